Background: an optimization exercise with open tools, aiming at small area. Do not read the settings as production practice. Only simulation tests tie the RTL to the original design; equivalence was not proved. The runs stand in the order in which they began. Some may have run side by side, so a run need not build on the results above it, and the first need not be the original design. The series may have gaps, and a smaller design here may also do less where the tests do not look.

===== flow/design.v =====
`default_nettype none
package mlacc_pkg;
    localparam int word_len = 32;
    localparam int frac_len = 15;
    localparam int num_lanes = 4;
    localparam int spad_addr_bits = 4;
    typedef logic [word_len-1:0] word_t;
    typedef logic [num_lanes*word_len-1:0] vec_t;
    typedef logic [num_lanes-1:0] lane_mask_t;
    typedef logic [spad_addr_bits-1:0] row_addr_t;
    typedef logic [$clog2(num_lanes)-1:0] word_sel_t;
    typedef enum logic [2:0] {
        op_nop,
        op_vadd,
        op_vsub,
        op_vmul,
        op_vsgt,
        op_mvmul
    } op_t;
    localparam word_t fixed_one = 32'h0000_8000;
endpackage
`default_nettype wire
`timescale 1ns/1ns
`default_nettype none
module mlacc_decode #(
    parameter int result_credits = 4
) (
    input  wire logic                  in_clk,
    input  wire logic                  arst_n,
    input  wire logic                  valid,
    input  wire logic [2:0]            op,
    input  wire logic [3:0]            mask,
    input  wire logic [127:0]          x,
    input  wire logic [127:0]          y,
    input  wire logic [3:0]            row,
    input  wire logic [1:0]            word,
    input  wire logic                  first,
    input  wire logic                  credit_return,
    output logic                       ready,
    output logic                       dec_valid,
    output logic [2:0]                 dec_op,
    output logic [3:0]                 dec_mask,
    output logic [127:0]               dec_x,
    output logic [127:0]               dec_y,
    output logic [3:0]                 dec_row,
    output logic [1:0]                 dec_word,
    output logic                       dec_first,
    output logic [3:0]                 dec_flip,
    output logic [3:0]                 dec_sub,
    output logic [3:0]                 dec_inc
);
    logic [3:0] x_gt_y;
    for (genvar l = 0; l < 4; l++) begin : g_cmp
        logic [31:0] c;
        assign c[0] = 1'b0;
        for (genvar i = 0; i < 31; i++) begin : g_bit
            assign c[i+1] = (x[l*32+i] & ~y[l*32+i]) | (x[l*32+i] & c[i]) | (~y[l*32+i] & c[i]);
        end
        assign x_gt_y[l] = c[31];
    end
    localparam int credit_bits = $clog2(result_credits + 1);
    logic [credit_bits-1:0] credits;
    logic                   accept;
    assign ready  = (credits != '0);
    assign accept = valid && ready;
    always_ff @(posedge in_clk or negedge arst_n) begin
        if (!arst_n) begin
            credits <= credit_bits'(result_credits);
        end else if (accept && !credit_return) begin
            credits <= credits - 1'b1;
        end else if (!accept && credit_return) begin
            credits <= credits + 1'b1;
        end
    end
    always_ff @(posedge in_clk or negedge arst_n) begin
        if (!arst_n) begin
            dec_valid <= 1'b0;
        end else begin
            dec_valid <= accept;
        end
    end
    always_ff @(posedge in_clk) begin
        dec_op    <= op;
        dec_mask  <= mask;
        dec_x     <= x;
        dec_y     <= y;
        dec_row   <= row;
        dec_word  <= word;
        dec_first <= first;
        for (int l = 0; l < 4; l++) begin
            dec_flip[l] <= (op == 3'd5) && (x[l*32+31] ^ y[l*32+31]);
            dec_sub[l]  <= x[l*32+31] ^ y[l*32+31] ^ ((op == 3'd2) || (op == 3'd4));
            dec_inc[l]  <= (x[l*32+31] ^ y[l*32+31] ^ ((op == 3'd2) || (op == 3'd4))) && x_gt_y[l];
        end
    end
endmodule
`default_nettype wire
`timescale 1ns/1ns
module fixedp_mul (
    input  wire [31:0] a,
    input  wire [31:0] b,
    input  wire        flip,
    output wire [31:0] c
);
    wire [30:0] am = a[30:0];
    wire [30:0] bm = b[30:0];
    wire [30:0] mag;
    wire one0 = bm[0] ^ 1'b0;
    wire two0 = (bm[1] & ~bm[0] & ~1'b0) | (~bm[1] & bm[0] & 1'b0);
    wire neg0 = bm[1] ^ flip;
    wire one1 = bm[2] ^ bm[1];
    wire two1 = (bm[3] & ~bm[2] & ~bm[1]) | (~bm[3] & bm[2] & bm[1]);
    wire neg1 = bm[3] ^ flip;
    wire one2 = bm[4] ^ bm[3];
    wire two2 = (bm[5] & ~bm[4] & ~bm[3]) | (~bm[5] & bm[4] & bm[3]);
    wire neg2 = bm[5] ^ flip;
    wire one3 = bm[6] ^ bm[5];
    wire two3 = (bm[7] & ~bm[6] & ~bm[5]) | (~bm[7] & bm[6] & bm[5]);
    wire neg3 = bm[7] ^ flip;
    wire one4 = bm[8] ^ bm[7];
    wire two4 = (bm[9] & ~bm[8] & ~bm[7]) | (~bm[9] & bm[8] & bm[7]);
    wire neg4 = bm[9] ^ flip;
    wire one5 = bm[10] ^ bm[9];
    wire two5 = (bm[11] & ~bm[10] & ~bm[9]) | (~bm[11] & bm[10] & bm[9]);
    wire neg5 = bm[11] ^ flip;
    wire one6 = bm[12] ^ bm[11];
    wire two6 = (bm[13] & ~bm[12] & ~bm[11]) | (~bm[13] & bm[12] & bm[11]);
    wire neg6 = bm[13] ^ flip;
    wire one7 = bm[14] ^ bm[13];
    wire two7 = (bm[15] & ~bm[14] & ~bm[13]) | (~bm[15] & bm[14] & bm[13]);
    wire neg7 = bm[15] ^ flip;
    wire one8 = bm[16] ^ bm[15];
    wire two8 = (bm[17] & ~bm[16] & ~bm[15]) | (~bm[17] & bm[16] & bm[15]);
    wire neg8 = bm[17] ^ flip;
    wire one9 = bm[18] ^ bm[17];
    wire two9 = (bm[19] & ~bm[18] & ~bm[17]) | (~bm[19] & bm[18] & bm[17]);
    wire neg9 = bm[19] ^ flip;
    wire one10 = bm[20] ^ bm[19];
    wire two10 = (bm[21] & ~bm[20] & ~bm[19]) | (~bm[21] & bm[20] & bm[19]);
    wire neg10 = bm[21] ^ flip;
    wire one11 = bm[22] ^ bm[21];
    wire two11 = (bm[23] & ~bm[22] & ~bm[21]) | (~bm[23] & bm[22] & bm[21]);
    wire neg11 = bm[23] ^ flip;
    wire one12 = bm[24] ^ bm[23];
    wire two12 = (bm[25] & ~bm[24] & ~bm[23]) | (~bm[25] & bm[24] & bm[23]);
    wire neg12 = bm[25] ^ flip;
    wire one13 = bm[26] ^ bm[25];
    wire two13 = (bm[27] & ~bm[26] & ~bm[25]) | (~bm[27] & bm[26] & bm[25]);
    wire neg13 = bm[27] ^ flip;
    wire one14 = bm[28] ^ bm[27];
    wire two14 = (bm[29] & ~bm[28] & ~bm[27]) | (~bm[29] & bm[28] & bm[27]);
    wire neg14 = bm[29] ^ flip;
    wire one15 = bm[30] ^ bm[29];
    wire two15 = (1'b0 & ~bm[30] & ~bm[29]) | (~1'b0 & bm[30] & bm[29]);
    wire neg15 = 1'b0 ^ flip;
    wire pp0_0 = (one0 & am[0]) ^ neg0;
    wire pp0_1 = ((one0 & am[1]) | (two0 & am[0])) ^ neg0;
    wire pp0_2 = ((one0 & am[2]) | (two0 & am[1])) ^ neg0;
    wire pp0_3 = ((one0 & am[3]) | (two0 & am[2])) ^ neg0;
    wire pp0_4 = ((one0 & am[4]) | (two0 & am[3])) ^ neg0;
    wire pp0_5 = ((one0 & am[5]) | (two0 & am[4])) ^ neg0;
    wire pp0_6 = ((one0 & am[6]) | (two0 & am[5])) ^ neg0;
    wire pp0_7 = ((one0 & am[7]) | (two0 & am[6])) ^ neg0;
    wire pp0_8 = ((one0 & am[8]) | (two0 & am[7])) ^ neg0;
    wire pp0_9 = ((one0 & am[9]) | (two0 & am[8])) ^ neg0;
    wire pp0_10 = ((one0 & am[10]) | (two0 & am[9])) ^ neg0;
    wire pp0_11 = ((one0 & am[11]) | (two0 & am[10])) ^ neg0;
    wire pp0_12 = ((one0 & am[12]) | (two0 & am[11])) ^ neg0;
    wire pp0_13 = ((one0 & am[13]) | (two0 & am[12])) ^ neg0;
    wire pp0_14 = ((one0 & am[14]) | (two0 & am[13])) ^ neg0;
    wire pp0_15 = ((one0 & am[15]) | (two0 & am[14])) ^ neg0;
    wire pp0_16 = ((one0 & am[16]) | (two0 & am[15])) ^ neg0;
    wire pp0_17 = ((one0 & am[17]) | (two0 & am[16])) ^ neg0;
    wire pp0_18 = ((one0 & am[18]) | (two0 & am[17])) ^ neg0;
    wire pp0_19 = ((one0 & am[19]) | (two0 & am[18])) ^ neg0;
    wire pp0_20 = ((one0 & am[20]) | (two0 & am[19])) ^ neg0;
    wire pp0_21 = ((one0 & am[21]) | (two0 & am[20])) ^ neg0;
    wire pp0_22 = ((one0 & am[22]) | (two0 & am[21])) ^ neg0;
    wire pp0_23 = ((one0 & am[23]) | (two0 & am[22])) ^ neg0;
    wire pp0_24 = ((one0 & am[24]) | (two0 & am[23])) ^ neg0;
    wire pp0_25 = ((one0 & am[25]) | (two0 & am[24])) ^ neg0;
    wire pp0_26 = ((one0 & am[26]) | (two0 & am[25])) ^ neg0;
    wire pp0_27 = ((one0 & am[27]) | (two0 & am[26])) ^ neg0;
    wire pp0_28 = ((one0 & am[28]) | (two0 & am[27])) ^ neg0;
    wire pp0_29 = ((one0 & am[29]) | (two0 & am[28])) ^ neg0;
    wire pp0_30 = ((one0 & am[30]) | (two0 & am[29])) ^ neg0;
    wire pp0_31 = (two0 & am[30]) ^ neg0;
    wire nneg0 = ~neg0;
    wire pp1_0 = (one1 & am[0]) ^ neg1;
    wire pp1_1 = ((one1 & am[1]) | (two1 & am[0])) ^ neg1;
    wire pp1_2 = ((one1 & am[2]) | (two1 & am[1])) ^ neg1;
    wire pp1_3 = ((one1 & am[3]) | (two1 & am[2])) ^ neg1;
    wire pp1_4 = ((one1 & am[4]) | (two1 & am[3])) ^ neg1;
    wire pp1_5 = ((one1 & am[5]) | (two1 & am[4])) ^ neg1;
    wire pp1_6 = ((one1 & am[6]) | (two1 & am[5])) ^ neg1;
    wire pp1_7 = ((one1 & am[7]) | (two1 & am[6])) ^ neg1;
    wire pp1_8 = ((one1 & am[8]) | (two1 & am[7])) ^ neg1;
    wire pp1_9 = ((one1 & am[9]) | (two1 & am[8])) ^ neg1;
    wire pp1_10 = ((one1 & am[10]) | (two1 & am[9])) ^ neg1;
    wire pp1_11 = ((one1 & am[11]) | (two1 & am[10])) ^ neg1;
    wire pp1_12 = ((one1 & am[12]) | (two1 & am[11])) ^ neg1;
    wire pp1_13 = ((one1 & am[13]) | (two1 & am[12])) ^ neg1;
    wire pp1_14 = ((one1 & am[14]) | (two1 & am[13])) ^ neg1;
    wire pp1_15 = ((one1 & am[15]) | (two1 & am[14])) ^ neg1;
    wire pp1_16 = ((one1 & am[16]) | (two1 & am[15])) ^ neg1;
    wire pp1_17 = ((one1 & am[17]) | (two1 & am[16])) ^ neg1;
    wire pp1_18 = ((one1 & am[18]) | (two1 & am[17])) ^ neg1;
    wire pp1_19 = ((one1 & am[19]) | (two1 & am[18])) ^ neg1;
    wire pp1_20 = ((one1 & am[20]) | (two1 & am[19])) ^ neg1;
    wire pp1_21 = ((one1 & am[21]) | (two1 & am[20])) ^ neg1;
    wire pp1_22 = ((one1 & am[22]) | (two1 & am[21])) ^ neg1;
    wire pp1_23 = ((one1 & am[23]) | (two1 & am[22])) ^ neg1;
    wire pp1_24 = ((one1 & am[24]) | (two1 & am[23])) ^ neg1;
    wire pp1_25 = ((one1 & am[25]) | (two1 & am[24])) ^ neg1;
    wire pp1_26 = ((one1 & am[26]) | (two1 & am[25])) ^ neg1;
    wire pp1_27 = ((one1 & am[27]) | (two1 & am[26])) ^ neg1;
    wire pp1_28 = ((one1 & am[28]) | (two1 & am[27])) ^ neg1;
    wire pp1_29 = ((one1 & am[29]) | (two1 & am[28])) ^ neg1;
    wire pp1_30 = ((one1 & am[30]) | (two1 & am[29])) ^ neg1;
    wire pp1_31 = (two1 & am[30]) ^ neg1;
    wire nneg1 = ~neg1;
    wire pp2_0 = (one2 & am[0]) ^ neg2;
    wire pp2_1 = ((one2 & am[1]) | (two2 & am[0])) ^ neg2;
    wire pp2_2 = ((one2 & am[2]) | (two2 & am[1])) ^ neg2;
    wire pp2_3 = ((one2 & am[3]) | (two2 & am[2])) ^ neg2;
    wire pp2_4 = ((one2 & am[4]) | (two2 & am[3])) ^ neg2;
    wire pp2_5 = ((one2 & am[5]) | (two2 & am[4])) ^ neg2;
    wire pp2_6 = ((one2 & am[6]) | (two2 & am[5])) ^ neg2;
    wire pp2_7 = ((one2 & am[7]) | (two2 & am[6])) ^ neg2;
    wire pp2_8 = ((one2 & am[8]) | (two2 & am[7])) ^ neg2;
    wire pp2_9 = ((one2 & am[9]) | (two2 & am[8])) ^ neg2;
    wire pp2_10 = ((one2 & am[10]) | (two2 & am[9])) ^ neg2;
    wire pp2_11 = ((one2 & am[11]) | (two2 & am[10])) ^ neg2;
    wire pp2_12 = ((one2 & am[12]) | (two2 & am[11])) ^ neg2;
    wire pp2_13 = ((one2 & am[13]) | (two2 & am[12])) ^ neg2;
    wire pp2_14 = ((one2 & am[14]) | (two2 & am[13])) ^ neg2;
    wire pp2_15 = ((one2 & am[15]) | (two2 & am[14])) ^ neg2;
    wire pp2_16 = ((one2 & am[16]) | (two2 & am[15])) ^ neg2;
    wire pp2_17 = ((one2 & am[17]) | (two2 & am[16])) ^ neg2;
    wire pp2_18 = ((one2 & am[18]) | (two2 & am[17])) ^ neg2;
    wire pp2_19 = ((one2 & am[19]) | (two2 & am[18])) ^ neg2;
    wire pp2_20 = ((one2 & am[20]) | (two2 & am[19])) ^ neg2;
    wire pp2_21 = ((one2 & am[21]) | (two2 & am[20])) ^ neg2;
    wire pp2_22 = ((one2 & am[22]) | (two2 & am[21])) ^ neg2;
    wire pp2_23 = ((one2 & am[23]) | (two2 & am[22])) ^ neg2;
    wire pp2_24 = ((one2 & am[24]) | (two2 & am[23])) ^ neg2;
    wire pp2_25 = ((one2 & am[25]) | (two2 & am[24])) ^ neg2;
    wire pp2_26 = ((one2 & am[26]) | (two2 & am[25])) ^ neg2;
    wire pp2_27 = ((one2 & am[27]) | (two2 & am[26])) ^ neg2;
    wire pp2_28 = ((one2 & am[28]) | (two2 & am[27])) ^ neg2;
    wire pp2_29 = ((one2 & am[29]) | (two2 & am[28])) ^ neg2;
    wire pp2_30 = ((one2 & am[30]) | (two2 & am[29])) ^ neg2;
    wire pp2_31 = (two2 & am[30]) ^ neg2;
    wire nneg2 = ~neg2;
    wire pp3_0 = (one3 & am[0]) ^ neg3;
    wire pp3_1 = ((one3 & am[1]) | (two3 & am[0])) ^ neg3;
    wire pp3_2 = ((one3 & am[2]) | (two3 & am[1])) ^ neg3;
    wire pp3_3 = ((one3 & am[3]) | (two3 & am[2])) ^ neg3;
    wire pp3_4 = ((one3 & am[4]) | (two3 & am[3])) ^ neg3;
    wire pp3_5 = ((one3 & am[5]) | (two3 & am[4])) ^ neg3;
    wire pp3_6 = ((one3 & am[6]) | (two3 & am[5])) ^ neg3;
    wire pp3_7 = ((one3 & am[7]) | (two3 & am[6])) ^ neg3;
    wire pp3_8 = ((one3 & am[8]) | (two3 & am[7])) ^ neg3;
    wire pp3_9 = ((one3 & am[9]) | (two3 & am[8])) ^ neg3;
    wire pp3_10 = ((one3 & am[10]) | (two3 & am[9])) ^ neg3;
    wire pp3_11 = ((one3 & am[11]) | (two3 & am[10])) ^ neg3;
    wire pp3_12 = ((one3 & am[12]) | (two3 & am[11])) ^ neg3;
    wire pp3_13 = ((one3 & am[13]) | (two3 & am[12])) ^ neg3;
    wire pp3_14 = ((one3 & am[14]) | (two3 & am[13])) ^ neg3;
    wire pp3_15 = ((one3 & am[15]) | (two3 & am[14])) ^ neg3;
    wire pp3_16 = ((one3 & am[16]) | (two3 & am[15])) ^ neg3;
    wire pp3_17 = ((one3 & am[17]) | (two3 & am[16])) ^ neg3;
    wire pp3_18 = ((one3 & am[18]) | (two3 & am[17])) ^ neg3;
    wire pp3_19 = ((one3 & am[19]) | (two3 & am[18])) ^ neg3;
    wire pp3_20 = ((one3 & am[20]) | (two3 & am[19])) ^ neg3;
    wire pp3_21 = ((one3 & am[21]) | (two3 & am[20])) ^ neg3;
    wire pp3_22 = ((one3 & am[22]) | (two3 & am[21])) ^ neg3;
    wire pp3_23 = ((one3 & am[23]) | (two3 & am[22])) ^ neg3;
    wire pp3_24 = ((one3 & am[24]) | (two3 & am[23])) ^ neg3;
    wire pp3_25 = ((one3 & am[25]) | (two3 & am[24])) ^ neg3;
    wire pp3_26 = ((one3 & am[26]) | (two3 & am[25])) ^ neg3;
    wire pp3_27 = ((one3 & am[27]) | (two3 & am[26])) ^ neg3;
    wire pp3_28 = ((one3 & am[28]) | (two3 & am[27])) ^ neg3;
    wire pp3_29 = ((one3 & am[29]) | (two3 & am[28])) ^ neg3;
    wire pp3_30 = ((one3 & am[30]) | (two3 & am[29])) ^ neg3;
    wire pp3_31 = (two3 & am[30]) ^ neg3;
    wire nneg3 = ~neg3;
    wire pp4_0 = (one4 & am[0]) ^ neg4;
    wire pp4_1 = ((one4 & am[1]) | (two4 & am[0])) ^ neg4;
    wire pp4_2 = ((one4 & am[2]) | (two4 & am[1])) ^ neg4;
    wire pp4_3 = ((one4 & am[3]) | (two4 & am[2])) ^ neg4;
    wire pp4_4 = ((one4 & am[4]) | (two4 & am[3])) ^ neg4;
    wire pp4_5 = ((one4 & am[5]) | (two4 & am[4])) ^ neg4;
    wire pp4_6 = ((one4 & am[6]) | (two4 & am[5])) ^ neg4;
    wire pp4_7 = ((one4 & am[7]) | (two4 & am[6])) ^ neg4;
    wire pp4_8 = ((one4 & am[8]) | (two4 & am[7])) ^ neg4;
    wire pp4_9 = ((one4 & am[9]) | (two4 & am[8])) ^ neg4;
    wire pp4_10 = ((one4 & am[10]) | (two4 & am[9])) ^ neg4;
    wire pp4_11 = ((one4 & am[11]) | (two4 & am[10])) ^ neg4;
    wire pp4_12 = ((one4 & am[12]) | (two4 & am[11])) ^ neg4;
    wire pp4_13 = ((one4 & am[13]) | (two4 & am[12])) ^ neg4;
    wire pp4_14 = ((one4 & am[14]) | (two4 & am[13])) ^ neg4;
    wire pp4_15 = ((one4 & am[15]) | (two4 & am[14])) ^ neg4;
    wire pp4_16 = ((one4 & am[16]) | (two4 & am[15])) ^ neg4;
    wire pp4_17 = ((one4 & am[17]) | (two4 & am[16])) ^ neg4;
    wire pp4_18 = ((one4 & am[18]) | (two4 & am[17])) ^ neg4;
    wire pp4_19 = ((one4 & am[19]) | (two4 & am[18])) ^ neg4;
    wire pp4_20 = ((one4 & am[20]) | (two4 & am[19])) ^ neg4;
    wire pp4_21 = ((one4 & am[21]) | (two4 & am[20])) ^ neg4;
    wire pp4_22 = ((one4 & am[22]) | (two4 & am[21])) ^ neg4;
    wire pp4_23 = ((one4 & am[23]) | (two4 & am[22])) ^ neg4;
    wire pp4_24 = ((one4 & am[24]) | (two4 & am[23])) ^ neg4;
    wire pp4_25 = ((one4 & am[25]) | (two4 & am[24])) ^ neg4;
    wire pp4_26 = ((one4 & am[26]) | (two4 & am[25])) ^ neg4;
    wire pp4_27 = ((one4 & am[27]) | (two4 & am[26])) ^ neg4;
    wire pp4_28 = ((one4 & am[28]) | (two4 & am[27])) ^ neg4;
    wire pp4_29 = ((one4 & am[29]) | (two4 & am[28])) ^ neg4;
    wire pp4_30 = ((one4 & am[30]) | (two4 & am[29])) ^ neg4;
    wire pp4_31 = (two4 & am[30]) ^ neg4;
    wire nneg4 = ~neg4;
    wire pp5_0 = (one5 & am[0]) ^ neg5;
    wire pp5_1 = ((one5 & am[1]) | (two5 & am[0])) ^ neg5;
    wire pp5_2 = ((one5 & am[2]) | (two5 & am[1])) ^ neg5;
    wire pp5_3 = ((one5 & am[3]) | (two5 & am[2])) ^ neg5;
    wire pp5_4 = ((one5 & am[4]) | (two5 & am[3])) ^ neg5;
    wire pp5_5 = ((one5 & am[5]) | (two5 & am[4])) ^ neg5;
    wire pp5_6 = ((one5 & am[6]) | (two5 & am[5])) ^ neg5;
    wire pp5_7 = ((one5 & am[7]) | (two5 & am[6])) ^ neg5;
    wire pp5_8 = ((one5 & am[8]) | (two5 & am[7])) ^ neg5;
    wire pp5_9 = ((one5 & am[9]) | (two5 & am[8])) ^ neg5;
    wire pp5_10 = ((one5 & am[10]) | (two5 & am[9])) ^ neg5;
    wire pp5_11 = ((one5 & am[11]) | (two5 & am[10])) ^ neg5;
    wire pp5_12 = ((one5 & am[12]) | (two5 & am[11])) ^ neg5;
    wire pp5_13 = ((one5 & am[13]) | (two5 & am[12])) ^ neg5;
    wire pp5_14 = ((one5 & am[14]) | (two5 & am[13])) ^ neg5;
    wire pp5_15 = ((one5 & am[15]) | (two5 & am[14])) ^ neg5;
    wire pp5_16 = ((one5 & am[16]) | (two5 & am[15])) ^ neg5;
    wire pp5_17 = ((one5 & am[17]) | (two5 & am[16])) ^ neg5;
    wire pp5_18 = ((one5 & am[18]) | (two5 & am[17])) ^ neg5;
    wire pp5_19 = ((one5 & am[19]) | (two5 & am[18])) ^ neg5;
    wire pp5_20 = ((one5 & am[20]) | (two5 & am[19])) ^ neg5;
    wire pp5_21 = ((one5 & am[21]) | (two5 & am[20])) ^ neg5;
    wire pp5_22 = ((one5 & am[22]) | (two5 & am[21])) ^ neg5;
    wire pp5_23 = ((one5 & am[23]) | (two5 & am[22])) ^ neg5;
    wire pp5_24 = ((one5 & am[24]) | (two5 & am[23])) ^ neg5;
    wire pp5_25 = ((one5 & am[25]) | (two5 & am[24])) ^ neg5;
    wire pp5_26 = ((one5 & am[26]) | (two5 & am[25])) ^ neg5;
    wire pp5_27 = ((one5 & am[27]) | (two5 & am[26])) ^ neg5;
    wire pp5_28 = ((one5 & am[28]) | (two5 & am[27])) ^ neg5;
    wire pp5_29 = ((one5 & am[29]) | (two5 & am[28])) ^ neg5;
    wire pp5_30 = ((one5 & am[30]) | (two5 & am[29])) ^ neg5;
    wire pp5_31 = (two5 & am[30]) ^ neg5;
    wire nneg5 = ~neg5;
    wire pp6_0 = (one6 & am[0]) ^ neg6;
    wire pp6_1 = ((one6 & am[1]) | (two6 & am[0])) ^ neg6;
    wire pp6_2 = ((one6 & am[2]) | (two6 & am[1])) ^ neg6;
    wire pp6_3 = ((one6 & am[3]) | (two6 & am[2])) ^ neg6;
    wire pp6_4 = ((one6 & am[4]) | (two6 & am[3])) ^ neg6;
    wire pp6_5 = ((one6 & am[5]) | (two6 & am[4])) ^ neg6;
    wire pp6_6 = ((one6 & am[6]) | (two6 & am[5])) ^ neg6;
    wire pp6_7 = ((one6 & am[7]) | (two6 & am[6])) ^ neg6;
    wire pp6_8 = ((one6 & am[8]) | (two6 & am[7])) ^ neg6;
    wire pp6_9 = ((one6 & am[9]) | (two6 & am[8])) ^ neg6;
    wire pp6_10 = ((one6 & am[10]) | (two6 & am[9])) ^ neg6;
    wire pp6_11 = ((one6 & am[11]) | (two6 & am[10])) ^ neg6;
    wire pp6_12 = ((one6 & am[12]) | (two6 & am[11])) ^ neg6;
    wire pp6_13 = ((one6 & am[13]) | (two6 & am[12])) ^ neg6;
    wire pp6_14 = ((one6 & am[14]) | (two6 & am[13])) ^ neg6;
    wire pp6_15 = ((one6 & am[15]) | (two6 & am[14])) ^ neg6;
    wire pp6_16 = ((one6 & am[16]) | (two6 & am[15])) ^ neg6;
    wire pp6_17 = ((one6 & am[17]) | (two6 & am[16])) ^ neg6;
    wire pp6_18 = ((one6 & am[18]) | (two6 & am[17])) ^ neg6;
    wire pp6_19 = ((one6 & am[19]) | (two6 & am[18])) ^ neg6;
    wire pp6_20 = ((one6 & am[20]) | (two6 & am[19])) ^ neg6;
    wire pp6_21 = ((one6 & am[21]) | (two6 & am[20])) ^ neg6;
    wire pp6_22 = ((one6 & am[22]) | (two6 & am[21])) ^ neg6;
    wire pp6_23 = ((one6 & am[23]) | (two6 & am[22])) ^ neg6;
    wire pp6_24 = ((one6 & am[24]) | (two6 & am[23])) ^ neg6;
    wire pp6_25 = ((one6 & am[25]) | (two6 & am[24])) ^ neg6;
    wire pp6_26 = ((one6 & am[26]) | (two6 & am[25])) ^ neg6;
    wire pp6_27 = ((one6 & am[27]) | (two6 & am[26])) ^ neg6;
    wire pp6_28 = ((one6 & am[28]) | (two6 & am[27])) ^ neg6;
    wire pp6_29 = ((one6 & am[29]) | (two6 & am[28])) ^ neg6;
    wire pp6_30 = ((one6 & am[30]) | (two6 & am[29])) ^ neg6;
    wire pp6_31 = (two6 & am[30]) ^ neg6;
    wire nneg6 = ~neg6;
    wire pp7_0 = (one7 & am[0]) ^ neg7;
    wire pp7_1 = ((one7 & am[1]) | (two7 & am[0])) ^ neg7;
    wire pp7_2 = ((one7 & am[2]) | (two7 & am[1])) ^ neg7;
    wire pp7_3 = ((one7 & am[3]) | (two7 & am[2])) ^ neg7;
    wire pp7_4 = ((one7 & am[4]) | (two7 & am[3])) ^ neg7;
    wire pp7_5 = ((one7 & am[5]) | (two7 & am[4])) ^ neg7;
    wire pp7_6 = ((one7 & am[6]) | (two7 & am[5])) ^ neg7;
    wire pp7_7 = ((one7 & am[7]) | (two7 & am[6])) ^ neg7;
    wire pp7_8 = ((one7 & am[8]) | (two7 & am[7])) ^ neg7;
    wire pp7_9 = ((one7 & am[9]) | (two7 & am[8])) ^ neg7;
    wire pp7_10 = ((one7 & am[10]) | (two7 & am[9])) ^ neg7;
    wire pp7_11 = ((one7 & am[11]) | (two7 & am[10])) ^ neg7;
    wire pp7_12 = ((one7 & am[12]) | (two7 & am[11])) ^ neg7;
    wire pp7_13 = ((one7 & am[13]) | (two7 & am[12])) ^ neg7;
    wire pp7_14 = ((one7 & am[14]) | (two7 & am[13])) ^ neg7;
    wire pp7_15 = ((one7 & am[15]) | (two7 & am[14])) ^ neg7;
    wire pp7_16 = ((one7 & am[16]) | (two7 & am[15])) ^ neg7;
    wire pp7_17 = ((one7 & am[17]) | (two7 & am[16])) ^ neg7;
    wire pp7_18 = ((one7 & am[18]) | (two7 & am[17])) ^ neg7;
    wire pp7_19 = ((one7 & am[19]) | (two7 & am[18])) ^ neg7;
    wire pp7_20 = ((one7 & am[20]) | (two7 & am[19])) ^ neg7;
    wire pp7_21 = ((one7 & am[21]) | (two7 & am[20])) ^ neg7;
    wire pp7_22 = ((one7 & am[22]) | (two7 & am[21])) ^ neg7;
    wire pp7_23 = ((one7 & am[23]) | (two7 & am[22])) ^ neg7;
    wire pp7_24 = ((one7 & am[24]) | (two7 & am[23])) ^ neg7;
    wire pp7_25 = ((one7 & am[25]) | (two7 & am[24])) ^ neg7;
    wire pp7_26 = ((one7 & am[26]) | (two7 & am[25])) ^ neg7;
    wire pp7_27 = ((one7 & am[27]) | (two7 & am[26])) ^ neg7;
    wire pp7_28 = ((one7 & am[28]) | (two7 & am[27])) ^ neg7;
    wire pp7_29 = ((one7 & am[29]) | (two7 & am[28])) ^ neg7;
    wire pp7_30 = ((one7 & am[30]) | (two7 & am[29])) ^ neg7;
    wire pp7_31 = (two7 & am[30]) ^ neg7;
    wire pp8_0 = (one8 & am[0]) ^ neg8;
    wire pp8_1 = ((one8 & am[1]) | (two8 & am[0])) ^ neg8;
    wire pp8_2 = ((one8 & am[2]) | (two8 & am[1])) ^ neg8;
    wire pp8_3 = ((one8 & am[3]) | (two8 & am[2])) ^ neg8;
    wire pp8_4 = ((one8 & am[4]) | (two8 & am[3])) ^ neg8;
    wire pp8_5 = ((one8 & am[5]) | (two8 & am[4])) ^ neg8;
    wire pp8_6 = ((one8 & am[6]) | (two8 & am[5])) ^ neg8;
    wire pp8_7 = ((one8 & am[7]) | (two8 & am[6])) ^ neg8;
    wire pp8_8 = ((one8 & am[8]) | (two8 & am[7])) ^ neg8;
    wire pp8_9 = ((one8 & am[9]) | (two8 & am[8])) ^ neg8;
    wire pp8_10 = ((one8 & am[10]) | (two8 & am[9])) ^ neg8;
    wire pp8_11 = ((one8 & am[11]) | (two8 & am[10])) ^ neg8;
    wire pp8_12 = ((one8 & am[12]) | (two8 & am[11])) ^ neg8;
    wire pp8_13 = ((one8 & am[13]) | (two8 & am[12])) ^ neg8;
    wire pp8_14 = ((one8 & am[14]) | (two8 & am[13])) ^ neg8;
    wire pp8_15 = ((one8 & am[15]) | (two8 & am[14])) ^ neg8;
    wire pp8_16 = ((one8 & am[16]) | (two8 & am[15])) ^ neg8;
    wire pp8_17 = ((one8 & am[17]) | (two8 & am[16])) ^ neg8;
    wire pp8_18 = ((one8 & am[18]) | (two8 & am[17])) ^ neg8;
    wire pp8_19 = ((one8 & am[19]) | (two8 & am[18])) ^ neg8;
    wire pp8_20 = ((one8 & am[20]) | (two8 & am[19])) ^ neg8;
    wire pp8_21 = ((one8 & am[21]) | (two8 & am[20])) ^ neg8;
    wire pp8_22 = ((one8 & am[22]) | (two8 & am[21])) ^ neg8;
    wire pp8_23 = ((one8 & am[23]) | (two8 & am[22])) ^ neg8;
    wire pp8_24 = ((one8 & am[24]) | (two8 & am[23])) ^ neg8;
    wire pp8_25 = ((one8 & am[25]) | (two8 & am[24])) ^ neg8;
    wire pp8_26 = ((one8 & am[26]) | (two8 & am[25])) ^ neg8;
    wire pp8_27 = ((one8 & am[27]) | (two8 & am[26])) ^ neg8;
    wire pp8_28 = ((one8 & am[28]) | (two8 & am[27])) ^ neg8;
    wire pp8_29 = ((one8 & am[29]) | (two8 & am[28])) ^ neg8;
    wire pp9_0 = (one9 & am[0]) ^ neg9;
    wire pp9_1 = ((one9 & am[1]) | (two9 & am[0])) ^ neg9;
    wire pp9_2 = ((one9 & am[2]) | (two9 & am[1])) ^ neg9;
    wire pp9_3 = ((one9 & am[3]) | (two9 & am[2])) ^ neg9;
    wire pp9_4 = ((one9 & am[4]) | (two9 & am[3])) ^ neg9;
    wire pp9_5 = ((one9 & am[5]) | (two9 & am[4])) ^ neg9;
    wire pp9_6 = ((one9 & am[6]) | (two9 & am[5])) ^ neg9;
    wire pp9_7 = ((one9 & am[7]) | (two9 & am[6])) ^ neg9;
    wire pp9_8 = ((one9 & am[8]) | (two9 & am[7])) ^ neg9;
    wire pp9_9 = ((one9 & am[9]) | (two9 & am[8])) ^ neg9;
    wire pp9_10 = ((one9 & am[10]) | (two9 & am[9])) ^ neg9;
    wire pp9_11 = ((one9 & am[11]) | (two9 & am[10])) ^ neg9;
    wire pp9_12 = ((one9 & am[12]) | (two9 & am[11])) ^ neg9;
    wire pp9_13 = ((one9 & am[13]) | (two9 & am[12])) ^ neg9;
    wire pp9_14 = ((one9 & am[14]) | (two9 & am[13])) ^ neg9;
    wire pp9_15 = ((one9 & am[15]) | (two9 & am[14])) ^ neg9;
    wire pp9_16 = ((one9 & am[16]) | (two9 & am[15])) ^ neg9;
    wire pp9_17 = ((one9 & am[17]) | (two9 & am[16])) ^ neg9;
    wire pp9_18 = ((one9 & am[18]) | (two9 & am[17])) ^ neg9;
    wire pp9_19 = ((one9 & am[19]) | (two9 & am[18])) ^ neg9;
    wire pp9_20 = ((one9 & am[20]) | (two9 & am[19])) ^ neg9;
    wire pp9_21 = ((one9 & am[21]) | (two9 & am[20])) ^ neg9;
    wire pp9_22 = ((one9 & am[22]) | (two9 & am[21])) ^ neg9;
    wire pp9_23 = ((one9 & am[23]) | (two9 & am[22])) ^ neg9;
    wire pp9_24 = ((one9 & am[24]) | (two9 & am[23])) ^ neg9;
    wire pp9_25 = ((one9 & am[25]) | (two9 & am[24])) ^ neg9;
    wire pp9_26 = ((one9 & am[26]) | (two9 & am[25])) ^ neg9;
    wire pp9_27 = ((one9 & am[27]) | (two9 & am[26])) ^ neg9;
    wire pp10_0 = (one10 & am[0]) ^ neg10;
    wire pp10_1 = ((one10 & am[1]) | (two10 & am[0])) ^ neg10;
    wire pp10_2 = ((one10 & am[2]) | (two10 & am[1])) ^ neg10;
    wire pp10_3 = ((one10 & am[3]) | (two10 & am[2])) ^ neg10;
    wire pp10_4 = ((one10 & am[4]) | (two10 & am[3])) ^ neg10;
    wire pp10_5 = ((one10 & am[5]) | (two10 & am[4])) ^ neg10;
    wire pp10_6 = ((one10 & am[6]) | (two10 & am[5])) ^ neg10;
    wire pp10_7 = ((one10 & am[7]) | (two10 & am[6])) ^ neg10;
    wire pp10_8 = ((one10 & am[8]) | (two10 & am[7])) ^ neg10;
    wire pp10_9 = ((one10 & am[9]) | (two10 & am[8])) ^ neg10;
    wire pp10_10 = ((one10 & am[10]) | (two10 & am[9])) ^ neg10;
    wire pp10_11 = ((one10 & am[11]) | (two10 & am[10])) ^ neg10;
    wire pp10_12 = ((one10 & am[12]) | (two10 & am[11])) ^ neg10;
    wire pp10_13 = ((one10 & am[13]) | (two10 & am[12])) ^ neg10;
    wire pp10_14 = ((one10 & am[14]) | (two10 & am[13])) ^ neg10;
    wire pp10_15 = ((one10 & am[15]) | (two10 & am[14])) ^ neg10;
    wire pp10_16 = ((one10 & am[16]) | (two10 & am[15])) ^ neg10;
    wire pp10_17 = ((one10 & am[17]) | (two10 & am[16])) ^ neg10;
    wire pp10_18 = ((one10 & am[18]) | (two10 & am[17])) ^ neg10;
    wire pp10_19 = ((one10 & am[19]) | (two10 & am[18])) ^ neg10;
    wire pp10_20 = ((one10 & am[20]) | (two10 & am[19])) ^ neg10;
    wire pp10_21 = ((one10 & am[21]) | (two10 & am[20])) ^ neg10;
    wire pp10_22 = ((one10 & am[22]) | (two10 & am[21])) ^ neg10;
    wire pp10_23 = ((one10 & am[23]) | (two10 & am[22])) ^ neg10;
    wire pp10_24 = ((one10 & am[24]) | (two10 & am[23])) ^ neg10;
    wire pp10_25 = ((one10 & am[25]) | (two10 & am[24])) ^ neg10;
    wire pp11_0 = (one11 & am[0]) ^ neg11;
    wire pp11_1 = ((one11 & am[1]) | (two11 & am[0])) ^ neg11;
    wire pp11_2 = ((one11 & am[2]) | (two11 & am[1])) ^ neg11;
    wire pp11_3 = ((one11 & am[3]) | (two11 & am[2])) ^ neg11;
    wire pp11_4 = ((one11 & am[4]) | (two11 & am[3])) ^ neg11;
    wire pp11_5 = ((one11 & am[5]) | (two11 & am[4])) ^ neg11;
    wire pp11_6 = ((one11 & am[6]) | (two11 & am[5])) ^ neg11;
    wire pp11_7 = ((one11 & am[7]) | (two11 & am[6])) ^ neg11;
    wire pp11_8 = ((one11 & am[8]) | (two11 & am[7])) ^ neg11;
    wire pp11_9 = ((one11 & am[9]) | (two11 & am[8])) ^ neg11;
    wire pp11_10 = ((one11 & am[10]) | (two11 & am[9])) ^ neg11;
    wire pp11_11 = ((one11 & am[11]) | (two11 & am[10])) ^ neg11;
    wire pp11_12 = ((one11 & am[12]) | (two11 & am[11])) ^ neg11;
    wire pp11_13 = ((one11 & am[13]) | (two11 & am[12])) ^ neg11;
    wire pp11_14 = ((one11 & am[14]) | (two11 & am[13])) ^ neg11;
    wire pp11_15 = ((one11 & am[15]) | (two11 & am[14])) ^ neg11;
    wire pp11_16 = ((one11 & am[16]) | (two11 & am[15])) ^ neg11;
    wire pp11_17 = ((one11 & am[17]) | (two11 & am[16])) ^ neg11;
    wire pp11_18 = ((one11 & am[18]) | (two11 & am[17])) ^ neg11;
    wire pp11_19 = ((one11 & am[19]) | (two11 & am[18])) ^ neg11;
    wire pp11_20 = ((one11 & am[20]) | (two11 & am[19])) ^ neg11;
    wire pp11_21 = ((one11 & am[21]) | (two11 & am[20])) ^ neg11;
    wire pp11_22 = ((one11 & am[22]) | (two11 & am[21])) ^ neg11;
    wire pp11_23 = ((one11 & am[23]) | (two11 & am[22])) ^ neg11;
    wire pp12_0 = (one12 & am[0]) ^ neg12;
    wire pp12_1 = ((one12 & am[1]) | (two12 & am[0])) ^ neg12;
    wire pp12_2 = ((one12 & am[2]) | (two12 & am[1])) ^ neg12;
    wire pp12_3 = ((one12 & am[3]) | (two12 & am[2])) ^ neg12;
    wire pp12_4 = ((one12 & am[4]) | (two12 & am[3])) ^ neg12;
    wire pp12_5 = ((one12 & am[5]) | (two12 & am[4])) ^ neg12;
    wire pp12_6 = ((one12 & am[6]) | (two12 & am[5])) ^ neg12;
    wire pp12_7 = ((one12 & am[7]) | (two12 & am[6])) ^ neg12;
    wire pp12_8 = ((one12 & am[8]) | (two12 & am[7])) ^ neg12;
    wire pp12_9 = ((one12 & am[9]) | (two12 & am[8])) ^ neg12;
    wire pp12_10 = ((one12 & am[10]) | (two12 & am[9])) ^ neg12;
    wire pp12_11 = ((one12 & am[11]) | (two12 & am[10])) ^ neg12;
    wire pp12_12 = ((one12 & am[12]) | (two12 & am[11])) ^ neg12;
    wire pp12_13 = ((one12 & am[13]) | (two12 & am[12])) ^ neg12;
    wire pp12_14 = ((one12 & am[14]) | (two12 & am[13])) ^ neg12;
    wire pp12_15 = ((one12 & am[15]) | (two12 & am[14])) ^ neg12;
    wire pp12_16 = ((one12 & am[16]) | (two12 & am[15])) ^ neg12;
    wire pp12_17 = ((one12 & am[17]) | (two12 & am[16])) ^ neg12;
    wire pp12_18 = ((one12 & am[18]) | (two12 & am[17])) ^ neg12;
    wire pp12_19 = ((one12 & am[19]) | (two12 & am[18])) ^ neg12;
    wire pp12_20 = ((one12 & am[20]) | (two12 & am[19])) ^ neg12;
    wire pp12_21 = ((one12 & am[21]) | (two12 & am[20])) ^ neg12;
    wire pp13_0 = (one13 & am[0]) ^ neg13;
    wire pp13_1 = ((one13 & am[1]) | (two13 & am[0])) ^ neg13;
    wire pp13_2 = ((one13 & am[2]) | (two13 & am[1])) ^ neg13;
    wire pp13_3 = ((one13 & am[3]) | (two13 & am[2])) ^ neg13;
    wire pp13_4 = ((one13 & am[4]) | (two13 & am[3])) ^ neg13;
    wire pp13_5 = ((one13 & am[5]) | (two13 & am[4])) ^ neg13;
    wire pp13_6 = ((one13 & am[6]) | (two13 & am[5])) ^ neg13;
    wire pp13_7 = ((one13 & am[7]) | (two13 & am[6])) ^ neg13;
    wire pp13_8 = ((one13 & am[8]) | (two13 & am[7])) ^ neg13;
    wire pp13_9 = ((one13 & am[9]) | (two13 & am[8])) ^ neg13;
    wire pp13_10 = ((one13 & am[10]) | (two13 & am[9])) ^ neg13;
    wire pp13_11 = ((one13 & am[11]) | (two13 & am[10])) ^ neg13;
    wire pp13_12 = ((one13 & am[12]) | (two13 & am[11])) ^ neg13;
    wire pp13_13 = ((one13 & am[13]) | (two13 & am[12])) ^ neg13;
    wire pp13_14 = ((one13 & am[14]) | (two13 & am[13])) ^ neg13;
    wire pp13_15 = ((one13 & am[15]) | (two13 & am[14])) ^ neg13;
    wire pp13_16 = ((one13 & am[16]) | (two13 & am[15])) ^ neg13;
    wire pp13_17 = ((one13 & am[17]) | (two13 & am[16])) ^ neg13;
    wire pp13_18 = ((one13 & am[18]) | (two13 & am[17])) ^ neg13;
    wire pp13_19 = ((one13 & am[19]) | (two13 & am[18])) ^ neg13;
    wire pp14_0 = (one14 & am[0]) ^ neg14;
    wire pp14_1 = ((one14 & am[1]) | (two14 & am[0])) ^ neg14;
    wire pp14_2 = ((one14 & am[2]) | (two14 & am[1])) ^ neg14;
    wire pp14_3 = ((one14 & am[3]) | (two14 & am[2])) ^ neg14;
    wire pp14_4 = ((one14 & am[4]) | (two14 & am[3])) ^ neg14;
    wire pp14_5 = ((one14 & am[5]) | (two14 & am[4])) ^ neg14;
    wire pp14_6 = ((one14 & am[6]) | (two14 & am[5])) ^ neg14;
    wire pp14_7 = ((one14 & am[7]) | (two14 & am[6])) ^ neg14;
    wire pp14_8 = ((one14 & am[8]) | (two14 & am[7])) ^ neg14;
    wire pp14_9 = ((one14 & am[9]) | (two14 & am[8])) ^ neg14;
    wire pp14_10 = ((one14 & am[10]) | (two14 & am[9])) ^ neg14;
    wire pp14_11 = ((one14 & am[11]) | (two14 & am[10])) ^ neg14;
    wire pp14_12 = ((one14 & am[12]) | (two14 & am[11])) ^ neg14;
    wire pp14_13 = ((one14 & am[13]) | (two14 & am[12])) ^ neg14;
    wire pp14_14 = ((one14 & am[14]) | (two14 & am[13])) ^ neg14;
    wire pp14_15 = ((one14 & am[15]) | (two14 & am[14])) ^ neg14;
    wire pp14_16 = ((one14 & am[16]) | (two14 & am[15])) ^ neg14;
    wire pp14_17 = ((one14 & am[17]) | (two14 & am[16])) ^ neg14;
    wire pp15_0 = (one15 & am[0]) ^ neg15;
    wire pp15_1 = ((one15 & am[1]) | (two15 & am[0])) ^ neg15;
    wire pp15_2 = ((one15 & am[2]) | (two15 & am[1])) ^ neg15;
    wire pp15_3 = ((one15 & am[3]) | (two15 & am[2])) ^ neg15;
    wire pp15_4 = ((one15 & am[4]) | (two15 & am[3])) ^ neg15;
    wire pp15_5 = ((one15 & am[5]) | (two15 & am[4])) ^ neg15;
    wire pp15_6 = ((one15 & am[6]) | (two15 & am[5])) ^ neg15;
    wire pp15_7 = ((one15 & am[7]) | (two15 & am[6])) ^ neg15;
    wire pp15_8 = ((one15 & am[8]) | (two15 & am[7])) ^ neg15;
    wire pp15_9 = ((one15 & am[9]) | (two15 & am[8])) ^ neg15;
    wire pp15_10 = ((one15 & am[10]) | (two15 & am[9])) ^ neg15;
    wire pp15_11 = ((one15 & am[11]) | (two15 & am[10])) ^ neg15;
    wire pp15_12 = ((one15 & am[12]) | (two15 & am[11])) ^ neg15;
    wire pp15_13 = ((one15 & am[13]) | (two15 & am[12])) ^ neg15;
    wire pp15_14 = ((one15 & am[14]) | (two15 & am[13])) ^ neg15;
    wire pp15_15 = ((one15 & am[15]) | (two15 & am[14])) ^ neg15;
    wire s1 = pp0_24 ^ pp1_22;
    wire c1 = pp0_24 & pp1_22;
    wire s2 = pp0_25 ^ pp1_23;
    wire c2 = pp0_25 & pp1_23;
    wire s3 = pp0_26 ^ pp1_24 ^ pp2_22;
    wire c3 = (pp0_26 & pp1_24) | (pp0_26 & pp2_22) | (pp1_24 & pp2_22);
    wire s4 = pp3_20 ^ pp4_18;
    wire c4 = pp3_20 & pp4_18;
    wire s5 = pp0_27 ^ pp1_25 ^ pp2_23;
    wire c5 = (pp0_27 & pp1_25) | (pp0_27 & pp2_23) | (pp1_25 & pp2_23);
    wire s6 = pp3_21 ^ pp4_19;
    wire c6 = pp3_21 & pp4_19;
    wire s7 = pp0_28 ^ pp1_26 ^ pp2_24;
    wire c7 = (pp0_28 & pp1_26) | (pp0_28 & pp2_24) | (pp1_26 & pp2_24);
    wire s8 = pp3_22 ^ pp4_20 ^ pp5_18;
    wire c8 = (pp3_22 & pp4_20) | (pp3_22 & pp5_18) | (pp4_20 & pp5_18);
    wire s9 = pp6_16 ^ pp7_14;
    wire c9 = pp6_16 & pp7_14;
    wire s10 = pp0_29 ^ pp1_27 ^ pp2_25;
    wire c10 = (pp0_29 & pp1_27) | (pp0_29 & pp2_25) | (pp1_27 & pp2_25);
    wire s11 = pp3_23 ^ pp4_21 ^ pp5_19;
    wire c11 = (pp3_23 & pp4_21) | (pp3_23 & pp5_19) | (pp4_21 & pp5_19);
    wire s12 = pp6_17 ^ pp7_15;
    wire c12 = pp6_17 & pp7_15;
    wire s13 = pp0_30 ^ pp1_28 ^ pp2_26;
    wire c13 = (pp0_30 & pp1_28) | (pp0_30 & pp2_26) | (pp1_28 & pp2_26);
    wire s14 = pp3_24 ^ pp4_22 ^ pp5_20;
    wire c14 = (pp3_24 & pp4_22) | (pp3_24 & pp5_20) | (pp4_22 & pp5_20);
    wire s15 = pp6_18 ^ pp7_16 ^ pp8_14;
    wire c15 = (pp6_18 & pp7_16) | (pp6_18 & pp8_14) | (pp7_16 & pp8_14);
    wire s16 = pp9_12 ^ pp10_10;
    wire c16 = pp9_12 & pp10_10;
    wire s17 = pp0_31 ^ pp1_29 ^ pp2_27;
    wire c17 = (pp0_31 & pp1_29) | (pp0_31 & pp2_27) | (pp1_29 & pp2_27);
    wire s18 = pp3_25 ^ pp4_23 ^ pp5_21;
    wire c18 = (pp3_25 & pp4_23) | (pp3_25 & pp5_21) | (pp4_23 & pp5_21);
    wire s19 = pp6_19 ^ pp7_17 ^ pp8_15;
    wire c19 = (pp6_19 & pp7_17) | (pp6_19 & pp8_15) | (pp7_17 & pp8_15);
    wire s20 = pp9_13 ^ pp10_11;
    wire c20 = pp9_13 & pp10_11;
    wire s21 = ~(nneg0 ^ pp1_30);
    wire c21 = nneg0 | pp1_30;
    wire s22 = pp2_28 ^ pp3_26 ^ pp4_24;
    wire c22 = (pp2_28 & pp3_26) | (pp2_28 & pp4_24) | (pp3_26 & pp4_24);
    wire s23 = pp5_22 ^ pp6_20 ^ pp7_18;
    wire c23 = (pp5_22 & pp6_20) | (pp5_22 & pp7_18) | (pp6_20 & pp7_18);
    wire s24 = pp8_16 ^ pp9_14 ^ pp10_12;
    wire c24 = (pp8_16 & pp9_14) | (pp8_16 & pp10_12) | (pp9_14 & pp10_12);
    wire s25 = ~(pp1_31 ^ pp2_29);
    wire c25 = pp1_31 | pp2_29;
    wire s26 = pp3_27 ^ pp4_25 ^ pp5_23;
    wire c26 = (pp3_27 & pp4_25) | (pp3_27 & pp5_23) | (pp4_25 & pp5_23);
    wire s27 = pp6_21 ^ pp7_19 ^ pp8_17;
    wire c27 = (pp6_21 & pp7_19) | (pp6_21 & pp8_17) | (pp7_19 & pp8_17);
    wire s28 = pp9_15 ^ pp10_13;
    wire c28 = pp9_15 & pp10_13;
    wire s29 = nneg1 ^ pp2_30 ^ pp3_28;
    wire c29 = (nneg1 & pp2_30) | (nneg1 & pp3_28) | (pp2_30 & pp3_28);
    wire s30 = pp4_26 ^ pp5_24 ^ pp6_22;
    wire c30 = (pp4_26 & pp5_24) | (pp4_26 & pp6_22) | (pp5_24 & pp6_22);
    wire s31 = pp7_20 ^ pp8_18 ^ pp9_16;
    wire c31 = (pp7_20 & pp8_18) | (pp7_20 & pp9_16) | (pp8_18 & pp9_16);
    wire s32 = ~(pp2_31 ^ pp3_29);
    wire c32 = pp2_31 | pp3_29;
    wire s33 = pp4_27 ^ pp5_25 ^ pp6_23;
    wire c33 = (pp4_27 & pp5_25) | (pp4_27 & pp6_23) | (pp5_25 & pp6_23);
    wire s34 = pp7_21 ^ pp8_19;
    wire c34 = pp7_21 & pp8_19;
    wire s35 = nneg2 ^ pp3_30 ^ pp4_28;
    wire c35 = (nneg2 & pp3_30) | (nneg2 & pp4_28) | (pp3_30 & pp4_28);
    wire s36 = pp5_26 ^ pp6_24 ^ pp7_22;
    wire c36 = (pp5_26 & pp6_24) | (pp5_26 & pp7_22) | (pp6_24 & pp7_22);
    wire s37 = ~(pp3_31 ^ pp4_29);
    wire c37 = pp3_31 | pp4_29;
    wire s38 = pp5_27 ^ pp6_25;
    wire c38 = pp5_27 & pp6_25;
    wire s39 = nneg3 ^ pp4_30 ^ pp5_28;
    wire c39 = (nneg3 & pp4_30) | (nneg3 & pp5_28) | (pp4_30 & pp5_28);
    wire s40 = ~pp4_31;
    wire c40 = pp4_31;
    wire s41 = pp0_14 ^ pp1_12;
    wire c41 = pp0_14 & pp1_12;
    wire s42 = pp0_16 ^ pp1_14;
    wire c42 = pp0_16 & pp1_14;
    wire s43 = pp0_17 ^ pp1_15;
    wire c43 = pp0_17 & pp1_15;
    wire s44 = pp0_18 ^ pp1_16 ^ pp2_14;
    wire c44 = (pp0_18 & pp1_16) | (pp0_18 & pp2_14) | (pp1_16 & pp2_14);
    wire s45 = pp3_12 ^ pp4_10;
    wire c45 = pp3_12 & pp4_10;
    wire s46 = pp0_19 ^ pp1_17 ^ pp2_15;
    wire c46 = (pp0_19 & pp1_17) | (pp0_19 & pp2_15) | (pp1_17 & pp2_15);
    wire s47 = pp3_13 ^ pp4_11;
    wire c47 = pp3_13 & pp4_11;
    wire s48 = pp0_20 ^ pp1_18 ^ pp2_16;
    wire c48 = (pp0_20 & pp1_18) | (pp0_20 & pp2_16) | (pp1_18 & pp2_16);
    wire s49 = pp3_14 ^ pp4_12 ^ pp5_10;
    wire c49 = (pp3_14 & pp4_12) | (pp3_14 & pp5_10) | (pp4_12 & pp5_10);
    wire s50 = pp6_8 ^ pp7_6;
    wire c50 = pp6_8 & pp7_6;
    wire s51 = pp0_21 ^ pp1_19 ^ pp2_17;
    wire c51 = (pp0_21 & pp1_19) | (pp0_21 & pp2_17) | (pp1_19 & pp2_17);
    wire s52 = pp3_15 ^ pp4_13 ^ pp5_11;
    wire c52 = (pp3_15 & pp4_13) | (pp3_15 & pp5_11) | (pp4_13 & pp5_11);
    wire s53 = pp6_9 ^ pp7_7;
    wire c53 = pp6_9 & pp7_7;
    wire s54 = pp0_22 ^ pp1_20 ^ pp2_18;
    wire c54 = (pp0_22 & pp1_20) | (pp0_22 & pp2_18) | (pp1_20 & pp2_18);
    wire s55 = pp3_16 ^ pp4_14 ^ pp5_12;
    wire c55 = (pp3_16 & pp4_14) | (pp3_16 & pp5_12) | (pp4_14 & pp5_12);
    wire s56 = pp6_10 ^ pp7_8 ^ pp8_6;
    wire c56 = (pp6_10 & pp7_8) | (pp6_10 & pp8_6) | (pp7_8 & pp8_6);
    wire s57 = pp9_4 ^ pp10_2;
    wire c57 = pp9_4 & pp10_2;
    wire s58 = pp0_23 ^ pp1_21 ^ pp2_19;
    wire c58 = (pp0_23 & pp1_21) | (pp0_23 & pp2_19) | (pp1_21 & pp2_19);
    wire s59 = pp3_17 ^ pp4_15 ^ pp5_13;
    wire c59 = (pp3_17 & pp4_15) | (pp3_17 & pp5_13) | (pp4_15 & pp5_13);
    wire s60 = pp6_11 ^ pp7_9 ^ pp8_7;
    wire c60 = (pp6_11 & pp7_9) | (pp6_11 & pp8_7) | (pp7_9 & pp8_7);
    wire s61 = pp9_5 ^ pp10_3;
    wire c61 = pp9_5 & pp10_3;
    wire s62 = pp2_20 ^ pp3_18 ^ pp4_16;
    wire c62 = (pp2_20 & pp3_18) | (pp2_20 & pp4_16) | (pp3_18 & pp4_16);
    wire s63 = pp5_14 ^ pp6_12 ^ pp7_10;
    wire c63 = (pp5_14 & pp6_12) | (pp5_14 & pp7_10) | (pp6_12 & pp7_10);
    wire s64 = pp8_8 ^ pp9_6 ^ pp10_4;
    wire c64 = (pp8_8 & pp9_6) | (pp8_8 & pp10_4) | (pp9_6 & pp10_4);
    wire s65 = pp11_2 ^ pp12_0 ^ neg12;
    wire c65 = (pp11_2 & pp12_0) | (pp11_2 & neg12) | (pp12_0 & neg12);
    wire s66 = pp2_21 ^ pp3_19 ^ pp4_17;
    wire c66 = (pp2_21 & pp3_19) | (pp2_21 & pp4_17) | (pp3_19 & pp4_17);
    wire s67 = pp5_15 ^ pp6_13 ^ pp7_11;
    wire c67 = (pp5_15 & pp6_13) | (pp5_15 & pp7_11) | (pp6_13 & pp7_11);
    wire s68 = pp8_9 ^ pp9_7 ^ pp10_5;
    wire c68 = (pp8_9 & pp9_7) | (pp8_9 & pp10_5) | (pp9_7 & pp10_5);
    wire s69 = pp11_3 ^ pp12_1 ^ s2;
    wire c69 = (pp11_3 & pp12_1) | (pp11_3 & s2) | (pp12_1 & s2);
    wire s70 = pp5_16 ^ pp6_14 ^ pp7_12;
    wire c70 = (pp5_16 & pp6_14) | (pp5_16 & pp7_12) | (pp6_14 & pp7_12);
    wire s71 = pp8_10 ^ pp9_8 ^ pp10_6;
    wire c71 = (pp8_10 & pp9_8) | (pp8_10 & pp10_6) | (pp9_8 & pp10_6);
    wire s72 = pp11_4 ^ pp12_2 ^ pp13_0;
    wire c72 = (pp11_4 & pp12_2) | (pp11_4 & pp13_0) | (pp12_2 & pp13_0);
    wire s73 = neg13 ^ s3 ^ s4;
    wire c73 = (neg13 & s3) | (neg13 & s4) | (s3 & s4);
    wire s74 = pp5_17 ^ pp6_15 ^ pp7_13;
    wire c74 = (pp5_17 & pp6_15) | (pp5_17 & pp7_13) | (pp6_15 & pp7_13);
    wire s75 = pp8_11 ^ pp9_9 ^ pp10_7;
    wire c75 = (pp8_11 & pp9_9) | (pp8_11 & pp10_7) | (pp9_9 & pp10_7);
    wire s76 = pp11_5 ^ pp12_3 ^ pp13_1;
    wire c76 = (pp11_5 & pp12_3) | (pp11_5 & pp13_1) | (pp12_3 & pp13_1);
    wire s77 = s5 ^ s6 ^ c3;
    wire c77 = (s5 & s6) | (s5 & c3) | (s6 & c3);
    wire s78 = pp8_12 ^ pp9_10 ^ pp10_8;
    wire c78 = (pp8_12 & pp9_10) | (pp8_12 & pp10_8) | (pp9_10 & pp10_8);
    wire s79 = pp11_6 ^ pp12_4 ^ pp13_2;
    wire c79 = (pp11_6 & pp12_4) | (pp11_6 & pp13_2) | (pp12_4 & pp13_2);
    wire s80 = pp14_0 ^ neg14 ^ s7;
    wire c80 = (pp14_0 & neg14) | (pp14_0 & s7) | (neg14 & s7);
    wire s81 = s8 ^ s9 ^ c5;
    wire c81 = (s8 & s9) | (s8 & c5) | (s9 & c5);
    wire s82 = pp8_13 ^ pp9_11 ^ pp10_9;
    wire c82 = (pp8_13 & pp9_11) | (pp8_13 & pp10_9) | (pp9_11 & pp10_9);
    wire s83 = pp11_7 ^ pp12_5 ^ pp13_3;
    wire c83 = (pp11_7 & pp12_5) | (pp11_7 & pp13_3) | (pp12_5 & pp13_3);
    wire s84 = pp14_1 ^ s10 ^ s11;
    wire c84 = (pp14_1 & s10) | (pp14_1 & s11) | (s10 & s11);
    wire s85 = s12 ^ c7 ^ c8;
    wire c85 = (s12 & c7) | (s12 & c8) | (c7 & c8);
    wire s86 = pp11_8 ^ pp12_6 ^ pp13_4;
    wire c86 = (pp11_8 & pp12_6) | (pp11_8 & pp13_4) | (pp12_6 & pp13_4);
    wire s87 = pp14_2 ^ pp15_0 ^ neg15;
    wire c87 = (pp14_2 & pp15_0) | (pp14_2 & neg15) | (pp15_0 & neg15);
    wire s88 = s13 ^ s14 ^ s15;
    wire c88 = (s13 & s14) | (s13 & s15) | (s14 & s15);
    wire s89 = s16 ^ c10 ^ c11;
    wire c89 = (s16 & c10) | (s16 & c11) | (c10 & c11);
    wire s90 = pp11_9 ^ pp12_7 ^ pp13_5;
    wire c90 = (pp11_9 & pp12_7) | (pp11_9 & pp13_5) | (pp12_7 & pp13_5);
    wire s91 = pp14_3 ^ pp15_1 ^ s17;
    wire c91 = (pp14_3 & pp15_1) | (pp14_3 & s17) | (pp15_1 & s17);
    wire s92 = s18 ^ s19 ^ s20;
    wire c92 = (s18 & s19) | (s18 & s20) | (s19 & s20);
    wire s93 = c13 ^ c14 ^ c15;
    wire c93 = (c13 & c14) | (c13 & c15) | (c14 & c15);
    wire s94 = pp11_10 ^ pp12_8 ^ pp13_6;
    wire c94 = (pp11_10 & pp12_8) | (pp11_10 & pp13_6) | (pp12_8 & pp13_6);
    wire s95 = pp14_4 ^ pp15_2 ^ s21;
    wire c95 = (pp14_4 & pp15_2) | (pp14_4 & s21) | (pp15_2 & s21);
    wire s96 = s22 ^ s23 ^ s24;
    wire c96 = (s22 & s23) | (s22 & s24) | (s23 & s24);
    wire s97 = c17 ^ c18 ^ c19;
    wire c97 = (c17 & c18) | (c17 & c19) | (c18 & c19);
    wire s98 = pp11_11 ^ pp12_9 ^ pp13_7;
    wire c98 = (pp11_11 & pp12_9) | (pp11_11 & pp13_7) | (pp12_9 & pp13_7);
    wire s99 = pp14_5 ^ pp15_3 ^ s25;
    wire c99 = (pp14_5 & pp15_3) | (pp14_5 & s25) | (pp15_3 & s25);
    wire s100 = s26 ^ s27 ^ s28;
    wire c100 = (s26 & s27) | (s26 & s28) | (s27 & s28);
    wire s101 = c21 ^ c22 ^ c23;
    wire c101 = (c21 & c22) | (c21 & c23) | (c22 & c23);
    wire s102 = pp10_14 ^ pp11_12 ^ pp12_10;
    wire c102 = (pp10_14 & pp11_12) | (pp10_14 & pp12_10) | (pp11_12 & pp12_10);
    wire s103 = pp13_8 ^ pp14_6 ^ pp15_4;
    wire c103 = (pp13_8 & pp14_6) | (pp13_8 & pp15_4) | (pp14_6 & pp15_4);
    wire s104 = s29 ^ s30 ^ s31;
    wire c104 = (s29 & s30) | (s29 & s31) | (s30 & s31);
    wire s105 = c25 ^ c26 ^ c27;
    wire c105 = (c25 & c26) | (c25 & c27) | (c26 & c27);
    wire s106 = pp9_17 ^ pp10_15 ^ pp11_13;
    wire c106 = (pp9_17 & pp10_15) | (pp9_17 & pp11_13) | (pp10_15 & pp11_13);
    wire s107 = pp12_11 ^ pp13_9 ^ pp14_7;
    wire c107 = (pp12_11 & pp13_9) | (pp12_11 & pp14_7) | (pp13_9 & pp14_7);
    wire s108 = pp15_5 ^ s32 ^ s33;
    wire c108 = (pp15_5 & s32) | (pp15_5 & s33) | (s32 & s33);
    wire s109 = s34 ^ c29 ^ c30;
    wire c109 = (s34 & c29) | (s34 & c30) | (c29 & c30);
    wire s110 = pp8_20 ^ pp9_18 ^ pp10_16;
    wire c110 = (pp8_20 & pp9_18) | (pp8_20 & pp10_16) | (pp9_18 & pp10_16);
    wire s111 = pp11_14 ^ pp12_12 ^ pp13_10;
    wire c111 = (pp11_14 & pp12_12) | (pp11_14 & pp13_10) | (pp12_12 & pp13_10);
    wire s112 = pp14_8 ^ pp15_6 ^ s35;
    wire c112 = (pp14_8 & pp15_6) | (pp14_8 & s35) | (pp15_6 & s35);
    wire s113 = s36 ^ c32 ^ c33;
    wire c113 = (s36 & c32) | (s36 & c33) | (c32 & c33);
    wire s114 = pp7_23 ^ pp8_21 ^ pp9_19;
    wire c114 = (pp7_23 & pp8_21) | (pp7_23 & pp9_19) | (pp8_21 & pp9_19);
    wire s115 = pp10_17 ^ pp11_15 ^ pp12_13;
    wire c115 = (pp10_17 & pp11_15) | (pp10_17 & pp12_13) | (pp11_15 & pp12_13);
    wire s116 = pp13_11 ^ pp14_9 ^ pp15_7;
    wire c116 = (pp13_11 & pp14_9) | (pp13_11 & pp15_7) | (pp14_9 & pp15_7);
    wire s117 = s37 ^ s38 ^ c35;
    wire c117 = (s37 & s38) | (s37 & c35) | (s38 & c35);
    wire s118 = pp6_26 ^ pp7_24 ^ pp8_22;
    wire c118 = (pp6_26 & pp7_24) | (pp6_26 & pp8_22) | (pp7_24 & pp8_22);
    wire s119 = pp9_20 ^ pp10_18 ^ pp11_16;
    wire c119 = (pp9_20 & pp10_18) | (pp9_20 & pp11_16) | (pp10_18 & pp11_16);
    wire s120 = pp12_14 ^ pp13_12 ^ pp14_10;
    wire c120 = (pp12_14 & pp13_12) | (pp12_14 & pp14_10) | (pp13_12 & pp14_10);
    wire s121 = pp15_8 ^ s39 ^ c37;
    wire c121 = (pp15_8 & s39) | (pp15_8 & c37) | (s39 & c37);
    wire s122 = pp5_29 ^ pp6_27 ^ pp7_25;
    wire c122 = (pp5_29 & pp6_27) | (pp5_29 & pp7_25) | (pp6_27 & pp7_25);
    wire s123 = pp8_23 ^ pp9_21 ^ pp10_19;
    wire c123 = (pp8_23 & pp9_21) | (pp8_23 & pp10_19) | (pp9_21 & pp10_19);
    wire s124 = pp11_17 ^ pp12_15 ^ pp13_13;
    wire c124 = (pp11_17 & pp12_15) | (pp11_17 & pp13_13) | (pp12_15 & pp13_13);
    wire s125 = pp14_11 ^ pp15_9 ^ s40;
    wire c125 = (pp14_11 & pp15_9) | (pp14_11 & s40) | (pp15_9 & s40);
    wire s126 = nneg4 ^ pp5_30 ^ pp6_28;
    wire c126 = (nneg4 & pp5_30) | (nneg4 & pp6_28) | (pp5_30 & pp6_28);
    wire s127 = pp7_26 ^ pp8_24 ^ pp9_22;
    wire c127 = (pp7_26 & pp8_24) | (pp7_26 & pp9_22) | (pp8_24 & pp9_22);
    wire s128 = pp10_20 ^ pp11_18 ^ pp12_16;
    wire c128 = (pp10_20 & pp11_18) | (pp10_20 & pp12_16) | (pp11_18 & pp12_16);
    wire s129 = pp13_14 ^ pp14_12 ^ pp15_10;
    wire c129 = (pp13_14 & pp14_12) | (pp13_14 & pp15_10) | (pp14_12 & pp15_10);
    wire s130 = ~(pp5_31 ^ pp6_29);
    wire c130 = pp5_31 | pp6_29;
    wire s131 = pp7_27 ^ pp8_25 ^ pp9_23;
    wire c131 = (pp7_27 & pp8_25) | (pp7_27 & pp9_23) | (pp8_25 & pp9_23);
    wire s132 = pp10_21 ^ pp11_19 ^ pp12_17;
    wire c132 = (pp10_21 & pp11_19) | (pp10_21 & pp12_17) | (pp11_19 & pp12_17);
    wire s133 = pp13_15 ^ pp14_13;
    wire c133 = pp13_15 & pp14_13;
    wire s134 = nneg5 ^ pp6_30 ^ pp7_28;
    wire c134 = (nneg5 & pp6_30) | (nneg5 & pp7_28) | (pp6_30 & pp7_28);
    wire s135 = pp8_26 ^ pp9_24 ^ pp10_22;
    wire c135 = (pp8_26 & pp9_24) | (pp8_26 & pp10_22) | (pp9_24 & pp10_22);
    wire s136 = pp11_20 ^ pp12_18 ^ pp13_16;
    wire c136 = (pp11_20 & pp12_18) | (pp11_20 & pp13_16) | (pp12_18 & pp13_16);
    wire s137 = ~(pp6_31 ^ pp7_29);
    wire c137 = pp6_31 | pp7_29;
    wire s138 = pp8_27 ^ pp9_25 ^ pp10_23;
    wire c138 = (pp8_27 & pp9_25) | (pp8_27 & pp10_23) | (pp9_25 & pp10_23);
    wire s139 = pp11_21 ^ pp12_19;
    wire c139 = pp11_21 & pp12_19;
    wire s140 = nneg6 ^ pp7_30 ^ pp8_28;
    wire c140 = (nneg6 & pp7_30) | (nneg6 & pp8_28) | (pp7_30 & pp8_28);
    wire s141 = pp9_26 ^ pp10_24 ^ pp11_22;
    wire c141 = (pp9_26 & pp10_24) | (pp9_26 & pp11_22) | (pp10_24 & pp11_22);
    wire s142 = ~(pp7_31 ^ pp8_29);
    wire c142 = pp7_31 | pp8_29;
    wire s143 = pp9_27 ^ pp10_25;
    wire c143 = pp9_27 & pp10_25;
    wire s144 = pp0_8 ^ pp1_6;
    wire c144 = pp0_8 & pp1_6;
    wire s145 = pp0_9 ^ pp1_7;
    wire c145 = pp0_9 & pp1_7;
    wire s146 = pp0_10 ^ pp1_8 ^ pp2_6;
    wire c146 = (pp0_10 & pp1_8) | (pp0_10 & pp2_6) | (pp1_8 & pp2_6);
    wire s147 = pp3_4 ^ pp4_2;
    wire c147 = pp3_4 & pp4_2;
    wire s148 = pp0_11 ^ pp1_9 ^ pp2_7;
    wire c148 = (pp0_11 & pp1_9) | (pp0_11 & pp2_7) | (pp1_9 & pp2_7);
    wire s149 = pp3_5 ^ pp4_3;
    wire c149 = pp3_5 & pp4_3;
    wire s150 = pp0_12 ^ pp1_10 ^ pp2_8;
    wire c150 = (pp0_12 & pp1_10) | (pp0_12 & pp2_8) | (pp1_10 & pp2_8);
    wire s151 = pp3_6 ^ pp4_4 ^ pp5_2;
    wire c151 = (pp3_6 & pp4_4) | (pp3_6 & pp5_2) | (pp4_4 & pp5_2);
    wire s152 = pp6_0 ^ neg6;
    wire c152 = pp6_0 & neg6;
    wire s153 = pp0_13 ^ pp1_11 ^ pp2_9;
    wire c153 = (pp0_13 & pp1_11) | (pp0_13 & pp2_9) | (pp1_11 & pp2_9);
    wire s154 = pp3_7 ^ pp4_5 ^ pp5_3;
    wire c154 = (pp3_7 & pp4_5) | (pp3_7 & pp5_3) | (pp4_5 & pp5_3);
    wire s155 = pp6_1 ^ flip;
    wire c155 = pp6_1 & flip;
    wire s156 = pp2_10 ^ pp3_8 ^ pp4_6;
    wire c156 = (pp2_10 & pp3_8) | (pp2_10 & pp4_6) | (pp3_8 & pp4_6);
    wire s157 = pp5_4 ^ pp6_2 ^ pp7_0;
    wire c157 = (pp5_4 & pp6_2) | (pp5_4 & pp7_0) | (pp6_2 & pp7_0);
    wire s158 = neg7 ^ flip ^ s41;
    wire c158 = (neg7 & flip) | (neg7 & s41) | (flip & s41);
    wire s159 = pp0_15 ^ pp1_13 ^ pp2_11;
    wire c159 = (pp0_15 & pp1_13) | (pp0_15 & pp2_11) | (pp1_13 & pp2_11);
    wire s160 = pp3_9 ^ pp4_7 ^ pp5_5;
    wire c160 = (pp3_9 & pp4_7) | (pp3_9 & pp5_5) | (pp4_7 & pp5_5);
    wire s161 = pp6_3 ^ pp7_1 ^ c41;
    wire c161 = (pp6_3 & pp7_1) | (pp6_3 & c41) | (pp7_1 & c41);
    wire s162 = pp2_12 ^ pp3_10 ^ pp4_8;
    wire c162 = (pp2_12 & pp3_10) | (pp2_12 & pp4_8) | (pp3_10 & pp4_8);
    wire s163 = pp5_6 ^ pp6_4 ^ pp7_2;
    wire c163 = (pp5_6 & pp6_4) | (pp5_6 & pp7_2) | (pp6_4 & pp7_2);
    wire s164 = pp8_0 ^ neg8 ^ s42;
    wire c164 = (pp8_0 & neg8) | (pp8_0 & s42) | (neg8 & s42);
    wire s165 = pp2_13 ^ pp3_11 ^ pp4_9;
    wire c165 = (pp2_13 & pp3_11) | (pp2_13 & pp4_9) | (pp3_11 & pp4_9);
    wire s166 = pp5_7 ^ pp6_5 ^ pp7_3;
    wire c166 = (pp5_7 & pp6_5) | (pp5_7 & pp7_3) | (pp6_5 & pp7_3);
    wire s167 = pp8_1 ^ s43 ^ c42;
    wire c167 = (pp8_1 & s43) | (pp8_1 & c42) | (s43 & c42);
    wire s168 = pp5_8 ^ pp6_6 ^ pp7_4;
    wire c168 = (pp5_8 & pp6_6) | (pp5_8 & pp7_4) | (pp6_6 & pp7_4);
    wire s169 = pp8_2 ^ pp9_0 ^ neg9;
    wire c169 = (pp8_2 & pp9_0) | (pp8_2 & neg9) | (pp9_0 & neg9);
    wire s170 = s44 ^ s45 ^ c43;
    wire c170 = (s44 & s45) | (s44 & c43) | (s45 & c43);
    wire s171 = pp5_9 ^ pp6_7 ^ pp7_5;
    wire c171 = (pp5_9 & pp6_7) | (pp5_9 & pp7_5) | (pp6_7 & pp7_5);
    wire s172 = pp8_3 ^ pp9_1 ^ s46;
    wire c172 = (pp8_3 & pp9_1) | (pp8_3 & s46) | (pp9_1 & s46);
    wire s173 = s47 ^ c44 ^ c45;
    wire c173 = (s47 & c44) | (s47 & c45) | (c44 & c45);
    wire s174 = pp8_4 ^ pp9_2 ^ pp10_0;
    wire c174 = (pp8_4 & pp9_2) | (pp8_4 & pp10_0) | (pp9_2 & pp10_0);
    wire s175 = neg10 ^ s48 ^ s49;
    wire c175 = (neg10 & s48) | (neg10 & s49) | (s48 & s49);
    wire s176 = s50 ^ c46 ^ c47;
    wire c176 = (s50 & c46) | (s50 & c47) | (c46 & c47);
    wire s177 = pp8_5 ^ pp9_3 ^ pp10_1;
    wire c177 = (pp8_5 & pp9_3) | (pp8_5 & pp10_1) | (pp9_3 & pp10_1);
    wire s178 = s51 ^ s52 ^ s53;
    wire c178 = (s51 & s52) | (s51 & s53) | (s52 & s53);
    wire s179 = c48 ^ c49 ^ c50;
    wire c179 = (c48 & c49) | (c48 & c50) | (c49 & c50);
    wire s180 = pp11_0 ^ neg11 ^ s54;
    wire c180 = (pp11_0 & neg11) | (pp11_0 & s54) | (neg11 & s54);
    wire s181 = s55 ^ s56 ^ s57;
    wire c181 = (s55 & s56) | (s55 & s57) | (s56 & s57);
    wire s182 = c51 ^ c52 ^ c53;
    wire c182 = (c51 & c52) | (c51 & c53) | (c52 & c53);
    wire s183 = pp11_1 ^ s58 ^ s59;
    wire c183 = (pp11_1 & s58) | (pp11_1 & s59) | (s58 & s59);
    wire s184 = s60 ^ s61 ^ c54;
    wire c184 = (s60 & s61) | (s60 & c54) | (s61 & c54);
    wire s185 = c55 ^ c56 ^ c57;
    wire c185 = (c55 & c56) | (c55 & c57) | (c56 & c57);
    wire s186 = s1 ^ s62 ^ s63;
    wire c186 = (s1 & s62) | (s1 & s63) | (s62 & s63);
    wire s187 = s64 ^ s65 ^ c58;
    wire c187 = (s64 & s65) | (s64 & c58) | (s65 & c58);
    wire s188 = c59 ^ c60 ^ c61;
    wire c188 = (c59 & c60) | (c59 & c61) | (c60 & c61);
    wire s189 = c1 ^ s66 ^ s67;
    wire c189 = (c1 & s66) | (c1 & s67) | (s66 & s67);
    wire s190 = s68 ^ s69 ^ c62;
    wire c190 = (s68 & s69) | (s68 & c62) | (s69 & c62);
    wire s191 = c63 ^ c64 ^ c65;
    wire c191 = (c63 & c64) | (c63 & c65) | (c64 & c65);
    wire s192 = c2 ^ s70 ^ s71;
    wire c192 = (c2 & s70) | (c2 & s71) | (s70 & s71);
    wire s193 = s72 ^ s73 ^ c66;
    wire c193 = (s72 & s73) | (s72 & c66) | (s73 & c66);
    wire s194 = c67 ^ c68 ^ c69;
    wire c194 = (c67 & c68) | (c67 & c69) | (c68 & c69);
    wire s195 = c4 ^ s74 ^ s75;
    wire c195 = (c4 & s74) | (c4 & s75) | (s74 & s75);
    wire s196 = s76 ^ s77 ^ c70;
    wire c196 = (s76 & s77) | (s76 & c70) | (s77 & c70);
    wire s197 = c71 ^ c72 ^ c73;
    wire c197 = (c71 & c72) | (c71 & c73) | (c72 & c73);
    wire s198 = c6 ^ s78 ^ s79;
    wire c198 = (c6 & s78) | (c6 & s79) | (s78 & s79);
    wire s199 = s80 ^ s81 ^ c74;
    wire c199 = (s80 & s81) | (s80 & c74) | (s81 & c74);
    wire s200 = c75 ^ c76 ^ c77;
    wire c200 = (c75 & c76) | (c75 & c77) | (c76 & c77);
    wire s201 = c9 ^ s82 ^ s83;
    wire c201 = (c9 & s82) | (c9 & s83) | (s82 & s83);
    wire s202 = s84 ^ s85 ^ c78;
    wire c202 = (s84 & s85) | (s84 & c78) | (s85 & c78);
    wire s203 = c79 ^ c80 ^ c81;
    wire c203 = (c79 & c80) | (c79 & c81) | (c80 & c81);
    wire s204 = c12 ^ s86 ^ s87;
    wire c204 = (c12 & s86) | (c12 & s87) | (s86 & s87);
    wire s205 = s88 ^ s89 ^ c82;
    wire c205 = (s88 & s89) | (s88 & c82) | (s89 & c82);
    wire s206 = c83 ^ c84 ^ c85;
    wire c206 = (c83 & c84) | (c83 & c85) | (c84 & c85);
    wire s207 = c16 ^ s90 ^ s91;
    wire c207 = (c16 & s90) | (c16 & s91) | (s90 & s91);
    wire s208 = s92 ^ s93 ^ c86;
    wire c208 = (s92 & s93) | (s92 & c86) | (s93 & c86);
    wire s209 = c87 ^ c88 ^ c89;
    wire c209 = (c87 & c88) | (c87 & c89) | (c88 & c89);
    wire s210 = c20 ^ s94 ^ s95;
    wire c210 = (c20 & s94) | (c20 & s95) | (s94 & s95);
    wire s211 = s96 ^ s97 ^ c90;
    wire c211 = (s96 & s97) | (s96 & c90) | (s97 & c90);
    wire s212 = c91 ^ c92 ^ c93;
    wire c212 = (c91 & c92) | (c91 & c93) | (c92 & c93);
    wire s213 = c24 ^ s98 ^ s99;
    wire c213 = (c24 & s98) | (c24 & s99) | (s98 & s99);
    wire s214 = s100 ^ s101 ^ c94;
    wire c214 = (s100 & s101) | (s100 & c94) | (s101 & c94);
    wire s215 = c95 ^ c96 ^ c97;
    wire c215 = (c95 & c96) | (c95 & c97) | (c96 & c97);
    wire s216 = c28 ^ s102 ^ s103;
    wire c216 = (c28 & s102) | (c28 & s103) | (s102 & s103);
    wire s217 = s104 ^ s105 ^ c98;
    wire c217 = (s104 & s105) | (s104 & c98) | (s105 & c98);
    wire s218 = c99 ^ c100 ^ c101;
    wire c218 = (c99 & c100) | (c99 & c101) | (c100 & c101);
    wire s219 = c31 ^ s106 ^ s107;
    wire c219 = (c31 & s106) | (c31 & s107) | (s106 & s107);
    wire s220 = s108 ^ s109 ^ c102;
    wire c220 = (s108 & s109) | (s108 & c102) | (s109 & c102);
    wire s221 = c103 ^ c104 ^ c105;
    wire c221 = (c103 & c104) | (c103 & c105) | (c104 & c105);
    wire s222 = c34 ^ s110 ^ s111;
    wire c222 = (c34 & s110) | (c34 & s111) | (s110 & s111);
    wire s223 = s112 ^ s113 ^ c106;
    wire c223 = (s112 & s113) | (s112 & c106) | (s113 & c106);
    wire s224 = c107 ^ c108 ^ c109;
    wire c224 = (c107 & c108) | (c107 & c109) | (c108 & c109);
    wire s225 = c36 ^ s114 ^ s115;
    wire c225 = (c36 & s114) | (c36 & s115) | (s114 & s115);
    wire s226 = s116 ^ s117 ^ c110;
    wire c226 = (s116 & s117) | (s116 & c110) | (s117 & c110);
    wire s227 = c111 ^ c112 ^ c113;
    wire c227 = (c111 & c112) | (c111 & c113) | (c112 & c113);
    wire s228 = c38 ^ s118 ^ s119;
    wire c228 = (c38 & s118) | (c38 & s119) | (s118 & s119);
    wire s229 = s120 ^ s121 ^ c114;
    wire c229 = (s120 & s121) | (s120 & c114) | (s121 & c114);
    wire s230 = c115 ^ c116 ^ c117;
    wire c230 = (c115 & c116) | (c115 & c117) | (c116 & c117);
    wire s231 = c39 ^ s122 ^ s123;
    wire c231 = (c39 & s122) | (c39 & s123) | (s122 & s123);
    wire s232 = s124 ^ s125 ^ c118;
    wire c232 = (s124 & s125) | (s124 & c118) | (s125 & c118);
    wire s233 = c119 ^ c120 ^ c121;
    wire c233 = (c119 & c120) | (c119 & c121) | (c120 & c121);
    wire s234 = c40 ^ s126 ^ s127;
    wire c234 = (c40 & s126) | (c40 & s127) | (s126 & s127);
    wire s235 = s128 ^ s129 ^ c122;
    wire c235 = (s128 & s129) | (s128 & c122) | (s129 & c122);
    wire s236 = c123 ^ c124 ^ c125;
    wire c236 = (c123 & c124) | (c123 & c125) | (c124 & c125);
    wire s237 = pp15_11 ^ s130 ^ s131;
    wire c237 = (pp15_11 & s130) | (pp15_11 & s131) | (s130 & s131);
    wire s238 = s132 ^ s133 ^ c126;
    wire c238 = (s132 & s133) | (s132 & c126) | (s133 & c126);
    wire s239 = c127 ^ c128 ^ c129;
    wire c239 = (c127 & c128) | (c127 & c129) | (c128 & c129);
    wire s240 = pp14_14 ^ pp15_12 ^ s134;
    wire c240 = (pp14_14 & pp15_12) | (pp14_14 & s134) | (pp15_12 & s134);
    wire s241 = s135 ^ s136 ^ c130;
    wire c241 = (s135 & s136) | (s135 & c130) | (s136 & c130);
    wire s242 = c131 ^ c132 ^ c133;
    wire c242 = (c131 & c132) | (c131 & c133) | (c132 & c133);
    wire s243 = pp13_17 ^ pp14_15 ^ pp15_13;
    wire c243 = (pp13_17 & pp14_15) | (pp13_17 & pp15_13) | (pp14_15 & pp15_13);
    wire s244 = s137 ^ s138 ^ s139;
    wire c244 = (s137 & s138) | (s137 & s139) | (s138 & s139);
    wire s245 = c134 ^ c135 ^ c136;
    wire c245 = (c134 & c135) | (c134 & c136) | (c135 & c136);
    wire s246 = pp12_20 ^ pp13_18 ^ pp14_16;
    wire c246 = (pp12_20 & pp13_18) | (pp12_20 & pp14_16) | (pp13_18 & pp14_16);
    wire s247 = pp15_14 ^ s140 ^ s141;
    wire c247 = (pp15_14 & s140) | (pp15_14 & s141) | (s140 & s141);
    wire s248 = c137 ^ c138 ^ c139;
    wire c248 = (c137 & c138) | (c137 & c139) | (c138 & c139);
    wire s249 = pp11_23 ^ pp12_21 ^ pp13_19;
    wire c249 = (pp11_23 & pp12_21) | (pp11_23 & pp13_19) | (pp12_21 & pp13_19);
    wire s250 = pp14_17 ^ pp15_15 ^ s142;
    wire c250 = (pp14_17 & pp15_15) | (pp14_17 & s142) | (pp15_15 & s142);
    wire s251 = s143 ^ c140 ^ c141;
    wire c251 = (s143 & c140) | (s143 & c141) | (c140 & c141);
    wire s252 = pp0_4 ^ pp1_2;
    wire c252 = pp0_4 & pp1_2;
    wire s253 = pp0_5 ^ pp1_3;
    wire c253 = pp0_5 & pp1_3;
    wire s254 = pp0_6 ^ pp1_4 ^ pp2_2;
    wire c254 = (pp0_6 & pp1_4) | (pp0_6 & pp2_2) | (pp1_4 & pp2_2);
    wire s255 = pp3_0 ^ neg3;
    wire c255 = pp3_0 & neg3;
    wire s256 = pp0_7 ^ pp1_5 ^ pp2_3;
    wire c256 = (pp0_7 & pp1_5) | (pp0_7 & pp2_3) | (pp1_5 & pp2_3);
    wire s257 = pp3_1 ^ flip;
    wire c257 = pp3_1 & flip;
    wire s258 = pp2_4 ^ pp3_2 ^ pp4_0;
    wire c258 = (pp2_4 & pp3_2) | (pp2_4 & pp4_0) | (pp3_2 & pp4_0);
    wire s259 = neg4 ^ flip ^ s144;
    wire c259 = (neg4 & flip) | (neg4 & s144) | (flip & s144);
    wire s260 = pp2_5 ^ pp3_3 ^ pp4_1;
    wire c260 = (pp2_5 & pp3_3) | (pp2_5 & pp4_1) | (pp3_3 & pp4_1);
    wire s261 = flip ^ s145 ^ c144;
    wire c261 = (flip & s145) | (flip & c144) | (s145 & c144);
    wire s262 = pp5_0 ^ neg5 ^ flip;
    wire c262 = (pp5_0 & neg5) | (pp5_0 & flip) | (neg5 & flip);
    wire s263 = s146 ^ s147 ^ c145;
    wire c263 = (s146 & s147) | (s146 & c145) | (s147 & c145);
    wire s264 = pp5_1 ^ flip ^ s148;
    wire c264 = (pp5_1 & flip) | (pp5_1 & s148) | (flip & s148);
    wire s265 = s149 ^ c146 ^ c147;
    wire c265 = (s149 & c146) | (s149 & c147) | (c146 & c147);
    wire s266 = flip ^ s150 ^ s151;
    wire c266 = (flip & s150) | (flip & s151) | (s150 & s151);
    wire s267 = s152 ^ c148 ^ c149;
    wire c267 = (s152 & c148) | (s152 & c149) | (c148 & c149);
    wire s268 = s153 ^ s154 ^ s155;
    wire c268 = (s153 & s154) | (s153 & s155) | (s154 & s155);
    wire s269 = c150 ^ c151 ^ c152;
    wire c269 = (c150 & c151) | (c150 & c152) | (c151 & c152);
    wire s270 = s156 ^ s157 ^ s158;
    wire c270 = (s156 & s157) | (s156 & s158) | (s157 & s158);
    wire s271 = c153 ^ c154 ^ c155;
    wire c271 = (c153 & c154) | (c153 & c155) | (c154 & c155);
    wire s272 = s159 ^ s160 ^ s161;
    wire c272 = (s159 & s160) | (s159 & s161) | (s160 & s161);
    wire s273 = c156 ^ c157 ^ c158;
    wire c273 = (c156 & c157) | (c156 & c158) | (c157 & c158);
    wire s274 = s162 ^ s163 ^ s164;
    wire c274 = (s162 & s163) | (s162 & s164) | (s163 & s164);
    wire s275 = c159 ^ c160 ^ c161;
    wire c275 = (c159 & c160) | (c159 & c161) | (c160 & c161);
    wire s276 = s165 ^ s166 ^ s167;
    wire c276 = (s165 & s166) | (s165 & s167) | (s166 & s167);
    wire s277 = c162 ^ c163 ^ c164;
    wire c277 = (c162 & c163) | (c162 & c164) | (c163 & c164);
    wire s278 = s168 ^ s169 ^ s170;
    wire c278 = (s168 & s169) | (s168 & s170) | (s169 & s170);
    wire s279 = c165 ^ c166 ^ c167;
    wire c279 = (c165 & c166) | (c165 & c167) | (c166 & c167);
    wire s280 = s171 ^ s172 ^ s173;
    wire c280 = (s171 & s172) | (s171 & s173) | (s172 & s173);
    wire s281 = c168 ^ c169 ^ c170;
    wire c281 = (c168 & c169) | (c168 & c170) | (c169 & c170);
    wire s282 = s174 ^ s175 ^ s176;
    wire c282 = (s174 & s175) | (s174 & s176) | (s175 & s176);
    wire s283 = c171 ^ c172 ^ c173;
    wire c283 = (c171 & c172) | (c171 & c173) | (c172 & c173);
    wire s284 = s177 ^ s178 ^ s179;
    wire c284 = (s177 & s178) | (s177 & s179) | (s178 & s179);
    wire s285 = c174 ^ c175 ^ c176;
    wire c285 = (c174 & c175) | (c174 & c176) | (c175 & c176);
    wire s286 = s180 ^ s181 ^ s182;
    wire c286 = (s180 & s181) | (s180 & s182) | (s181 & s182);
    wire s287 = c177 ^ c178 ^ c179;
    wire c287 = (c177 & c178) | (c177 & c179) | (c178 & c179);
    wire s288 = s183 ^ s184 ^ s185;
    wire c288 = (s183 & s184) | (s183 & s185) | (s184 & s185);
    wire s289 = c180 ^ c181 ^ c182;
    wire c289 = (c180 & c181) | (c180 & c182) | (c181 & c182);
    wire s290 = s186 ^ s187 ^ s188;
    wire c290 = (s186 & s187) | (s186 & s188) | (s187 & s188);
    wire s291 = c183 ^ c184 ^ c185;
    wire c291 = (c183 & c184) | (c183 & c185) | (c184 & c185);
    wire s292 = s189 ^ s190 ^ s191;
    wire c292 = (s189 & s190) | (s189 & s191) | (s190 & s191);
    wire s293 = c186 ^ c187 ^ c188;
    wire c293 = (c186 & c187) | (c186 & c188) | (c187 & c188);
    wire s294 = s192 ^ s193 ^ s194;
    wire c294 = (s192 & s193) | (s192 & s194) | (s193 & s194);
    wire s295 = c189 ^ c190 ^ c191;
    wire c295 = (c189 & c190) | (c189 & c191) | (c190 & c191);
    wire s296 = s195 ^ s196 ^ s197;
    wire c296 = (s195 & s196) | (s195 & s197) | (s196 & s197);
    wire s297 = c192 ^ c193 ^ c194;
    wire c297 = (c192 & c193) | (c192 & c194) | (c193 & c194);
    wire s298 = s198 ^ s199 ^ s200;
    wire c298 = (s198 & s199) | (s198 & s200) | (s199 & s200);
    wire s299 = c195 ^ c196 ^ c197;
    wire c299 = (c195 & c196) | (c195 & c197) | (c196 & c197);
    wire s300 = s201 ^ s202 ^ s203;
    wire c300 = (s201 & s202) | (s201 & s203) | (s202 & s203);
    wire s301 = c198 ^ c199 ^ c200;
    wire c301 = (c198 & c199) | (c198 & c200) | (c199 & c200);
    wire s302 = s204 ^ s205 ^ s206;
    wire c302 = (s204 & s205) | (s204 & s206) | (s205 & s206);
    wire s303 = c201 ^ c202 ^ c203;
    wire c303 = (c201 & c202) | (c201 & c203) | (c202 & c203);
    wire s304 = s207 ^ s208 ^ s209;
    wire c304 = (s207 & s208) | (s207 & s209) | (s208 & s209);
    wire s305 = c204 ^ c205 ^ c206;
    wire c305 = (c204 & c205) | (c204 & c206) | (c205 & c206);
    wire s306 = s210 ^ s211 ^ s212;
    wire c306 = (s210 & s211) | (s210 & s212) | (s211 & s212);
    wire s307 = c207 ^ c208 ^ c209;
    wire c307 = (c207 & c208) | (c207 & c209) | (c208 & c209);
    wire s308 = s213 ^ s214 ^ s215;
    wire c308 = (s213 & s214) | (s213 & s215) | (s214 & s215);
    wire s309 = c210 ^ c211 ^ c212;
    wire c309 = (c210 & c211) | (c210 & c212) | (c211 & c212);
    wire s310 = s216 ^ s217 ^ s218;
    wire c310 = (s216 & s217) | (s216 & s218) | (s217 & s218);
    wire s311 = c213 ^ c214 ^ c215;
    wire c311 = (c213 & c214) | (c213 & c215) | (c214 & c215);
    wire s312 = s219 ^ s220 ^ s221;
    wire c312 = (s219 & s220) | (s219 & s221) | (s220 & s221);
    wire s313 = c216 ^ c217 ^ c218;
    wire c313 = (c216 & c217) | (c216 & c218) | (c217 & c218);
    wire s314 = s222 ^ s223 ^ s224;
    wire c314 = (s222 & s223) | (s222 & s224) | (s223 & s224);
    wire s315 = c219 ^ c220 ^ c221;
    wire c315 = (c219 & c220) | (c219 & c221) | (c220 & c221);
    wire s316 = s225 ^ s226 ^ s227;
    wire c316 = (s225 & s226) | (s225 & s227) | (s226 & s227);
    wire s317 = c222 ^ c223 ^ c224;
    wire c317 = (c222 & c223) | (c222 & c224) | (c223 & c224);
    wire s318 = s228 ^ s229 ^ s230;
    wire c318 = (s228 & s229) | (s228 & s230) | (s229 & s230);
    wire s319 = c225 ^ c226 ^ c227;
    wire c319 = (c225 & c226) | (c225 & c227) | (c226 & c227);
    wire s320 = s231 ^ s232 ^ s233;
    wire c320 = (s231 & s232) | (s231 & s233) | (s232 & s233);
    wire s321 = c228 ^ c229 ^ c230;
    wire c321 = (c228 & c229) | (c228 & c230) | (c229 & c230);
    wire s322 = s234 ^ s235 ^ s236;
    wire c322 = (s234 & s235) | (s234 & s236) | (s235 & s236);
    wire s323 = c231 ^ c232 ^ c233;
    wire c323 = (c231 & c232) | (c231 & c233) | (c232 & c233);
    wire s324 = s237 ^ s238 ^ s239;
    wire c324 = (s237 & s238) | (s237 & s239) | (s238 & s239);
    wire s325 = c234 ^ c235 ^ c236;
    wire c325 = (c234 & c235) | (c234 & c236) | (c235 & c236);
    wire s326 = s240 ^ s241 ^ s242;
    wire c326 = (s240 & s241) | (s240 & s242) | (s241 & s242);
    wire s327 = c237 ^ c238 ^ c239;
    wire c327 = (c237 & c238) | (c237 & c239) | (c238 & c239);
    wire s328 = s243 ^ s244 ^ s245;
    wire c328 = (s243 & s244) | (s243 & s245) | (s244 & s245);
    wire s329 = c240 ^ c241 ^ c242;
    wire c329 = (c240 & c241) | (c240 & c242) | (c241 & c242);
    wire s330 = s246 ^ s247 ^ s248;
    wire c330 = (s246 & s247) | (s246 & s248) | (s247 & s248);
    wire s331 = c243 ^ c244 ^ c245;
    wire c331 = (c243 & c244) | (c243 & c245) | (c244 & c245);
    wire s332 = s249 ^ s250 ^ s251;
    wire c332 = (s249 & s250) | (s249 & s251) | (s250 & s251);
    wire s333 = c246 ^ c247 ^ c248;
    wire c333 = (c246 & c247) | (c246 & c248) | (c247 & c248);
    wire s334 = pp0_2 ^ pp1_0;
    wire c334 = pp0_2 & pp1_0;
    wire s335 = pp0_3 ^ pp1_1;
    wire c335 = pp0_3 & pp1_1;
    wire s336 = pp2_0 ^ neg2 ^ flip;
    wire c336 = (pp2_0 & neg2) | (pp2_0 & flip) | (neg2 & flip);
    wire s337 = pp2_1 ^ flip ^ s253;
    wire c337 = (pp2_1 & flip) | (pp2_1 & s253) | (flip & s253);
    wire s338 = flip ^ s254 ^ s255;
    wire c338 = (flip & s254) | (flip & s255) | (s254 & s255);
    wire s339 = s256 ^ s257 ^ c254;
    wire c339 = (s256 & s257) | (s256 & c254) | (s257 & c254);
    wire s340 = s258 ^ s259 ^ c256;
    wire c340 = (s258 & s259) | (s258 & c256) | (s259 & c256);
    wire s341 = s260 ^ s261 ^ c258;
    wire c341 = (s260 & s261) | (s260 & c258) | (s261 & c258);
    wire s342 = s262 ^ s263 ^ c260;
    wire c342 = (s262 & s263) | (s262 & c260) | (s263 & c260);
    wire s343 = s264 ^ s265 ^ c262;
    wire c343 = (s264 & s265) | (s264 & c262) | (s265 & c262);
    wire s344 = s266 ^ s267 ^ c264;
    wire c344 = (s266 & s267) | (s266 & c264) | (s267 & c264);
    wire s345 = s268 ^ s269 ^ c266;
    wire c345 = (s268 & s269) | (s268 & c266) | (s269 & c266);
    wire s346 = s270 ^ s271 ^ c268;
    wire c346 = (s270 & s271) | (s270 & c268) | (s271 & c268);
    wire s347 = s272 ^ s273 ^ c270;
    wire c347 = (s272 & s273) | (s272 & c270) | (s273 & c270);
    wire s348 = s274 ^ s275 ^ c272;
    wire c348 = (s274 & s275) | (s274 & c272) | (s275 & c272);
    wire s349 = s276 ^ s277 ^ c274;
    wire c349 = (s276 & s277) | (s276 & c274) | (s277 & c274);
    wire s350 = s278 ^ s279 ^ c276;
    wire c350 = (s278 & s279) | (s278 & c276) | (s279 & c276);
    wire s351 = s280 ^ s281 ^ c278;
    wire c351 = (s280 & s281) | (s280 & c278) | (s281 & c278);
    wire s352 = s282 ^ s283 ^ c280;
    wire c352 = (s282 & s283) | (s282 & c280) | (s283 & c280);
    wire s353 = s284 ^ s285 ^ c282;
    wire c353 = (s284 & s285) | (s284 & c282) | (s285 & c282);
    wire s354 = s286 ^ s287 ^ c284;
    wire c354 = (s286 & s287) | (s286 & c284) | (s287 & c284);
    wire s355 = s288 ^ s289 ^ c286;
    wire c355 = (s288 & s289) | (s288 & c286) | (s289 & c286);
    wire s356 = s290 ^ s291 ^ c288;
    wire c356 = (s290 & s291) | (s290 & c288) | (s291 & c288);
    wire s357 = s292 ^ s293 ^ c290;
    wire c357 = (s292 & s293) | (s292 & c290) | (s293 & c290);
    wire s358 = s294 ^ s295 ^ c292;
    wire c358 = (s294 & s295) | (s294 & c292) | (s295 & c292);
    wire s359 = s296 ^ s297 ^ c294;
    wire c359 = (s296 & s297) | (s296 & c294) | (s297 & c294);
    wire s360 = s298 ^ s299 ^ c296;
    wire c360 = (s298 & s299) | (s298 & c296) | (s299 & c296);
    wire s361 = s300 ^ s301 ^ c298;
    wire c361 = (s300 & s301) | (s300 & c298) | (s301 & c298);
    wire s362 = s302 ^ s303 ^ c300;
    wire c362 = (s302 & s303) | (s302 & c300) | (s303 & c300);
    wire s363 = s304 ^ s305 ^ c302;
    wire c363 = (s304 & s305) | (s304 & c302) | (s305 & c302);
    wire s364 = s306 ^ s307 ^ c304;
    wire c364 = (s306 & s307) | (s306 & c304) | (s307 & c304);
    wire s365 = s308 ^ s309 ^ c306;
    wire c365 = (s308 & s309) | (s308 & c306) | (s309 & c306);
    wire s366 = s310 ^ s311 ^ c308;
    wire c366 = (s310 & s311) | (s310 & c308) | (s311 & c308);
    wire s367 = s312 ^ s313 ^ c310;
    wire c367 = (s312 & s313) | (s312 & c310) | (s313 & c310);
    wire s368 = s314 ^ s315 ^ c312;
    wire c368 = (s314 & s315) | (s314 & c312) | (s315 & c312);
    wire s369 = s316 ^ s317 ^ c314;
    wire c369 = (s316 & s317) | (s316 & c314) | (s317 & c314);
    wire s370 = s318 ^ s319 ^ c316;
    wire c370 = (s318 & s319) | (s318 & c316) | (s319 & c316);
    wire s371 = s320 ^ s321 ^ c318;
    wire c371 = (s320 & s321) | (s320 & c318) | (s321 & c318);
    wire s372 = s322 ^ s323 ^ c320;
    wire c372 = (s322 & s323) | (s322 & c320) | (s323 & c320);
    wire s373 = s324 ^ s325 ^ c322;
    wire c373 = (s324 & s325) | (s324 & c322) | (s325 & c322);
    wire s374 = s326 ^ s327 ^ c324;
    wire c374 = (s326 & s327) | (s326 & c324) | (s327 & c324);
    wire s375 = s328 ^ s329 ^ c326;
    wire c375 = (s328 & s329) | (s328 & c326) | (s329 & c326);
    wire s376 = s330 ^ s331 ^ c328;
    wire c376 = (s330 & s331) | (s330 & c328) | (s331 & c328);
    wire s377 = s332 ^ s333 ^ c330;
    wire c377 = (s332 & s333) | (s332 & c330) | (s333 & c330);
    wire s378 = pp0_0 ^ neg0;
    wire c378 = pp0_0 & neg0;
    wire s379 = pp0_1 ^ flip;
    wire c379 = pp0_1 & flip;
    wire s380 = neg1 ^ flip ^ s334;
    wire c380 = (neg1 & flip) | (neg1 & s334) | (flip & s334);
    wire s381 = flip ^ s335 ^ c334;
    wire c381 = (flip & s335) | (flip & c334) | (s335 & c334);
    wire s382 = s252 ^ s336 ^ c335;
    wire c382 = (s252 & s336) | (s252 & c335) | (s336 & c335);
    wire s383 = c252 ^ s337 ^ c336;
    wire c383 = (c252 & s337) | (c252 & c336) | (s337 & c336);
    wire s384 = c253 ^ s338 ^ c337;
    wire c384 = (c253 & s338) | (c253 & c337) | (s338 & c337);
    wire s385 = c255 ^ s339 ^ c338;
    wire c385 = (c255 & s339) | (c255 & c338) | (s339 & c338);
    wire s386 = c257 ^ s340 ^ c339;
    wire c386 = (c257 & s340) | (c257 & c339) | (s340 & c339);
    wire s387 = c259 ^ s341 ^ c340;
    wire c387 = (c259 & s341) | (c259 & c340) | (s341 & c340);
    wire s388 = c261 ^ s342 ^ c341;
    wire c388 = (c261 & s342) | (c261 & c341) | (s342 & c341);
    wire s389 = c263 ^ s343 ^ c342;
    wire c389 = (c263 & s343) | (c263 & c342) | (s343 & c342);
    wire s390 = c265 ^ s344 ^ c343;
    wire c390 = (c265 & s344) | (c265 & c343) | (s344 & c343);
    wire s391 = c267 ^ s345 ^ c344;
    wire c391 = (c267 & s345) | (c267 & c344) | (s345 & c344);
    wire s392 = c269 ^ s346 ^ c345;
    wire c392 = (c269 & s346) | (c269 & c345) | (s346 & c345);
    wire s393 = c271 ^ s347 ^ c346;
    wire c393 = (c271 & s347) | (c271 & c346) | (s347 & c346);
    wire s394 = c273 ^ s348 ^ c347;
    wire c394 = (c273 & s348) | (c273 & c347) | (s348 & c347);
    wire s395 = c275 ^ s349 ^ c348;
    wire c395 = (c275 & s349) | (c275 & c348) | (s349 & c348);
    wire s396 = c277 ^ s350 ^ c349;
    wire c396 = (c277 & s350) | (c277 & c349) | (s350 & c349);
    wire s397 = c279 ^ s351 ^ c350;
    wire c397 = (c279 & s351) | (c279 & c350) | (s351 & c350);
    wire s398 = c281 ^ s352 ^ c351;
    wire c398 = (c281 & s352) | (c281 & c351) | (s352 & c351);
    wire s399 = c283 ^ s353 ^ c352;
    wire c399 = (c283 & s353) | (c283 & c352) | (s353 & c352);
    wire s400 = c285 ^ s354 ^ c353;
    wire c400 = (c285 & s354) | (c285 & c353) | (s354 & c353);
    wire s401 = c287 ^ s355 ^ c354;
    wire c401 = (c287 & s355) | (c287 & c354) | (s355 & c354);
    wire s402 = c289 ^ s356 ^ c355;
    wire c402 = (c289 & s356) | (c289 & c355) | (s356 & c355);
    wire s403 = c291 ^ s357 ^ c356;
    wire c403 = (c291 & s357) | (c291 & c356) | (s357 & c356);
    wire s404 = c293 ^ s358 ^ c357;
    wire c404 = (c293 & s358) | (c293 & c357) | (s358 & c357);
    wire s405 = c295 ^ s359 ^ c358;
    wire c405 = (c295 & s359) | (c295 & c358) | (s359 & c358);
    wire s406 = c297 ^ s360 ^ c359;
    wire c406 = (c297 & s360) | (c297 & c359) | (s360 & c359);
    wire s407 = c299 ^ s361 ^ c360;
    wire c407 = (c299 & s361) | (c299 & c360) | (s361 & c360);
    wire s408 = c301 ^ s362 ^ c361;
    wire c408 = (c301 & s362) | (c301 & c361) | (s362 & c361);
    wire s409 = c303 ^ s363 ^ c362;
    wire c409 = (c303 & s363) | (c303 & c362) | (s363 & c362);
    wire s410 = c305 ^ s364 ^ c363;
    wire c410 = (c305 & s364) | (c305 & c363) | (s364 & c363);
    wire s411 = c307 ^ s365 ^ c364;
    wire c411 = (c307 & s365) | (c307 & c364) | (s365 & c364);
    wire s412 = c309 ^ s366 ^ c365;
    wire c412 = (c309 & s366) | (c309 & c365) | (s366 & c365);
    wire s413 = c311 ^ s367 ^ c366;
    wire c413 = (c311 & s367) | (c311 & c366) | (s367 & c366);
    wire s414 = c313 ^ s368 ^ c367;
    wire c414 = (c313 & s368) | (c313 & c367) | (s368 & c367);
    wire s415 = c315 ^ s369 ^ c368;
    wire c415 = (c315 & s369) | (c315 & c368) | (s369 & c368);
    wire s416 = c317 ^ s370 ^ c369;
    wire c416 = (c317 & s370) | (c317 & c369) | (s370 & c369);
    wire s417 = c319 ^ s371 ^ c370;
    wire c417 = (c319 & s371) | (c319 & c370) | (s371 & c370);
    wire s418 = c321 ^ s372 ^ c371;
    wire c418 = (c321 & s372) | (c321 & c371) | (s372 & c371);
    wire s419 = c323 ^ s373 ^ c372;
    wire c419 = (c323 & s373) | (c323 & c372) | (s373 & c372);
    wire s420 = c325 ^ s374 ^ c373;
    wire c420 = (c325 & s374) | (c325 & c373) | (s374 & c373);
    wire s421 = c327 ^ s375 ^ c374;
    wire c421 = (c327 & s375) | (c327 & c374) | (s375 & c374);
    wire s422 = c329 ^ s376 ^ c375;
    wire c422 = (c329 & s376) | (c329 & c375) | (s376 & c375);
    wire s423 = c331 ^ s377 ^ c376;
    wire c423 = (c331 & s377) | (c331 & c376) | (s377 & c376);
    wire s424 = flip ^ s378;
    wire c424 = flip & s378;
    wire r0 = s424;
    wire s425 = s379 ^ c378 ^ c424;
    wire c425 = (s379 & c378) | (s379 & c424) | (c378 & c424);
    wire r1 = s425;
    wire s426 = s380 ^ c379 ^ c425;
    wire c426 = (s380 & c379) | (s380 & c425) | (c379 & c425);
    wire r2 = s426;
    wire s427 = s381 ^ c380 ^ c426;
    wire c427 = (s381 & c380) | (s381 & c426) | (c380 & c426);
    wire r3 = s427;
    wire s428 = s382 ^ c381 ^ c427;
    wire c428 = (s382 & c381) | (s382 & c427) | (c381 & c427);
    wire r4 = s428;
    wire s429 = s383 ^ c382 ^ c428;
    wire c429 = (s383 & c382) | (s383 & c428) | (c382 & c428);
    wire r5 = s429;
    wire s430 = s384 ^ c383 ^ c429;
    wire c430 = (s384 & c383) | (s384 & c429) | (c383 & c429);
    wire r6 = s430;
    wire s431 = s385 ^ c384 ^ c430;
    wire c431 = (s385 & c384) | (s385 & c430) | (c384 & c430);
    wire r7 = s431;
    wire s432 = s386 ^ c385 ^ c431;
    wire c432 = (s386 & c385) | (s386 & c431) | (c385 & c431);
    wire r8 = s432;
    wire s433 = s387 ^ c386 ^ c432;
    wire c433 = (s387 & c386) | (s387 & c432) | (c386 & c432);
    wire r9 = s433;
    wire s434 = s388 ^ c387 ^ c433;
    wire c434 = (s388 & c387) | (s388 & c433) | (c387 & c433);
    wire r10 = s434;
    wire s435 = s389 ^ c388 ^ c434;
    wire c435 = (s389 & c388) | (s389 & c434) | (c388 & c434);
    wire r11 = s435;
    wire s436 = s390 ^ c389 ^ c435;
    wire c436 = (s390 & c389) | (s390 & c435) | (c389 & c435);
    wire r12 = s436;
    wire s437 = s391 ^ c390 ^ c436;
    wire c437 = (s391 & c390) | (s391 & c436) | (c390 & c436);
    wire r13 = s437;
    wire s438 = s392 ^ c391 ^ c437;
    wire c438 = (s392 & c391) | (s392 & c437) | (c391 & c437);
    wire r14 = s438;
    wire s439 = s393 ^ c392 ^ c438;
    wire c439 = (s393 & c392) | (s393 & c438) | (c392 & c438);
    wire r15 = s439;
    wire s440 = s394 ^ c393 ^ c439;
    wire c440 = (s394 & c393) | (s394 & c439) | (c393 & c439);
    wire r16 = s440;
    wire s441 = s395 ^ c394 ^ c440;
    wire c441 = (s395 & c394) | (s395 & c440) | (c394 & c440);
    wire r17 = s441;
    wire s442 = s396 ^ c395 ^ c441;
    wire c442 = (s396 & c395) | (s396 & c441) | (c395 & c441);
    wire r18 = s442;
    wire s443 = s397 ^ c396 ^ c442;
    wire c443 = (s397 & c396) | (s397 & c442) | (c396 & c442);
    wire r19 = s443;
    wire s444 = s398 ^ c397 ^ c443;
    wire c444 = (s398 & c397) | (s398 & c443) | (c397 & c443);
    wire r20 = s444;
    wire s445 = s399 ^ c398 ^ c444;
    wire c445 = (s399 & c398) | (s399 & c444) | (c398 & c444);
    wire r21 = s445;
    wire s446 = s400 ^ c399 ^ c445;
    wire c446 = (s400 & c399) | (s400 & c445) | (c399 & c445);
    wire r22 = s446;
    wire s447 = s401 ^ c400 ^ c446;
    wire c447 = (s401 & c400) | (s401 & c446) | (c400 & c446);
    wire r23 = s447;
    wire s448 = s402 ^ c401 ^ c447;
    wire c448 = (s402 & c401) | (s402 & c447) | (c401 & c447);
    wire r24 = s448;
    wire s449 = s403 ^ c402 ^ c448;
    wire c449 = (s403 & c402) | (s403 & c448) | (c402 & c448);
    wire r25 = s449;
    wire s450 = s404 ^ c403 ^ c449;
    wire c450 = (s404 & c403) | (s404 & c449) | (c403 & c449);
    wire r26 = s450;
    wire s451 = s405 ^ c404 ^ c450;
    wire c451 = (s405 & c404) | (s405 & c450) | (c404 & c450);
    wire r27 = s451;
    wire s452 = s406 ^ c405 ^ c451;
    wire c452 = (s406 & c405) | (s406 & c451) | (c405 & c451);
    wire r28 = s452;
    wire s453 = s407 ^ c406 ^ c452;
    wire c453 = (s407 & c406) | (s407 & c452) | (c406 & c452);
    wire r29 = s453;
    wire [15:0] hx = {s423, s422, s421, s420, s419, s418, s417, s416, s415, s414, s413, s412, s411, s410, s409, s408};
    wire [15:0] hy = {c422, c421, c420, c419, c418, c417, c416, c415, c414, c413, c412, c411, c410, c409, c408, c407};
    wire [16:0] h0c, h1c;
    wire [15:0] h0, h1;
    assign h0c[0] = 1'b0;
    assign h1c[0] = 1'b1;
    for (genvar gi = 0; gi < 16; gi++) begin : g_hi
        assign h0[gi] = hx[gi] ^ hy[gi] ^ h0c[gi];
        assign h0c[gi+1] = (hx[gi] & hy[gi]) | (hx[gi] & h0c[gi]) | (hy[gi] & h0c[gi]);
        assign h1[gi] = hx[gi] ^ hy[gi] ^ h1c[gi];
        assign h1c[gi+1] = (hx[gi] & hy[gi]) | (hx[gi] & h1c[gi]) | (hy[gi] & h1c[gi]);
    end
    wire [15:0] hs = c453 ? h1 : h0;
    wire r30 = hs[0];
    wire r31 = hs[1];
    wire r32 = hs[2];
    wire r33 = hs[3];
    wire r34 = hs[4];
    wire r35 = hs[5];
    wire r36 = hs[6];
    wire r37 = hs[7];
    wire r38 = hs[8];
    wire r39 = hs[9];
    wire r40 = hs[10];
    wire r41 = hs[11];
    wire r42 = hs[12];
    wire r43 = hs[13];
    wire r44 = hs[14];
    wire r45 = hs[15];
    assign mag = {r45, r44, r43, r42, r41, r40, r39, r38, r37, r36, r35, r34, r33, r32, r31, r30, r29, r28, r27, r26, r25, r24, r23, r22, r21, r20, r19, r18, r17, r16, r15};
    assign c = {a[31] ^ b[31], mag};
endmodule
`timescale 1ns/1ns
`default_nettype none
module mlacc_execute (
    input  wire logic         in_clk,
    input  wire logic         arst_n,
    input  wire logic         dec_valid,
    input  wire logic [2:0]   dec_op,
    input  wire logic [3:0]   dec_mask,
    input  wire logic [127:0] dec_x,
    input  wire logic [127:0] dec_y,
    input  wire logic [3:0]   dec_row,
    input  wire logic [1:0]   dec_word,
    input  wire logic         dec_first,
    input  wire logic [3:0]   dec_flip,
    input  wire logic [3:0]   dec_sub,
    input  wire logic [3:0]   dec_inc,
    output logic              exe_valid,
    output logic              exe_mv,
    output logic              exe_sgt,
    output logic [127:0]      exe_lane,
    output logic [15:0]       exe_row_sel,
    output logic [1:0]        exe_word,
    output logic              exe_first
);
    logic [127:0] lane_next;
    logic         is_add;
    logic         is_neg;
    logic         is_mul;
    logic         is_sgt;
    logic         is_mv;
    assign is_add = (dec_op == 3'd1) || (dec_op == 3'd2);
    assign is_neg = (dec_op == 3'd2) || (dec_op == 3'd4);
    assign is_mul = (dec_op == 3'd3) || (dec_op == 3'd5);
    assign is_sgt = (dec_op == 3'd4);
    assign is_mv  = (dec_op == 3'd5);
    for (genvar l = 0; l < 4; l++) begin : g_lane
        logic [31:0] xl;
        logic [31:0] yl;
        logic [31:0] prod;
        logic [31:0] sum;
        assign xl = dec_x[l*32 +: 32];
        assign yl = {dec_y[l*32+31] ^ is_neg, dec_y[l*32 +: 31]};
        fixedp_mul u_mul (
            .a    (xl),
            .b    (dec_y[l*32 +: 32]),
            .flip (dec_flip[l]),
            .c    (prod)
        );
        fixedp_add u_add (.a(xl), .b(yl), .sub(dec_sub[l]), .inc(dec_inc[l]), .s(sum));
        assign lane_next[l*32 +: 32] =
            {32{dec_mask[l]}} & (({32{is_mul}} & prod) |
                                 ({32{is_add | is_sgt}} & sum));
    end
    always_ff @(posedge in_clk or negedge arst_n) begin
        if (!arst_n) begin
            exe_valid <= 1'b0;
        end else begin
            exe_valid <= dec_valid;
        end
    end
    always_ff @(posedge in_clk) begin
        exe_mv      <= is_mv;
        exe_sgt     <= is_sgt;
        exe_lane    <= lane_next;
        exe_word    <= dec_word;
        exe_first   <= dec_first;
        for (int r = 0; r < 16; r++) begin
            exe_row_sel[r] <= (dec_row == 4'(r));
        end
    end
endmodule
`default_nettype wire
`timescale 1ns/1ns
`default_nettype none
module mlacc_rca #(
    parameter int W = 31
) (
    input  wire logic [W-1:0] a,
    input  wire logic [W-1:0] b,
    input  wire logic         ci,
    output logic      [W-1:0] s,
    output logic              co
);
    logic [W:0] c;
    assign c[0] = ci;
    for (genvar i = 0; i < W; i++) begin : g_bit
        assign s[i]   = a[i] ^ b[i] ^ c[i];
        assign c[i+1] = (a[i] & b[i]) | (a[i] & c[i]) | (b[i] & c[i]);
    end
    assign co = c[W];
endmodule
module mlacc_csadd #(
    parameter int W = 31,
    parameter int L = 16
) (
    input  wire logic [W-1:0] a,
    input  wire logic [W-1:0] b,
    input  wire logic         ci,
    output logic      [W-1:0] s,
    output logic              co
);
    logic         c_lo;
    logic [W-L-1:0] s0;
    logic [W-L-1:0] s1;
    logic         c0;
    logic         c1;
    mlacc_rca #(.W(L))   u_lo (.a(a[L-1:0]), .b(b[L-1:0]), .ci(ci),   .s(s[L-1:0]), .co(c_lo));
    mlacc_rca #(.W(W-L)) u_h0 (.a(a[W-1:L]), .b(b[W-1:L]), .ci(1'b0), .s(s0),       .co(c0));
    mlacc_rca #(.W(W-L)) u_h1 (.a(a[W-1:L]), .b(b[W-1:L]), .ci(1'b1), .s(s1),       .co(c1));
    assign s[W-1:L] = c_lo ? s1 : s0;
    assign co       = c_lo ? c1 : c0;
endmodule
module fixedp_add (
    input  wire mlacc_pkg::word_t a,
    input  wire mlacc_pkg::word_t b,
    input  wire logic             sub,
    input  wire logic             inc,
    output mlacc_pkg::word_t      s
);
    logic [30:0] bx;
    logic [30:0] t;
    logic        c;
    logic        inv;
    assign bx  = b[30:0] ^ {31{sub}};
    assign inv = sub & ~inc;
    mlacc_rca #(.W(31)) u_add (.a(a[30:0]), .b(bx), .ci(inc), .s(t), .co(c));
    assign s = {inv ? b[31] : a[31], t ^ {31{inv}}};
endmodule
`default_nettype wire
`timescale 1ns/1ns
`default_nettype none
module mlacc_result (
    input  wire logic         in_clk,
    input  wire logic         arst_n,
    input  wire logic         exe_valid,
    input  wire logic         exe_mv,
    input  wire logic         exe_sgt,
    input  wire logic [127:0] exe_lane,
    input  wire logic [15:0]  exe_row_sel,
    input  wire logic [1:0]   exe_word,
    input  wire logic         exe_first,
    output logic              result_valid,
    output logic [127:0]      z
);
    logic [127:0] rows [16];
    logic [127:0] row_rd;
    logic [31:0]  psum;
    logic [3:0]   lane_nz;
    logic [127:0] lane;
    logic [127:0] lane_z;
    logic [31:0]  a0;
    logic [31:0]  a1;
    logic [31:0]  a2;
    logic [31:0]  a3;
    logic         ps;
    logic [30:0]  xp;
    logic [30:0]  t0_lo;
    logic [30:0]  t1_lo;
    logic [30:0]  t2_lo;
    logic [30:0]  d_lo;
    logic         k0;
    logic         kc1;
    logic         k3;
    logic         kd;
    logic [30:0]  s1;
    logic [30:0]  m1;
    logic [30:0]  c1;
    logic [30:0]  s2;
    logic [30:0]  m2;
    logic [30:0]  c2;
    logic [30:0]  s3;
    logic [30:0]  m3;
    logic [30:0]  c3;
    logic         k1;
    logic         k2;
    logic         t0_s;
    logic         t1_s;
    logic         t2_s;
    logic         d_neg;
    logic [30:0]  d_or;
    logic [31:0]  dot;
    logic [127:0] new_row;
    logic [127:0] z_next;
    logic         spad_we;
    assign spad_we = exe_valid && exe_mv;
    for (genvar r = 0; r < 16; r++) begin : g_row
        logic [127:0] q;
        always_ff @(posedge in_clk) begin
            if (spad_we && exe_row_sel[r]) begin
                q <= new_row;
            end
        end
        assign rows[r] = q;
    end
    always_comb begin
        row_rd = '0;
        for (int r = 0; r < 16; r++) begin
            row_rd = row_rd | ({128{exe_row_sel[r]}} & rows[r]);
        end
    end
    assign psum = exe_first ? '0 : row_rd[(3 - exe_word)*32 +: 32];
    for (genvar l = 0; l < 4; l++) begin : g_lane
        assign lane_nz[l] = |exe_lane[l*32 +: 31];
        assign lane[l*32 +: 32] = {exe_lane[l*32+31] & lane_nz[l], exe_lane[l*32 +: 31]};
        assign lane_z[l*32 +: 32] = exe_sgt ? {16'd0, !exe_lane[l*32+31] & lane_nz[l], 15'd0}
                                            : lane[l*32 +: 32];
    end
    assign a0 = lane[96 +: 32];
    assign a1 = lane[64 +: 32];
    assign a2 = lane[32 +: 32];
    assign a3 = lane[0 +: 32];
    assign ps = psum[31];
    assign xp = psum[30:0] ^ {31{ps}};
    mlacc_csadd #(.W(31), .L(16)) u_t0 (.a(a0[30:0]), .b(xp), .ci(ps), .s(t0_lo), .co(k0));
    assign s1 = a0[30:0] ^ a2[30:0] ^ xp;
    assign m1 = (a0[30:0] & a2[30:0]) | (a0[30:0] & xp) | (a2[30:0] & xp);
    assign c1 = {m1[29:0], ps};
    mlacc_csadd #(.W(31), .L(16)) u_t1 (.a(s1), .b(c1), .ci(1'b0), .s(t1_lo), .co(kc1));
    assign s2 = s1 ^ c1 ^ a1[30:0];
    assign m2 = (s1 & c1) | (s1 & a1[30:0]) | (c1 & a1[30:0]);
    assign c2 = {m2[29:0], 1'b0};
    assign s3 = s2 ^ c2 ^ a3[30:0];
    assign m3 = (s2 & c2) | (s2 & a3[30:0]) | (c2 & a3[30:0]);
    assign c3 = {m3[29:0], 1'b0};
    mlacc_csadd #(.W(31), .L(16)) u_d (.a(s3), .b(c3), .ci(1'b0), .s(d_lo), .co(kd));
    mlacc_rca #(.W(31)) u_t2 (.a(a1[30:0]), .b(a3[30:0]), .ci(1'b0), .s(t2_lo), .co(k3));
    assign k1 = m1[30] ^ kc1 ^ k0;
    assign k2 = m2[30] ^ m3[30] ^ kd ^ kc1 ^ k3;
    assign t0_s  = ((a0[31] & ps) | ((a0[31] | ps) & ~k0)) & (|t0_lo);
    assign t1_s  = ((t0_s & a2[31]) | ((t0_s | a2[31]) & ~k1)) & (|t1_lo);
    assign t2_s  = ((a1[31] & a3[31]) | ((a1[31] | a3[31]) & ~k3)) & (|t2_lo);
    assign d_neg = (t1_s & t2_s) | ((t1_s | t2_s) & ~k2);
    assign d_or[0] = 1'b0;
    for (genvar i = 1; i < 31; i++) begin : g_neg
        assign d_or[i] = d_or[i-1] | d_lo[i-1];
    end
    assign dot = {d_neg & (|d_lo), d_lo ^ (d_or & {31{d_neg}})};
    always_comb begin
        for (int w = 0; w < 4; w++) begin
            if (exe_word == 2'(w)) begin
                new_row[(3-w)*32 +: 32] = dot;
            end else if (exe_first) begin
                new_row[(3-w)*32 +: 32] = '0;
            end else begin
                new_row[(3-w)*32 +: 32] = row_rd[(3-w)*32 +: 32];
            end
        end
    end
    assign z_next = exe_mv ? new_row : lane_z;
    always_ff @(posedge in_clk or negedge arst_n) begin
        if (!arst_n) begin
            result_valid <= 1'b0;
        end else begin
            result_valid <= exe_valid;
        end
    end
    always_ff @(posedge in_clk) begin
        z <= z_next;
    end
endmodule
`default_nettype wire
`timescale 1ns/1ns
`default_nettype none
module mlacc_datapath #(
    parameter int result_credits = 4
) (
    input  wire logic                  in_clk,
    input  wire logic                  arst_n,
    input  wire logic                  valid,
    input  wire logic [2:0]            op,
    input  wire logic [3:0]            mask,
    input  wire logic [127:0]          x,
    input  wire logic [127:0]          y,
    input  wire logic [3:0]            row,
    input  wire logic [1:0]            word,
    input  wire logic                  first,
    input  wire logic                  credit_return,
    output logic                       ready,
    output logic                       result_valid,
    output logic [127:0]               z
);
    logic         dec_valid;
    logic [2:0]   dec_op;
    logic [3:0]   dec_mask;
    logic [127:0] dec_x;
    logic [127:0] dec_y;
    logic [3:0]   dec_row;
    logic [1:0]   dec_word;
    logic         dec_first;
    logic [3:0]   dec_flip;
    logic [3:0]   dec_sub;
    logic [3:0]   dec_inc;
    logic         exe_valid;
    logic         exe_mv;
    logic         exe_sgt;
    logic [127:0] exe_lane;
    logic [15:0]  exe_row_sel;
    logic [1:0]   exe_word;
    logic         exe_first;
    mlacc_decode #(
        .result_credits (result_credits)
    ) u_decode (
        .in_clk        (in_clk),
        .arst_n        (arst_n),
        .valid         (valid),
        .op            (op),
        .mask          (mask),
        .x             (x),
        .y             (y),
        .row           (row),
        .word          (word),
        .first         (first),
        .credit_return (credit_return),
        .ready         (ready),
        .dec_valid     (dec_valid),
        .dec_op        (dec_op),
        .dec_mask      (dec_mask),
        .dec_x         (dec_x),
        .dec_y         (dec_y),
        .dec_row       (dec_row),
        .dec_word      (dec_word),
        .dec_first     (dec_first),
        .dec_flip      (dec_flip),
        .dec_sub       (dec_sub),
        .dec_inc       (dec_inc)
    );
    mlacc_execute u_execute (
        .in_clk    (in_clk),
        .arst_n    (arst_n),
        .dec_valid (dec_valid),
        .dec_op    (dec_op),
        .dec_mask  (dec_mask),
        .dec_x     (dec_x),
        .dec_y     (dec_y),
        .dec_row   (dec_row),
        .dec_word  (dec_word),
        .dec_first (dec_first),
        .dec_flip  (dec_flip),
        .dec_sub   (dec_sub),
        .dec_inc   (dec_inc),
        .exe_valid (exe_valid),
        .exe_mv    (exe_mv),
        .exe_sgt   (exe_sgt),
        .exe_lane  (exe_lane),
        .exe_row_sel (exe_row_sel),
        .exe_word  (exe_word),
        .exe_first (exe_first)
    );
    mlacc_result u_result (
        .in_clk       (in_clk),
        .arst_n       (arst_n),
        .exe_valid    (exe_valid),
        .exe_mv       (exe_mv),
        .exe_sgt      (exe_sgt),
        .exe_lane     (exe_lane),
        .exe_row_sel  (exe_row_sel),
        .exe_word     (exe_word),
        .exe_first    (exe_first),
        .result_valid (result_valid),
        .z            (z)
    );
endmodule
`default_nettype wire

===== flow/run.sh =====
#!/bin/bash
# synth_recipe.tcl (not shown) runs the flow's synth.tcl, then flattens the netlist and writes it again
# the make line also repeats each setting of config.mk as NAME=value (left out here)
make -C /OpenROAD-flow-scripts/flow DESIGN_CONFIG=/design/flow/config.mk WORK_HOME=/design/flow/orfs CLKGATE_MAP_FILE= SYNTH_SCRIPT=/design/flow/synth_recipe.tcl finish

===== flow/config.mk =====
export PLATFORM = sky130hd
export DESIGN_NAME = mlacc_datapath
export DESIGN_NICKNAME = mlacc_datapath
export VERILOG_FILES = /design/flow/design.v
export SDC_FILE = /design/flow/constraint.sdc
export NUM_CORES = 8
export LEC_CHECK = 0
export ABC_AREA = 1
export CAP_MARGIN = 20
export CORE_MARGIN = 2
export CORE_UTILIZATION = 60
export SLEW_MARGIN = 20

===== flow/constraint.sdc =====
create_clock -name core_clock -period 16.0 [get_ports {in_clk}]
set_input_delay 3.2000 -clock core_clock [delete_from_list [all_inputs] [get_ports {in_clk}]]
set_output_delay 3.2000 -clock core_clock [all_outputs]
set_load 0.01 [all_outputs]

==> results of run 1 <==
## metrics by stage
step                cells  utilization  hold WS (ns)
CTS                 21179        0.665         0.334
floorplan           16899            -         0.310
global route        21193        0.665         0.336
global placement    20661        0.633         0.315
detailed placement  20662        0.633         0.314
finish              21231        0.666         0.335
## sequential cells by signal, summed over array words and instances, names as in the netlist, 2 cells and up
register and flops:
u_execute.exe_row_sel 16, u_decode.credits 3, u_result.z 128, u_decode.dec_op 3
u_execute.exe_lane 128, u_execute.exe_word 2, u_decode.dec_word 2, u_decode.dec_mask 4
u_decode.dec_sub 4, u_decode.dec_x 128, u_result.g_row.q 2048, u_decode.dec_row 4
u_decode.dec_inc 4, u_decode.dec_flip 4, u_decode.dec_y 128
## final cells by class
class,instances,area (um^2)
Clock inverter,154,1820
Multi-Input combinational cell,10917,94700
Timing Repair Buffer,987,8650
Clock buffer,363,7620
Fill cell,23557,100000
Sequential cell,2613,72900
Antenna cell,50,125
Inverter,2189,8220
Tap cell,3958,4950
## cell families (layout without fill, tap and decap cells)
group                      Yosys count  count (layout)  share of synthesized area
AOI/OAI and AO/OA                 2892            2892                      0.107
xor gates and xnor gates          2248            2248                      0.109
buffers and inverters             3369            3693                     0.0734
muxes                               13              13                   0.000751
and+or+nand+nor                   3686            3686                     0.0862
DFF                               2613            2613                      0.405
other                                0              50                          0
adders and majority gates         2078            2078                      0.219
## cells in the final DEF (no fill, tap or decap), types with 240 or more instances in the layout
master,n
xor2_1,1956
o21ai_0,240
clkdlybuf4s50_1,403
nand3_1,278
a22o_1,271
nor2_1,502
edfxtp_1,2048
dfxtp_1,533
a221oi_1,276
inv_1,2095
fa_1,1787
clkbuf_16,285
buf_4,567
ha_1,286
nand2_1,2381
o22ai_1,1685
xnor2_1,244
## worst paths after layout
check / from / endpoint / slack, ns / cells after the start
min reg2reg: u_decode.dec_first / u_execute.exe_first / 0.34 / 0
max: u_execute.exe_lane[0] / u_result.g_row[13].q[4] / 0.43 / 44
max in group asynchronous: arst_n / u_decode.credits[2] / 13.15 / 1
min: u_decode.dec_first / u_execute.exe_first / 0.34 / 0
max reg2reg: u_execute.exe_lane[0] / u_result.g_row[13].q[4] / 0.43 / 44
min in group asynchronous: arst_n / u_result.result_valid / 2.58 / 1
## layer usage
layer	vias up	GRT usage
li1	56946	-
met2	9961	0.676
met1	67738	0.559
met4	52	0.279
met5	-	0.00328
met3	2346	0.133
==> summary.txt, run 1 <==
top routing layer in use=met5; Layout area overhead=10.6%; IO Port Bufs=~400; Rows=201; Startpoint Class=flip-flop; GP Congestion=1.02; worst min-delay path category=flip-flop to flip-flop; ys async rst share=0.00230; synthesized net count=about 19000; area leader, netlist=edfxtp_1; minimum clock period=between 15 and 20 ns; CP Data Arrival Time=16.12 ns; Yosys cell types=70; first-pass GRT wire length=966 mm; Crit Path Class=flip-flop to flip-flop; largest net degree at the start of global routing=98; Design Area, Final=0.199 mm^2; most common cell in the netlist=nand2_1; clock root cell=clkbuf_16; GRT Util Overall=0.445; status=timing/DRC/antenna clean; Die Y-Extent=552 um; post-synthesis cell area=0.180 mm^2; Seq/Total Area, Yosys=0.405; synthesized flop and latch total=2613; hold buffer count at cts=0; vias in the first global route=133992; setup slack after layout=around 0.43 ns; clk buf depth=4; Final Skew=0.0822 ns; CTS buffer count=281; routed len/inst=32.1 um; H-tree depth=5; DRT antenna net count=0; vias=137043; num ports=404; clk slew on worst S/H paths=around 0.07 ns; Synth Instances=approximately 17000; top cells by area, synth=edfxtp_1 34%, fa_1 20%, xor2_1 9.5%, dfxtp_1 6.2%, o22ai_1 5.9%; number of clock sinks=2613; core area=roughly 0.30 mm^2; Worst-Margin Slew=1.24 ns; DRC Markers=0; final hold viol count=0; RSZ-0062 raised after global routing=false; Max-slew headroom=0.177; max_cap viols=0; Clk Latency, worst-skew pair=0.94 ns; Post-CTS Resized=0; Starting Density=0.602; antenna violations before repair=between 50 and 60; M1 WL=approximately 240 mm; GR Overflow Total=0; TritonCTS clock tree=done; Die ar.=approximately 0.3 mm^2; Iter 0 DRT Violations=between 15000 and 20000; EDFF count, synth=2048; detailed-route wire length=just under 700 mm; most used cell, CP=fa_1; Nets=19336; CP max stage cell=fa_1; die width=552 um; top cell family by delay on the critical path=adder cells; DR WL met3=88.3 mm; number of setup buffers added after CTS=0; commonest cells in the netlist=2392 x nand2_1, 2112 x inv_1, 2048 x edfxtp_1, 1956 x xor2_1, 1787 x fa_1; sum of buffers and inverters on the critical path=2; Final Slew Violations=0; Peak Freq=64.2 MHz; Setup TNS=0 ns; Worst Path Max Fanout=61; First-pass DRT Iterations=9; share of layout cells above drive strength 1=0.0829; Post-Syn Area per Cell=10.6 um^2; Yosys warning count=4; via/cell ratio=6.45; share of the synthesized area in the top cell type=0.342; CP peak stage delay=0.53 ns; placed cell area=between 0.15 and 0.2 mm^2; DP HPWL=465 mm; worst path required time=between 15 and 20 ns; Setup crit end kind=flip-flop; Setup Viol. Count Final=0; dpl ws=0.712 ns; Most used DFF post-synth=edfxtp_1; met2 WL=299 mm; fin crit share=0.973
Power of run 1 is not shown: default switching activity piles up to over one toggle a cycle in this logic, so the estimate is an artifact.
==> run 2, diff against run 1 <==
--- a/flow/config.mk
+++ b/flow/config.mk
@@ -8,5 +8,5 @@
 export ABC_AREA = 1
 export CAP_MARGIN = 20
 export CORE_MARGIN = 2
-export CORE_UTILIZATION = 60
+export CORE_UTILIZATION = 40
 export SLEW_MARGIN = 20
==> run 2 against run 1 <==
  * Still clean on timing, DRC and antenna
  * Cell count increased by 9.3%
  * Sequential share of layout area decreased by 0.39 points
  * Critical path depth unchanged
  * Non-clock buffer count decreased by 44
  * Via count decreased by 0.61%
  * Count of clock-buffer cells in the layout increased by 14
==> summary.txt, run 2 <==
hold buffer count at cts=0; synthesized flop and latch total=approximately 2600; Die ar.=0.455 mm^2; Setup TNS=0 ns; GP Congestion=1.01; max_cap viols=0; top cell family by delay on the critical path=adder cells; DP HPWL=around 460 mm; Crit Path Class=flip-flop to flip-flop; via/cell ratio=about 5.9; largest net degree at the start of global routing=104; Largest register FFs=just over 2000; CP max stage cell=fa_1; GRT Util Overall=0.299; area leader, netlist=edfxtp_1; vias=136201; first-pass GRT wire length=983 mm; core area=0.448 mm^2; Peak Freq=63.8 MHz; clk buf depth=4; DRC Markers=0; CP Data Arrival Time=roughly 16 ns; ys async rst share=0.00230; Iter 0 DRT Violations=17965; Most used DFF post-synth=edfxtp_1; Biggest register=u_result.g_row.q; minimum clock period=roughly 16 ns; commonest cells in the netlist=2392 x nand2_1, 2112 x inv_1, 2048 x edfxtp_1, 1956 x xor2_1, 1787 x fa_1; vias in the first global route=132924; EDFF count, synth=2048; final hold viol count=0; worst path required time=approximately 17 ns; Die Y-Extent=675 um; detailed-route wire length=approximately 690 mm; register area=0.0729 mm^2; die width=just under 700 um; number of setup buffers added after CTS=0; Layout area overhead=11.8%; post-synthesis cell area=0.180 mm^2; top cells by area, synth=edfxtp_1 34%, fa_1 20%, xor2_1 9.5%, dfxtp_1 6.2%, o22ai_1 5.9%; IO Port Bufs=403; Yosys cell types=70; CTS buffer count=285; worst min-delay path category=flip-flop to flip-flop; number of clock sinks=2613; share of the synthesized area in the top cell type=0.342; CP peak stage delay=0.47 ns; Rows=between 200 and 250; sum of buffers and inverters on the critical path=2; routed len/inst=29.9 um; Worst Path Max Fanout=49; antenna violations before repair=59; WHS=0.326 ns; commonest non-fill, non-tap cells in the layout=2380 x nand2_1, 2089 x inv_1, 2048 x edfxtp_1; Clk Latency, worst-skew pair=0.96 ns; fillers=41533; most used cell, CP=fa_1; Final Skew=0.0517 ns; RSZ-0062 raised after global routing=false; num ports=404; Seq/Total Area, Yosys=0.405; synthesized net count=approximately 19000; share of layout cells above drive strength 1=0.0808; TritonCTS clock tree=done; Final Slew Violations=0; Nets=19296; Startpoint Class=flip-flop; status=timing/DRC/antenna clean; Worst-Margin Slew=1.32 ns; Synth Instances=16899; fin crit share=0.980; Setup crit end kind=flip-flop; most common cell in the netlist=nand2_1; area of the multi-input gates=0.0948 mm^2; H-tree depth=5; Setup Viol. Count Final=0; Post-Syn Area per Cell=10.6 um^2; GR Overflow Total=0; First-pass DRT Iterations=7; Starting Density=0.401; Max-slew headroom=0.115; clock root cell=clkbuf_16; DRT antenna net count=0; most common cell after layout, fill and taps aside=nand2_1; Post-CTS Resized=0; Yosys warning count=4; clk slew on worst S/H paths=0.06 ns
[run 2: cell count changes in the layout (fill, tap and decap cells not counted), sizes merged]
cell           change
inv                -1
buf               -45
bufinv            -10
clkinv             -4
diode             +20
clkbuf            +14
clkdlybuf4s18      +1
clkinvlp           +6
[run 2: per-layer routing]
metal | GRT usage | wire length, um | vias up
met5 | 0 | 241 | -
met4 | 0.189 | 52800 | 34
met3 | 0.0770 | 81200 | 1870
met2 | 0.447 | 300000 | 9040
met1 | 0.387 | 259000 | 68341
li1 | - | - | 56916
[run 2: per-stage QoR]
stage | instance area [um^2] | cells | util | worst slack (ns)
floorplan | 180000 | 16899 | - | 1.71
detailed placement | 192000 | 22613 | 0.427 | 0.730
global route | 201000 | 23178 | 0.448 | 0.0260
global placement | 192000 | 22611 | 0.427 | 0.838
finish | 201000 | 23206 | 0.449 | 0.326
CTS | 201000 | 23135 | 0.448 | 0.658
[run 2: worst paths after layout]
path	startpoint	to	slack, ns	depth (start not counted)
worst max register to register	u_execute.exe_lane[0]	u_result.g_row[4].q[10]	0.33	44
worst max-delay path	u_execute.exe_lane[0]	u_result.g_row[4].q[10]	0.33	44
worst min-delay path	u_decode.dec_first	u_execute.exe_first	0.33	0
max in group asynchronous	arst_n	u_decode.credits[2]	13.22	1
worst min register to register	u_decode.dec_first	u_execute.exe_first	0.33	0
min in group asynchronous	arst_n	u_execute.exe_valid	2.51	1
[run 2: final cells by class]
| cell class | count | area share |
|---|---|---|
| multi-input combinational | 10917 | 0.471 |
| sequential | 2613 | 0.362 |
| timing repair buffer | 943 | 0.0413 |
| inverter | 2189 | 0.0409 |
| clock buffer | 377 | 0.0391 |
| tap | 5952 | 0.0370 |
| clock inverter | 145 | 0.00735 |
| antenna | 70 | 0.000871 |
[run 2: kinds of logic after synthesis]
family,share of synthesized area
AO/OA/AOI/OAI,0.107
AND/OR/NAND/NOR,0.0862
XOR/XNOR,0.109
buffers and inverters,0.0734
multiplexers,0.000751
adder cells (fa/ha/maj),0.219
flip-flops,0.405
[run 2: worst register-to-register path, delay by kind of cell (launching register included)]
kind,cells,cell delay [ns]
AOI/OAI and AO/OA,2,0.33
DFF,1,0.35
adders and majority gates,31,12.60
and+or+nand+nor,9,1.52
buffers and inverters,2,0.45
Power of run 2 is left out for the same reason.
==> run 3, diff against run 2 <==
--- a/flow/design.v
+++ b/flow/design.v
@@ -1793,17 +1793,25 @@
     assign m3 = (s2 & c2) | (s2 & a3[30:0]) | (c2 & a3[30:0]);
     assign c3 = {m3[29:0], 1'b0};
     mlacc_csadd #(.W(31), .L(16)) u_d (.a(s3), .b(c3), .ci(1'b0), .s(d_lo), .co(kd));
-    mlacc_rca #(.W(31)) u_t2 (.a(a1[30:0]), .b(a3[30:0]), .ci(1'b0), .s(t2_lo), .co(k3));
+    mlacc_csadd #(.W(31), .L(16)) u_t2 (.a(a1[30:0]), .b(a3[30:0]), .ci(1'b0), .s(t2_lo), .co(k3));
     assign k1 = m1[30] ^ kc1 ^ k0;
     assign k2 = m2[30] ^ m3[30] ^ kd ^ kc1 ^ k3;
     assign t0_s  = ((a0[31] & ps) | ((a0[31] | ps) & ~k0)) & (|t0_lo);
     assign t1_s  = ((t0_s & a2[31]) | ((t0_s | a2[31]) & ~k1)) & (|t1_lo);
     assign t2_s  = ((a1[31] & a3[31]) | ((a1[31] | a3[31]) & ~k3)) & (|t2_lo);
     assign d_neg = (t1_s & t2_s) | ((t1_s | t2_s) & ~k2);
-    assign d_or[0] = 1'b0;
-    for (genvar i = 1; i < 31; i++) begin : g_neg
-        assign d_or[i] = d_or[i-1] | d_lo[i-1];
+    logic [30:0] pre [6];
+    assign pre[0] = {d_lo[29:0], 1'b0};
+    for (genvar k = 0; k < 5; k++) begin : g_lvl
+        for (genvar i = 0; i < 31; i++) begin : g_bit
+            if ((i >> k) & 1) begin : g_or
+                assign pre[k+1][i] = pre[k][i] | pre[k][((i >> k) << k) - 1];
+            end else begin : g_keep
+                assign pre[k+1][i] = pre[k][i];
+            end
+        end
     end
+    assign d_or = pre[5];
     assign dot = {d_neg & (|d_lo), d_lo ^ (d_or & {31{d_neg}})};
     always_comb begin
         for (int w = 0; w < 4; w++) begin
==> flow/flow/run.sh (new file) <==
#!/bin/bash
# Layout flow: the standard synthesis; then flow/polarity.py, which
# removes inverters between full adders by letting some full adders work on
# inverted signals (the logic is unchanged, registers are untouched); then
# the standard layout of that netlist, with single-strength port buffers.
# Each tool's full output goes to a log file of its own in this folder.
set -euo pipefail
R=orfs/results/${FLOW_PLATFORM}/mlacc_datapath/base
bash standard.sh synth > flow_synth.log 2>&1
python3 flow/polarity.py "$R/1_2_yosys.v" "$R/1_2_yosys_pol.v" > flow_polarity.log 2>&1
mv "$R/1_2_yosys_pol.v" "$R/1_2_yosys.v"
rm -f "$R/1_synth.odb" "$R/1_synth.sdc"
bash standard.sh "BUFFER_PORTS_ARGS=-buffer_cell sky130_fd_sc_hd__buf_1" finish > flow_layout.log 2>&1
==> flow/flow/polarity.py (new file) <==
#!/usr/bin/env python3
"""Remove inverters between full adders of a Yosys netlist.

A full adder is self-dual: with all three inputs inverted, both outputs are
inverted. Each full adder may therefore work on inverted signals, and an
inverter is then needed only where a signal is wanted in the polarity its
driver does not give. This picks, by local search, which full adders work
inverted so that the fewest inverters remain, and rewrites the netlist.
The logic function of every register input and output port is unchanged.

usage: polarity.py IN.v OUT.v
"""
import re
import sys

LIB = "sky130_fd_sc_hd__"
INV_RE = re.compile(r"^" + LIB + r"(inv|clkinv)_\d+$")
FA_RE = re.compile(r"^" + LIB + r"fa_\d+$")
OUT_PINS = {"X", "Y", "Q", "Q_N", "SUM", "COUT", "HI", "LO"}
FA_IN = ("A", "B", "CIN")
FA_OUT = ("COUT", "SUM")

def main(src, dst):
    text = open(src).read()
    m = re.search(r"^\s*" + LIB, text, re.M)
    head, body = text[:m.start()], text[m.start():]
    endm = body.rindex("endmodule")
    body, tail = body[:endm], body[endm:]
    cells = []
    for cm in re.finditer(r"(" + LIB + r"\w+)\s+(\S+)\s*\((.*?)\);", body, re.S):
        typ, name, pins = cm.group(1), cm.group(2), cm.group(3)
        pl = [(p, n.strip()) for p, n in re.findall(r"\.(\w+)\(([^()]*)\)", pins)]
        cells.append([typ, name, pl])
    # ports: names declared as input/output in the header
    ports = set()
    for pm in re.finditer(r"^\s*(input|output)\s+(\[[^\]]*\]\s*)?(\S+);", head, re.M):
        ports.add(pm.group(3))
    def is_port(net):
        base = net.split("[")[0].strip()
        return base in ports or net in ports

    driver = {}
    for ci, (typ, name, pl) in enumerate(cells):
        for p, n in pl:
            if p in OUT_PINS and n:
                driver[n] = (ci, p)
    inv_cells = [ci for ci, c in enumerate(cells) if INV_RE.match(c[0])]
    fa_cells = [ci for ci, c in enumerate(cells) if FA_RE.match(c[0])]

    # base signal and polarity of every net
    memo = {}
    def base(net):
        if net in memo:
            return memo[net]
        d = driver.get(net)
        if d and INV_RE.match(cells[d[0]][0]) and not is_port(net):
            a = dict(cells[d[0]][2]).get("A", "")
            if a and a not in ("1'b0", "1'b1"):
                b, p = base(a)
                memo[net] = (b, p ^ 1)
                return memo[net]
        memo[net] = (net, 0)
        return memo[net]

    # consumers of each base signal: (cell index, pin, required polarity)
    cons = {}
    frozen = set()
    for ci, (typ, name, pl) in enumerate(cells):
        if INV_RE.match(typ):
            continue
        for p, n in pl:
            if p in OUT_PINS or not n or n.startswith("1'b"):
                continue
            b, pol = base(n)
            cons.setdefault(b, []).append((ci, p, pol))
    # nets that are ports, and inverter outputs that are ports, stay as they are
    for ci in inv_cells:
        pl = dict(cells[ci][2])
        y = pl.get("Y", "")
        if is_port(y) or is_port(pl.get("A", "")):
            frozen.add(base(pl.get("A", ""))[0])
    for n in list(driver):
        if is_port(n):
            frozen.add(base(n)[0])

    mode = {ci: 0 for ci in fa_cells}
    fa_out_base = {}      # base signal -> driving FA
    for ci in fa_cells:
        for p, n in cells[ci][2]:
            if p in FA_OUT and n:
                fa_out_base[n] = ci
    def drv_pol(b):
        ci = fa_out_base.get(b)
        return mode[ci] if ci is not None else 0
    def need_pol(c):
        ci, p, pol = c
        if ci in mode and p in FA_IN:
            return pol ^ mode[ci]
        return pol
    def cost(b):
        if b in frozen:
            return 0
        d = drv_pol(b)
        return 1 if any(need_pol(c) != d for c in cons.get(b, [])) else 0
    # signals touched by each FA
    touch = {}
    for ci in fa_cells:
        s = set()
        for p, n in cells[ci][2]:
            if not n or n.startswith("1'b"):
                continue
            if p in FA_OUT:
                s.add(n)
            elif p in FA_IN:
                s.add(base(n)[0])
        touch[ci] = [b for b in s if b not in frozen]
    def fa_frozen(ci):
        for p, n in cells[ci][2]:
            if n and not n.startswith("1'b") and base(n)[0] in frozen:
                return True
        return False
    movable = [ci for ci in fa_cells if not fa_frozen(ci)]
    import random, math
    rng = random.Random(1)
    def flip_delta(ci):
        t = touch[ci]
        c0 = sum(cost(b) for b in t)
        mode[ci] ^= 1
        c1 = sum(cost(b) for b in t)
        mode[ci] ^= 1
        return c1 - c0
    # greedy first, then simulated annealing, keeping the best assignment
    cur = sum(cost(b) for b in cons)
    best, best_mode = cur, dict(mode)
    temp = 1.0
    steps = 60 * len(movable)
    for it in range(steps):
        ci = movable[rng.randrange(len(movable))]
        dlt = flip_delta(ci)
        if dlt <= 0 or rng.random() < math.exp(-dlt / temp):
            mode[ci] ^= 1
            cur += dlt
            if cur < best:
                best, best_mode = cur, dict(mode)
        temp = max(0.02, 1.0 * (1 - it / steps))
    mode.update(best_mode)
    improved = True
    while improved:
        improved = False
        for ci in movable:
            if flip_delta(ci) < 0:
                mode[ci] ^= 1
                improved = True
    after = sum(cost(b) for b in cons)

    # rewrite
    newwires = []
    cnt = [0]
    def fresh():
        cnt[0] += 1
        w = f"_pol{cnt[0]}_"
        newwires.append(w)
        return w
    keep_inv = set()
    for ci in inv_cells:
        pl = dict(cells[ci][2])
        if base(pl.get("A", ""))[0] in frozen or is_port(pl.get("Y", "")):
            keep_inv.add(ci)
    # physical net of each (base, polarity)
    phys = {}
    new_cells = []
    for b, cl in cons.items():
        if b in frozen:
            continue
        d = drv_pol(b)
        needs = {need_pol(c) for c in cl}
        if d == 0:
            phys[(b, 0)] = b
        else:
            phys[(b, 1)] = b + "" if False else None
    # driver output nets for flipped FAs
    out_net = {}
    for b in set(list(cons.keys()) + list(fa_out_base.keys())):
        if b in frozen:
            continue
        d = drv_pol(b)
        if d == 0:
            phys[(b, 0)] = b
        else:
            w = fresh()
            phys[(b, 1)] = w
            out_net[b] = w
    def get_phys(b, pol):
        key = (b, pol)
        if key in phys and phys[key]:
            return phys[key]
        src_net = phys.get((b, pol ^ 1))
        if not src_net:
            src_net = b
        w = fresh()
        phys[key] = w
        new_cells.append([LIB + "inv_1", f"_polinv{cnt[0]}_", [("A", src_net), ("Y", w)]])
        return w
    out = []
    for ci, (typ, name, pl) in enumerate(cells):
        if INV_RE.match(typ) and ci not in keep_inv:
            continue
        npl = []
        for p, n in pl:
            if not n or n.startswith("1'b"):
                npl.append((p, n)); continue
            if p in OUT_PINS:
                if ci in mode and p in FA_OUT and n in out_net:
                    npl.append((p, out_net[n]))
                else:
                    npl.append((p, n))
                continue
            b, pol = base(n)
            if b in frozen or (INV_RE.match(typ) and ci in keep_inv):
                npl.append((p, n)); continue
            want = pol ^ (mode[ci] if (ci in mode and p in FA_IN) else 0)
            npl.append((p, get_phys(b, want)))
        out.append([typ, name, npl])
    out += new_cells
    lines = [head.rstrip("\n")]
    for w in newwires:
        lines.append(f"  wire {w};")
    for typ, name, pl in out:
        lines.append(f"  {typ} {name} (")
        lines.append(",\n".join(f"    .{p}({n + ' ' if n.startswith(chr(92)) else n})" for p, n in pl))
        lines.append("  );")
    lines.append(tail)
    open(dst, "w").write("\n".join(lines) + "\n")
    ninv_before = len(inv_cells)
    ninv_after = sum(1 for c in out if INV_RE.match(c[0]))
    sys.stderr.write(f"polarity: {len(fa_cells)} full adders, {sum(mode.values())} inverted; "
                     f"inverters {ninv_before} -> {ninv_after}\n")

if __name__ == "__main__":
    main(sys.argv[1], sys.argv[2])
==> flow/standard.sh (new file) <==
#!/bin/bash
# synth_recipe.tcl (not shown) runs the flow's synth.tcl, then flattens the netlist and writes it again
# the make line also repeats each setting of config.mk as NAME=value (left out here)
make -C /OpenROAD-flow-scripts/flow DESIGN_CONFIG=/design/flow/config.mk WORK_HOME=/design/flow/orfs CLKGATE_MAP_FILE= SYNTH_SCRIPT=/design/flow/synth_recipe.tcl "${@:-finish}"
--- a/flow/config.mk
+++ b/flow/config.mk
@@ -6,7 +6,10 @@
 export NUM_CORES = 8
 export LEC_CHECK = 0
 export ABC_AREA = 1
-export CAP_MARGIN = 20
+export CAP_MARGIN = 10
 export CORE_MARGIN = 2
 export CORE_UTILIZATION = 40
-export SLEW_MARGIN = 20
+export CTS_BUF_LIST = sky130_fd_sc_hd__clkbuf_8
+export CTS_CLUSTER_DIAMETER = 80
+export CTS_CLUSTER_SIZE = 15
+export SLEW_MARGIN = 10
removed: flow/run.sh
==> run 3 against run 2 <==
  * Hold slack improved by 0.011 ns
  * Count of clock-buffer cells in the layout decreased by 160
  * Still clean on timing, DRC and antenna
  * Fmax increased by 5.6%
==> summary.txt, run 3 <==
worst min-delay path category=flip-flop to flip-flop; Die ar.=roughly 0.45 mm^2; FF-to-FF Start=u_execute.exe_row_sel[1]; CTS buffer count=212; Synth Instances=16341; Die Y-Extent=672 um; First-pass DRT Iterations=7; Post-Syn Area per Cell=roughly 11 um^2; hold buffer count at cts=0; Nets=18682; vias in the first global route=131437; Clk Latency, worst-skew pair=1.24 ns; post-synthesis cell area=roughly 0.18 mm^2; FF-to-FF End=u_result.g_row[5].q[120]; Worst Path Max Fanout=41; Worst-Margin Slew=between 1 and 1.5 ns; Biggest register=u_result.g_row.q; routed len/inst=30.7 um; Startpoint Class=flip-flop; Layout area overhead=7.13%; M1 GR Usage=0.384; Peak Freq=67.4 MHz; clock root cell=clkbuf_8; Largest register FFs=2048; GR Util met3=0.0775; via/cell ratio=a little under 6; FF-to-FF setup slack=1.16 ns; max_cap viols=0; setup slack after layout=1.16 ns; num ports=slightly above 400; fin crit share=0.927; DRC Markers=0; Post-CTS Resized=0; Setup crit end kind=flip-flop; synthesized net count=18689; DP HPWL=462 mm; Final Slew Violations=0; antenna violations before repair=39; final hold viol count=0; DRT antenna net count=0; minimum clock period=14.84 ns; GR Overflow Total=0; detailed-route wire length=691 mm; Reg2Reg Depth=a little under 60; number of clock sinks=roughly 2600; vias=between 100k and 150k; Setup TNS=0 ns; Final Skew=0.181 ns; first-pass GRT wire length=979 mm; worst path required time=16.89 ns; status=timing/DRC/antenna clean; GRT Util Overall=0.300; Yosys warning count=5; Setup Viol. Count Final=0; Final Util=0.430; most common cell after layout, fill and taps aside=nand2_1; most used cell, CP=fa_1; clk slew on worst S/H paths=0.10 ns; Crit Path Class=flip-flop to flip-flop; RSZ-0062 raised after global routing=false; core area=0.445 mm^2; WHS=0.337 ns; GP Congestion=1.00; number of setup buffers added after CTS=0; CP Data Arrival Time=around 16 ns; Rows=245; Starting Density=0.401; die width=about 670 um; fillers=42018; IO Port Bufs=403; share of layout cells above drive strength 1=0.0808; clk buf depth=4; CP peak stage delay=0.56 ns; dpl ws=approximately 1.2 ns; Iter 0 DRT Violations=18415; CP max stage cell=dfxtp_4; Max-slew headroom=0.158; Critical Path End=u_result.g_row[5].q[120]; layer with the highest usage=met2; met2 GRT Util=0.450; commonest non-fill, non-tap cells in the layout=2375 x nand2_1, 2048 x edfxtp_1, 1937 x xor2_1; H-tree depth=4; Worst Setup SP=u_execute.exe_row_sel[1]; largest net degree at the start of global routing=103; TritonCTS clock tree=done
[run 3: layer usage]
layer / part of all wire / up-vias
met5: 0.00029 / -
met4: 0.079 / 28
met3: 0.12 / 1866
met2: 0.43 / 8893
met1: 0.37 / 67189
li1: - / 55624
[run 3: metrics by stage]
stage               area (um^2)  cells
global placement         187000  22045
CTS                      191000  22432
floorplan                179000  16341
finish                   191000  22464
detailed placement       187000  22047
global route             191000  22443
[run 3: worst min-delay path by stage]
stage	from	to	slack (ns)	cells past startpoint
global route	u_decode.dec_first	u_execute.exe_first	0.35	0
floorplan	u_decode.dec_first	u_execute.exe_first	0.31	0
finish	u_decode.dec_first	u_execute.exe_first	0.34	0
CTS	u_decode.dec_first	u_execute.exe_first	0.36	0
detailed placement	u_decode.dec_valid	u_execute.exe_valid	0.34	0
global placement	u_decode.dec_valid	u_execute.exe_valid	0.34	0
[run 3: layout make-up]
class | instances | area [um^2] | area share
multi-input combinational | 11065 | 95600 | 0.500
sequential | 2613 | 72900 | 0.381
tap | 5928 | 7420 | 0.0388
timing repair buffer | 958 | 5870 | 0.0307
inverter | 1484 | 5570 | 0.0291
clock buffer | 217 | 2990 | 0.0156
clock inverter | 168 | 931 | 0.00486
antenna | 31 | 77.6 | 0.000405
[run 3: critical path: cells and delay by family, from the launching register on]
family / cells / cell delay (ns)
adders and majority gates: 17 / 6.64
AOI/OAI and AO/OA: 18 / 3.58
and+or+nand+nor: 20 / 2.94
DFF: 1 / 0.56
buffers and inverters: 3 / 0.53
xor gates and xnor gates: 1 / 0.17
Power of run 3 is left out for the same reason.
==> run 4, diff against run 3 <==
==> flow/run.sh (new file) <==
#!/bin/bash
# synth_recipe.tcl (not shown) runs the flow's synth.tcl, then flattens the netlist and writes it again
# the make line also repeats each setting of config.mk as NAME=value (left out here)
make -C /OpenROAD-flow-scripts/flow DESIGN_CONFIG=/design/flow/config.mk WORK_HOME=/design/flow/orfs CLKGATE_MAP_FILE= SYNTH_SCRIPT=/design/flow/synth_recipe.tcl finish
removed: flow/flow/run.sh
removed: flow/flow/polarity.py
removed: flow/standard.sh
==> run 4 against run 3 <==
  * Still clean
  * Count of clock-buffer cells in the layout increased by 1
  * Final area grew 2.7%
  * First-iteration DRC count up 2.7%
  * Synthesized area increased by 1.6%
  * Clock skew fell by 0.054 ns
  * Via count rose by 2.0%
  * Register-to-register slack got worse by 0.15 ns
  * Fmax decreased by 0.99%
  * Non-clock buffer count shrank 30
  * Critical endpoint is now u_execute.exe_lane[94]
==> summary.txt, run 4 <==
H-tree depth=4; first-pass GRT wire length=987 mm; detailed-route wire length=just under 700 mm; largest net degree at the start of global routing=between 100 and 150; share of layout cells above drive strength 1=0.0775; Biggest register=u_result.g_row.q; synthesized net count=approximately 19000; top cells by area, synth=edfxtp_1 34%, fa_1 20%, xor2_1 9.3%, dfxtp_1 6.2%, o22ai_1 5.8%; most common cell after layout, fill and taps aside=nand2_1; number of clock sinks=2613; Clk Latency, worst-skew pair=1.17 ns; Peak Freq=66.7 MHz; IO Port Bufs=403; GR Overflow Total=0; Final Slew Violations=0; RSZ-0062 raised after global routing=false; Startpoint Class=flip-flop; Post-Syn Area per Cell=10.6 um^2; Worst-Margin Slew=1.29 ns; DRT antenna net count=0; EDFF count, synth=around 2000; Setup Viol. Count Final=0; DRC Markers=0; Layout area overhead=8.30%; worst min-delay path category=flip-flop to flip-flop; worst path required time=roughly 17 ns; post-synthesis cell area=0.182 mm^2; CP peak stage delay=0.74 ns; Iter 0 DRT Violations=18914; Final Util=0.435; number of setup buffers added after CTS=0; commonest cells in the netlist=2388 x nand2_1, 2169 x inv_1, 2048 x edfxtp_1, 1937 x xor2_1, 1772 x fa_1; minimum clock period=14.99 ns; ys async rst share=0.00230; Worst Path Max Fanout=18; final hold viol count=0; fin crit share=0.937; Crit Path Class=flip-flop to flip-flop; clk buf depth=4; antenna violations before repair=39; share of the synthesized area in the top cell type=0.339; via/cell ratio=5.86; TritonCTS clock tree=done; Starting Density=0.401; Setup crit end kind=flip-flop; vias in the first global route=approximately 130k; Yosys cell types=74; clk slew on worst S/H paths=0.10 ns; clock root cell=clkbuf_8; area of the multi-input gates=0.0956 mm^2; Setup TNS=0 ns; max_cap viols=0; status=timing/DRC/antenna clean; die width=678 um; most used cell, CP=nor2_1; Rows=247; Die Y-Extent=678 um; fillers=42656; CP Data Arrival Time=15.99 ns; core area=roughly 0.45 mm^2; Final Skew=0.127 ns; Post-CTS Resized=0; hold buffer count at cts=0; routed len/inst=29.9 um; Synth Instances=17100; Largest register FFs=2048; Max-slew headroom=0.132; Most used DFF post-synth=edfxtp_1; GRT Util Overall=0.296; Nets=between 15000 and 20000; num ports=404; Seq/Total Area, Yosys=0.401; Yosys warning count=5; most common cell in the netlist=nand2_1; GP Congestion=0.977; CTS buffer count=212; DP HPWL=~470 mm; Die ar.=0.459 mm^2; vias=around 140k; First-pass DRT Iterations=6; synthesized flop and latch total=2613; register area=0.0729 mm^2; area leader, netlist=edfxtp_1; CP max stage cell=o21ai_2; commonest non-fill, non-tap cells in the layout=2370 x nand2_1, 2280 x inv_1, 2048 x edfxtp_1
[run 4: cell count changes in the layout (fill, tap and decap cells not counted), sizes merged]
cell,delta
inv,+714
clkbuf,+1
buf,-433
diode,+16
bufinv,+1
clkinv,+39
clkdlybuf4s50,+403
clkinvlp,+1
[run 4: cells by family after synthesis]
group                      synth area share
buffers and inverters                0.0764
DFF                                   0.401
xor gates and xnor gates              0.109
AOI/OAI and AO/OA                     0.105
and+or+nand+nor                      0.0918
muxes                              0.000579
adders and majority gates             0.216
[run 4: metrics by stage]
step	worst slack, ns	hold slack [ns]	area [um^2]	cells
after floorplan	1.74	0.310	182000	17100
after global placement	1.23	0.315	193000	22825
after detailed placement	1.33	0.313	193000	22825
after CTS	1.23	0.332	196000	23207
after global routing	0.0849	0.339	197000	23247
final	1.01	0.331	197000	23254
[run 4: path summary, 6_finish.rpt]
path,to,slack [ns],depth (start not counted),startpoint
setup / recovery,u_execute.exe_lane[94],1.01,64,u_decode.dec_y[67]
max in group asynchronous,u_decode.credits[2],13.40,1,arst_n
hold / removal,u_execute.exe_first,0.33,0,u_decode.dec_first
min in group asynchronous,u_decode.dec_valid,2.33,1,arst_n
setup reg to reg,u_execute.exe_lane[94],1.01,64,u_decode.dec_y[67]
hold reg to reg,u_execute.exe_first,0.33,0,u_decode.dec_first
[run 4: worst max-delay path: cells and delay by family, from the launching register on]
| family | cells | cell delay, ns |
|---|---|---|
| DFF | 1 | 0.51 |
| adders and majority gates | 19 | 8.24 |
| xor gates and xnor gates | 1 | 0.25 |
| and+or+nand+nor | 28 | 3.18 |
| AOI/OAI and AO/OA | 12 | 2.32 |
| buffers and inverters | 4 | 0.33 |
[run 4: metal layers]
layer,vias to the layer above,wire length [um],global-route usage
li1,57118,-,-
met1,68492,265000,0.393
met2,8983,300000,0.441
met3,1650,77600,0.0635
met4,16,52700,0.184
met5,-,112,0
[run 4: final cells by class]
type,instances,area share
diodes,47,0.000598
clock inverters,164,0.00466
well taps,5976,0.0380
inverters,2243,0.0429
repair buffers,928,0.0411
multi-input cells,11065,0.487
clock buffers,218,0.0153
flip-flops and latches,2613,0.371
Power of run 4 is left out for the same reason.
==> run 5, diff against run 4 <==
--- a/flow/design.v
+++ b/flow/design.v
@@ -61,6 +61,8 @@
     localparam int credit_bits = $clog2(result_credits + 1);
     logic [credit_bits-1:0] credits;
     logic                   accept;
+    logic [127:0]           dec_xn;
+    assign dec_x = ~dec_xn;
     assign ready  = (credits != '0);
     assign accept = valid && ready;
     always_ff @(posedge in_clk or negedge arst_n) begin
@@ -82,7 +84,7 @@
     always_ff @(posedge in_clk) begin
         dec_op    <= op;
         dec_mask  <= mask;
-        dec_x     <= x;
+        dec_xn    <= ~x;
         dec_y     <= y;
         dec_row   <= row;
         dec_word  <= word;
@@ -1757,7 +1759,7 @@
         logic [127:0] q;
         always_ff @(posedge in_clk) begin
             if (spad_we && exe_row_sel[r]) begin
-                q <= new_row;
+                q <= z_next;
             end
         end
         assign rows[r] = q;
==> flow/flow/run.sh (new file) <==
#!/bin/bash
# Layout flow: the standard synthesis; then flow/polarity.py, which
# removes inverters from the synthesized netlist (full adders, XOR gates and
# half adders are switched to variants that work on the inverted signals,
# and an inverter that drives a single NAND/NOR/AND/OR input is folded into
# that gate; registers and ports are untouched and the logic is unchanged);
# then the standard layout of that netlist, with single-strength port
# buffers and a clock tree of clkbuf_8 clusters of at most 14 sinks without
# dummy loads. Each tool's full output goes to a log file of its own here.
set -euo pipefail
R=orfs/results/${FLOW_PLATFORM}/mlacc_datapath/base
bash standard.sh synth > flow_synth.log 2>&1
python3 flow/polarity.py "$R/1_2_yosys.v" "$R/1_2_yosys_pol.v" > flow_polarity.log 2>&1
mv "$R/1_2_yosys_pol.v" "$R/1_2_yosys.v"
rm -f "$R/1_synth.odb" "$R/1_synth.sdc"
CTS="-sink_clustering_enable -repair_clock_nets -sink_clustering_size 14"
CTS="$CTS -sink_clustering_max_diameter 80 -buf_list sky130_fd_sc_hd__clkbuf_8 -dont_use_dummy_load"
bash standard.sh "BUFFER_PORTS_ARGS=-buffer_cell sky130_fd_sc_hd__buf_1" "CTS_ARGS=$CTS" finish > flow_layout.log 2>&1
==> flow/flow/polarity.py (new file) <==
#!/usr/bin/env python3
"""Remove inverters from a Yosys gate netlist by choosing signal polarities,
and fold an inverter that drives a single gate input into that gate.

Some cells can work on inverted signals without any extra area:
  * a full adder is self-dual: with all three inputs inverted, both outputs
    are inverted;
  * an XOR2 or XNOR2 takes either polarity of each input, and gives either
    polarity of its output by choosing between XOR2 and XNOR2;
  * a half adder (sum a^b, carry a&b) may be split, at the same area, into an
    XOR2 or XNOR2 for the sum and a NAND2 (inverted carry) or a NOR2 of the
    inverted inputs for the carry.
An inverter is then needed only where a signal is wanted in the polarity that
its driver does not give. A local search picks each such cell's variant so
that the fewest inverters remain. Registers, ports and every other cell are
left as they are, and the function of every net the rest of the netlist reads
is unchanged.

usage: polarity2.py IN.v OUT.v
"""
import math
import random
import re
import sys

LIB = "sky130_fd_sc_hd__"
INV_RE = re.compile(r"^" + LIB + r"(inv|clkinv)_\d+$")
FA_RE = re.compile(r"^" + LIB + r"fa_(\d+)$")
XOR_RE = re.compile(r"^" + LIB + r"(xor2|xnor2)_(\d+)$")
HA_RE = re.compile(r"^" + LIB + r"ha_1$")
OUT_PINS = {"X", "Y", "Q", "Q_N", "SUM", "COUT", "HI", "LO"}

# variants: name -> (input polarity per input pin or None for any,
#                    output polarity per output pin or None for free)
FA_VARIANTS = [
    ({"A": 0, "B": 0, "CIN": 0}, {"SUM": 0, "COUT": 0}),
    ({"A": 1, "B": 1, "CIN": 1}, {"SUM": 1, "COUT": 1}),
]
XOR_VARIANTS = [
    ({"A": None, "B": None}, {"X": 0, "Y": 0}),
    ({"A": None, "B": None}, {"X": 1, "Y": 1}),
]
# half adder: HA; XOR/XNOR + NAND2; XOR/XNOR + NOR2 of inverted inputs
HA_VARIANTS = [
    ({"A": 0, "B": 0}, {"SUM": 0, "COUT": 0}),   # ha_1
    ({"A": 0, "B": 0}, {"SUM": 0, "COUT": 1}),   # xor2 + nand2
    ({"A": 0, "B": 0}, {"SUM": 1, "COUT": 1}),   # xnor2 + nand2
    ({"A": 1, "B": 1}, {"SUM": 0, "COUT": 0}),   # xor2 + nor2
    ({"A": 1, "B": 1}, {"SUM": 1, "COUT": 0}),   # xnor2 + nor2
]


def parse(text):
    m = re.search(r"^\s*" + LIB, text, re.M)
    head, body = text[:m.start()], text[m.start():]
    endm = body.rindex("endmodule")
    body, tail = body[:endm], body[endm:]
    cells = []
    for cm in re.finditer(r"(" + LIB + r"\w+)\s+(\S+)\s*\((.*?)\);", body, re.S):
        pl = [(p, n.strip()) for p, n in re.findall(r"\.(\w+)\(([^()]*)\)", cm.group(3))]
        cells.append([cm.group(1), cm.group(2), pl])
    return head, cells, tail


# gates that can take one inverted input at lower area than gate + inverter:
# type -> (pin order, variant with the first pin inverted and its pins)
ABSORB = {
    "nand2_1": (["A", "B"], "nand2b_1", ["A_N", "B"]),
    "nor2_1": (["A", "B"], "nor2b_1", ["B_N", "A"]),
    "nand3_1": (["A", "B", "C"], "nand3b_1", ["A_N", "B", "C"]),
    "nand4_1": (["A", "B", "C", "D"], "nand4b_1", ["A_N", "B", "C", "D"]),
    "and2_1": (["A", "B"], "and2b_1", ["A_N", "B"]),
    "or2_1": (["A", "B"], "or2b_1", ["B_N", "A"]),
}
# two inverted inputs: nand2(~a, ~b) = or2(a, b), nor2(~a, ~b) = and2(a, b)
ABSORB2 = {"nand2_1": ("or2_1", "X"), "nor2_1": ("and2_1", "X")}


def absorb(out, is_port):
    """Fold inverters that drive a single gate input into the gate."""
    drv = {}
    nload = {}
    for i, (typ, name, pl) in enumerate(out):
        for p, n in pl:
            if p in OUT_PINS:
                if n:
                    drv[n] = i
            elif n:
                nload[n] = nload.get(n, 0) + 1
    dead = set()
    for i, (typ, name, pl) in enumerate(out):
        short = typ[len(LIB):]
        if short not in ABSORB:
            continue
        order, btyp, bpins = ABSORB[short]
        pins = dict(pl)
        inv_in = []
        for p in order:
            n = pins.get(p, "")
            j = drv.get(n)
            if (j is not None and j not in dead and INV_RE.match(out[j][0]) and nload.get(n, 0) == 1
                    and not is_port(n)):
                a = dict(out[j][2]).get("A", "")
                if a and not a.startswith("1'b"):
                    inv_in.append((p, j, a))
        if not inv_in:
            continue
        opin = "Y" if "Y" in pins else "X"
        if len(inv_in) >= 2 and short in ABSORB2:
            (p1, j1, a1), (p2, j2, a2) = inv_in[:2]
            ntyp, npin = ABSORB2[short]
            out[i] = [LIB + ntyp, name, [("A", a1), ("B", a2), (npin, pins[opin])]]
            dead.update((j1, j2))
            continue
        p, j, a = inv_in[0]
        rest = [q for q in order if q != p]
        npl = [(bpins[0], a)] + [(bp, pins[q]) for bp, q in zip(bpins[1:], rest)] + [(opin, pins[opin])]
        out[i] = [LIB + btyp, name, npl]
        dead.add(j)
    return [c for k, c in enumerate(out) if k not in dead]


def main(src, dst):
    head, cells, tail = parse(open(src).read())
    ports = set()
    for pm in re.finditer(r"^\s*(input|output)\s+(\[[^\]]*\]\s*)?(\S+);", head, re.M):
        ports.add(pm.group(3))

    def is_port(net):
        return net.split("[")[0].strip() in ports or net in ports

    def const(net):
        return net.startswith("1'b") or not net

    driver = {}
    for ci, (typ, name, pl) in enumerate(cells):
        for p, n in pl:
            if p in OUT_PINS and n:
                driver[n] = (ci, p)

    memo = {}

    def base(net):
        if net in memo:
            return memo[net]
        d = driver.get(net)
        res = (net, 0)
        if d and INV_RE.match(cells[d[0]][0]) and not is_port(net):
            a = dict(cells[d[0]][2]).get("A", "")
            if a and not const(a):
                b, p = base(a)
                res = (b, p ^ 1)
        memo[net] = res
        return res

    # flexible cells and their variants
    variants = {}
    for ci, (typ, name, pl) in enumerate(cells):
        if FA_RE.match(typ):
            variants[ci] = FA_VARIANTS
        elif XOR_RE.match(typ):
            variants[ci] = XOR_VARIANTS
        elif HA_RE.match(typ):
            variants[ci] = HA_VARIANTS
    state = {ci: 0 for ci in variants}

    # signals driven by flexible cells: base net -> (cell, pin)
    flex_out = {}
    for ci in variants:
        for p, n in cells[ci][2]:
            if p in OUT_PINS and n:
                flex_out[n] = (ci, p)

    cons = {}
    for ci, (typ, name, pl) in enumerate(cells):
        if INV_RE.match(typ):
            continue
        for p, n in pl:
            if p in OUT_PINS or const(n):
                continue
            b, pol = base(n)
            cons.setdefault(b, []).append((ci, p, pol))

    frozen = set()
    for ci, (typ, name, pl) in enumerate(cells):
        if INV_RE.match(typ):
            d = dict(pl)
            if is_port(d.get("Y", "")) or is_port(d.get("A", "")):
                frozen.add(base(d.get("A", ""))[0])
    for n in list(driver):
        if is_port(n):
            frozen.add(base(n)[0])
    # a flexible cell touching a frozen signal stays as it is
    fixed_cells = set()
    for ci in variants:
        for p, n in cells[ci][2]:
            if not const(n) and base(n)[0] in frozen:
                fixed_cells.add(ci)
        # constant inputs: keep as is
        for p, n in cells[ci][2]:
            if p not in OUT_PINS and const(n):
                fixed_cells.add(ci)

    def drv_pol(b):
        f = flex_out.get(b)
        if f is None:
            return 0
        ci, p = f
        return variants[ci][state[ci]][1][p]

    def need(c):
        ci, p, pol = c
        if ci in variants:
            r = variants[ci][state[ci]][0].get(p)
            if r is None:
                return None
            return pol ^ r
        return pol

    def cost(b):
        if b in frozen:
            return 0
        d = drv_pol(b)
        for c in cons.get(b, ()):
            nd = need(c)
            if nd is not None and nd != d:
                return 1
        return 0

    touch = {}
    for ci in variants:
        s = set()
        for p, n in cells[ci][2]:
            if const(n):
                continue
            if p in OUT_PINS:
                s.add(n)
            else:
                s.add(base(n)[0])
        touch[ci] = [b for b in s if b not in frozen]
    movable = [ci for ci in variants if ci not in fixed_cells]

    def local_cost(ci):
        return sum(cost(b) for b in touch[ci])

    rng = random.Random(1)
    total = sum(cost(b) for b in cons)
    best, best_state = total, dict(state)
    steps = 80 * len(movable)
    for it in range(steps):
        ci = movable[rng.randrange(len(movable))]
        nv = len(variants[ci])
        old = state[ci]
        new = rng.randrange(nv - 1)
        if new >= old:
            new += 1
        c0 = local_cost(ci)
        state[ci] = new
        dlt = local_cost(ci) - c0
        temp = max(0.02, 1.0 - it / steps)
        if dlt <= 0 or rng.random() < math.exp(-dlt / temp):
            total += dlt
            if total < best:
                best, best_state = total, dict(state)
        else:
            state[ci] = old
    state.update(best_state)
    improved = True
    while improved:
        improved = False
        for ci in movable:
            c0 = local_cost(ci)
            old = state[ci]
            for v in range(len(variants[ci])):
                if v == old:
                    continue
                state[ci] = v
                if local_cost(ci) < c0:
                    improved = True
                    break
                state[ci] = old

    # rewrite
    newwires = []
    cnt = [0]

    def fresh(tag):
        cnt[0] += 1
        w = f"_{tag}{cnt[0]}_"
        newwires.append(w)
        return w

    phys = {}
    new_cells = []
    out_net = {}
    for b in set(cons) | set(flex_out):
        if b in frozen:
            continue
        d = drv_pol(b)
        if d == 0:
            phys[(b, 0)] = b
        else:
            w = fresh("pn")
            phys[(b, 1)] = w
            out_net[b] = w

    def native(b):
        return 0 if (b, 0) in phys else 1

    def get_phys(b, pol):
        key = (b, pol)
        if key in phys:
            return phys[key]
        srcn = phys.get((b, pol ^ 1), b)
        w = fresh("pi")
        phys[key] = w
        new_cells.append([LIB + "inv_1", f"_polinv{cnt[0]}_", [("A", srcn), ("Y", w)]])
        return w

    keep_inv = set()
    for ci, (typ, name, pl) in enumerate(cells):
        if INV_RE.match(typ):
            d = dict(pl)
            if base(d.get("A", ""))[0] in frozen or is_port(d.get("Y", "")):
                keep_inv.add(ci)

    out = []
    for ci, (typ, name, pl) in enumerate(cells):
        if INV_RE.match(typ) and ci not in keep_inv:
            continue
        if ci in keep_inv or ci in fixed_cells or ci not in variants:
            # plain cell: inputs in the polarity it reads
            npl = []
            for p, n in pl:
                if const(n) or p in OUT_PINS:
                    npl.append((p, n))
                    continue
                b, pol = base(n)
                if b in frozen or ci in keep_inv:
                    npl.append((p, n))
                else:
                    npl.append((p, get_phys(b, pol)))
            out.append([typ, name, npl])
            continue
        vin, vout = variants[ci][state[ci]]
        pins = dict(pl)
        # physical input nets and their polarity relative to the logical input
        pin_net = {}
        pin_rel = {}
        for p, n in pl:
            if p in OUT_PINS:
                continue
            b, pol = base(n)
            r = vin.get(p)
            if r is None:
                nb = native(b)
                pin_net[p] = get_phys(b, nb)
                pin_rel[p] = nb ^ pol
            else:
                pin_net[p] = get_phys(b, pol ^ r)
                pin_rel[p] = r
        def onet(p):
            n = pins.get(p, "")
            if not n:
                return ""
            return out_net.get(n, n)
        m = FA_RE.match(typ)
        if m:
            out.append([typ, name, [("A", pin_net["A"]), ("B", pin_net["B"]), ("CIN", pin_net["CIN"]),
                                    ("COUT", onet("COUT")), ("SUM", onet("SUM"))]])
            continue
        m = XOR_RE.match(typ)
        if m:
            opin = "X" if m.group(1) == "xor2" else "Y"
            orig_t = 0 if m.group(1) == "xor2" else 1
            t = orig_t ^ vout[opin] ^ pin_rel["A"] ^ pin_rel["B"]
            if t == 0:
                out.append([LIB + "xor2_" + m.group(2), name, [("A", pin_net["A"]), ("B", pin_net["B"]), ("X", onet(opin))]])
            else:
                out.append([LIB + "xnor2_" + m.group(2), name, [("A", pin_net["A"]), ("B", pin_net["B"]), ("Y", onet(opin))]])
            continue
        # half adder
        v = state[ci]
        if v == 0:
            out.append([typ, name, [("A", pin_net["A"]), ("B", pin_net["B"]),
                                    ("COUT", onet("COUT")), ("SUM", onet("SUM"))]])
            continue
        s_net, c_net = onet("SUM"), onet("COUT")
        if s_net:
            t = vout["SUM"] ^ pin_rel["A"] ^ pin_rel["B"]
            if t == 0:
                out.append([LIB + "xor2_1", name + "_s", [("A", pin_net["A"]), ("B", pin_net["B"]), ("X", s_net)]])
            else:
                out.append([LIB + "xnor2_1", name + "_s", [("A", pin_net["A"]), ("B", pin_net["B"]), ("Y", s_net)]])
        if c_net:
            cell = "nand2_1" if vin["A"] == 0 else "nor2_1"
            out.append([LIB + cell, name + "_c", [("A", pin_net["A"]), ("B", pin_net["B"]), ("Y", c_net)]])
    out += new_cells
    out = absorb(out, is_port)
    lines = [head.rstrip("\n")]
    for w in newwires:
        lines.append(f"  wire {w};")
    for typ, name, pl in out:
        nm = name if not name.startswith("\\") else name
        lines.append(f"  {typ} {nm}{' ' if nm.startswith(chr(92)) else ''}(")
        lines.append(",\n".join(f"    .{p}({n + ' ' if n.startswith(chr(92)) else n})" for p, n in pl))
        lines.append("  );")
    lines.append(tail)
    open(dst, "w").write("\n".join(lines) + "\n")
    n0 = sum(1 for c in cells if INV_RE.match(c[0]))
    n1 = sum(1 for c in out if INV_RE.match(c[0]))
    sys.stderr.write(f"polarity: {len(variants)} flexible cells, {len(movable)} movable; "
                     f"inverters {n0} -> {n1}\n")


if __name__ == "__main__":
    main(sys.argv[1], sys.argv[2])
==> flow/standard.sh (new file) <==
#!/bin/bash
# synth_recipe.tcl (not shown) runs the flow's synth.tcl, then flattens the netlist and writes it again
# the make line also repeats each setting of config.mk as NAME=value (left out here)
make -C /OpenROAD-flow-scripts/flow DESIGN_CONFIG=/design/flow/config.mk WORK_HOME=/design/flow/orfs CLKGATE_MAP_FILE= SYNTH_SCRIPT=/design/flow/synth_recipe.tcl "${@:-finish}"
--- a/flow/config.mk
+++ b/flow/config.mk
@@ -11,5 +11,5 @@
 export CORE_UTILIZATION = 40
 export CTS_BUF_LIST = sky130_fd_sc_hd__clkbuf_8
 export CTS_CLUSTER_DIAMETER = 80
-export CTS_CLUSTER_SIZE = 15
+export CTS_CLUSTER_SIZE = 14
 export SLEW_MARGIN = 10
removed: flow/run.sh
==> run 5 against run 4 <==
  * Still clean on timing, DRC and antenna
  * Final area is 4.7% lower
  * Non-clock buffer count is 19 higher
  * Fmax is 0.46% higher
  * Flip-flop and latch count stayed put
  * Synthesized cell count is 8.3% lower
  * Hold slack worse by 0.0010 ns
  * First-iteration DRC count is 3.5% lower
  * Cell count is 8.0% lower
==> summary.txt, run 5 <==
final hold viol count=0; vias in the first global route=127721; Biggest register=u_result.g_row.q; fin crit share=0.932; GR Overflow Total=0; Worst Path Max Fanout=35; detailed-route wire length=656 mm; DP HPWL=435 mm; IO Port Bufs=between 400 and 500; First-pass DRT Iterations=7; DRT antenna net count=0; Worst-Margin Slew=1.41 ns; Setup crit end kind=flip-flop; worst min-delay path category=flip-flop to flip-flop; TritonCTS clock tree=done; RSZ-0062 raised after global routing=false; Max-slew headroom=0.0604; Setup Viol. Count Final=0; CP max stage cell=dfxtp_4; Peak Freq=67.0 MHz; dpl ws=1.33 ns; Post-CTS Resized=0; CTS buffer count=223; number of setup buffers added after CTS=0; Die ar.=0.444 mm^2; most common cell after layout, fill and taps aside=nand2_1; via/cell ratio=6.12; synthesized net count=17821; CP Data Arrival Time=15.72 ns; Final Util=0.428; Final Skew=0.158 ns; num ports=just over 400; Largest register FFs=roughly 2000; clk slew on worst S/H paths=0.09 ns; Rows=243; share of layout cells above drive strength 1=0.0786; antenna violations before repair=39; minimum clock period=14.92 ns; Reg2Reg Depth=67; WHS=0.329 ns; Crit Path Class=flip-flop to flip-flop; H-tree depth=4; clock root cell=clkbuf_8; Synth Instances=15679; GRT Util Overall=0.290; most used cell, CP=nand2_1; clk buf depth=4; vias=~130k; Yosys warning count=5; CP peak stage delay=about 0.54 ns; Startpoint Class=flip-flop; Clk Latency, worst-skew pair=1.14 ns; Layout area overhead=6.75%; largest net degree at the start of global routing=110; DRC Markers=0; Final Slew Violations=0; max_cap viols=0; Iter 0 DRT Violations=18260; Die Y-Extent=between 600 and 700 um; Setup TNS=0 ns; hold buffer count at cts=0; Post-Syn Area per Cell=11.2 um^2; GP Congestion=0.981; first-pass GRT wire length=936 mm; post-synthesis cell area=about 0.18 mm^2; core area=0.437 mm^2; setup slack after layout=1.08 ns; worst path required time=about 17 ns; routed len/inst=approximately 30 um; WHS Path Cells=0; status=timing/DRC/antenna clean; die width=666 um; Starting Density=0.401; number of clock sinks=2613; Nets=17772; commonest non-fill, non-tap cells in the layout=2473 x nand2_1, 2048 x edfxtp_1, 1772 x fa_1
## run 5: per-layer routing
layer	global-route usage	routed length (um)	vias to the layer above
met5	0	185	-
met3	0.0761	83900	1705
met4	0.152	41600	22
met1	0.386	247000	65819
li1	-	-	54136
met2	0.433	283000	9316
## run 5: final cells by class
cell class | instances | area, um^2
well taps | 5757 | 7200
multi-input cells | 11273 | 96100
inverters | 572 | 2150
repair buffers | 947 | 5760
clock buffers | 223 | 3070
flip-flops and latches | 2613 | 73000
fillers | 41006 | 250000
diodes | 20 | 50.0
## run 5: worst paths after layout
path | endpoint | slack (ns) | startpoint
hold / removal | u_execute.exe_first | 0.33 | u_decode.dec_first
setup / recovery | u_result.g_row[15].q[94] | 1.08 | u_execute.exe_row_sel[0]
max in group asynchronous | u_decode.credits[2] | 13.65 | arst_n
setup reg to reg | u_result.g_row[15].q[94] | 1.08 | u_execute.exe_row_sel[0]
hold reg to reg | u_execute.exe_first | 0.33 | u_decode.dec_first
min in group asynchronous | u_result.result_valid | 2.03 | arst_n
## run 5: through the flow
stage	cells	area (um^2)
2_1_floorplan	15679	175000
3_3_place_gp	21161	184000
3_5_place_dp	21161	184000
4_1_cts	21384	187000
5_1_grt	21394	187000
6_report	21405	187000
## run 5: worst max-delay path: cells and delay by family (launching register included)
family / cells / cell delay [ns]
adder cells (fa/ha/maj): 17 / 6.72
AND/OR/NAND/NOR: 30 / 3.24
AO/OA/AOI/OAI: 16 / 3.20
buffers and inverters: 3 / 0.61
flip-flops: 1 / 0.54
XOR/XNOR: 1 / 0.31
Power of run 5 is left out for the same reason.
==> run 6, diff against run 5 <==
--- a/flow/design.v
+++ b/flow/design.v
@@ -58,7 +58,7 @@
         end
         assign x_gt_y[l] = c[31];
     end
-    localparam int credit_bits = $clog2(result_credits + 1);
+    localparam int credit_bits = 4;
     logic [credit_bits-1:0] credits;
     logic                   accept;
     logic [127:0]           dec_xn;
==> flow/flow/run.sh (replaced) <==
#!/bin/bash
# Layout flow:
#  1. the standard synthesis;
#  2. flow/resynth.tcl maps the scratchpad's read multiplexer again with an
#     area-only ABC script (flow/abc_area.script): flow/mark.py marks every
#     other cell to be kept (the read multiplexer is the logic fed only by
#     the scratchpad rows and the row select registers); registers, full
#     adders and half adders keep the cells and names synthesis gave them;
#  3. flow/polarity.py removes inverters (full adders, XOR gates and half
#     adders are switched to variants that work on inverted signals, and an
#     inverter that drives a single NAND/NOR/AND/OR input is folded into that
#     gate); the logic is unchanged;
#  4. the standard layout of that netlist, with single-strength port
#     buffers and a clock tree of clkbuf_8 clusters of at most 14 sinks
#     without dummy loads.
# Each tool's full output goes to a log file of its own in this folder.
set -euo pipefail
R=orfs/results/${FLOW_PLATFORM}/mlacc_datapath/base
LIB=$FLOW_HOME/platforms/${FLOW_PLATFORM}/lib/sky130_fd_sc_hd__tt_025C_1v80.lib
YOSYS=$FLOW_HOME/../tools/install/yosys/bin/yosys
bash standard.sh synth > flow_synth.log 2>&1
# keep the standard netlist, so that a rerun starts from it again
if [[ ! -f "$R/1_2_yosys_std.v" ]]; then
  cp "$R/1_2_yosys.v" "$R/1_2_yosys_std.v"
fi
python3 flow/mark.py "$R/1_2_yosys_std.v" "$R/1_2_yosys_mark.v" '.' 'u_result\.g_row|exe_row_sel' > flow_mark.log 2>&1
export RESYN_IN="$R/1_2_yosys_mark.v" RESYN_OUT="$R/1_2_yosys_rs.v" RESYN_LIB="$LIB"
export RESYN_TOP="$FLOW_TOP" RESYN_SCRIPT="$PWD/flow/abc_area.script" RESYN_STAT="$PWD/flow_resynth_stat.txt"
RESYN_KEEP=$(grep -o 'sky130_fd_sc_hd__[a-z0-9_]*' "$RESYN_IN" | sort -u | grep -E '__(e?dfx|df[rs]|dfbb|sdf|fa_|ha_|conb_)' | tr '\n' ' ')
RESYN_DONT_USE=$(sed -n '/^export DONT_USE_CELLS/,/^$/p' "$FLOW_HOME/platforms/${FLOW_PLATFORM}/config.mk" | grep -o 'sky130_fd_sc_hd__[a-z0-9_]*' | tr '\n' ' ')
export RESYN_KEEP RESYN_DONT_USE
"$YOSYS" -c flow/resynth.tcl > flow_resynth.log 2>&1
python3 flow/polarity.py "$R/1_2_yosys_rs.v" "$R/1_2_yosys_pol.v" > flow_polarity.log 2>&1
mv "$R/1_2_yosys_pol.v" "$R/1_2_yosys.v"
rm -f "$R/1_synth.odb" "$R/1_synth.sdc"
CTS="-sink_clustering_enable -repair_clock_nets -sink_clustering_size 14"
CTS="$CTS -sink_clustering_max_diameter 80 -buf_list sky130_fd_sc_hd__clkbuf_8 -dont_use_dummy_load"
bash standard.sh "BUFFER_PORTS_ARGS=-buffer_cell sky130_fd_sc_hd__buf_1" "CTS_ARGS=$CTS" finish > flow_layout.log 2>&1
==> flow/flow/abc_area.script (new file) <==
strash
dch -f
map -a
strash
dch -f
map -a
topo
==> flow/flow/mark.py (new file) <==
#!/usr/bin/env python3
"""Mark with (* keep_hierarchy *) every combinational cell that feeds the
registers matching KEEP_RX, except the cells whose inputs come only from
registers matching SRC_RX (directly or through such cells): those are left
free for the remap.
usage: mark2.py IN.v OUT.v KEEP_RX SRC_RX"""
import re, sys
src, dst = sys.argv[1], sys.argv[2]
keep_rx, src_rx = re.compile(sys.argv[3]), re.compile(sys.argv[4])
text = open(src).read()
LIB = "sky130_fd_sc_hd__"
OUTP = {"X", "Y", "Q", "Q_N", "SUM", "COUT", "HI", "LO"}
SEQ = re.compile(LIB + r"(e?dfx|df[rs]|dfbb|sdf)")
cells = []
for m in re.finditer(r"(" + LIB + r"\w+)\s+(\S+)\s*\((.*?)\);", text, re.S):
    pl = [(p, n.strip()) for p, n in re.findall(r"\.(\w+)\(([^()]*)\)", m.group(3))]
    cells.append((m.start(), m.group(1), m.group(2), pl))
drv = {}
for i, (_, t, n, pl) in enumerate(cells):
    for p, net in pl:
        if p in OUTP and net:
            drv[net] = i
# cone of the kept registers
cone = set()
stack = []
for i, (_, t, n, pl) in enumerate(cells):
    if SEQ.match(t) and keep_rx.search(n):
        for p, net in pl:
            if p not in OUTP and p != "CLK" and net in drv:
                stack.append(drv[net])
while stack:
    i = stack.pop()
    if i in cone or SEQ.match(cells[i][1]):
        continue
    cone.add(i)
    for p, net in cells[i][3]:
        if p not in OUTP and net in drv:
            stack.append(drv[net])
# cells fed only by source registers
memo = {}
def pure(i):
    if i in memo:
        return memo[i]
    memo[i] = False
    t = cells[i][1]
    if SEQ.match(t):
        r = bool(src_rx.search(cells[i][2]))
    else:
        r = True
        for p, net in cells[i][3]:
            if p in OUTP or not net or net.startswith("1'b"):
                continue
            j = drv.get(net)
            if j is None or not pure(j):
                r = False
                break
    memo[i] = r
    return r
sys.setrecursionlimit(100000)
free = {i for i in cone if pure(i)}
keep = cone - free
out = []
last = 0
for i, (pos, t, n, pl) in enumerate(cells):
    if i in keep:
        out.append(text[last:pos])
        out.append("(* keep_hierarchy *) ")
        last = pos
out.append(text[last:])
open(dst, "w").write("".join(out))
sys.stderr.write(f"mark2: {len(cone)} cells in the cone, {len(free)} free, {len(keep)} kept\n")
==> flow/flow/resynth.tcl (new file) <==
# Remap the combinational logic of the standard netlist for area. Registers,
# full adders and half adders stay the cells synthesis gave them, with their
# names; everything else is mapped again by ABC with an area-only script.
# Reads RESYN_IN, RESYN_LIB, RESYN_KEEP, RESYN_DONT_USE, RESYN_SCRIPT and
# writes RESYN_OUT.
yosys read_liberty -ignore_miss_func $::env(RESYN_LIB)
yosys read_verilog $::env(RESYN_IN)
yosys hierarchy -top $::env(RESYN_TOP)
yosys setattr -mod -set keep_hierarchy 1 {*}$::env(RESYN_KEEP)
yosys flatten
yosys opt_clean -purge
yosys techmap
yosys opt -fast
set du {}
foreach c $::env(RESYN_DONT_USE) { lappend du -dont_use $c }
yosys abc -liberty $::env(RESYN_LIB) {*}$du -script $::env(RESYN_SCRIPT)
yosys setundef -zero
yosys splitnets
yosys opt_clean -purge
yosys hilomap -singleton -hicell sky130_fd_sc_hd__conb_1 HI -locell sky130_fd_sc_hd__conb_1 LO
yosys insbuf -buf sky130_fd_sc_hd__buf_4 A X
yosys opt_clean -purge
yosys tee -o $::env(RESYN_STAT) stat -liberty $::env(RESYN_LIB) $::env(RESYN_TOP)
yosys select $::env(RESYN_TOP)
yosys write_verilog -noattr -noexpr -nohex -nodec -selected $::env(RESYN_OUT)
==> run 6 against run 5 <==
  * Still clean
  * Via count is 0.78% lower
  * Non-clock buffer count is 11 higher
  * Synthesized cell count is 6.2% lower
  * First-iteration DRC count is 2.1% higher
  * Clock skew is 0.014 ns higher
  * Critical path type unchanged
  * Critical endpoint is now u_execute.exe_lane[94]
==> summary.txt, run 6 <==
Synth Instances=14704; minimum clock period=14.87 ns; met2 GRT Util=0.458; Startpoint Class=flip-flop; first-pass GRT wire length=951 mm; TritonCTS clock tree=done; vias in the first global route=around 130k; M1 GR Usage=0.398; DRC Markers=0; Biggest register=u_result.g_row.q; via/cell ratio=6.30; CP Data Arrival Time=15.91 ns; Layout area overhead=7.68%; max_cap viols=0; H-tree depth=4; Peak Freq=~67 MHz; Crit Path Class=flip-flop to flip-flop; GR Overflow Total=0; clk slew on worst S/H paths=about 0.090 ns; detailed-route wire length=between 600 and 700 mm; First-pass DRT Iterations=8; RSZ-0062 raised after global routing=false; CP peak stage delay=0.55 ns; Worst-Margin Slew=between 1 and 1.5 ns; dpl ws=1.34 ns; Setup crit end kind=flip-flop; CP max stage cell=fa_1; core area=0.430 mm^2; IO Port Bufs=403; worst path required time=17.04 ns; hold buffer count at cts=0; clk buf depth=4; Setup Viol. Count Final=0; Setup TNS=0 ns; number of setup buffers added after CTS=0; most used cell, CP=nor2_1; largest net degree at the start of global routing=approximately 110; GR Util met3=0.0797; most common cell after layout, fill and taps aside=edfxtp_1; final hold viol count=0; share of layout cells above drive strength 1=0.0911; antenna violations before repair=35; register area=0.0730 mm^2; Rows=241; clock root cell=clkbuf_8; post-synthesis cell area=roughly 0.17 mm^2; status=timing/DRC/antenna clean; Yosys warning count=5; Starting Density=0.401; Post-Syn Area per Cell=around 12 um^2; area of the multi-input gates=0.0944 mm^2; commonest non-fill, non-tap cells in the layout=2048 x edfxtp_1, 1772 x fa_1, 1720 x o22ai_1; fin crit share=0.929; GRT Util Overall=0.301; Max-slew headroom=0.149; CTS buffer count=229; synthesized net count=16839; Final Util=0.432; number of clock sinks=2614; Die Y-Extent=660 um; Nets=17035; Iter 0 DRT Violations=18639; Post-CTS Resized=0; die width=660 um; fillers=about 40000; routed len/inst=between 30 and 40 um; worst min-delay path category=flip-flop to flip-flop; Largest register FFs=2048; Final Slew Violations=0; DP HPWL=approximately 450 mm; GP Congestion=1.01; Final Skew=0.173 ns; layer with the highest usage=met2; Clk Latency, worst-skew pair=between 1 and 1.5 ns; DRT antenna net count=0; Die ar.=between 0.4 and 0.5 mm^2; Worst Path Max Fanout=19; vias=129978; num ports=404; setup slack after layout=between 1 and 1.5 ns
run 6: routing by layer:
layer	up-vias	wire length, um
li1	52683	-
met1	66146	252000
met2	9331	296000
met3	1794	83700
met4	24	38500
met5	-	184
run 6: cell type report:
cell class | count | area share
Tap cell | 5710 | 0.0385
Clock buffer | 229 | 0.0170
Multi-Input combinational cell | 10544 | 0.508
Inverter | 553 | 0.0112
Timing Repair Buffer | 958 | 0.0314
Sequential cell | 2614 | 0.393
Antenna cell | 29 | 0.000391
run 6: critical path: cells and delay by family, from the launching register on:
family | cells | cell delay (ns)
compound gates | 10 | 1.23
xor+xnor | 1 | 0.32
fa+ha+maj | 18 | 7.75
buf+inv | 6 | 1.07
flops | 1 | 0.48
simple gates | 32 | 3.87
run 6: final timing paths:
| kind | end | cells past startpoint | slack [ns] | from |
|---|---|---|---|---|
| setup / recovery | u_execute.exe_lane[94] | 67 | 1.13 | u_decode.dec_flip[2] |
| hold / removal | u_execute.exe_first | 0 | 0.33 | u_decode.dec_first |
| setup reg to reg | u_execute.exe_lane[94] | 67 | 1.13 | u_decode.dec_flip[2] |
| hold reg to reg | u_execute.exe_first | 0 | 0.33 | u_decode.dec_first |
| max in group asynchronous | u_decode.credits[2] | 1 | 13.67 | arst_n |
| min in group asynchronous | u_result.result_valid | 1 | 2.01 | arst_n |
run 6: metrics by stage:
step	hold WS [ns]	instance area, um^2	instances
floorplan	0.310	172000	14704
global placement	0.317	182000	20378
detailed placement	0.315	182000	20378
CTS	0.336	186000	20607
global route	0.340	186000	20615
finish	0.330	186000	20637
Power of run 6 is left out for the same reason.
==> run 7, diff against run 6 <==
--- a/flow/flow/run.sh
+++ b/flow/flow/run.sh
@@ -9,7 +9,9 @@
 #  3. flow/polarity.py removes inverters (full adders, XOR gates and half
 #     adders are switched to variants that work on inverted signals, and an
 #     inverter that drives a single NAND/NOR/AND/OR input is folded into that
-#     gate); the logic is unchanged;
+#     gate), and sets combinational cells that synthesis gave a higher drive
+#     strength back to strength 1 (the layout's timing repair sizes them up
+#     again where needed); the logic is unchanged;
 #  4. the standard layout of that netlist, with single-strength port
 #     buffers and a clock tree of clkbuf_8 clusters of at most 14 sinks
 #     without dummy loads.
@@ -30,7 +32,7 @@
 RESYN_DONT_USE=$(sed -n '/^export DONT_USE_CELLS/,/^$/p' "$FLOW_HOME/platforms/${FLOW_PLATFORM}/config.mk" | grep -o 'sky130_fd_sc_hd__[a-z0-9_]*' | tr '\n' ' ')
 export RESYN_KEEP RESYN_DONT_USE
 "$YOSYS" -c flow/resynth.tcl > flow_resynth.log 2>&1
-python3 flow/polarity.py "$R/1_2_yosys_rs.v" "$R/1_2_yosys_pol.v" > flow_polarity.log 2>&1
+python3 flow/polarity.py "$R/1_2_yosys_rs.v" "$R/1_2_yosys_pol.v" "$LIB" > flow_polarity.log 2>&1
 mv "$R/1_2_yosys_pol.v" "$R/1_2_yosys.v"
 rm -f "$R/1_synth.odb" "$R/1_synth.sdc"
 CTS="-sink_clustering_enable -repair_clock_nets -sink_clustering_size 14"
--- a/flow/flow/polarity.py
+++ b/flow/flow/polarity.py
@@ -16,7 +16,10 @@
 left as they are, and the function of every net the rest of the netlist reads
 is unchanged.
 
-usage: polarity2.py IN.v OUT.v
+Combinational cells (other than buffers and inverters) that synthesis gave a
+higher drive strength are set back to strength 1, when LIB is given.
+
+usage: polarity.py IN.v OUT.v [LIB]
 """
 import math
 import random
@@ -29,6 +32,8 @@
 XOR_RE = re.compile(r"^" + LIB + r"(xor2|xnor2)_(\d+)$")
 HA_RE = re.compile(r"^" + LIB + r"ha_1$")
 OUT_PINS = {"X", "Y", "Q", "Q_N", "SUM", "COUT", "HI", "LO"}
+LIB_FILE = ""
+CELLS_1 = set()
 
 # variants: name -> (input polarity per input pin or None for any,
 #                    output polarity per output pin or None for free)
@@ -120,6 +125,21 @@
     return [c for k, c in enumerate(out) if k not in dead]
 
 
+# drive strengths synthesis raised are set back to 1; the layout's timing
+# repair raises them again where the timing needs it
+DOWNSIZE_RE = re.compile(r"^" + LIB + r"(?!(inv|clkinv|buf|clkbuf|dly|clkdly|fa|ha|conb)_|df|edf|sdf|dl)(\w+)_(2|4|6|8|12|16)$")
+
+
+def downsize(out):
+    res = []
+    for typ, name, pl in out:
+        m = DOWNSIZE_RE.match(typ)
+        if m and (LIB + m.group(2) + "_1") in CELLS_1:
+            typ = LIB + m.group(2) + "_1"
+        res.append([typ, name, pl])
+    return res
+
+
 def main(src, dst):
     head, cells, tail = parse(open(src).read())
     ports = set()
@@ -397,6 +417,7 @@
             out.append([LIB + cell, name + "_c", [("A", pin_net["A"]), ("B", pin_net["B"]), ("Y", c_net)]])
     out += new_cells
     out = absorb(out, is_port)
+    out = downsize(out)
     lines = [head.rstrip("\n")]
     for w in newwires:
         lines.append(f"  wire {w};")
@@ -414,4 +435,7 @@
 
 
 if __name__ == "__main__":
+    if len(sys.argv) > 3:
+        LIB_FILE = sys.argv[3]
+        CELLS_1 = set(re.findall(r'cell \("?(' + LIB + r'\w+_1)"?\)', open(LIB_FILE).read()))
     main(sys.argv[1], sys.argv[2])
==> run 7 against run 6 <==
  * Sequential share of layout area grew 0.13 points
  * Via count is essentially flat
  * Final area shrank 0.32%
  * Highest routed layer unchanged
  * Hold slack is essentially flat
  * Wire length shrank 0.95%
  * Core utilization grew 0.10 points
  * First-iteration DRC count grew 3.5%
  * Synthesized cell count is the same
  * Global-route usage shrank 0.33 points
  * Synthesized area shrank 0.33%
==> summary.txt, run 7 <==
Setup TNS=0 ns; Worst Path Max Fanout=31; Final Skew=0.139 ns; Post-Syn Area per Cell=11.7 um^2; clk slew on worst S/H paths=0.09 ns; clock root cell=clkbuf_8; final hold viol count=0; core area=0.428 mm^2; WHS=0.330 ns; most used cell, CP=nand2_1; Max-slew headroom=0.151; Largest register FFs=2048; Setup Viol. Count Final=0; Peak Freq=67.2 MHz; post-synthesis cell area=0.172 mm^2; Rows=240; TritonCTS clock tree=done; RSZ-0062 raised after global routing=false; antenna violations before repair=39; Starting Density=0.402; Worst-Margin Slew=around 1.3 ns; num ports=404; Nets=between 15000 and 20000; die width=~660 um; sum of buffers and inverters on the critical path=3; Crit Path Class=flip-flop to flip-flop; dpl ws=1.36 ns; Startpoint Class=flip-flop; Design Area, Final=0.185 mm^2; CP Data Arrival Time=15.63 ns; CP max stage cell=dfxtp_4; worst min-delay path category=flip-flop to flip-flop; Biggest register=u_result.g_row.q; Layout area overhead=7.69%; CTS buffer count=228; Synth Instances=14704; DP HPWL=438 mm; First-pass DRT Iterations=9; Die Y-Extent=659 um; vias=129937; hold buffer count at cts=0; routed len/inst=32.2 um; IO Port Bufs=403; most common cell after layout, fill and taps aside=edfxtp_1; Clk Latency, worst-skew pair=1.14 ns; top cell family by delay on the critical path=adder cells; DRT antenna net count=0; clk buf depth=4; worst path required time=approximately 17 ns; GRT Util Overall=0.297; detailed-route wire length=664 mm; largest net degree at the start of global routing=106; Final Slew Violations=0; commonest non-fill, non-tap cells in the layout=2048 x edfxtp_1, 1772 x fa_1, 1720 x o22ai_1; synthesized net count=between 15000 and 20000; CP peak stage delay=0.78 ns; number of clock sinks=approximately 2600; vias in the first global route=roughly 130k; share of layout cells above drive strength 1=0.0654; GR Overflow Total=0; max_cap viols=0; first-pass GRT wire length=939 mm; status=timing/DRC/antenna clean; Iter 0 DRT Violations=between 15000 and 20000; Post-CTS Resized=0; setup slack after layout=1.13 ns; minimum clock period=14.87 ns; fin crit share=0.929; placed cell area=~0.18 mm^2; DRC Markers=0; Yosys warning count=5; GP Congestion=0.987; number of setup buffers added after CTS=0; via/cell ratio=6.30; H-tree depth=4; Setup crit end kind=flip-flop; Die ar.=0.435 mm^2
run 7: cell type report:
| cell class | instances | area (um^2) |
|---|---|---|
| clock buffers | 228 | 3140 |
| multi-input cells | 10544 | 93800 |
| diodes | 22 | 55.1 |
| fillers | 39831 | 243000 |
| inverters | 553 | 2080 |
| well taps | 5687 | 7120 |
| repair buffers | 962 | 5870 |
| flip-flops and latches | 2614 | 73000 |
run 7: metal layers:
| layer | up-vias | part of all wire | wire (um) | GRT usage |
|---|---|---|---|---|
| met5 | - | 0.00042 | 276 | 0 |
| met4 | 42 | 0.061 | 40800 | 0.149 |
| met3 | 1942 | 0.13 | 84600 | 0.0749 |
| met2 | 9587 | 0.44 | 289000 | 0.449 |
| met1 | 65707 | 0.37 | 249000 | 0.398 |
| li1 | 52659 | - | - | - |
run 7: stage by stage:
stage | instances | util
global route | 20601 | 0.433
floorplan | 14704 | -
finish | 20610 | 0.433
detailed placement | 20359 | 0.425
CTS | 20587 | 0.433
global placement | 20359 | 0.425
run 7: worst paths after layout:
check	from	endpoint	slack, ns	depth (start not counted)
max	u_execute.exe_row_sel[10]	u_result.g_row[13].q[112]	1.13	61
min	u_decode.dec_first	u_execute.exe_first	0.33	0
max reg2reg	u_execute.exe_row_sel[10]	u_result.g_row[13].q[112]	1.13	61
min reg2reg	u_decode.dec_first	u_execute.exe_first	0.33	0
max in group asynchronous	arst_n	u_decode.credits[2]	13.68	1
min in group asynchronous	arst_n	u_decode.dec_valid	2.02	1
Power of run 7 is left out for the same reason.

-- re-timing with driven ports --
Ports are ideal in the flow. The routed layouts listed here were re-timed in OpenROAD. Step 1 assumes that a clkbuf_16 drives the clock port and a buf_2 every other input. Step 2 moves the port delays by t, midway between the first and last clock arrival at a register: inputs arrive t later, outputs are due t later. That takes back most of the time a late clock gives input paths. Slacks: ideal / step 1 / step 2; pairs: ideal / step 1.
run	shift t [ns]	setup slack, ns	worst slew at a driven data input, ns
run 1	1.006	0.427 / 0.427 / 0.427	0.14
run 2	1.052	0.326 / 0.326 / 0.326	0.27
run 3	1.244	1.163 / 1.163 / 1.163	0.28
run 4	1.232	1.014 / 1.014 / 1.014	0.30
run 5	1.190	1.083 / 1.083 / 1.083	0.19
run 6	1.222	1.134 / 1.134 / 1.134	0.24
run 7	1.181	1.129 / 1.129 / 1.129	0.32
After both steps setup and hold are still met in every run listed.
